What follows belongs to an exercise in optimizing a design on an open flow for small area and a short achievable clock period; a production flow would make more cautious choices. RTL that was checked went through simulation tests only; none was proved equivalent to the original. Runs are listed by start time; runs that overlapped did not see each other's results, and the first one shown may already differ from the original design. The series may have gaps, and a smaller design here may also do less where the tests do not look. For runs 2 to 5 and 13, only the layout was checked, not whether the RTL still works.

==> design.v <==
package pattern_driver_pkg;
  typedef enum logic [1:0] {
    CMD_NOP    = 2'd0,
    CMD_WRITE  = 2'd1,
    CMD_INVERT = 2'd2,
    CMD_ENABLE = 2'd3
  } cmd_e;
  typedef logic [6-1:0] mem_addr_t;
  typedef logic [$clog2(8)-1:0] driver_idx_t;
  typedef logic [1:0] entry_t;
endpackage
`timescale 1ns/1ps
module pin_sync (
  input  logic user_clock2_i,
  input  logic reset_i,
  input  logic sclk_i,
  input  logic mosi_i,
  input  logic ss_n_i,
  input  logic control_trigger_i,
  input  logic latch_data_i,
  output logic sclk_rise_o,
  output logic mosi_o,
  output logic ss_active_o,
  output logic ss_rise_o,
  output logic trigger_rise_o,
  output logic latch_rise_o
);
  localparam int SCLK_B = 0;
  localparam int MOSI_B = 1;
  localparam int SS_B   = 2;
  localparam int TRIG_B = 3;
  localparam int LATCH_B = 4;
  localparam logic [4:0] PIN_IDLE = 5'b00100;
  logic [4:0] pins_in;
  logic [4:0] stage_q [2+1];
  logic [4:0] cur;
  logic [4:0] prev;
  logic [4:0] rise;
  assign pins_in = {latch_data_i, control_trigger_i, ss_n_i, mosi_i, sclk_i};
  always_ff @(posedge user_clock2_i) begin
    if (reset_i) begin
      for (int i = 0; i <= 2; i++) stage_q[i] <= PIN_IDLE;
    end else begin
      stage_q[0] <= pins_in;
      for (int i = 1; i <= 2; i++) stage_q[i] <= stage_q[i-1];
    end
  end
  assign cur  = stage_q[2-1];
  assign prev = stage_q[2];
  assign rise = cur & ~prev;
  assign sclk_rise_o    = rise[SCLK_B];
  assign mosi_o         = cur[MOSI_B];
  assign ss_active_o    = ~cur[SS_B];
  assign ss_rise_o      = rise[SS_B];
  assign trigger_rise_o = rise[TRIG_B];
  assign latch_rise_o   = rise[LATCH_B];
endmodule
`timescale 1ns/1ps
module spi_frame_rx (
  input  logic                      user_clock2_i,
  input  logic                      reset_i,
  input  logic                      sclk_rise_i,
  input  logic                      mosi_i,
  input  logic                      ss_active_i,
  input  logic                      ss_rise_i,
  output logic                      frame_valid_o,
  output logic [24-1:0] frame_data_o
);
  localparam int CNT_W = $clog2(24 + 2);
  logic [24-1:0] shift_q;
  logic [CNT_W-1:0]          bit_cnt_q;
  logic                      frame_valid_q;
  logic                      full_frame;
  assign full_frame = (bit_cnt_q == CNT_W'(24));
  always_ff @(posedge user_clock2_i) begin
    if (sclk_rise_i && ss_active_i) begin
      shift_q <= {shift_q[24-2:0], mosi_i};
    end
  end
  always_ff @(posedge user_clock2_i) begin
    if (reset_i) begin
      bit_cnt_q     <= '0;
      frame_valid_q <= 1'b0;
    end else begin
      frame_valid_q <= ss_rise_i && full_frame;
      if (ss_rise_i) begin
        bit_cnt_q <= '0;
      end else if (sclk_rise_i && ss_active_i && bit_cnt_q != '1) begin
        bit_cnt_q <= bit_cnt_q + 1'b1;
      end
    end
  end
  assign frame_valid_o = frame_valid_q;
  assign frame_data_o  = shift_q;
endmodule
`timescale 1ns/1ps
module command_decoder (
  input  logic                              user_clock2_i,
  input  logic                              reset_i,
  input  logic                              frame_valid_i,
  input  logic [24-1:0]         frame_data_i,
  input  logic                              latch_rise_i,
  output logic [8-1:0]        mem_we_o,
  output pattern_driver_pkg::mem_addr_t     mem_waddr_o,
  output pattern_driver_pkg::entry_t        mem_wdata_o,
  output logic [8-1:0]        invert_mask_o,
  output logic                              output_enable_o
);
  localparam int NUM_DRV = 8;
  pattern_driver_pkg::cmd_e        cmd;
  pattern_driver_pkg::driver_idx_t idx;
  pattern_driver_pkg::mem_addr_t   addr;
  logic [NUM_DRV-1:0]              we_d;
  logic [NUM_DRV-1:0]              mem_we_q;
  logic [NUM_DRV-1:0]              staged_mask_q;
  logic [NUM_DRV-1:0]              live_mask_q;
  logic                            enable_q;
  pattern_driver_pkg::mem_addr_t   waddr_q;
  pattern_driver_pkg::entry_t      wdata_q;
  assign cmd  = pattern_driver_pkg::cmd_e'(frame_data_i[23:22]);
  assign idx  = frame_data_i[21:19];
  assign addr = frame_data_i[18:13];
  always_comb begin
    we_d = '0;
    if (frame_valid_i && cmd == pattern_driver_pkg::CMD_WRITE &&
        addr < 48) begin
      for (int i = 0; i < NUM_DRV; i++) we_d[i] = (idx == i);
    end
  end
  always_ff @(posedge user_clock2_i) begin
    if (reset_i) begin
      mem_we_q      <= '0;
      staged_mask_q <= '0;
      live_mask_q   <= '0;
      enable_q      <= 1'b0;
    end else begin
      mem_we_q <= we_d;
      if (frame_valid_i) begin
        case (cmd)
          pattern_driver_pkg::CMD_INVERT: staged_mask_q <= frame_data_i[NUM_DRV-1:0];
          pattern_driver_pkg::CMD_ENABLE: enable_q      <= frame_data_i[0];
          default: ;
        endcase
      end
      if (latch_rise_i) begin
        live_mask_q <= staged_mask_q;
      end
    end
  end
  always_ff @(posedge user_clock2_i) begin
    if (frame_valid_i) begin
      waddr_q <= addr;
      wdata_q <= frame_data_i[1:0];
    end
  end
  assign mem_we_o        = mem_we_q;
  assign mem_waddr_o     = waddr_q;
  assign mem_wdata_o     = wdata_q;
  assign invert_mask_o   = live_mask_q;
  assign output_enable_o = enable_q;
endmodule
`timescale 1ns/1ps
module update_sequencer (
  input  logic                          user_clock2_i,
  input  logic                          reset_i,
  input  logic                          trigger_rise_i,
  output logic                          rd_en_o,
  output pattern_driver_pkg::mem_addr_t rd_addr_o,
  output logic                          update_cycle_complete_o
);
  localparam pattern_driver_pkg::mem_addr_t LAST_ADDR = 48 - 1;
  logic                          busy_q;
  pattern_driver_pkg::mem_addr_t addr_q;
  logic                          complete_q;
  logic                          last_step;
  assign last_step = busy_q && (addr_q == LAST_ADDR);
  always_ff @(posedge user_clock2_i) begin
    if (reset_i) begin
      busy_q     <= 1'b0;
      addr_q     <= '0;
      complete_q <= 1'b0;
    end else begin
      complete_q <= last_step;
      if (!busy_q) begin
        if (trigger_rise_i) begin
          busy_q <= 1'b1;
          addr_q <= '0;
        end
      end else if (last_step) begin
        busy_q <= 1'b0;
        addr_q <= '0;
      end else begin
        addr_q <= addr_q + 1'b1;
      end
    end
  end
  assign rd_en_o                 = busy_q;
  assign rd_addr_o               = addr_q;
  assign update_cycle_complete_o = complete_q;
endmodule
`timescale 1ns/1ps
module driver_core #(
  parameter int MEM_LENGTH = 48
) (
  input  logic                          user_clock2_i,
  input  logic                          reset_i,
  input  logic                          we_i,
  input  pattern_driver_pkg::mem_addr_t waddr_i,
  input  pattern_driver_pkg::entry_t    wdata_i,
  input  logic                          rd_en_i,
  input  pattern_driver_pkg::mem_addr_t rd_addr_i,
  input  logic                          invert_i,
  input  logic                          enable_i,
  output pattern_driver_pkg::entry_t    driver_io_o
);
  pattern_driver_pkg::entry_t mem [MEM_LENGTH];
  pattern_driver_pkg::entry_t out_q;
  always_ff @(posedge user_clock2_i) begin
    if (we_i && waddr_i < MEM_LENGTH) begin
      mem[waddr_i] <= wdata_i;
    end
  end
  always_ff @(posedge user_clock2_i) begin
    if (reset_i) begin
      out_q <= '0;
    end else if (rd_en_i) begin
      out_q <= mem[rd_addr_i] ^ {2{invert_i}};
    end
  end
  assign driver_io_o = enable_i ? out_q : '0;
endmodule
`timescale 1ns/1ps
module pattern_driver_top (
  input  logic                            user_clock2_i,
  input  logic                            reset_i,
  input  logic                            sclk_i,
  input  logic                            mosi_i,
  input  logic                            ss_n_i,
  input  logic                            control_trigger_i,
  input  logic                            latch_data_i,
  output logic [2*8-1:0]    driver_io_o,
  output logic                            update_cycle_complete_o
);
  logic                          sclk_rise;
  logic                          mosi_s;
  logic                          ss_active;
  logic                          ss_rise;
  logic                          trigger_rise;
  logic                          latch_rise;
  logic                          frame_valid;
  logic [24-1:0]     frame_data;
  logic [8-1:0]    mem_we;
  pattern_driver_pkg::mem_addr_t mem_waddr;
  pattern_driver_pkg::entry_t    mem_wdata;
  logic [8-1:0]    invert_mask;
  logic                          output_enable;
  logic                          rd_en;
  pattern_driver_pkg::mem_addr_t rd_addr;
  pin_sync pin_sync_i (
    .user_clock2_i     (user_clock2_i),
    .reset_i           (reset_i),
    .sclk_i            (sclk_i),
    .mosi_i            (mosi_i),
    .ss_n_i            (ss_n_i),
    .control_trigger_i (control_trigger_i),
    .latch_data_i      (latch_data_i),
    .sclk_rise_o       (sclk_rise),
    .mosi_o            (mosi_s),
    .ss_active_o       (ss_active),
    .ss_rise_o         (ss_rise),
    .trigger_rise_o    (trigger_rise),
    .latch_rise_o      (latch_rise)
  );
  spi_frame_rx spi_frame_rx_i (
    .user_clock2_i (user_clock2_i),
    .reset_i       (reset_i),
    .sclk_rise_i   (sclk_rise),
    .mosi_i        (mosi_s),
    .ss_active_i   (ss_active),
    .ss_rise_i     (ss_rise),
    .frame_valid_o (frame_valid),
    .frame_data_o  (frame_data)
  );
  command_decoder command_decoder_i (
    .user_clock2_i   (user_clock2_i),
    .reset_i         (reset_i),
    .frame_valid_i   (frame_valid),
    .frame_data_i    (frame_data),
    .latch_rise_i    (latch_rise),
    .mem_we_o        (mem_we),
    .mem_waddr_o     (mem_waddr),
    .mem_wdata_o     (mem_wdata),
    .invert_mask_o   (invert_mask),
    .output_enable_o (output_enable)
  );
  update_sequencer update_sequencer_i (
    .user_clock2_i           (user_clock2_i),
    .reset_i                 (reset_i),
    .trigger_rise_i          (trigger_rise),
    .rd_en_o                 (rd_en),
    .rd_addr_o               (rd_addr),
    .update_cycle_complete_o (update_cycle_complete_o)
  );
  for (genvar n = 0; n < 8; n++) begin : gen_core
    driver_core #(
      .MEM_LENGTH (48)
    ) core_i (
      .user_clock2_i (user_clock2_i),
      .reset_i       (reset_i),
      .we_i          (mem_we[n]),
      .waddr_i       (mem_waddr),
      .wdata_i       (mem_wdata),
      .rd_en_i       (rd_en),
      .rd_addr_i     (rd_addr),
      .invert_i      (invert_mask[n]),
      .enable_i      (output_enable),
      .driver_io_o   (driver_io_o[2*n +: 2])
    );
  end
endmodule
==> run.sh <==
#!/bin/bash
# synth_recipe.tcl (not shown) runs the flow's synth.tcl, then flattens the netlist and writes it again
# the make line also repeats each setting of config.mk as NAME=value (left out here)
make -C /OpenROAD-flow-scripts/flow DESIGN_CONFIG=/design/flow/config.mk WORK_HOME=/design/flow/orfs CLKGATE_MAP_FILE= SYNTH_SCRIPT=/design/flow/synth_recipe.tcl finish
==> config.mk <==
export PLATFORM = sky130hd
export DESIGN_NAME = pattern_driver_top
export DESIGN_NICKNAME = pattern_driver_top
export VERILOG_FILES = /design/flow/design.v
export SDC_FILE = /design/flow/constraint.sdc
export NUM_CORES = 4
export LEC_CHECK = 0
export CAP_MARGIN = 20
export CORE_MARGIN = 2
export CORE_UTILIZATION = 30
export SLEW_MARGIN = 20
==> constraint.sdc <==
create_clock -name core_clock -period 5.0 [get_ports {user_clock2_i}]
set_input_delay 1.0000 -clock core_clock [delete_from_list [all_inputs] [get_ports {user_clock2_i}]]
set_output_delay 1.0000 -clock core_clock [all_outputs]
set_load 0.01 [all_outputs]
==> results of run 1 <==
-- metrics by stage --
step                instances  setup TNS (ps)  hold slack, ps  util [%]  cell area (um^2)
floorplan                1958         -629330             386         -             35000
global placement         3399               0             397      31.8             36800
detailed placement       3399               0             398      31.8             36800
CTS                      3561               0             413      34.2             39600
global route             3563               0             431      34.2             39700
finish                   3563               0             412      34.2             39700
-- final cells by class --
class | count | area [um^2]
sequential | 875 | 25500
multi-input combinational | 951 | 8920
clock inverter | 47 | 434
fill | 10800 | 76200
clock buffer | 115 | 2360
inverter | 4 | 15.0
timing repair buffer | 47 | 493
tap | 1524 | 1910
-- synthesized netlist by cell type, types with 3 or more instances --
library cell / n / share of area (%)
mux2i_1: 66 / 1.9
nor3_1: 6 / 0.086
nand3_1: 3 / 0.043
clkbuf_1: 89 / 0.96
nand2b_1: 7 / 0.13
o22ai_1: 16 / 0.29
and3_1: 5 / 0.089
buf_4: 12 / 0.26
dfxtp_1: 75 / 4.3
nand2_1: 68 / 0.73
edfxtp_1: 800 / 69
nor2_1: 421 / 4.5
buf_1: 12 / 0.13
xor2_1: 19 / 0.48
inv_1: 4 / 0.043
and3b_1: 3 / 0.075
and2_1: 16 / 0.29
or2_2: 3 / 0.054
buf_2: 8 / 0.11
a21oi_1: 7 / 0.10
ha_1: 4 / 0.14
nor3b_1: 8 / 0.17
nor2b_1: 12 / 0.21
mux4_2: 224 / 14
buf_6: 7 / 0.23
a222oi_1: 16 / 0.46
xnor2_1: 33 / 0.83
-- layer usage --
layer,GRT usage [%],vias up,wire length (um)
li1,-,7597,-
met1,18.0,9466,33900
met2,24.3,570,43500
met3,2.23,109,5090
met4,4.30,0,1830
met5,0,-,0
-- sequential cells by signal (all words and copies together), names as in the netlist, named ones only --
signal                           flops
gen_core.core_i.out_q               16
update_sequencer_i.complete_q        1
update_sequencer_i.addr_q            6
command_decoder_i.waddr_q            6
command_decoder_i.enable_q           1
gen_core.core_i.mem                768
spi_frame_rx_i.bit_cnt_q             5
spi_frame_rx_i.shift_q              24
command_decoder_i.wdata_q            2
update_sequencer_i.busy_q            1
pin_sync_i.stage_q                  14
command_decoder_i.staged_mask_q      8
command_decoder_i.live_mask_q        8
command_decoder_i.mem_we_q           8
spi_frame_rx_i.frame_valid_q         1
-- worst max-delay path: stages, from the launching register on --
cell and delay [ps]:
dfxtp_1 820, and2_1 360, clkdlybuf4s50_1 590
-- cells by family after synthesis --
group,share of synthesized area [%]
buffers and inverters,1.72
adders and majority gates,0.143
and+or+nand+nor,6.56
muxes,16.3
DFF,73.0
AOI/OAI and AO/OA,0.962
xor gates and xnor gates,1.30
-- worst min path at each step --
stage | to | cells after the start
after detailed placement | spi_frame_rx_i.shift_q[0]$_DFFE_PP_ | 0
after floorplan | spi_frame_rx_i.shift_q[0]$_DFFE_PP_ | 0
after global placement | pin_sync_i.stage_q[1][2]$_SDFF_PP1_ | 1
final | pin_sync_i.stage_q[1][2]$_SDFF_PP1_ | 1
after global routing | pin_sync_i.stage_q[1][2]$_SDFF_PP1_ | 1
after CTS | pin_sync_i.stage_q[1][2]$_SDFF_PP1_ | 1
-- cell usage in the layout, fill, tap and decap left out, types with 6 or more instances in the layout --
| master | count |
|---|---|
| buf_4 | 15 |
| clkdlybuf4s50_1 | 22 |
| clkinv_1 | 15 |
| a222oi_1 | 16 |
| dfxtp_1 | 71 |
| clkbuf_8 | 8 |
| clkbuf_1 | 20 |
| nand2_4 | 6 |
| clkinv_2 | 17 |
| nand2_1 | 60 |
| nor2_1 | 420 |
| nor2b_1 | 12 |
| nand2b_1 | 7 |
| xnor2_1 | 33 |
| edfxtp_1 | 800 |
| mux4_2 | 224 |
| xor2_1 | 19 |
| clkbuf_16 | 87 |
| a21oi_1 | 7 |
| o22ai_1 | 16 |
| and2_1 | 16 |
| mux2i_1 | 66 |
==> run summary, run 1 <==
fin nets=1977; Core Region=116000 um^2; cell count of the worst reg-to-reg path=6; vias in the first global route=18.9k; first-pass GRT wire length=125000 um; final slew viol count=0; Final Cycle Share=68.9%; worst reg2reg setup slack=1700 ps; unrepaired setup endpoints after global routing=false; startpoint class of the critical path=register; Hold Path Class=register to register; GPL Wtd Cong=0.764; Worst R2R End=gen_core[4].core_i.out_q[1]$_SDFFE_PP0P_; Clk Latency, worst-skew pair=680 ps; CP Class=register to primary output; worst setup path startpoint=command_decoder_i.enable_q$_SDFFE_PP0P_; Total Routing Usage GR=14.0%; via count=17.7k; status=finished clean; die height=345 um; crit path capture=driver_io_o[7]; Root Buffer=clkbuf_16; Die Wd=345 um; Place WS=1630 ps; syn_area_per_cell=17.9 um^2; Final Hold Fails=0; Routed Antenna Nets=0; full die area=119000 um^2; CTS H-tree lvls=3; Post-CTS Setup Bufs=0; Async S/R FF share, synth=0%; Netlist cell types=38; HP Start=pin_sync_i.stage_q[0][2]$_SDFF_PP1_; DRT Pass-1 Iters=8; GRT overflow=0; Routed Wire Length=84400 um; Final Critical Period=3440 ps; post-synthesis sequential area ratio=73.0%; CTS resizes=0; Clock Skews=48.1 ps; post-synthesis cell area=35000 um^2; clock-pin slew on the worst setup and hold paths=60 ps; Yosys reg bits=875; layout cell share with drive strength beyond 1=19.5%; Via density=4.98; IO Pins=24; max_cap viols=0; WP data required=4000 ps; DRC=0; Critical Path AT=2440 ps; worst setup slack after layout=1560 ps; synth warn=6; first-iteration detailed-routing DRC count=1816; initial antenna violation count=1; Max clock buf depth=3; clk sink count=875; Achievable Freq=0.290 GHz; PortBufs=23; FP Rows=125; Starting Density=30.2%; Final setup viols=0; Setup crit end kind=primary output; largest net degree at the start of global routing=260; EDFF count, synth=800; HPWL after detailed placement=50000 um; Layout area overhead=13.4%; Post-Syn Instances=1958; critical path peak fanout=17; CTS Buf Count=87; CTS tree=done; Max transition margin=23.1%; Avg WL per Cell=23.7 um; worst-margin pin slew=1150 ps; hold_buf cts=0; Synth Flop Type=edfxtp_1; n_diodes=0; post-synth net total=1969
Power of run 1 is not shown: the default activity estimate is doubtful for this run.
==> run 2: changes to the inputs <==
--- a/design.v
+++ b/design.v
@@ -67,14 +67,18 @@
   output logic [24-1:0] frame_data_o
 );
   localparam int CNT_W = $clog2(24 + 2);
-  logic [24-1:0] shift_q;
-  logic [CNT_W-1:0]          bit_cnt_q;
-  logic                      frame_valid_q;
-  logic                      full_frame;
-  assign full_frame = (bit_cnt_q == CNT_W'(24));
+  logic [10:0]      hdr_q;    
+  logic [7:0]       data_q;   
+  logic [CNT_W-1:0] bit_cnt_q;
+  logic             frame_valid_q;
+  logic             shift_en;
+  assign shift_en = sclk_rise_i && ss_active_i;
   always_ff @(posedge user_clock2_i) begin
-    if (sclk_rise_i && ss_active_i) begin
-      shift_q <= {shift_q[24-2:0], mosi_i};
+    if (shift_en) begin
+      data_q <= {data_q[6:0], mosi_i};
+    end
+    if (shift_en && bit_cnt_q < CNT_W'(19)) begin
+      hdr_q <= {hdr_q[9:0], data_q[7]};
     end
   end
   always_ff @(posedge user_clock2_i) begin
@@ -82,16 +86,16 @@
       bit_cnt_q     <= '0;
       frame_valid_q <= 1'b0;
     end else begin
-      frame_valid_q <= ss_rise_i && full_frame;
+      frame_valid_q <= ss_rise_i && (bit_cnt_q == CNT_W'(24));
       if (ss_rise_i) begin
         bit_cnt_q <= '0;
-      end else if (sclk_rise_i && ss_active_i && bit_cnt_q != '1) begin
+      end else if (shift_en && bit_cnt_q != '1) begin
         bit_cnt_q <= bit_cnt_q + 1'b1;
       end
     end
   end
   assign frame_valid_o = frame_valid_q;
-  assign frame_data_o  = shift_q;
+  assign frame_data_o  = {hdr_q, 5'b0, data_q};
 endmodule
 `timescale 1ns/1ps
 module command_decoder (
@@ -104,7 +108,7 @@
   output pattern_driver_pkg::mem_addr_t     mem_waddr_o,
   output pattern_driver_pkg::entry_t        mem_wdata_o,
   output logic [8-1:0]        invert_mask_o,
-  output logic                              output_enable_o
+  output logic                              enable_next_o
 );
   localparam int NUM_DRV = 8;
   pattern_driver_pkg::cmd_e        cmd;
@@ -115,6 +119,7 @@
   logic [NUM_DRV-1:0]              staged_mask_q;
   logic [NUM_DRV-1:0]              live_mask_q;
   logic                            enable_q;
+  logic                            enable_d;
   pattern_driver_pkg::mem_addr_t   waddr_q;
   pattern_driver_pkg::entry_t      wdata_q;
   assign cmd  = pattern_driver_pkg::cmd_e'(frame_data_i[23:22]);
@@ -127,20 +132,21 @@
       for (int i = 0; i < NUM_DRV; i++) we_d[i] = (idx == i);
     end
   end
+  always_comb begin
+    enable_d = enable_q;
+    if (reset_i) enable_d = 1'b0;
+    else if (frame_valid_i && cmd == pattern_driver_pkg::CMD_ENABLE) enable_d = frame_data_i[0];
+  end
   always_ff @(posedge user_clock2_i) begin
+    enable_q <= enable_d;
     if (reset_i) begin
       mem_we_q      <= '0;
       staged_mask_q <= '0;
       live_mask_q   <= '0;
-      enable_q      <= 1'b0;
     end else begin
       mem_we_q <= we_d;
-      if (frame_valid_i) begin
-        case (cmd)
-          pattern_driver_pkg::CMD_INVERT: staged_mask_q <= frame_data_i[NUM_DRV-1:0];
-          pattern_driver_pkg::CMD_ENABLE: enable_q      <= frame_data_i[0];
-          default: ;
-        endcase
+      if (frame_valid_i && cmd == pattern_driver_pkg::CMD_INVERT) begin
+        staged_mask_q <= frame_data_i[NUM_DRV-1:0];
       end
       if (latch_rise_i) begin
         live_mask_q <= staged_mask_q;
@@ -153,11 +159,11 @@
       wdata_q <= frame_data_i[1:0];
     end
   end
-  assign mem_we_o        = mem_we_q;
-  assign mem_waddr_o     = waddr_q;
-  assign mem_wdata_o     = wdata_q;
-  assign invert_mask_o   = live_mask_q;
-  assign output_enable_o = enable_q;
+  assign mem_we_o      = mem_we_q;
+  assign mem_waddr_o   = waddr_q;
+  assign mem_wdata_o   = wdata_q;
+  assign invert_mask_o = live_mask_q;
+  assign enable_next_o = enable_d;
 endmodule
 `timescale 1ns/1ps
 module update_sequencer (
@@ -173,27 +179,23 @@
   pattern_driver_pkg::mem_addr_t addr_q;
   logic                          complete_q;
   logic                          last_step;
+  logic                          start;
   assign last_step = busy_q && (addr_q == LAST_ADDR);
+  assign start     = !busy_q && trigger_rise_i;
   always_ff @(posedge user_clock2_i) begin
     if (reset_i) begin
       busy_q     <= 1'b0;
-      addr_q     <= '0;
       complete_q <= 1'b0;
     end else begin
       complete_q <= last_step;
-      if (!busy_q) begin
-        if (trigger_rise_i) begin
-          busy_q <= 1'b1;
-          addr_q <= '0;
-        end
-      end else if (last_step) begin
-        busy_q <= 1'b0;
-        addr_q <= '0;
-      end else begin
-        addr_q <= addr_q + 1'b1;
-      end
+      if (start) busy_q <= 1'b1;
+      else if (last_step) busy_q <= 1'b0;
     end
   end
+  always_ff @(posedge user_clock2_i) begin
+    if (start) addr_q <= '0;
+    else addr_q <= addr_q + 1'b1;
+  end
   assign rd_en_o                 = busy_q;
   assign rd_addr_o               = addr_q;
   assign update_cycle_complete_o = complete_q;
@@ -210,24 +212,28 @@
   input  logic                          rd_en_i,
   input  pattern_driver_pkg::mem_addr_t rd_addr_i,
   input  logic                          invert_i,
-  input  logic                          enable_i,
+  input  logic                          enable_next_i,
   output pattern_driver_pkg::entry_t    driver_io_o
 );
   pattern_driver_pkg::entry_t mem [MEM_LENGTH];
   pattern_driver_pkg::entry_t out_q;
+  pattern_driver_pkg::entry_t out_d;
+  pattern_driver_pkg::entry_t pin_q;
   always_ff @(posedge user_clock2_i) begin
-    if (we_i && waddr_i < MEM_LENGTH) begin
+    if (we_i) begin
       mem[waddr_i] <= wdata_i;
     end
   end
+  always_comb begin
+    if (reset_i) out_d = '0;
+    else if (rd_en_i) out_d = mem[rd_addr_i] ^ {2{invert_i}};
+    else out_d = out_q;
+  end
   always_ff @(posedge user_clock2_i) begin
-    if (reset_i) begin
-      out_q <= '0;
-    end else if (rd_en_i) begin
-      out_q <= mem[rd_addr_i] ^ {2{invert_i}};
-    end
+    out_q <= out_d;
+    pin_q <= enable_next_i ? out_d : '0;
   end
-  assign driver_io_o = enable_i ? out_q : '0;
+  assign driver_io_o = pin_q;
 endmodule
 `timescale 1ns/1ps
 module pattern_driver_top (
@@ -241,6 +247,7 @@
   output logic [2*8-1:0]    driver_io_o,
   output logic                            update_cycle_complete_o
 );
+  localparam int MEM_LENGTH = 48;
   logic                          sclk_rise;
   logic                          mosi_s;
   logic                          ss_active;
@@ -253,7 +260,7 @@
   pattern_driver_pkg::mem_addr_t mem_waddr;
   pattern_driver_pkg::entry_t    mem_wdata;
   logic [8-1:0]    invert_mask;
-  logic                          output_enable;
+  logic                          enable_next;
   logic                          rd_en;
   pattern_driver_pkg::mem_addr_t rd_addr;
   pin_sync pin_sync_i (
@@ -291,7 +298,7 @@
     .mem_waddr_o     (mem_waddr),
     .mem_wdata_o     (mem_wdata),
     .invert_mask_o   (invert_mask),
-    .output_enable_o (output_enable)
+    .enable_next_o   (enable_next)
   );
   update_sequencer update_sequencer_i (
     .user_clock2_i           (user_clock2_i),
@@ -303,7 +310,7 @@
   );
   for (genvar n = 0; n < 8; n++) begin : gen_core
     driver_core #(
-      .MEM_LENGTH (48)
+      .MEM_LENGTH (MEM_LENGTH)
     ) core_i (
       .user_clock2_i (user_clock2_i),
       .reset_i       (reset_i),
@@ -313,7 +320,7 @@
       .rd_en_i       (rd_en),
       .rd_addr_i     (rd_addr),
       .invert_i      (invert_mask[n]),
-      .enable_i      (output_enable),
+      .enable_next_i (enable_next),
       .driver_io_o   (driver_io_o[2*n +: 2])
     );
   end
==> run summary, run 2 <==
status=finished clean; DRT Pass-1 Iters=6 (-2); syn_area_per_cell=16.6 um^2 (-7.1%); post-route cell area=41300 um^2 (+4.1%); post-synthesis sequential area ratio=70.3% (-2.7 points); count leader, synth=edfxtp_1; Routed Antenna Nets=0 (unchanged); Critical Path AT=3940 ps (+1500 ps); hold_buf cts=0 (unchanged); Starting Density=30.3% (+0.12 points); Final Critical Period=3410 ps (-37.7 ps); Die Wd=352 um (+2.0%); EDFF count, synth=795 (-0.63%); Via density=4.99 (+0.19%); DRC=0 (unchanged); placed insts=3737 (+9.9%); worst reg2reg setup slack=1590 ps (-110 ps); Post-CTS Setup Bufs=0 (unchanged); Hold Slack=403 ps (-9.61 ps); full die area=124000 um^2 (+4.0%); Yosys reg bits=880 (+0.57%); reg2reg start=update_sequencer_i.addr_q[0]$_SDFF_PP0_; synth warn=6 (unchanged); Placed Area=38300 um^2 (+4.1%); HPWL after detailed placement=57000 um (+14%); first-iteration detailed-routing DRC count=2125 (+17%); Netlist cell types=54 (+42%); Clock Skews=25.8 ps (-22.3 ps); fin nets=2227 (+13%); Synth top area share=65.6% (-3.1 points); Final setup viols=0 (unchanged); most common cell after layout, fill and taps aside=edfxtp_1; GRT overflow=0 (unchanged); CTS H-tree lvls=3 (unchanged); PortBufs=23 (unchanged); die height=352 um (+2.0%); critical path peak fanout=61 (+44); Avg WL per Cell=23.5 um (-0.97%); Setup crit end kind=register; Routed Wire Length=91500 um (+8.5%); final std cells w/o fill=3903 (+9.5%); Final Hold Fails=0 (unchanged); largest net degree at the start of global routing=233 (-10%); Synth Flop Type=edfxtp_1; initial antenna violation count=4 (+3); top cells by area, synth=edfxtp_1 (66%), mux4_2 (8.1%), and2_1 (6.7%), dfxtp_1 (4.7%), mux2i_1 (4.0%); Hold Path Class=register to register; crit path capture=gen_core[2].core_i.out_q[1]$_DFF_P_; Largest Register=gen_core.core_i.mem; vias in the first global route=20.0k (+5.9%); Final Cycle Share=68.1% (-0.75 points); FP Rows=127 (+1.6%); startpoint class of the critical path=register; Total Routing Usage GR=14.4% (+0.43 points); final slew viol count=0 (unchanged); layout cell share with drive strength beyond 1=15.7% (-3.8 points); max reg flops=768 (unchanged); WP data required=5530 ps (+1530 ps); unrepaired setup endpoints after global routing=false; post-synth net total=2204 (+12%); clock-pin slew on the worst setup and hold paths=60 ps (about the same); CTS resizes=0 (unchanged); cell count of the worst reg-to-reg path=7 (+1); CTS tree=done; IO Pins=24 (unchanged); Post-Syn Instances=2193 (+12%); Core Region=120000 um^2 (+3.7%); biggest regs=gen_core.core_i.mem x768, gen_core.core_i.out_q x16, gen_core.core_i.pin_q x16; Max clock buf depth=3 (unchanged); CP Class=register to register; Layout area overhead=13.5% (about the same); most frequent cells in the layout=edfxtp_1 (795), and2_1 (389), mux2i_1 (145); synth cell count leaders=edfxtp_1 (795), and2_1 (389), mux2i_1 (145), mux4_2 (131), nor2_1 (118); setup tns final=0 ps (unchanged); CTS Buf Count=89 (+2.3%); Clk Latency, worst-skew pair=660 ps (-20 ps); Max transition margin=22.2% (-0.91 points); post-synthesis cell area=36400 um^2 (+4.1%); worst setup path startpoint=update_sequencer_i.addr_q[0]$_SDFF_PP0_; via count=19.5k (+9.8%); Async S/R FF share, synth=0% (unchanged); Achievable Freq=0.294 GHz (+1.1%); GPL Wtd Cong=0.837 (+9.5%); clk sink count=880 (+0.57%); Root Buffer=clkbuf_16; largest area contributor in the netlist=edfxtp_1; Worst R2R End=gen_core[2].core_i.out_q[1]$_DFF_P_; max_cap viols=0 (unchanged); worst-margin pin slew=1160 ps (+9.28 ps); first-pass GRT wire length=135000 um (+8.1%); FILL cells=11.4k (+5.7%)
[run 2: cell types whose count changed in the layout (fill, tap and decap cells not counted), sizes merged, moves of 19 or more]
cell	before	now
nand2	68	43
mux2i	66	145
and2	16	389
nor2	421	120
a221oi	0	24
mux2	0	27
a21oi	7	27
mux4	224	131
nand3	3	22
xnor2	33	3
a22oi	2	43
a22o	0	23
nor2b	12	42
[run 2: per-stage QoR]
step | setup WS, ps | util [%]
2_1_floorplan | -819 | -
3_3_place_gp | 1760 | 31.9
3_5_place_dp | 1740 | 31.9
4_1_cts | 1720 | 34.4
5_1_grt | 1550 | 34.4
6_report | 1590 | 34.4
[run 2: worst min path at each step]
stage / depth (start not counted) / slack, ps / end / start
after CTS: 0 / 410 / spi_frame_rx_i.data_q[0]$_DFFE_PP_ / pin_sync_i.stage_q[1][1]$_SDFF_PP0_
after global routing: 0 / 420 / spi_frame_rx_i.data_q[0]$_DFFE_PP_ / pin_sync_i.stage_q[1][1]$_SDFF_PP0_
final: 0 / 400 / spi_frame_rx_i.data_q[0]$_DFFE_PP_ / pin_sync_i.stage_q[1][1]$_SDFF_PP0_
after global placement: 0 / 390 / spi_frame_rx_i.data_q[0]$_DFFE_PP_ / pin_sync_i.stage_q[1][1]$_SDFF_PP0_
after detailed placement: 0 / 390 / spi_frame_rx_i.data_q[0]$_DFFE_PP_ / pin_sync_i.stage_q[1][1]$_SDFF_PP0_
after floorplan: 0 / 390 / spi_frame_rx_i.data_q[0]$_DFFE_PP_ / pin_sync_i.stage_q[1][1]$_SDFF_PP0_
[run 2: cell families after synthesis]
family                     Yosys count  synth area share (%)
buffers and inverters              142                  2.08
muxes                              303                  12.9
DFF                                880                  70.3
xor gates and xnor gates             7                 0.168
and+or+nand+nor                    685                  10.7
adders and majority gates            4                 0.138
AOI/OAI and AO/OA                  172                  3.66
[run 2: area by class of cell]
cell class                 count  area (um^2)  share of cell area, %
clock buffer                 115         2460                   5.95
tap                         1612         2020                   4.88
clock inverter                50          508                   1.23
multi-input combinational   1171        10100                   24.4
sequential                   880        25600                   62.0
antenna                        1         2.50                0.00606
timing repair buffer          65          628                   1.52
inverter                       9         33.8                 0.0818
[run 2: worst max-delay path, cell delays in order (launching register included)]
cell and delay [ps]:
dfxtp_4 840, buf_12 450, and2_1 650, a22oi_1 220, nand3_1 210, nand2_1 90
mux2_2 310, a2111oi_2 390
[run 2: routing by layer]
layer	up-vias	track usage [%]	routed length, um
met2	635	23.9	44500
li1	8471	-	-
met4	4	4.92	2570
met5	-	0	22
met1	10200	19.4	39000
met3	141	2.10	5380
Power of run 2 is not shown: the default activity estimate is doubtful for this run.
==> run 3: changes to the inputs <==
--- a/config.mk
+++ b/config.mk
@@ -7,5 +7,6 @@
 export LEC_CHECK = 0
 export CAP_MARGIN = 20
 export CORE_MARGIN = 2
-export CORE_UTILIZATION = 30
+export CORE_UTILIZATION = 55
+export PLACE_DENSITY = 0.7
 export SLEW_MARGIN = 20
==> run summary, run 3 <==
vias in the first global route=19.8k (-0.96%); IO Pins=24 (unchanged); die height=261 um (-26%); Starting Density=55.4% (+25 points); layout cell share with drive strength beyond 1=15.4% (-0.32 points); Avg WL per Cell=27.7 um (+18%); Final setup viols=0 (unchanged); syn_area_per_cell=16.6 um^2 (unchanged); first-iteration detailed-routing DRC count=2081 (-2.1%); Final Hold Fails=0 (unchanged); DRT Pass-1 Iters=7 (+1); Final Critical Period=3260 ps (-144 ps); most common cell after layout, fill and taps aside=edfxtp_1; Die Wd=261 um (-26%); post-synthesis sequential area ratio=70.3% (unchanged); HPWL after detailed placement=53300 um (-6.5%); CTS tree=done; unrepaired setup endpoints after global routing=false; final slew viol count=0 (unchanged); placed insts=2985 (-20%); slowest stage delay, CP=880 ps (+40 ps); Hold Slack=414 ps (+11.3 ps); Achievable Freq=0.307 GHz (+4.4%); Netlist cell types=54 (unchanged); count leader, synth=edfxtp_1; Via density=6.28 (+26%); post-synthesis cell area=36400 um^2 (unchanged); CTS resizes=0 (unchanged); Yosys reg bits=880 (unchanged); Routed Wire Length=87300 um (-4.6%); CTS H-tree lvls=3 (unchanged); Total Routing Usage GR=25.9% (+11 points); Largest Register=gen_core.core_i.mem; post-synth net total=2204 (unchanged); CTS Buf Count=88 (-1.1%); FP Rows=94 (-26%); max reg flops=768 (unchanged); Post-CTS Setup Bufs=0 (unchanged); crit path cell chain=buf_12 -> mux4_2 -> mux2i_1 -> a221oi_1 -> a211oi_1 -> and3b_1 -> nor2_1; Core Util, Final=61.3% (+27 points); most frequent cells in the layout=edfxtp_1 (795), and2_1 (389), mux2i_1 (145); Async S/R FF share, synth=0% (unchanged); Reg area=25600 um^2 (unchanged); max_cap viols=0 (unchanged); hold_buf cts=0 (unchanged); first-pass GRT wire length=128000 um (-5.0%); multi-input logic area=10100 um^2 (+0.19%); critical path peak fanout=59 (-3.3%); Routed Antenna Nets=0 (unchanged); via count=19.8k (+1.7%); synth warn=6 (unchanged); status=finished clean; EDFF count, synth=795 (unchanged); worst-margin pin slew=1220 ps (+52.5 ps); Critical Path AT=3790 ps (-150 ps); Max clock buf depth=3 (unchanged); initial antenna violation count=5 (+1); startpoint class of the critical path=register; synth cell count leaders=edfxtp_1 (795), and2_1 (389), mux2i_1 (145), mux4_2 (131), nor2_1 (118); GPL Wtd Cong=0.832 (-0.59%); clock-pin slew on the worst setup and hold paths=60 ps (about the same); Post-Syn Instances=2193 (unchanged); WP data required=5520 ps (about the same); largest net degree at the start of global routing=255 (+9.4%); largest area contributor in the netlist=edfxtp_1; Setup crit end kind=register; DRC=0 (unchanged); Clock Skews=35.3 ps (+9.47 ps); FILL cells=4728 (-59%); PortBufs=23 (unchanged); Root Buffer=clkbuf_16; fin nets=2222 (-0.22%); top cells by area, synth=edfxtp_1 (66%), mux4_2 (8.1%), and2_1 (6.7%), dfxtp_1 (4.7%), mux2i_1 (4.0%); Synth Flop Type=edfxtp_1; biggest regs=gen_core.core_i.mem x768, gen_core.core_i.out_q x16, gen_core.core_i.pin_q x16; CP Class=register to register; clk sink count=880 (unchanged); Max transition margin=19.0% (-3.2 points); Slowest-stage cell, CP=a221oi_1; final std cells w/o fill=3154 (-19%); GRT overflow=0 (unchanged); Core Region=65600 um^2 (-45%); Clk Latency, worst-skew pair=650 ps (about the same); Synth top area share=65.6% (unchanged); Hold Path Class=register to register; Final Cycle Share=65.2% (-2.9 points); Layout area overhead=10.6%; full die area=68200 um^2 (-45%)
run 3: critical path: cells and delay by family, from the launching register on:
family / cells / cell delay (ps)
and+or+nand+nor: 2 / 330
buffers and inverters: 1 / 470
DFF: 1 / 780
muxes: 2 / 430
AOI/OAI and AO/OA: 2 / 1030
run 3: layer usage:
metal  vias to the layer above  track usage [%]  wire length, um
met5                         -                0                0
met4                         0             9.86             2940
met3                       165             4.49             6810
met2                       852             41.0            41800
met1                     10300             36.3            35800
li1                       8486                -                -
run 3: cell type report:
type | instances | share of cell area [%]
inverter | 9 | 0.0839
antenna | 5 | 0.0311
sequential | 880 | 63.6
timing repair buffer | 61 | 1.49
clock inverter | 52 | 1.26
clock buffer | 112 | 5.85
tap | 864 | 2.69
multi-input combinational | 1171 | 25.0
run 3: path summary, 6_finish.rpt:
kind / cells past startpoint / startpoint / slack, ps / endpoint
setup / recovery: 7 / update_sequencer_i.addr_q[1]$_SDFF_PP0_ / 1740 / gen_core[7].core_i.pin_q[0]$_SDFF_PN0_
hold / removal: 0 / pin_sync_i.stage_q[1][1]$_SDFF_PP0_ / 410 / spi_frame_rx_i.data_q[0]$_DFFE_PP_
setup reg to reg: 7 / update_sequencer_i.addr_q[1]$_SDFF_PP0_ / 1740 / gen_core[7].core_i.pin_q[0]$_SDFF_PN0_
hold reg to reg: 0 / pin_sync_i.stage_q[1][1]$_SDFF_PP0_ / 410 / spi_frame_rx_i.data_q[0]$_DFFE_PP_
run 3: per-stage QoR:
stage               setup WS (ps)  instance area [um^2]  setup TNS [ps]
detailed placement           1750                 37400               0
global placement             1780                 37400               0
global route                 1630                 40200               0
finish                       1740                 40300               0
CTS                          1720                 40200               0
floorplan                    -819                 36400         -629330
run 3: cell families (layout without fill, tap and decap cells):
kind of cell / count (synthesis) / count (layout) / share of synthesized area (%)
flops: 880 / 880 / 70.3
simple gates: 685 / 685 / 10.7
mux: 303 / 303 / 12.9
compound gates: 172 / 172 / 3.66
buf+inv: 142 / 234 / 2.08
xor+xnor: 7 / 7 / 0.168
fa+ha+maj: 4 / 4 / 0.138
other cells: 0 / 5 / 0
Power of run 3 is not shown: the default activity estimate is doubtful for this run.
==> run 4: changes to the inputs <==
--- a/design.v
+++ b/design.v
@@ -171,33 +171,31 @@
   input  logic                          reset_i,
   input  logic                          trigger_rise_i,
   output logic                          rd_en_o,
-  output pattern_driver_pkg::mem_addr_t rd_addr_o,
+  output logic [48-1:0]     rd_sel_o,
   output logic                          update_cycle_complete_o
 );
-  localparam pattern_driver_pkg::mem_addr_t LAST_ADDR = 48 - 1;
-  logic                          busy_q;
-  pattern_driver_pkg::mem_addr_t addr_q;
-  logic                          complete_q;
-  logic                          last_step;
-  logic                          start;
-  assign last_step = busy_q && (addr_q == LAST_ADDR);
+  localparam int LAST = 48 - 1;
+  logic                      busy_q;
+  logic [48-1:0] sel_q;
+  logic                      complete_q;
+  logic                      last_step;
+  logic                      start;
+  assign last_step = busy_q && sel_q[LAST];
   assign start     = !busy_q && trigger_rise_i;
   always_ff @(posedge user_clock2_i) begin
     if (reset_i) begin
       busy_q     <= 1'b0;
       complete_q <= 1'b0;
+      sel_q      <= '0;
     end else begin
       complete_q <= last_step;
       if (start) busy_q <= 1'b1;
       else if (last_step) busy_q <= 1'b0;
+      sel_q <= {sel_q[LAST-1:0], start};
     end
   end
-  always_ff @(posedge user_clock2_i) begin
-    if (start) addr_q <= '0;
-    else addr_q <= addr_q + 1'b1;
-  end
   assign rd_en_o                 = busy_q;
-  assign rd_addr_o               = addr_q;
+  assign rd_sel_o                = sel_q;
   assign update_cycle_complete_o = complete_q;
 endmodule
 `timescale 1ns/1ps
@@ -210,7 +208,7 @@
   input  pattern_driver_pkg::mem_addr_t waddr_i,
   input  pattern_driver_pkg::entry_t    wdata_i,
   input  logic                          rd_en_i,
-  input  pattern_driver_pkg::mem_addr_t rd_addr_i,
+  input  logic [MEM_LENGTH-1:0]         rd_sel_i,
   input  logic                          invert_i,
   input  logic                          enable_next_i,
   output pattern_driver_pkg::entry_t    driver_io_o
@@ -219,14 +217,19 @@
   pattern_driver_pkg::entry_t out_q;
   pattern_driver_pkg::entry_t out_d;
   pattern_driver_pkg::entry_t pin_q;
+  pattern_driver_pkg::entry_t rd_data;
   always_ff @(posedge user_clock2_i) begin
-    if (we_i) begin
+    if (we_i && waddr_i < MEM_LENGTH) begin
       mem[waddr_i] <= wdata_i;
     end
   end
   always_comb begin
+    rd_data = '0;
+    for (int k = 0; k < MEM_LENGTH; k++) rd_data |= mem[k] & {2{rd_sel_i[k]}};
+  end
+  always_comb begin
     if (reset_i) out_d = '0;
-    else if (rd_en_i) out_d = mem[rd_addr_i] ^ {2{invert_i}};
+    else if (rd_en_i) out_d = rd_data ^ {2{invert_i}};
     else out_d = out_q;
   end
   always_ff @(posedge user_clock2_i) begin
@@ -262,7 +265,7 @@
   logic [8-1:0]    invert_mask;
   logic                          enable_next;
   logic                          rd_en;
-  pattern_driver_pkg::mem_addr_t rd_addr;
+  logic [MEM_LENGTH-1:0]         rd_sel;
   pin_sync pin_sync_i (
     .user_clock2_i     (user_clock2_i),
     .reset_i           (reset_i),
@@ -305,7 +308,7 @@
     .reset_i                 (reset_i),
     .trigger_rise_i          (trigger_rise),
     .rd_en_o                 (rd_en),
-    .rd_addr_o               (rd_addr),
+    .rd_sel_o                (rd_sel),
     .update_cycle_complete_o (update_cycle_complete_o)
   );
   for (genvar n = 0; n < 8; n++) begin : gen_core
@@ -318,7 +321,7 @@
       .waddr_i       (mem_waddr),
       .wdata_i       (mem_wdata),
       .rd_en_i       (rd_en),
-      .rd_addr_i     (rd_addr),
+      .rd_sel_i      (rd_sel),
       .invert_i      (invert_mask[n]),
       .enable_next_i (enable_next),
       .driver_io_o   (driver_io_o[2*n +: 2])
==> run summary, run 4 <==
CP Class=register to register; grt peak-use layer=met2; WP data required=5320 ps (-200 ps); Total Routing Usage GR=35.5% (+9.6 points); Final Cycle Share=56.3% (-8.9 points); Post-Syn Instances=2387 (+8.8%); Via density=7.04 (+12%); Core Util, Final=62.4% (+1.1 points); DRT Pass-1 Iters=9 (+2); Final setup viols=0 (unchanged); worst reg2reg setup slack=2180 ps (+450 ps); vias in the first global route=22.2k (+12%); die height=256 um (-1.9%); CTS resizes=0 (unchanged); layout cell share with drive strength beyond 1=10.1% (-5.2 points); Post-CTS Setup Bufs=0 (unchanged); met3 usage=11.2% (+6.7 points); CTS tree=done; IO Pins=24 (unchanged); Setup crit end kind=register; CTS H-tree lvls=3 (unchanged); status=finished clean; max_cap viols=0 (unchanged); Max transition margin=13.7% (-5.3 points); PortBufs=23 (unchanged); Routed Wire Length=118000 um (+35%); synth warn=6 (unchanged); largest net degree at the start of global routing=245 (-3.9%); M1 GR Usage=47.0% (+11 points); final slew viol count=0 (unchanged); synth cell count leaders=edfxtp_1 (795), nor2_1 (447), a22oi_1 (256), dfxtp_1 (127), nand2_1 (116); fin nets=2413 (+8.6%); Clock Skews=33.5 ps (-1.74 ps); post-synthesis cell area=35000 um^2 (-3.8%); HPWL after detailed placement=69900 um (+31%); post-route cell area=39300 um^2 (-2.4%); Core Region=63000 um^2 (-4.1%); CTS Buf Count=92 (+4.5%); unrepaired setup endpoints after global routing=false; Layout area overhead=12.3%; clock-pin slew on the worst setup and hold paths=60 ps (about the same); full die area=65700 um^2 (-3.8%); Synth Flop Type=edfxtp_1; count leader, synth=edfxtp_1; largest area contributor in the netlist=edfxtp_1; Starting Density=55.6% (+0.13 points); max reg flops=768 (unchanged); Async S/R FF share, synth=0% (unchanged); critical path peak fanout=8 (-86%); Achievable Freq=0.355 GHz (+16%); worst-margin pin slew=1290 ps (+78.8 ps); top cells by area, synth=edfxtp_1 (68%), dfxtp_1 (7.3%), a22oi_1 (5.5%), nor2_1 (4.8%), a22o_1 (1.6%); Clk Latency, worst-skew pair=660 ps (about the same); Critical Path AT=3130 ps (-660 ps); biggest regs=gen_core.core_i.mem x768, update_sequencer_i.sel_q x48; Placed Area=36000 um^2 (-3.7%); startpoint class of the critical path=register; Root Buffer=clkbuf_16; Routed Antenna Nets=0 (unchanged); Hold Slack=413 ps (-0.681 ps); most frequent cells in the layout=edfxtp_1 (795), nor2_1 (447), a22oi_1 (256); via count=23.4k (+18%); Synth top area share=68.2% (+2.6 points); Largest Register=gen_core.core_i.mem; initial antenna violation count=6 (+1); GRT overflow=0 (unchanged); Final Critical Period=2820 ps (-446 ps); clk sink count=922 (+4.8%); EDFF count, synth=795 (unchanged); post-synthesis sequential area ratio=75.5% (+5.2 points); Netlist cell types=47 (-13%); met2 Use GR=51.3% (+10 points); GPL Wtd Cong=0.946 (+14%); Yosys reg bits=922 (+4.8%); hold_buf cts=0 (unchanged); FP Rows=92 (-2.1%); most common cell after layout, fill and taps aside=edfxtp_1; Hold Path Class=register to register; post-synth net total=2397 (+8.8%); Place WS=1740 ps (-14.5 ps); first-iteration detailed-routing DRC count=4789 (+130%); DRC=0 (unchanged); Max clock buf depth=3 (unchanged); first-pass GRT wire length=163000 um (+27%); Final Hold Fails=0 (unchanged); Die Wd=256 um (-1.9%); Avg WL per Cell=35.4 um (+28%); worst setup slack after layout=2180 ps (+446 ps); syn_area_per_cell=14.7 um^2 (-12%)
## run 4: cell count changes in the layout (fill, tap and decap cells not counted), sizes merged, moves of 40 or more
cell | before | now
a221oi | 24 | 64
a22o | 23 | 64
a22oi | 43 | 256
and2 | 389 | 0
dfxtp | 85 | 127
mux2i | 145 | 19
mux4 | 131 | 0
nand2 | 43 | 116
nand4 | 7 | 80
nor2 | 120 | 448
## run 4: kinds of logic after synthesis
| group | after synthesis | synth area share [%] |
|---|---|---|
| fa+ha+maj | 3 | 0.107 |
| buf+inv | 185 | 2.48 |
| mux | 19 | 0.554 |
| flops | 922 | 75.5 |
| simple gates | 802 | 10.9 |
| xor+xnor | 3 | 0.0751 |
| compound gates | 453 | 10.4 |
## run 4: path summary, 6_finish.rpt
path / from / depth (start not counted) / to
min: pin_sync_i.stage_q[0][2]$_SDFF_PP1_ / 1 / pin_sync_i.stage_q[1][2]$_SDFF_PP1_
max reg2reg: command_decoder_i.waddr_q[4]$_DFFE_PP_ / 3 / gen_core[1].core_i.mem[3][1]$_DFFE_PP_
max: command_decoder_i.waddr_q[4]$_DFFE_PP_ / 3 / gen_core[1].core_i.mem[3][1]$_DFFE_PP_
min reg2reg: pin_sync_i.stage_q[0][2]$_SDFF_PP1_ / 1 / pin_sync_i.stage_q[1][2]$_SDFF_PP1_
## run 4: worst max-delay path: stages (launching register included)
cell and delay (ps):
edfxtp_1 520, nor3_2 580, nand2_1 930, nor2_1 450
## run 4: layout make-up
type / instances / area (um^2)
sequential: 922 / 26400
fill: 4601 / 23700
multi-input combinational: 1280 / 7720
clock buffer: 121 / 2550
tap: 846 / 1060
clock inverter: 51 / 727
timing repair buffer: 86 / 726
inverter: 21 / 78.8
antenna: 2 / 5.00
## run 4: stage by stage
| step | instances | TNS (ps) |
|---|---|---|
| final | 3329 | 0 |
| after global routing | 3327 | 0 |
| after CTS | 3327 | 0 |
| after detailed placement | 3155 | 0 |
| after global placement | 3155 | 0 |
| after floorplan | 2387 | -629330 |
## run 4: per-layer routing
metal  part of all wire [%]  vias to the layer above
met5                      0                        -
met4                    7.9                        0
met3                     15                      476
met2                     43                     2123
met1                     34                    11600
li1                       -                     9240
Power of run 4 is not shown: the default activity estimate is doubtful for this run.
==> run 5: changes to the inputs <==
--- a/config.mk
+++ b/config.mk
@@ -9,4 +9,5 @@
 export CORE_MARGIN = 2
 export CORE_UTILIZATION = 55
 export PLACE_DENSITY = 0.7
+export SETUP_SLACK_MARGIN = 2.5
 export SLEW_MARGIN = 20
==> run summary, run 5 <==
first-iteration detailed-routing DRC count=4862 (+1.5%); most common cell after layout, fill and taps aside=edfxtp_1; die height=256 um (unchanged); count leader, synth=edfxtp_1; multi-input logic area=7810 um^2 (+1.2%); Final Cycle Share=58.3% (+2.0 points); synth warn=6 (unchanged); Final Critical Period=2910 ps (+97.6 ps); Final setup viols=0 (unchanged); CTS tree=done; Final Hold Fails=0 (unchanged); unrepaired setup endpoints after global routing=true; FILL cells=4603 (+0.043%); Max transition margin=7.36% (-6.3 points); initial antenna violation count=11 (+5); fin nets=2417 (+0.17%); critical path peak fanout=8 (unchanged); crit path cell chain=nor3b_2 -> nand2_1 -> nor2_1; largest area contributor in the netlist=edfxtp_1; EDFF count, synth=795 (unchanged); syn_area_per_cell=14.7 um^2 (unchanged); HPWL after detailed placement=69900 um (unchanged); Die Wd=256 um (unchanged); Post-Syn Instances=2387 (unchanged); Routed Wire Length=118000 um (+0.34%); Netlist cell types=47 (unchanged); max_cap viols=0 (unchanged); IO Pins=24 (unchanged); Clock Skews=33.9 ps (+0.308 ps); largest net degree at the start of global routing=245 (unchanged); CP Class=register to register; Critical Path AT=3240 ps (+110 ps); Avg WL per Cell=35.5 um (+0.19%); Reg area=26400 um^2 (about the same); biggest regs=gen_core.core_i.mem x768, update_sequencer_i.sel_q x48; full die area=65700 um^2 (unchanged); status=finished clean; final slew viol count=0 (unchanged); worst-margin pin slew=1390 ps (+95.3 ps); clk sink count=922 (unchanged); Core Region=63000 um^2 (unchanged); Max clock buf depth=3 (unchanged); Layout area overhead=12.7%; slowest stage delay, CP=840 ps (-90 ps); GRT overflow=0 (unchanged); Synth top area share=68.2% (unchanged); max reg flops=768 (unchanged); via count=23.3k (-0.49%); Slowest-stage cell, CP=nand2_1; Starting Density=55.6% (unchanged); CTS H-tree lvls=3 (unchanged); Total Routing Usage GR=35.7% (+0.15 points); synth cell count leaders=edfxtp_1 (795), nor2_1 (447), a22oi_1 (256), dfxtp_1 (127), nand2_1 (116); vias in the first global route=22.2k (+0.33%); Async S/R FF share, synth=0% (unchanged); clock-pin slew on the worst setup and hold paths=60 ps (about the same); DRC=0 (unchanged); startpoint class of the critical path=register; most frequent cells in the layout=edfxtp_1 (795), nor2_1 (447), a22oi_1 (256); post-synth net total=2397 (unchanged); FP Rows=92 (unchanged); Core Util, Final=62.6% (+0.21 points); Largest Register=gen_core.core_i.mem; layout cell share with drive strength beyond 1=11.8% (+1.6 points); post-synthesis sequential area ratio=75.5% (unchanged); top cells by area, synth=edfxtp_1 (68%), dfxtp_1 (7.3%), a22oi_1 (5.5%), nor2_1 (4.8%), a22o_1 (1.6%); CTS Buf Count=92 (unchanged); Root Buffer=clkbuf_16; DRT Pass-1 Iters=8 (-1); Via density=7.00 (-0.64%); GPL Wtd Cong=0.946 (unchanged); Yosys reg bits=922 (unchanged); post-synthesis cell area=35000 um^2 (unchanged); first-pass GRT wire length=163000 um (+0.37%); Setup crit end kind=register; Achievable Freq=0.343 GHz (-3.3%); WP data required=5320 ps (about the same); PortBufs=23 (unchanged); Hold Path Class=register to register; Clk Latency, worst-skew pair=670 ps (about the same); Routed Antenna Nets=0 (unchanged); Synth Flop Type=edfxtp_1
run 5: logic make-up after synthesis:
group | count (synthesis) | share of synthesized area (%)
flops | 922 | 75.5
buf+inv | 185 | 2.48
mux | 19 | 0.554
compound gates | 453 | 10.4
xor+xnor | 3 | 0.0751
simple gates | 802 | 10.9
fa+ha+maj | 3 | 0.107
run 5: worst paths after layout:
check | startpoint | slack (ps) | cells after the start | end
min | pin_sync_i.stage_q[0][2]$_SDFF_PP1_ | 410 | 1 | pin_sync_i.stage_q[1][2]$_SDFF_PP1_
max | command_decoder_i.waddr_q[4]$_DFFE_PP_ | 2090 | 3 | gen_core[1].core_i.mem[21][1]$_DFFE_PP_
max reg2reg | command_decoder_i.waddr_q[4]$_DFFE_PP_ | 2090 | 3 | gen_core[1].core_i.mem[21][1]$_DFFE_PP_
min reg2reg | pin_sync_i.stage_q[0][2]$_SDFF_PP1_ | 410 | 1 | pin_sync_i.stage_q[1][2]$_SDFF_PP1_
run 5: through the flow:
stage	area, um^2	setup slack [ps]	cells	TNS [ps]	hold WS, ps
after floorplan	35000	-819	2387	-629330	380
after CTS	39300	2360	3331	0	410
after global routing	39400	2110	3331	0	443
final	39400	2090	3334	0	413
after detailed placement	36000	1740	3155	0	396
after global placement	36000	1850	3155	0	401
run 5: timing repair:
action / 4_1_cts / 5_1_grt
setup endpoints to repair: 96 / 411
pin swaps: 0 / 0
hold buffers: 0 / 0
cloned: 0 / 0
resized for setup: 26 / 28
setup buffers: 4 / 0
hold endpoints to repair: 0 / 0
run 5: metal layers:
layer | vias to the layer above | track usage, % | part of all wire, %
met4 | 6 | 22.0 | 7.3
met5 | - | 0 | 0.032
met3 | 481 | 11.6 | 16
met2 | 2080 | 51.7 | 43
met1 | 11500 | 47.0 | 34
li1 | 9241 | - | -
run 5: worst max-delay path, delay by kind of cell, from the launching register on:
family	cells	cell delay [ps]
AND/OR/NAND/NOR	3	2050
flip-flops	1	530
run 5: final cells by class:
type | instances | share of cell area [%]
antenna | 3 | 0.0190
clock buffer | 121 | 6.48
clock inverter | 51 | 1.84
inverter | 21 | 0.200
multi-input combinational | 1280 | 19.8
sequential | 922 | 67.0
tap | 846 | 2.69
timing repair buffer | 90 | 1.93
Power of run 5 is not shown: the default activity estimate is doubtful for this run.
==> run 6: changes to the inputs <==
--- a/design.v
+++ b/design.v
@@ -105,7 +105,7 @@
   input  logic [24-1:0]         frame_data_i,
   input  logic                              latch_rise_i,
   output logic [8-1:0]        mem_we_o,
-  output pattern_driver_pkg::mem_addr_t     mem_waddr_o,
+  output logic [48-1:0]         row_o,
   output pattern_driver_pkg::entry_t        mem_wdata_o,
   output logic [8-1:0]        invert_mask_o,
   output logic                              enable_next_o
@@ -115,22 +115,27 @@
   pattern_driver_pkg::driver_idx_t idx;
   pattern_driver_pkg::mem_addr_t   addr;
   logic [NUM_DRV-1:0]              we_d;
-  logic [NUM_DRV-1:0]              mem_we_q;
   logic [NUM_DRV-1:0]              staged_mask_q;
   logic [NUM_DRV-1:0]              live_mask_q;
   logic                            enable_q;
   logic                            enable_d;
-  pattern_driver_pkg::mem_addr_t   waddr_q;
-  pattern_driver_pkg::entry_t      wdata_q;
   assign cmd  = pattern_driver_pkg::cmd_e'(frame_data_i[23:22]);
   assign idx  = frame_data_i[21:19];
   assign addr = frame_data_i[18:13];
+  logic [NUM_DRV-1:0] wcore_q;   
+  logic [7:0]         wlo_q;     
+  logic [5:0]         whi_q;     
+  logic               fire;
+  always_ff @(posedge user_clock2_i) begin
+    for (int i = 0; i < NUM_DRV; i++)
+      wcore_q[i] <= (cmd == pattern_driver_pkg::CMD_WRITE) && (idx == i);
+    for (int i = 0; i < 8; i++) wlo_q[i] <= (addr[2:0] == i);
+    for (int i = 0; i < 6; i++) whi_q[i] <= (addr[5:3] == i);
+  end
+  assign fire = frame_valid_i && !reset_i;
   always_comb begin
-    we_d = '0;
-    if (frame_valid_i && cmd == pattern_driver_pkg::CMD_WRITE &&
-        addr < 48) begin
-      for (int i = 0; i < NUM_DRV; i++) we_d[i] = (idx == i);
-    end
+    for (int i = 0; i < NUM_DRV; i++) we_d[i] = fire && wcore_q[i];
+    for (int k = 0; k < 48; k++) row_o[k] = whi_q[k/8] && wlo_q[k%8];
   end
   always_comb begin
     enable_d = enable_q;
@@ -140,11 +145,9 @@
   always_ff @(posedge user_clock2_i) begin
     enable_q <= enable_d;
     if (reset_i) begin
-      mem_we_q      <= '0;
       staged_mask_q <= '0;
       live_mask_q   <= '0;
     end else begin
-      mem_we_q <= we_d;
       if (frame_valid_i && cmd == pattern_driver_pkg::CMD_INVERT) begin
         staged_mask_q <= frame_data_i[NUM_DRV-1:0];
       end
@@ -153,15 +156,8 @@
       end
     end
   end
-  always_ff @(posedge user_clock2_i) begin
-    if (frame_valid_i) begin
-      waddr_q <= addr;
-      wdata_q <= frame_data_i[1:0];
-    end
-  end
-  assign mem_we_o      = mem_we_q;
-  assign mem_waddr_o   = waddr_q;
-  assign mem_wdata_o   = wdata_q;
+  assign mem_we_o      = we_d;
+  assign mem_wdata_o   = frame_data_i[1:0];
   assign invert_mask_o = live_mask_q;
   assign enable_next_o = enable_d;
 endmodule
@@ -174,28 +170,19 @@
   output logic [48-1:0]     rd_sel_o,
   output logic                          update_cycle_complete_o
 );
-  localparam int LAST = 48 - 1;
-  logic                      busy_q;
-  logic [48-1:0] sel_q;
-  logic                      complete_q;
-  logic                      last_step;
-  logic                      start;
-  assign last_step = busy_q && sel_q[LAST];
-  assign start     = !busy_q && trigger_rise_i;
+  localparam int LEN = 48;
+  logic           busy_q;
+  logic [LEN:0]   next_q;
+  logic           complete_q;
+  logic           busy_d;
+  assign busy_d = !reset_i && (busy_q ? !next_q[LEN] : trigger_rise_i);
   always_ff @(posedge user_clock2_i) begin
-    if (reset_i) begin
-      busy_q     <= 1'b0;
-      complete_q <= 1'b0;
-      sel_q      <= '0;
-    end else begin
-      complete_q <= last_step;
-      if (start) busy_q <= 1'b1;
-      else if (last_step) busy_q <= 1'b0;
-      sel_q <= {sel_q[LAST-1:0], start};
-    end
+    busy_q     <= busy_d;
+    complete_q <= !reset_i && next_q[LEN];
+    next_q     <= busy_d ? {next_q[LEN-1:0], 1'b0} : (LEN+1)'(1);
   end
   assign rd_en_o                 = busy_q;
-  assign rd_sel_o                = sel_q;
+  assign rd_sel_o                = next_q[LEN-1:0];
   assign update_cycle_complete_o = complete_q;
 endmodule
 `timescale 1ns/1ps
@@ -205,7 +192,7 @@
   input  logic                          user_clock2_i,
   input  logic                          reset_i,
   input  logic                          we_i,
-  input  pattern_driver_pkg::mem_addr_t waddr_i,
+  input  logic [MEM_LENGTH-1:0]         row_i,
   input  pattern_driver_pkg::entry_t    wdata_i,
   input  logic                          rd_en_i,
   input  logic [MEM_LENGTH-1:0]         rd_sel_i,
@@ -214,13 +201,14 @@
   output pattern_driver_pkg::entry_t    driver_io_o
 );
   pattern_driver_pkg::entry_t mem [MEM_LENGTH];
+  pattern_driver_pkg::entry_t rd_data;
+  pattern_driver_pkg::entry_t rd_q;
   pattern_driver_pkg::entry_t out_q;
   pattern_driver_pkg::entry_t out_d;
   pattern_driver_pkg::entry_t pin_q;
-  pattern_driver_pkg::entry_t rd_data;
-  always_ff @(posedge user_clock2_i) begin
-    if (we_i && waddr_i < MEM_LENGTH) begin
-      mem[waddr_i] <= wdata_i;
+  for (genvar k = 0; k < MEM_LENGTH; k++) begin : gen_entry
+    always_ff @(posedge user_clock2_i) begin
+      if (we_i && row_i[k]) mem[k] <= wdata_i;
     end
   end
   always_comb begin
@@ -229,10 +217,11 @@
   end
   always_comb begin
     if (reset_i) out_d = '0;
-    else if (rd_en_i) out_d = rd_data ^ {2{invert_i}};
+    else if (rd_en_i) out_d = rd_q ^ {2{invert_i}};
     else out_d = out_q;
   end
   always_ff @(posedge user_clock2_i) begin
+    rd_q  <= rd_data;
     out_q <= out_d;
     pin_q <= enable_next_i ? out_d : '0;
   end
@@ -260,7 +249,7 @@
   logic                          frame_valid;
   logic [24-1:0]     frame_data;
   logic [8-1:0]    mem_we;
-  pattern_driver_pkg::mem_addr_t mem_waddr;
+  logic [MEM_LENGTH-1:0]         wrow;
   pattern_driver_pkg::entry_t    mem_wdata;
   logic [8-1:0]    invert_mask;
   logic                          enable_next;
@@ -298,7 +287,7 @@
     .frame_data_i    (frame_data),
     .latch_rise_i    (latch_rise),
     .mem_we_o        (mem_we),
-    .mem_waddr_o     (mem_waddr),
+    .row_o           (wrow),
     .mem_wdata_o     (mem_wdata),
     .invert_mask_o   (invert_mask),
     .enable_next_o   (enable_next)
@@ -318,7 +307,7 @@
       .user_clock2_i (user_clock2_i),
       .reset_i       (reset_i),
       .we_i          (mem_we[n]),
-      .waddr_i       (mem_waddr),
+      .row_i         (wrow),
       .wdata_i       (mem_wdata),
       .rd_en_i       (rd_en),
       .rd_sel_i      (rd_sel),
--- a/config.mk
+++ b/config.mk
@@ -9,5 +9,5 @@
 export CORE_MARGIN = 2
 export CORE_UTILIZATION = 55
 export PLACE_DENSITY = 0.7
-export SETUP_SLACK_MARGIN = 2.5
+export SETUP_SLACK_MARGIN = 2.8
 export SLEW_MARGIN = 20
==> run summary, run 6 <==
post-synthesis cell area=34400 um^2 (-1.6%); hold_buf cts=0 (unchanged); Die Wd=254 um (-0.79%); Core Region=61800 um^2 (-1.8%); Root Buffer=clkbuf_16; Max transition margin=18.0% (+11 points); Setup crit end kind=register; critical path peak fanout=10 (+2); die height=254 um (-0.79%); count leader, synth=edfxtp_1; CP Class=register to register; max reg flops=768 (unchanged); Final Hold Fails=0 (unchanged); FILL cells=4399 (-4.4%); GRT overflow=0 (unchanged); IO Pins=24 (unchanged); layout cell share with drive strength beyond 1=16.4% (+4.6 points); EDFF count, synth=787 (-1.0%); fin nets=2272 (-6.0%); Clock Skews=39.2 ps (+5.32 ps); Reg area=26800 um^2 (+1.5%); Netlist cell types=37 (-21%); Total Routing Usage GR=35.2% (-0.49 points); most common cell after layout, fill and taps aside=edfxtp_1; first-iteration detailed-routing DRC count=3838 (-21%); full die area=64600 um^2 (-1.6%); initial antenna violation count=5 (-6); worst-margin pin slew=1230 ps (-163 ps); post-synthesis sequential area ratio=77.8% (+2.3 points); CTS tree=done; synth cell count leaders=edfxtp_1 (787), nor2_1 (434), a22o_1 (160), dfxtp_1 (158), a221oi_1 (154); Slowest-stage cell, CP=or4_4; largest area contributor in the netlist=edfxtp_1; PortBufs=23 (unchanged); CTS H-tree lvls=3 (unchanged); Post-Syn Instances=2238 (-6.2%); most frequent cells in the layout=edfxtp_1 (787), nor2_1 (332), a22o_1 (160); Achievable Freq=0.450 GHz (+31%); startpoint class of the critical path=register; Final setup viols=0 (unchanged); slowest stage delay, CP=520 ps (-320 ps); Synth top area share=68.6% (+0.41 points); clk sink count=945 (+2.5%); first-pass GRT wire length=156000 um (-4.5%); Max clock buf depth=3 (unchanged); GPL Wtd Cong=0.914 (-3.4%); syn_area_per_cell=15.4 um^2 (+5.0%); synth warn=7 (+1); reg2reg start=update_sequencer_i.next_q[23]$_SDFF_PN0_; multi-input logic area=7390 um^2 (-5.5%); Hold Path Class=register to register; status=finished clean; unrepaired setup endpoints after global routing=false; Largest Register=gen_core.core_i.mem; crit path cell chain=buf_6 -> a22o_1 -> a221oi_1 -> nand4_1 -> or4_4; biggest regs=gen_core.core_i.mem x768, update_sequencer_i.next_q x49; max_cap viols=0 (unchanged); Routed Antenna Nets=0 (unchanged); worst setup slack after layout=2780 ps (+692 ps); HPWL after detailed placement=65900 um (-5.6%); worst setup path startpoint=update_sequencer_i.next_q[23]$_SDFF_PN0_; clock-pin slew on the worst setup and hold paths=60 ps (about the same); DRC=0 (unchanged); FP Rows=91 (-1.1%); top cells by area, synth=edfxtp_1 (69%), dfxtp_1 (9.2%), nor2_1 (4.7%), a22o_1 (4.1%), a221oi_1 (3.9%); setup tns final=0 ps (unchanged); CTS Buf Count=92 (unchanged); Via density=6.87 (-1.8%); Final Cycle Share=44.4% (-14 points); Layout area overhead=13.5%; WP data required=5500 ps (+180 ps); Clk Latency, worst-skew pair=670 ps (about the same); Synth Flop Type=edfxtp_1; Critical Path AT=2720 ps (-520 ps); Starting Density=55.7% (+0.12 points); n_diodes=0 (-3); Yosys reg bits=945 (+2.5%); Final Critical Period=2220 ps (-692 ps); post-synth net total=2248 (-6.2%); Avg WL per Cell=35.3 um (-0.43%); final slew viol count=0 (unchanged); Routed Wire Length=112000 um (-5.1%); via count=21.8k (-6.4%); Async S/R FF share, synth=0% (unchanged); Place WS=1640 ps (-99.2 ps); largest net degree at the start of global routing=231 (-5.7%); HP Start=pin_sync_i.stage_q[1][1]$_SDFF_PP0_; DRT Pass-1 Iters=7 (-1); vias in the first global route=21.0k (-5.6%)
## run 6: stage by stage
stage | area [um^2] | hold WS, ps | util, % | cells
final | 39100 | 409 | 63.2 | 3177
after global routing | 39100 | 414 | 63.2 | 3177
after global placement | 35900 | 392 | 58.1 | 3000
after detailed placement | 35900 | 395 | 58.1 | 3001
after CTS | 39000 | 411 | 63.1 | 3175
after floorplan | 34900 | 386 | - | 2238
## run 6: final timing paths
check | end | slack [ps] | depth (start not counted)
worst max-delay path | gen_core[3].core_i.rd_q[1]$_DFF_P_ | 2780 | 5
worst min-delay path | spi_frame_rx_i.data_q[0]$_DFFE_PP_ | 410 | 0
worst max register to register | gen_core[3].core_i.rd_q[1]$_DFF_P_ | 2780 | 5
worst min register to register | spi_frame_rx_i.data_q[0]$_DFFE_PP_ | 410 | 0
## run 6: cell families after synthesis
logic type / Yosys count / share of synthesized area, %
compound gates: 405 / 10.1
xor+xnor: 19 / 0.483
fa+ha+maj: 3 / 0.109
buf+inv: 166 / 2.17
flops: 945 / 77.8
mux: 18 / 0.523
simple gates: 682 / 8.82
## run 6: what timing repair did
action,4_1_cts,5_1_grt
resized for setup,90,20
setup buffers,2,1
pin swaps,0,2
setup endpoints to repair,590,256
## run 6: layer usage
metal  track usage (%)  wire, um  vias up
li1                  -         -     8711
met1              44.3     37300    10800
met2              52.5     49400     1940
met3              13.1     17700      408
met4              20.7      7780        2
met5                 0        12        -
## run 6: area by class of cell
| cell class | instances | share of cell area, % |
|---|---|---|
| clock inverter | 43 | 1.01 |
| sequential | 945 | 68.6 |
| tap | 837 | 2.68 |
| timing repair buffer | 91 | 1.92 |
| multi-input combinational | 1127 | 18.9 |
| inverter | 5 | 0.0480 |
| clock buffer | 129 | 6.80 |
## run 6: worst max-delay path: cells and delay by family, from the launching register on
family / cells / cell delay [ps]
AOI/OAI and AO/OA: 2 / 630
buffers and inverters: 1 / 260
DFF: 1 / 480
and+or+nand+nor: 2 / 690
Power of run 6 is not shown: the default activity estimate is doubtful for this run.
==> run 7: changes to the inputs <==
--- a/config.mk
+++ b/config.mk
@@ -8,6 +8,9 @@
 export CAP_MARGIN = 20
 export CORE_MARGIN = 2
 export CORE_UTILIZATION = 55
+export CTS_BUF_LIST = sky130_fd_sc_hd__clkbuf_16
+export CTS_CLUSTER_DIAMETER = 100
+export CTS_CLUSTER_SIZE = 25
 export PLACE_DENSITY = 0.7
 export SETUP_SLACK_MARGIN = 2.8
 export SLEW_MARGIN = 20
==> run summary, run 7 <==
Achievable Freq=0.449 GHz (-0.32%); status=finished clean; Adder-Cell Fraction of Synth Area=0.109% (unchanged); xor/xnor share of the synthesized area=0.483% (unchanged); die height=254 um (unchanged); Placed Area=35900 um^2 (unchanged); syn_area_per_cell=15.4 um^2 (unchanged); main combinational cell family by area after synthesis=compound AO/OA/AOI/OAI gates; simple-gate area share of the yosys netlist=8.82% (unchanged); Synth top area share=68.6% (unchanged); FILL cells=4600 (+4.6%); first-iteration detailed-routing DRC count=3874 (+0.94%); max_cap viols=0 (unchanged); PortBufs=23 (unchanged); CP Class=register to register; via count=21.5k (-1.4%); initial antenna violation count=4 (-1); Place WS=1640 ps (unchanged); WP data required=5480 ps (-20 ps); Netlist cell types=37 (unchanged); worst reg2reg setup slack=2770 ps (about the same); GRT overflow=0 (unchanged); worst setup slack after layout=2770 ps (-7.12 ps); GPL Wtd Cong=0.914 (unchanged); most frequent cells in the layout=edfxtp_1 (787), nor2_1 (332), a22o_1 (160); mux share of post-synthesis cell area=0.523% (unchanged); Starting Density=55.7% (unchanged); Hold Path Class=register to register; clock-pin slew on the worst setup and hold paths=100 ps (+40 ps); largest area contributor in the netlist=edfxtp_1; reg2reg start=update_sequencer_i.next_q[31]$_SDFF_PN0_; Max clock buf depth=3 (unchanged); fin nets=2223 (-2.2%); startpoint class of the critical path=register; Routed Antenna Nets=0 (unchanged); post-synthesis cell area=34400 um^2 (unchanged); worst-margin pin slew=1320 ps (+89.5 ps); Synth Flop Type=edfxtp_1; Post-Syn Instances=2238 (unchanged); largest net degree at the start of global routing=231 (unchanged); Final Critical Period=2230 ps (+7.12 ps); CTS H-tree lvls=2 (-1); CTS Buf Count=43 (-53%); HPWL after detailed placement=65900 um (unchanged); vias in the first global route=20.4k (-2.8%); worst setup path startpoint=update_sequencer_i.next_q[31]$_SDFF_PN0_; crit path cell chain=buf_6 -> a22o_1 -> a221oi_1 -> nand4_1 -> or4_4; DRT Pass-1 Iters=8 (+1); Final Hold Fails=0 (unchanged); Largest Register=gen_core.core_i.mem; full die area=64600 um^2 (unchanged); Root Buffer=clkbuf_16; EDFF count, synth=787 (unchanged); Clock Skews=19.8 ps (-19.4 ps); post-route cell area=37300 um^2 (-4.5%); synth warn=7 (unchanged); Setup crit end kind=register; count leader, synth=edfxtp_1; slowest stage delay, CP=510 ps (about the same); IO Pins=24 (unchanged); post-synthesis compound-gate area fraction=10.1% (unchanged); Core Region=61800 um^2 (unchanged); Yosys reg bits=945 (unchanged); synth cell count leaders=edfxtp_1 (787), nor2_1 (434), a22o_1 (160), dfxtp_1 (158), a221oi_1 (154); critical path peak fanout=12 (+2); first-pass GRT wire length=152000 um (-2.1%); Total Routing Usage GR=34.5% (-0.67 points); Final Cycle Share=44.6% (+0.14 points); biggest regs=gen_core.core_i.mem x768, update_sequencer_i.next_q x49; most common cell after layout, fill and taps aside=edfxtp_1; final slew viol count=0 (unchanged); setup tns final=0 ps (unchanged); max reg flops=768 (unchanged); Final setup viols=0 (unchanged); layout cell share with drive strength beyond 1=12.7% (-3.7 points); Routed Wire Length=111000 um (-1.4%); Layout area overhead=8.42%; CTS tree=done; post-synthesis sequential area ratio=77.8% (unchanged); DRC=0 (unchanged); Max transition margin=12.0% (-6.0 points); Via density=6.97 (+1.5%); top cells by area, synth=edfxtp_1 (69%), dfxtp_1 (9.2%), nor2_1 (4.7%), a22o_1 (4.1%), a221oi_1 (3.9%); Async S/R FF share, synth=0% (unchanged); Die Wd=254 um (unchanged); unrepaired setup endpoints after global routing=false; Clk Latency, worst-skew pair=630 ps (-40 ps); FP Rows=91 (unchanged); clk sink count=945 (unchanged); post-synth net total=2248 (unchanged); HP Start=pin_sync_i.stage_q[1][1]$_SDFF_PP0_; Slowest-stage cell, CP=or4_4; Critical Path AT=2710 ps (about the same); Avg WL per Cell=35.8 um (+1.5%)
## run 7: critical path: cells and delay by family (launching register included)
kind	cells	cell delay, ps
AND/OR/NAND/NOR	2	690
AO/OA/AOI/OAI	2	660
buffers and inverters	1	260
flip-flops	1	460
## run 7: logic make-up (layout without fill, tap and decap cells)
| family | count (synthesis) | after routing |
|---|---|---|
| flip-flops | 945 | 945 |
| AND/OR/NAND/NOR | 682 | 682 |
| AO/OA/AOI/OAI | 405 | 405 |
| buffers and inverters | 166 | 175 |
| XOR/XNOR | 19 | 19 |
| multiplexers | 18 | 18 |
| adder cells (fa/ha/maj) | 3 | 3 |
| other | 0 | 2 |
## run 7: per-stage QoR
| stage | util [%] | hold WS [ps] | std cells |
|---|---|---|---|
| floorplan | - | 386 | 2238 |
| global placement | 58.1 | 392 | 3000 |
| detailed placement | 58.1 | 395 | 3001 |
| CTS | 60.3 | 422 | 3082 |
| global route | 60.4 | 428 | 3084 |
| finish | 60.4 | 421 | 3086 |
## run 7: worst paths after layout
path | cells after the start | end
setup / recovery | 5 | gen_core[3].core_i.rd_q[1]$_DFF_P_
hold / removal | 0 | spi_frame_rx_i.data_q[0]$_DFFE_PP_
setup reg to reg | 5 | gen_core[3].core_i.rd_q[1]$_DFF_P_
hold reg to reg | 0 | spi_frame_rx_i.data_q[0]$_DFFE_PP_
## run 7: what timing repair did
item                       4_1_cts  5_1_grt
setup endpoints to repair      621      255
hold buffers                     0        0
pin swaps                        0        2
setup buffers                    2        1
resized for setup               68       23
cloned                           0        0
## run 7: cell type report
cell class                 count  area (um^2)  area share [%]
timing repair buffer          91          807            2.16
sequential                   945        26800            71.9
multi-input combinational   1127         7360            19.7
tap                          837         1050            2.81
inverter                       5         18.8          0.0503
antenna                        2         5.00          0.0134
clock buffer                  45         1130            3.02
clock inverter                34          130           0.349
## run 7: layer usage
metal	global-route usage (%)	part of all wire, %	vias up
met4	21.0	7.0	4
met2	51.3	44	1824
met1	43.9	33	10800
li1	-	-	8552
met3	12.1	16	373
met5	0	0.021	-
Power of run 7 is not shown: the default activity estimate is doubtful for this run.
==> run 8: changes to the inputs <==
--- a/design.v
+++ b/design.v
@@ -201,8 +201,10 @@
   output pattern_driver_pkg::entry_t    driver_io_o
 );
   pattern_driver_pkg::entry_t mem [MEM_LENGTH];
-  pattern_driver_pkg::entry_t rd_data;
-  pattern_driver_pkg::entry_t rd_q;
+  pattern_driver_pkg::entry_t rd_lo;
+  pattern_driver_pkg::entry_t rd_hi;
+  pattern_driver_pkg::entry_t rd_lo_q;
+  pattern_driver_pkg::entry_t rd_hi_q;
   pattern_driver_pkg::entry_t out_q;
   pattern_driver_pkg::entry_t out_d;
   pattern_driver_pkg::entry_t pin_q;
@@ -212,16 +214,19 @@
     end
   end
   always_comb begin
-    rd_data = '0;
-    for (int k = 0; k < MEM_LENGTH; k++) rd_data |= mem[k] & {2{rd_sel_i[k]}};
+    rd_lo = '0;
+    rd_hi = '0;
+    for (int k = 0; k < MEM_LENGTH/2; k++) rd_lo |= mem[k] & {2{rd_sel_i[k]}};
+    for (int k = MEM_LENGTH/2; k < MEM_LENGTH; k++) rd_hi |= mem[k] & {2{rd_sel_i[k]}};
   end
   always_comb begin
     if (reset_i) out_d = '0;
-    else if (rd_en_i) out_d = rd_q ^ {2{invert_i}};
+    else if (rd_en_i) out_d = (rd_lo_q | rd_hi_q) ^ {2{invert_i}};
     else out_d = out_q;
   end
   always_ff @(posedge user_clock2_i) begin
-    rd_q  <= rd_data;
+    rd_lo_q <= rd_lo;
+    rd_hi_q <= rd_hi;
     out_q <= out_d;
     pin_q <= enable_next_i ? out_d : '0;
   end
==> run summary, run 8 <==
status=finished clean; Place WS=1320 ps (-319 ps); Avg WL per Cell=30.2 um (-16%); final std cells w/o fill=3157 (+2.3%); Async S/R FF share, synth=0% (unchanged); mux share of post-synthesis cell area=0.603% (+0.080 points); Routed Antenna Nets=0 (unchanged); Max clock buf depth=3 (unchanged); Netlist cell types=35 (-5.4%); count leader, synth=edfxtp_1; final slew viol count=0 (unchanged); max reg flops=768 (unchanged); simple-gate area share of the yosys netlist=10.1% (+1.3 points); GPL Wtd Cong=0.842 (-7.9%); post-synthesis compound-gate area fraction=9.27% (-0.81 points); Yosys reg bits=961 (+1.7%); met2 Use GR=44.8% (-6.4 points); full die area=65400 um^2 (+1.2%); post-synth net total=2354 (+4.7%); CP Buf/Inv Count=1 (unchanged); Core Region=62900 um^2 (+1.7%); met3 usage=7.93% (-4.2 points); Layout area overhead=7.20%; FP Rows=92 (+1.1%); fin nets=2285 (+2.8%); clk sink count=961 (+1.7%); slowest stage delay, CP=320 ps (-190 ps); Final Critical Period=2170 ps (-57.5 ps); vias in the first global route=20.3k (-0.73%); first-pass GRT wire length=136000 um (-11%); die height=256 um (+0.62%); Hold Slack=416 ps (-4.75 ps); main combinational cell family by area after synthesis=simple AND/OR/NAND/NOR gates; most frequent cells in the layout=edfxtp_1 (787), a22oi_1 (384), nor2_1 (320); WP data required=4000 ps (-1480 ps); hold_buf cts=0 (unchanged); Die Wd=256 um (+0.62%); Hold Path Class=register to register; post-synthesis cell area=34900 um^2 (+1.3%); Via density=6.64 (-4.8%); largest net degree at the start of global routing=189 (-18%); Setup crit end kind=primary output; Largest Register=gen_core.core_i.mem; Clock Skews=32.6 ps (+12.9 ps); reg2reg start=update_sequencer_i.busy_q$_DFF_P_; Adder-Cell Fraction of Synth Area=0.108% (-0.0014 points); Synth top area share=67.8% (-0.86 points); xor/xnor share of the synthesized area=0.0251% (-0.46 points); first-iteration detailed-routing DRC count=3444 (-11%); IO Pins=24 (unchanged); placed insts=3068 (+2.2%); initial antenna violation count=1 (-3); unrepaired setup endpoints after global routing=false; post-synthesis sequential area ratio=77.8% (about the same); Final setup viols=0 (unchanged); PortBufs=23 (unchanged); Final Hold Fails=0 (unchanged); GRT overflow=0 (unchanged); Post-Syn Instances=2344 (+4.7%); startpoint class of the critical path=register; Total Routing Usage GR=28.7% (-5.8 points); n_diodes=0 (-2); CP Class=register to primary output; M1 GR Usage=39.4% (-4.4 points); Achievable Freq=0.461 GHz (+2.6%); HP Start=pin_sync_i.stage_q[0][2]$_SDFF_PP1_; largest area contributor in the netlist=edfxtp_1; CTS Buf Count=44 (+2.3%); Critical Path AT=1170 ps (-1540 ps); Starting Density=55.5% (-0.21 points); critical path peak fanout=1 (-11); syn_area_per_cell=14.9 um^2 (-3.3%); grt peak-use layer=met2; synth cell count leaders=edfxtp_1 (787), nor2_1 (429), a22oi_1 (384), dfxtp_1 (174), nand4_1 (97); Slowest-stage cell, CP=dfxtp_1; Clk Latency, worst-skew pair=630 ps (about the same); worst-margin pin slew=1230 ps (-85.1 ps); DRC=0 (unchanged); DRT Pass-1 Iters=5 (-3); worst setup path startpoint=gen_core[5].core_i.pin_q[0]$_SDFF_PN0_; Core Util, Final=59.5% (-0.90 points); Synth Flop Type=edfxtp_1; max_cap viols=0 (unchanged); layout cell share with drive strength beyond 1=9.52% (-3.2 points); biggest regs=gen_core.core_i.mem x768, update_sequencer_i.next_q x49; Root Buffer=clkbuf_16; Routed Wire Length=95400 um (-14%); Final Cycle Share=43.4% (-1.2 points); top cells by area, synth=edfxtp_1 (68%), dfxtp_1 (10%), a22oi_1 (8.3%), nor2_1 (4.6%), nand4_1 (1.7%); worst setup slack after layout=2830 ps (+57.5 ps); Max transition margin=17.8% (+5.8 points); CTS H-tree lvls=2 (unchanged); clock-pin slew on the worst setup and hold paths=100 ps (about the same); HPWL after detailed placement=54500 um (-17%); EDFF count, synth=787 (unchanged); most common cell after layout, fill and taps aside=edfxtp_1; CTS tree=done; synth warn=7 (unchanged); via count=21.0k (-2.6%); Crit path max-delay family=flip-flops; crit path cell chain=clkdlybuf4s15_1
run 8: cell types whose count changed after synthesis, moves of 20 or more:
cell	change
a221oi_1	-154
a22o_1	-160
nand2b_1	+20
a22oi_1	+320
or3_1	+32
nand4_1	+64
run 8: cell families (layout without fill, tap and decap cells):
family,after synthesis,in the layout
AOI/OAI and AO/OA,435,436
xor gates and xnor gates,1,1
adders and majority gates,3,3
buffers and inverters,167,133
DFF,961,961
muxes,21,21
and+or+nand+nor,756,756
run 8: repair_timing:
action / 4_1_cts / 5_1_grt
setup buffers: 0 / 3
cloned: 1 / 0
setup endpoints to repair: 901 / 132
resized for setup: 50 / 9
run 8: layout make-up:
cell class | instances | area, um^2
sequential | 961 | 27100
fill | 4698 | 25500
multi-input combinational | 1217 | 7440
clock buffer | 45 | 1130
tap | 846 | 1060
timing repair buffer | 47 | 459
clock inverter | 37 | 161
inverter | 4 | 15.0
run 8: metrics by stage:
stage	cell area, um^2	setup TNS, ps
global placement	36000	0
floorplan	35300	-686800
CTS	37300	0
detailed placement	36000	0
global route	37400	0
finish	37400	0
run 8: worst reg2reg max path, cell delays in order (launching register included):
cell and delay (ps):
dfxtp_1 320, buf_4 330, nand2b_1 370, a21oi_4 720, and2_1 260
run 8: worst paths after layout:
| path | to | slack (ps) | depth (start not counted) |
|---|---|---|---|
| worst max-delay path | driver_io_o[10] | 2830 | 1 |
| worst min-delay path | pin_sync_i.stage_q[1][2]$_SDFF_PP1_ | 420 | 1 |
| worst max register to register | update_sequencer_i.next_q[3]$_SDFF_PN0_ | 2920 | 4 |
| worst min register to register | pin_sync_i.stage_q[1][2]$_SDFF_PP1_ | 420 | 1 |
run 8: per-layer routing:
metal	wire, um	up-vias	share of wire (%)
met5	0	-	0
met4	3380	0	3.5
met3	11900	178	12
met2	44100	1363	46
met1	36000	10600	38
li1	-	8808	-
Power of run 8 is not shown: the default activity estimate is doubtful for this run.
==> run 9: changes to the inputs <==
--- a/config.mk
+++ b/config.mk
@@ -12,5 +12,5 @@
 export CTS_CLUSTER_DIAMETER = 100
 export CTS_CLUSTER_SIZE = 25
 export PLACE_DENSITY = 0.7
-export SETUP_SLACK_MARGIN = 2.8
+export SETUP_SLACK_MARGIN = 3.1
 export SLEW_MARGIN = 20
==> run summary, run 9 <==
PortBufs=23 (unchanged); full die area=65400 um^2 (unchanged); worst setup slack after layout=2930 ps (+102 ps); Yosys reg bits=961 (unchanged); vias in the first global route=20.1k (-0.83%); DRC=0 (unchanged); Placed Area=36100 um^2 (+0.23%); worst-margin pin slew=1240 ps (+3.80 ps); most frequent cells in the layout=edfxtp_1 (787), a22oi_1 (384), nor2_1 (368); FILL cells=4715 (+0.36%); FP Rows=92 (unchanged); post-route cell area=37600 um^2 (+0.46%); initial antenna violation count=2 (+1); via count=20.9k (-0.36%); Setup crit end kind=primary output; syn_area_per_cell=14.9 um^2 (unchanged); HP Start=pin_sync_i.stage_q[1][1]$_SDFF_PP0_; final slew viol count=0 (unchanged); Root Buffer=clkbuf_16; Hold Path Class=register to register; WP data required=4000 ps (about the same); unrepaired setup endpoints after global routing=true; Critical Path AT=1070 ps (-100 ps); top cells by area, synth=edfxtp_1 (68%), dfxtp_1 (10%), a22oi_1 (8.3%), nor2_1 (4.6%), nand4_1 (1.7%); CTS Buf Count=44 (unchanged); Max transition margin=17.5% (-0.25 points); slowest stage delay, CP=340 ps (+20 ps); Routed Wire Length=94500 um (-0.97%); Core Region=62900 um^2 (unchanged); IO Pins=24 (unchanged); critical path peak fanout=1 (unchanged); hold_buf cts=0 (unchanged); GRT overflow=0 (unchanged); first-pass GRT wire length=135000 um (-0.54%); synth warn=7 (unchanged); GPL Wtd Cong=0.869 (+3.2%); largest area contributor in the netlist=edfxtp_1; clk sink count=961 (unchanged); Clk Latency, worst-skew pair=630 ps (about the same); Avg WL per Cell=30.0 um (-0.82%); clock-pin slew on the worst setup and hold paths=100 ps (about the same); layout cell share with drive strength beyond 1=8.29% (-1.2 points); Final Critical Period=2070 ps (-102 ps); Starting Density=55.5% (unchanged); Die Wd=256 um (unchanged); Total Routing Usage GR=28.5% (-0.25 points); status=finished clean; Via density=6.63 (-0.20%); Final setup viols=0 (unchanged); max reg flops=768 (unchanged); most common cell after layout, fill and taps aside=edfxtp_1; count leader, synth=edfxtp_1; Slowest-stage cell, CP=dfxtp_2; first-iteration detailed-routing DRC count=3511 (+1.9%); reg2reg start=command_decoder_i.whi_q[0]$_DFF_P_; Synth Flop Type=edfxtp_1; Netlist cell types=35 (unchanged); largest net degree at the start of global routing=265 (+40%); CP Buf/Inv Count=1 (unchanged); Routed Antenna Nets=0 (unchanged); Layout area overhead=7.69%; CTS H-tree lvls=2 (unchanged); EDFF count, synth=787 (unchanged); Max clock buf depth=3 (unchanged); cell count of the worst reg-to-reg path=2 (-2); biggest regs=gen_core.core_i.mem x768, update_sequencer_i.next_q x49; post-synth net total=2354 (unchanged); max_cap viols=0 (unchanged); WP depth=1 (unchanged); post-synthesis sequential area ratio=77.8% (unchanged); HPWL after detailed placement=53800 um (-1.3%); die height=256 um (unchanged); startpoint class of the critical path=register; Post-Syn Instances=2344 (unchanged); CP Class=register to primary output; crit path cell chain=buf_6; Largest Register=gen_core.core_i.mem; Synth top area share=67.8% (unchanged); worst hold path depth=0 (-1); Achievable Freq=0.483 GHz (+4.9%); post-synthesis cell area=34900 um^2 (unchanged); Clock Skews=26.7 ps (-5.88 ps); Final Hold Fails=0 (unchanged); Crit path max-delay family=flip-flops; worst setup path startpoint=gen_core[6].core_i.pin_q[1]$_SDFF_PN0_; CTS tree=done; Async S/R FF share, synth=0% (unchanged); fin nets=2283 (-0.088%); Final Cycle Share=41.4% (-2.0 points); Place WS=1940 ps (+621 ps); synth cell count leaders=edfxtp_1 (787), nor2_1 (429), a22oi_1 (384), dfxtp_1 (174), nand4_1 (97); DRT Pass-1 Iters=6 (+1)
-- run 9: cell counts after synthesis --
Identical to the previous run, type by type.
-- run 9: logic make-up (layout without fill, tap and decap cells) --
family                     count (synthesis)  in the layout  synth area share, %
AOI/OAI and AO/OA                        435            436                 9.27
muxes                                     21             21                0.603
buffers and inverters                    167            127                 2.13
adders and majority gates                  3              3                0.108
xor gates and xnor gates                   1              1               0.0251
and+or+nand+nor                          756            756                 10.1
DFF                                      961            961                 77.8
other                                      0              1                    0
-- run 9: metal layers --
layer / track usage [%] / vias to the layer above / share of wire, %
li1: - / 8799 / -
met4: 9.73 / 2 / 3.7
met2: 44.6 / 1304 / 47
met3: 6.01 / 195 / 12
met5: 0 / - / 0.012
met1: 40.1 / 10600 / 38
-- run 9: worst reg2reg max path, delay by kind of cell, from the launching register on --
| family | cells | cell delay, ps |
|---|---|---|
| AND/OR/NAND/NOR | 2 | 1150 |
| flip-flops | 1 | 520 |
-- run 9: worst paths after layout --
check                           slack, ps                                      to
worst max-delay path                 2930                         driver_io_o[13]
worst min-delay path                  420      spi_frame_rx_i.data_q[0]$_DFFE_PP_
worst min register to register        420      spi_frame_rx_i.data_q[0]$_DFFE_PP_
worst max register to register       3020  gen_core[7].core_i.mem[5][1]$_DFFE_PP_
-- run 9: stage by stage --
stage                     cells  hold WS [ps]  TNS, ps  util (%)
after detailed placement   3063           391        0      57.4
after global placement     3063           399        0      57.4
after floorplan            2344           386  -686800         -
final                      3152           420        0      59.8
after global routing       3151           438        0      59.7
after CTS                  3148           427        0      59.6
-- run 9: layout make-up --
type,count,area [um^2],share of cell area [%]
timing repair buffer,45,419,1.12
antenna,1,2.50,0.00666
clock buffer,45,1130,3.00
tap,846,1060,2.82
sequential,961,27100,72.3
inverter,4,15.0,0.0400
multi-input combinational,1217,7660,20.4
clock inverter,33,136,0.363
-- run 9: timing repair --
action,in CTS,in global routing
setup endpoints to repair,910,216
cloned,1,0
resized for setup,81,28
setup buffers,6,3
pin swaps,0,2
Power of run 9 is not shown: the default activity estimate is doubtful for this run.
==> run 10: changes to the inputs <==
--- a/config.mk
+++ b/config.mk
@@ -12,5 +12,5 @@
 export CTS_CLUSTER_DIAMETER = 100
 export CTS_CLUSTER_SIZE = 25
 export PLACE_DENSITY = 0.7
-export SETUP_SLACK_MARGIN = 3.1
+export SETUP_SLACK_MARGIN = 3.3
 export SLEW_MARGIN = 20
==> run summary, run 10 <==
syn_area_per_cell=14.9 um^2 (unchanged); critical path peak fanout=1 (unchanged); Slowest-stage cell, CP=dfxtp_2; unrepaired setup endpoints after global routing=true; Synth top area share=67.8% (unchanged); max reg flops=768 (unchanged); Largest Register=gen_core.core_i.mem; first-iteration detailed-routing DRC count=3827 (+9.0%); Core Util, Final=63.0% (+3.2 points); Final Hold Fails=0 (unchanged); Root Buffer=clkbuf_16; synth cell count leaders=edfxtp_1 (787), nor2_1 (429), a22oi_1 (384), dfxtp_1 (174), nand4_1 (97); Crit path max-delay family=flip-flops; via count=22.0k (+5.1%); Synth Flop Type=edfxtp_1; DRT Pass-1 Iters=8 (+2); M1 GR Usage=40.7% (+0.62 points); Yosys reg bits=961 (unchanged); status=finished clean; Final Critical Period=2070 ps (-1.51 ps); Critical Path AT=1070 ps (about the same); CTS Buf Count=44 (unchanged); Final setup viols=0 (unchanged); Layout area overhead=13.5%; Clock Skews=26.8 ps (+0.0473 ps); IO Pins=24 (unchanged); Netlist cell types=35 (unchanged); met3 usage=6.68% (+0.67 points); Core Region=62900 um^2 (unchanged); FP Rows=92 (unchanged); max_cap viols=0 (unchanged); Total Routing Usage GR=30.0% (+1.5 points); Clk Latency, worst-skew pair=630 ps (about the same); synth warn=7 (unchanged); worst setup slack after layout=2930 ps (+1.51 ps); Hold Path Class=register to register; met2 Use GR=47.4% (+2.8 points); DRC=0 (unchanged); first-pass GRT wire length=141000 um (+4.4%); GPL Wtd Cong=0.869 (unchanged); Final Cycle Share=41.4% (about the same); largest net degree at the start of global routing=265 (unchanged); PortBufs=23 (unchanged); Routed Wire Length=104000 um (+10%); Setup crit end kind=primary output; Async S/R FF share, synth=0% (unchanged); clk sink count=961 (unchanged); worst-margin pin slew=912 ps (-324 ps); clock-pin slew on the worst setup and hold paths=100 ps (about the same); GRT overflow=0 (unchanged); CTS tree=done; startpoint class of the critical path=register; count leader, synth=edfxtp_1; vias in the first global route=20.6k (+2.7%); Avg WL per Cell=32.5 um (+8.4%); fin nets=2331 (+2.1%); post-synth net total=2354 (unchanged); Starting Density=55.5% (unchanged); Achievable Freq=0.484 GHz (about the same); Max clock buf depth=3 (unchanged); full die area=65400 um^2 (unchanged); most common cell after layout, fill and taps aside=edfxtp_1; HPWL after detailed placement=53800 um (unchanged); initial antenna violation count=4 (+2); Routed Antenna Nets=0 (unchanged); FILL cells=4457 (-5.5%); die height=256 um (unchanged); CP Buf/Inv Count=1 (unchanged); Die Wd=256 um (unchanged); crit path cell chain=buf_6; largest area contributor in the netlist=edfxtp_1; grt peak-use layer=met2; post-synthesis cell area=34900 um^2 (unchanged); slowest stage delay, CP=340 ps (about the same); top cells by area, synth=edfxtp_1 (68%), dfxtp_1 (10%), a22oi_1 (8.3%), nor2_1 (4.6%), nand4_1 (1.7%); layout cell share with drive strength beyond 1=22.4% (+14 points); CTS H-tree lvls=2 (unchanged); Hold Slack=421 ps (+1.08 ps); Max transition margin=39.2% (+22 points); Post-Syn Instances=2344 (unchanged); post-synthesis sequential area ratio=77.8% (unchanged); final slew viol count=0 (unchanged); WP data required=4000 ps (about the same); Via density=6.86 (+3.6%); most frequent cells in the layout=edfxtp_1 (787), a22oi_1 (384), nor2_1 (168); Place WS=1940 ps (unchanged); biggest regs=gen_core.core_i.mem x768, update_sequencer_i.next_q x49; CP Class=register to primary output; EDFF count, synth=787 (unchanged)
-- run 10: cell counts after synthesis --
Identical to the previous run, type by type.
-- run 10: final timing paths --
kind                                     startpoint                                      end  slack [ps]  cells past startpoint
max reg2reg      command_decoder_i.whi_q[3]$_DFF_P_  gen_core[5].core_i.mem[25][1]$_DFFE_PP_        3160                      2
min             pin_sync_i.stage_q[1][1]$_SDFF_PP0_       spi_frame_rx_i.data_q[0]$_DFFE_PP_         420                      0
max          gen_core[6].core_i.pin_q[1]$_SDFF_PN0_                          driver_io_o[13]        2930                      1
min reg2reg     pin_sync_i.stage_q[1][1]$_SDFF_PP0_       spi_frame_rx_i.data_q[0]$_DFFE_PP_         420                      0
-- run 10: final cells by class --
type | instances | area [um^2] | share of cell area [%]
inverters | 4 | 15.0 | 0.0379
clock inverters | 33 | 136 | 0.345
multi-input cells | 1243 | 9240 | 23.4
diodes | 1 | 2.50 | 0.00632
repair buffers | 67 | 811 | 2.05
well taps | 846 | 1060 | 2.67
flip-flops and latches | 961 | 27200 | 68.7
clock buffers | 45 | 1130 | 2.84
-- run 10: cells by family (layout without fill, tap and decap cells) --
kind of cell	after synthesis	after routing	synth area share, %
compound gates	435	436	9.27
xor+xnor	1	1	0.0251
fa+ha+maj	3	3	0.108
buf+inv	167	149	2.13
mux	21	21	0.603
simple gates	756	782	10.1
other cells	0	1	0
flops	961	961	77.8
-- run 10: per-layer routing --
layer,wire (um),vias up
met3,13500,282
met2,49300,1680
met1,36400,11000
met5,13,-
li1,-,8969
met4,4700,2
-- run 10: repair_timing --
action | in CTS | in global routing
setup buffers | 15 | 14
resized for setup | 365 | 174
hold buffers | 0 | 0
pin swaps | 8 | 13
cloned | 15 | 14
endpoints found under the setup margin | 1263 | 1011
-- run 10: metrics by stage --
step	cells	TNS (ps)	instance area [um^2]
final	3200	0	39600
after global routing	3199	0	39600
after CTS	3171	0	38500
after detailed placement	3063	0	36100
after global placement	3063	0	36100
after floorplan	2344	-686800	35600
Power of run 10 is not shown: the default activity estimate is doubtful for this run.
==> run 11: changes to the inputs <==
--- a/config.mk
+++ b/config.mk
@@ -10,7 +10,7 @@
 export CORE_UTILIZATION = 55
 export CTS_BUF_LIST = sky130_fd_sc_hd__clkbuf_16
 export CTS_CLUSTER_DIAMETER = 100
-export CTS_CLUSTER_SIZE = 25
+export CTS_CLUSTER_SIZE = 30
 export PLACE_DENSITY = 0.7
-export SETUP_SLACK_MARGIN = 3.3
+export SETUP_SLACK_MARGIN = 3.1
 export SLEW_MARGIN = 20
==> run summary, run 11 <==
Netlist cell types=35 (unchanged); cell count of the worst reg-to-reg path=1 (-1); GRT overflow=0 (unchanged); Max transition margin=11.4% (-28 points); via count=20.8k (-5.1%); Avg WL per Cell=30.0 um (-7.8%); FILL cells=4750 (+6.6%); Synth Flop Type=edfxtp_1; CP Buf/Inv Count=1 (unchanged); Crit path max-delay family=flip-flops; Max clock buf depth=3 (unchanged); Final setup viols=0 (unchanged); Yosys reg bits=961 (unchanged); post-synthesis cell area=34900 um^2 (unchanged); Hold Path Class=register to register; post-synthesis sequential area ratio=77.8% (unchanged); Achievable Freq=0.482 GHz (-0.28%); Final Cycle Share=41.5% (+0.11 points); CTS H-tree lvls=2 (unchanged); Clock Skews=22.8 ps (-4.04 ps); full die area=65400 um^2 (unchanged); Routed Wire Length=94100 um (-9.4%); HPWL after detailed placement=53800 um (unchanged); Synth top area share=67.8% (unchanged); FP Rows=92 (unchanged); Via density=6.63 (-3.4%); Die Wd=256 um (unchanged); Core Region=62900 um^2 (unchanged); max reg flops=768 (unchanged); first-iteration detailed-routing DRC count=3558 (-7.0%); Critical Path AT=1070 ps (about the same); PortBufs=23 (unchanged); largest area contributor in the netlist=edfxtp_1; GPL Wtd Cong=0.869 (unchanged); Setup crit end kind=primary output; biggest regs=gen_core.core_i.mem x768, update_sequencer_i.next_q x49; largest net degree at the start of global routing=265 (unchanged); clk sink count=961 (unchanged); initial antenna violation count=1 (-3); worst hold path depth=0 (unchanged); WP data required=4000 ps (about the same); Final Hold Fails=0 (unchanged); Largest Register=gen_core.core_i.mem; startpoint class of the critical path=register; setup tns final=0 ps (unchanged); unrepaired setup endpoints after global routing=true; first-pass GRT wire length=135000 um (-4.5%); critical path peak fanout=1 (unchanged); die height=256 um (unchanged); synth warn=7 (unchanged); count leader, synth=edfxtp_1; DRT Pass-1 Iters=6 (-2); most frequent cells in the layout=edfxtp_1 (787), a22oi_1 (384), nor2_1 (367); Starting Density=55.5% (unchanged); worst-margin pin slew=1330 ps (+418 ps); Layout area overhead=7.41%; most common cell after layout, fill and taps aside=edfxtp_1; synth cell count leaders=edfxtp_1 (787), nor2_1 (429), a22oi_1 (384), dfxtp_1 (174), nand4_1 (97); vias in the first global route=20.0k (-2.9%); Post-Syn Instances=2344 (unchanged); CP Class=register to primary output; final std cells w/o fill=3143 (-1.8%); CTS Buf Count=38 (-14%); slowest stage delay, CP=340 ps (about the same); Slowest-stage cell, CP=dfxtp_2; layout cell share with drive strength beyond 1=8.36% (-14 points); WP depth=1 (unchanged); Total Routing Usage GR=28.4% (-1.6 points); IO Pins=24 (unchanged); CTS tree=done; placed insts=3063 (unchanged); DRC=0 (unchanged); post-synth net total=2354 (unchanged); Clk Latency, worst-skew pair=620 ps (about the same); Routed Antenna Nets=0 (unchanged); status=finished clean; clock-pin slew on the worst setup and hold paths=110 ps (about the same); fin nets=2277 (-2.3%); Root Buffer=clkbuf_16; Async S/R FF share, synth=0% (unchanged); final slew viol count=0 (unchanged); max_cap viols=0 (unchanged); syn_area_per_cell=14.9 um^2 (unchanged); top cells by area, synth=edfxtp_1 (68%), dfxtp_1 (10%), a22oi_1 (8.3%), nor2_1 (4.6%), nand4_1 (1.7%); Final Critical Period=2070 ps (+5.71 ps); EDFF count, synth=787 (unchanged); crit path cell chain=buf_6
==> run 11: cell types whose count changed in the layout (fill, tap and decap cells not counted), moves of 5 or more <==
cell | before | now
nor2_1 | 168 | 367
dfxtp_1 | 114 | 155
nor2_2 | 122 | 2
nand2_8 | 31 | 8
buf_12 | 12 | 5
nor2_4 | 139 | 60
nand2_1 | 5 | 47
clkbuf_16 | 46 | 41
inv_1 | 36 | 30
nand2_2 | 34 | 5
nand2_4 | 16 | 0
dfxtp_2 | 60 | 18
==> run 11: final timing paths <==
path | endpoint | from | slack [ps]
setup / recovery | driver_io_o[13] | gen_core[6].core_i.pin_q[1]$_SDFF_PN0_ | 2930
hold / removal | spi_frame_rx_i.data_q[0]$_DFFE_PP_ | pin_sync_i.stage_q[1][1]$_SDFF_PP0_ | 420
setup reg to reg | gen_core[6].core_i.mem[0][1]$_DFFE_PP_ | spi_frame_rx_i.data_q[1]$_DFFE_PP_ | 3070
hold reg to reg | spi_frame_rx_i.data_q[0]$_DFFE_PP_ | pin_sync_i.stage_q[1][1]$_SDFF_PP0_ | 420
==> run 11: area by class of cell <==
| type | instances | area [um^2] | area share [%] |
|---|---|---|---|
| inverter | 4 | 15.0 | 0.0401 |
| clock buffer | 41 | 1030 | 2.74 |
| multi-input combinational | 1217 | 7660 | 20.5 |
| antenna | 1 | 2.50 | 0.00668 |
| sequential | 961 | 27100 | 72.5 |
| tap | 846 | 1060 | 2.83 |
| clock inverter | 28 | 134 | 0.357 |
| timing repair buffer | 45 | 414 | 1.11 |
==> run 11: what timing repair did <==
item | 4_1_cts | 5_1_grt
setup buffers | 5 | 3
hold buffers | 0 | 0
gates resized for setup | 83 | 31
pin swaps | 0 | 2
gates cloned | 1 | 0
setup endpoints to repair | 910 | 244
==> run 11: per-stage QoR <==
step                setup slack [ps]  hold WS (ps)  instance area [um^2]  util (%)
detailed placement              1940           391                 36100      57.4
CTS                             2730           430                 37300      59.4
finish                          2930           423                 37500      59.6
floorplan                      -1540           386                 35600         -
global placement                2020           399                 36100      57.4
global route                    2890           442                 37500      59.6
==> run 11: metal layers <==
layer  GRT usage, %  up-vias  share of wire [%]
met5              0        -              0.015
met4           9.60        2                3.7
met3           6.27      188                 12
met2           44.6     1350                 47
met1           39.6    10500                 38
li1               -     8795                  -
==> run 11: kinds of logic (layout without fill, tap and decap cells) <==
family | after synthesis | count (layout) | synth area share, %
and+or+nand+nor | 756 | 756 | 10.1
DFF | 961 | 961 | 77.8
adders and majority gates | 3 | 3 | 0.108
buffers and inverters | 167 | 118 | 2.13
other | 0 | 1 | 0
AOI/OAI and AO/OA | 435 | 436 | 9.27
xor gates and xnor gates | 1 | 1 | 0.0251
muxes | 21 | 21 | 0.603
Power of run 11 is not shown: the default activity estimate is doubtful for this run.
==> run 12: changes to the inputs <==
--- a/config.mk
+++ b/config.mk
@@ -10,7 +10,8 @@
 export CORE_UTILIZATION = 55
 export CTS_BUF_LIST = sky130_fd_sc_hd__clkbuf_16
 export CTS_CLUSTER_DIAMETER = 100
-export CTS_CLUSTER_SIZE = 30
+export CTS_CLUSTER_SIZE = 25
 export PLACE_DENSITY = 0.7
 export SETUP_SLACK_MARGIN = 3.1
 export SLEW_MARGIN = 20
+export TNS_END_PERCENT = 5
==> run summary, run 12 <==
status=finished clean; FP Rows=92 (unchanged); DRC=0 (unchanged); EDFF count, synth=787 (unchanged); Synth Flop Type=edfxtp_1; via count=21.1k (+1.5%); reg2reg start=update_sequencer_i.next_q[47]$_SDFF_PN0_; Place WS=2060 ps (+124 ps); Netlist cell types=35 (unchanged); Post-Syn Instances=2344 (unchanged); layout cell share with drive strength beyond 1=5.00% (-3.4 points); post-synthesis cell area=34900 um^2 (unchanged); Placed Area=35600 um^2 (-1.3%); worst setup slack after layout=2910 ps (-13.2 ps); top cells by area, synth=edfxtp_1 (68%), dfxtp_1 (10%), a22oi_1 (8.3%), nor2_1 (4.6%), nand4_1 (1.7%); unrepaired setup endpoints after global routing=true; full die area=65400 um^2 (unchanged); slowest stage delay, CP=340 ps (about the same); Avg WL per Cell=30.1 um (+0.46%); DRT Pass-1 Iters=8 (+2); HP Start=pin_sync_i.stage_q[1][1]$_SDFF_PP0_; Largest Register=gen_core.core_i.mem; Setup crit end kind=primary output; worst setup path startpoint=gen_core[2].core_i.pin_q[0]$_SDFF_PN0_; HPWL after detailed placement=53700 um (-0.23%); clock-pin slew on the worst setup and hold paths=100 ps (about the same); Routed Wire Length=94800 um (+0.66%); Final Hold Fails=0 (unchanged); CP Class=register to primary output; Final Critical Period=2090 ps (+13.2 ps); Root Buffer=clkbuf_16; count leader, synth=edfxtp_1; FILL cells=4730 (-0.42%); Starting Density=55.5% (unchanged); clk sink count=961 (unchanged); Async S/R FF share, synth=0% (unchanged); initial antenna violation count=1 (unchanged); Layout area overhead=6.19%; biggest regs=gen_core.core_i.mem x768, update_sequencer_i.next_q x49; first-pass GRT wire length=134000 um (-0.30%); most frequent cells in the layout=edfxtp_1 (787), nor2_1 (428), a22oi_1 (384); largest area contributor in the netlist=edfxtp_1; post-synthesis sequential area ratio=77.8% (unchanged); IO Pins=24 (unchanged); hold_buf cts=0 (unchanged); post-route cell area=37000 um^2 (-1.1%); syn_area_per_cell=14.9 um^2 (unchanged); crit path cell chain=buf_6; vias in the first global route=20.1k (+0.22%); CTS tree=done; Max transition margin=15.6% (+4.3 points); critical path peak fanout=1 (unchanged); fin nets=2282 (+0.22%); Via density=6.72 (+1.3%); Critical Path AT=1090 ps (+20 ps); Achievable Freq=0.479 GHz (-0.63%); Yosys reg bits=961 (unchanged); startpoint class of the critical path=register; synth warn=7 (unchanged); Synth top area share=67.8% (unchanged); post-synth net total=2354 (unchanged); Max clock buf depth=3 (unchanged); largest net degree at the start of global routing=272 (+2.6%); die height=256 um (unchanged); Core Region=62900 um^2 (unchanged); Final Cycle Share=41.7% (+0.26 points); Die Wd=256 um (unchanged); most common cell after layout, fill and taps aside=edfxtp_1; Total Routing Usage GR=28.2% (-0.16 points); Clock Skews=41.3 ps (+18.5 ps); Routed Antenna Nets=0 (unchanged); CTS Buf Count=44 (+16%); max reg flops=768 (unchanged); worst-margin pin slew=1260 ps (-65.9 ps); CTS H-tree lvls=2 (unchanged); Final setup viols=0 (unchanged); synth cell count leaders=edfxtp_1 (787), nor2_1 (429), a22oi_1 (384), dfxtp_1 (174), nand4_1 (97); WP data required=4000 ps (about the same); first-iteration detailed-routing DRC count=3507 (-1.4%); GRT overflow=0 (unchanged); final slew viol count=0 (unchanged); Clk Latency, worst-skew pair=640 ps (+20 ps); Hold Path Class=register to register; Slowest-stage cell, CP=dfxtp_2; CP Buf/Inv Count=1 (unchanged); max_cap viols=0 (unchanged); PortBufs=23 (unchanged); GPL Wtd Cong=0.849 (-2.3%); Crit path max-delay family=flip-flops
## run 12: changes by cell type in the layout (fill, tap and decap cells not counted), moves of 5 or more
| cell | delta |
|---|---|
| nor2_4 | -60 |
| nor2_1 | +61 |
| clkbuf_16 | +6 |
| nand2_2 | -5 |
| dfxtp_1 | +8 |
| dfxtp_2 | -7 |
| nand2_1 | +8 |
## run 12: worst paths after layout
path	end	slack, ps	depth (start not counted)
setup / recovery	driver_io_o[4]	2910	1
hold / removal	spi_frame_rx_i.data_q[0]$_DFFE_PP_	430	0
setup reg to reg	gen_core[7].core_i.rd_hi_q[1]$_DFF_P_	2970	3
hold reg to reg	spi_frame_rx_i.data_q[0]$_DFFE_PP_	430	0
## run 12: cell families (layout without fill, tap and decap cells)
kind of cell	count (synthesis)	after routing	synth area share (%)
muxes	21	21	0.603
AOI/OAI and AO/OA	435	436	9.27
xor gates and xnor gates	1	1	0.0251
and+or+nand+nor	756	756	10.1
DFF	961	961	77.8
adders and majority gates	3	3	0.108
other	0	2	0
buffers and inverters	167	123	2.13
## run 12: per-layer routing
layer | GRT usage [%] | wire length, um | up-vias
met5 | 0 | 13 | -
met4 | 10.6 | 4130 | 2
met3 | 6.57 | 12500 | 265
met2 | 43.6 | 43200 | 1560
met1 | 39.4 | 34900 | 10500
li1 | - | - | 8792
## run 12: worst reg2reg max path, stage by stage (launching register included)
cell	delay [ps]
dfxtp_1	740
a22oi_1	430
nand4_1	130
or3_1	550
## run 12: cell type report
type                       instances  area (um^2)  share of cell area [%]
clock buffer                      46         1150                    3.11
tap                              846         1060                    2.86
multi-input combinational       1217         7110                    19.2
inverter                           4         15.0                  0.0405
sequential                       961        27100                    73.3
clock inverter                    29          134                   0.362
timing repair buffer              44          428                    1.16
antenna                            2         5.00                  0.0135
## run 12: through the flow
stage               cells  utilization (%)  setup TNS (ps)  hold slack [ps]
floorplan            2344                -         -686800              386
global placement     3067             56.7               0              390
detailed placement   3067             56.7               0              406
CTS                  3142             58.7               0              431
global route         3147             58.9               0              447
finish               3149             58.9               0              430
## run 12: timing repair
item                                   CTS  global route
gates resized for setup                 91             4
endpoints found under the hold margin    0             0
setup endpoints to repair              777           943
gates cloned                             0             2
pin swaps                                0             0
setup buffers                            0             2
Power of run 12 is not shown: the default activity estimate is doubtful for this run.
==> run 13: changes to the inputs <==
--- a/design.v
+++ b/design.v
@@ -167,22 +167,33 @@
   input  logic                          reset_i,
   input  logic                          trigger_rise_i,
   output logic                          rd_en_o,
-  output logic [48-1:0]     rd_sel_o,
+  output logic [7:0]                    rd_lo_o,
+  output logic [5:0]                    rd_hi_o,
   output logic                          update_cycle_complete_o
 );
-  localparam int LEN = 48;
-  logic           busy_q;
-  logic [LEN:0]   next_q;
-  logic           complete_q;
-  logic           busy_d;
-  assign busy_d = !reset_i && (busy_q ? !next_q[LEN] : trigger_rise_i);
+  logic       busy_q;
+  logic [7:0] lo_q;
+  logic [5:0] hi_q;
+  logic       last_q;       
+  logic       complete_q;
+  logic       busy_d;
+  assign busy_d = !reset_i && (busy_q ? !last_q : trigger_rise_i);
   always_ff @(posedge user_clock2_i) begin
     busy_q     <= busy_d;
-    complete_q <= !reset_i && next_q[LEN];
-    next_q     <= busy_d ? {next_q[LEN-1:0], 1'b0} : (LEN+1)'(1);
+    complete_q <= !reset_i && last_q;
+    if (busy_d) begin
+      lo_q   <= {lo_q[6:0], lo_q[7]};
+      if (lo_q[7]) hi_q <= {hi_q[4:0], 1'b0};
+      last_q <= lo_q[7] && hi_q[5];
+    end else begin
+      lo_q   <= 8'd1;
+      hi_q   <= 6'd1;
+      last_q <= 1'b0;
+    end
   end
   assign rd_en_o                 = busy_q;
-  assign rd_sel_o                = next_q[LEN-1:0];
+  assign rd_lo_o                 = lo_q;
+  assign rd_hi_o                 = hi_q;
   assign update_cycle_complete_o = complete_q;
 endmodule
 `timescale 1ns/1ps
@@ -195,7 +206,8 @@
   input  logic [MEM_LENGTH-1:0]         row_i,
   input  pattern_driver_pkg::entry_t    wdata_i,
   input  logic                          rd_en_i,
-  input  logic [MEM_LENGTH-1:0]         rd_sel_i,
+  input  logic [7:0]                    rd_lo_i,
+  input  logic [5:0]                    rd_hi_i,
   input  logic                          invert_i,
   input  logic                          enable_next_i,
   output pattern_driver_pkg::entry_t    driver_io_o
@@ -216,8 +228,8 @@
   always_comb begin
     rd_lo = '0;
     rd_hi = '0;
-    for (int k = 0; k < MEM_LENGTH/2; k++) rd_lo |= mem[k] & {2{rd_sel_i[k]}};
-    for (int k = MEM_LENGTH/2; k < MEM_LENGTH; k++) rd_hi |= mem[k] & {2{rd_sel_i[k]}};
+    for (int k = 0; k < MEM_LENGTH/2; k++) rd_lo |= mem[k] & {2{rd_hi_i[k/8] && rd_lo_i[k%8]}};
+    for (int k = MEM_LENGTH/2; k < MEM_LENGTH; k++) rd_hi |= mem[k] & {2{rd_hi_i[k/8] && rd_lo_i[k%8]}};
   end
   always_comb begin
     if (reset_i) out_d = '0;
@@ -259,7 +271,8 @@
   logic [8-1:0]    invert_mask;
   logic                          enable_next;
   logic                          rd_en;
-  logic [MEM_LENGTH-1:0]         rd_sel;
+  logic [7:0]                    rd_lo;
+  logic [5:0]                    rd_hi;
   pin_sync pin_sync_i (
     .user_clock2_i     (user_clock2_i),
     .reset_i           (reset_i),
@@ -302,7 +315,8 @@
     .reset_i                 (reset_i),
     .trigger_rise_i          (trigger_rise),
     .rd_en_o                 (rd_en),
-    .rd_sel_o                (rd_sel),
+    .rd_lo_o                 (rd_lo),
+    .rd_hi_o                 (rd_hi),
     .update_cycle_complete_o (update_cycle_complete_o)
   );
   for (genvar n = 0; n < 8; n++) begin : gen_core
@@ -315,7 +329,8 @@
       .row_i         (wrow),
       .wdata_i       (mem_wdata),
       .rd_en_i       (rd_en),
-      .rd_sel_i      (rd_sel),
+      .rd_lo_i       (rd_lo),
+      .rd_hi_i       (rd_hi),
       .invert_i      (invert_mask[n]),
       .enable_next_i (enable_next),
       .driver_io_o   (driver_io_o[2*n +: 2])
==> run summary, run 13 <==
FP Rows=91 (-1.1%); top cells by area, synth=edfxtp_1 (69%), dfxtp_1 (8.1%), a22oi_1 (6.0%), nor2_1 (4.6%), a222oi_1 (1.7%); post-synthesis cell area=34400 um^2 (-1.3%); Hold Path Class=register to register; post-route cell area=36900 um^2 (-0.47%); vias in the first global route=20.3k (+0.91%); die height=254 um (-0.66%); CP Class=register to primary output; Root Buffer=clkbuf_16; layout cell share with drive strength beyond 1=6.46% (+1.5 points); Yosys reg bits=927 (-3.5%); WP data required=4000 ps (about the same); first-pass GRT wire length=131000 um (-2.3%); synth warn=7 (unchanged); WP depth=1 (unchanged); Placed Area=35300 um^2 (-0.93%); Die Wd=254 um (-0.66%); most frequent cells in the layout=edfxtp_1 (787), nor2_1 (424), a22oi_1 (277); Hold Slack=422 ps (-8.46 ps); Avg WL per Cell=28.5 um (-5.3%); Max clock buf depth=3 (unchanged); Core Region=61800 um^2 (-1.6%); slowest stage delay, CP=320 ps (-20 ps); CTS H-tree lvls=2 (unchanged); full die area=64600 um^2 (-1.3%); first-iteration detailed-routing DRC count=3602 (+2.7%); crit path cell chain=buf_2; Setup crit end kind=primary output; cell count of the worst reg-to-reg path=5 (+2); EDFF count, synth=787 (unchanged); largest net degree at the start of global routing=232 (-15%); worst hold path depth=0 (unchanged); Clock Skews=34.4 ps (-6.88 ps); Starting Density=55.6% (+0.17 points); most common cell after layout, fill and taps aside=edfxtp_1; clock-pin slew on the worst setup and hold paths=100 ps (about the same); status=finished clean; CTS tree=done; syn_area_per_cell=14.6 um^2 (-1.6%); critical path peak fanout=1 (unchanged); Layout area overhead=7.12%; GPL Wtd Cong=0.831 (-2.1%); largest area contributor in the netlist=edfxtp_1; Clk Latency, worst-skew pair=620 ps (-20 ps); startpoint class of the critical path=register; Max transition margin=36.6% (+21 points); fin nets=2315 (+1.4%); Critical Path AT=1060 ps (-30 ps); Slowest-stage cell, CP=dfxtp_2; worst-margin pin slew=948 ps (-316 ps); Final Critical Period=2060 ps (-30.6 ps); max reg flops=768 (unchanged); FILL cells=4620 (-2.3%); IO Pins=24 (unchanged); n_diodes=0 (-2); DRC=0 (unchanged); CTS Buf Count=43 (-2.3%); CP Buf/Inv Count=1 (unchanged); Async S/R FF share, synth=0% (unchanged); Synth Flop Type=edfxtp_1; hold_buf cts=0 (unchanged); Via density=6.61 (-1.6%); final slew viol count=0 (unchanged); Total Routing Usage GR=28.2% (-0.036 points); Synth top area share=68.7% (+0.92 points); clk sink count=927 (-3.5%); initial antenna violation count=1 (unchanged); Achievable Freq=0.486 GHz (+1.5%); HPWL after detailed placement=47400 um (-12%); PortBufs=23 (unchanged); GRT overflow=0 (unchanged); unrepaired setup endpoints after global routing=true; post-synth net total=2360 (+0.25%); Final Hold Fails=0 (unchanged); post-synthesis sequential area ratio=76.8% (-0.93 points); via count=21.0k (-0.78%); Post-Syn Instances=2350 (+0.26%); Netlist cell types=46 (+31%); Largest Register=gen_core.core_i.mem; Routed Antenna Nets=0 (unchanged); Routed Wire Length=90500 um (-4.5%); synth cell count leaders=edfxtp_1 (787), nor2_1 (425), a22oi_1 (277), dfxtp_1 (140), nand2_1 (103); Crit path max-delay family=flip-flops; DRT Pass-1 Iters=6 (-2); Final Cycle Share=41.1% (-0.61 points); count leader, synth=edfxtp_1; max_cap viols=0 (unchanged); Final setup viols=0 (unchanged)
==> run 13: cell count changes after synthesis, moves of 21 or more <==
| cell | previous run | this run |
|---|---|---|
| a21oi_1 | 0 | 21 |
| a22o_1 | 0 | 46 |
| dfxtp_1 | 174 | 140 |
| buf_2 | 87 | 60 |
| nand4_1 | 97 | 30 |
| a22oi_1 | 384 | 277 |
| nand3_1 | 17 | 100 |
| nand2_1 | 60 | 103 |
| a222oi_1 | 0 | 60 |
| and2_1 | 48 | 27 |
| buf_1 | 7 | 35 |
==> run 13: worst paths after layout <==
check	start	endpoint	slack, ps
worst min-delay path	pin_sync_i.stage_q[1][1]$_SDFF_PP0_	spi_frame_rx_i.data_q[0]$_DFFE_PP_	420
worst max register to register	update_sequencer_i.lo_q[7]$_SDFF_PN0_	gen_core[0].core_i.rd_lo_q[1]$_DFF_P_	2950
worst max-delay path	update_sequencer_i.complete_q$_DFF_P_	update_cycle_complete_o	2940
worst min register to register	pin_sync_i.stage_q[1][1]$_SDFF_PP0_	spi_frame_rx_i.data_q[0]$_DFFE_PP_	420
==> run 13: routing by layer <==
metal	part of all wire [%]	global-route usage, %	vias to the layer above
met2	47	44.3	1368
met3	12	5.72	182
met4	3.3	9.28	0
met1	38	39.8	10500
li1	-	-	8926
met5	0	0	-
==> run 13: timing repair <==
item / 4_1_cts / 5_1_grt
endpoints found under the setup margin: 441 / 630
resized for setup: 83 / 19
cloned: 0 / 0
pin swaps: 0 / 3
setup buffers: 14 / 4
==> run 13: logic make-up after synthesis <==
| logic type | synth area share [%] |
|---|---|
| AOI/OAI and AO/OA | 10.2 |
| muxes | 0.640 |
| adders and majority gates | 0.109 |
| and+or+nand+nor | 9.78 |
| buffers and inverters | 2.31 |
| xor gates and xnor gates | 0.0764 |
| DFF | 76.8 |
==> run 13: metrics by stage <==
step / setup WS (ps) / TNS, ps / std cells / utilization (%)
final: 2940 / 0 / 3176 / 59.6
after global placement: 2330 / 0 / 3079 / 57.1
after CTS: 2920 / 0 / 3172 / 59.4
after global routing: 2910 / 0 / 3176 / 59.6
after detailed placement: 2280 / 0 / 3079 / 57.1
after floorplan: -867 / -674540 / 2350 / -
==> run 13: worst reg2reg max path: cells and delay by family (launching register included) <==
| family | cells | cell delay (ps) |
|---|---|---|
| simple gates | 2 | 320 |
| flops | 1 | 540 |
| compound gates | 2 | 700 |
| buf+inv | 1 | 370 |
==> run 13: cell type report <==
cell class	count	area (um^2)	share of cell area, %
well taps	837	1050	2.84
inverters	14	53.8	0.146
multi-input cells	1244	7230	19.6
repair buffers	75	777	2.11
flip-flops and latches	927	26500	71.8
clock buffers	45	1130	3.06
clock inverters	34	148	0.401
Power of run 13 is not shown: the default activity estimate is doubtful for this run.
==> run 14: changes to the inputs <==
==> design.v: back to that of run 8 <==
--- a/config.mk
+++ b/config.mk
@@ -14,4 +14,4 @@
 export PLACE_DENSITY = 0.7
 export SETUP_SLACK_MARGIN = 3.1
 export SLEW_MARGIN = 20
-export TNS_END_PERCENT = 5
+export TNS_END_PERCENT = 0
==> run summary, run 14 <==
status=finished clean; Setup crit end kind=register; WP data required=5260 ps (+1260 ps); Yosys reg bits=961 (+3.7%); unrepaired setup endpoints after global routing=true; Largest Register=gen_core.core_i.mem; cell count of the worst reg-to-reg path=1 (-4); Die Wd=256 um (+0.66%); worst setup path startpoint=spi_frame_rx_i.data_q[1]$_DFFE_PP_; Adder-Cell Fraction of Synth Area=0.108% (-0.0015 points); Post-Syn Instances=2344 (-0.26%); largest area contributor in the netlist=edfxtp_1; placed insts=3072 (-0.23%); Synth Flop Type=edfxtp_1; startpoint class of the critical path=register; top cells by area, synth=edfxtp_1 (68%), dfxtp_1 (10%), a22oi_1 (8.3%), nor2_1 (4.6%), nand4_1 (1.7%); Routed Antenna Nets=0 (unchanged); Worst R2R End=gen_core[0].core_i.mem[20][1]$_DFFE_PP_; Max clock buf depth=3 (unchanged); CTS Buf Count=44 (+2.3%); post-route cell area=37000 um^2 (+0.38%); Core Region=62900 um^2 (+1.7%); Avg WL per Cell=29.7 um (+4.2%); first-iteration detailed-routing DRC count=3732 (+3.6%); HPWL after detailed placement=54000 um (+14%); Placed Area=35700 um^2 (+1.1%); Final Hold Fails=0 (unchanged); IO Pins=24 (unchanged); post-synthesis sequential area ratio=77.8% (+0.93 points); Synth top area share=67.8% (-0.92 points); largest net degree at the start of global routing=260 (+12%); xor/xnor share of the synthesized area=0.0251% (-0.051 points); final std cells w/o fill=3156 (-0.63%); Clock Skews=23.0 ps (-11.4 ps); Max transition margin=15.5% (-21 points); hold_buf cts=0 (unchanged); Hold Path Class=register to register; syn_area_per_cell=14.9 um^2 (+1.6%); crit path cell chain=buf_16; critical path peak fanout=259 (+258); worst hold path depth=0 (unchanged); FP Rows=92 (+1.1%); clk sink count=961 (+3.7%); HP Start=pin_sync_i.stage_q[1][1]$_SDFF_PP0_; worst-margin pin slew=1270 ps (+318 ps); Critical Path AT=2330 ps (+1270 ps); max_cap viols=0 (unchanged); most common cell after layout, fill and taps aside=edfxtp_1; DRC=0 (unchanged); fin nets=2284 (-1.3%); vias in the first global route=20.1k (-0.69%); GPL Wtd Cong=0.850 (+2.3%); Root Buffer=clkbuf_16; first-pass GRT wire length=133000 um (+1.5%); simple-gate area share of the yosys netlist=10.1% (+0.32 points); PortBufs=23 (unchanged); clock-pin slew on the worst setup and hold paths=100 ps (about the same); count leader, synth=edfxtp_1; Layout area overhead=6.10%; Final Cycle Share=41.4% (+0.27 points); Clk Latency, worst-skew pair=620 ps (about the same); WP depth=1 (unchanged); worst reg2reg setup slack=2930 ps (-20 ps); reg2reg start=spi_frame_rx_i.data_q[1]$_DFFE_PP_; CTS tree=done; EDFF count, synth=787 (unchanged); slowest stage delay, CP=770 ps (+450 ps); post-synth net total=2354 (-0.25%); Async S/R FF share, synth=0% (unchanged); post-synthesis compound-gate area fraction=9.27% (-0.98 points); CP Buf/Inv Count=1 (unchanged); Starting Density=55.5% (-0.17 points); synth cell count leaders=edfxtp_1 (787), nor2_1 (429), a22oi_1 (384), dfxtp_1 (174), nand4_1 (97); Final setup viols=0 (unchanged); GRT overflow=0 (unchanged); post-synthesis cell area=34900 um^2 (+1.4%); Routed Wire Length=93700 um (+3.5%); initial antenna violation count=4 (+3); layout cell share with drive strength beyond 1=4.89% (-1.6 points); max reg flops=768 (unchanged); full die area=65400 um^2 (+1.3%); most frequent cells in the layout=edfxtp_1 (787), nor2_1 (429), a22oi_1 (384); final slew viol count=0 (unchanged); die height=256 um (+0.66%); mux share of post-synthesis cell area=0.603% (-0.037 points); synth warn=7 (unchanged); CP Class=register to register; Total Routing Usage GR=28.1% (-0.092 points); DRT Pass-1 Iters=6 (unchanged); Hold Path Sink=spi_frame_rx_i.data_q[0]$_DFFE_PP_; Final Critical Period=2070 ps (+13.4 ps); Crit path max-delay family=flip-flops; CTS H-tree lvls=2 (unchanged); Via density=6.61 (about the same); Slowest-stage cell, CP=edfxtp_1; biggest regs=gen_core.core_i.mem x768, update_sequencer_i.next_q x49; via count=20.9k (-0.57%); Netlist cell types=35 (-24%); Achievable Freq=0.483 GHz (-0.65%); main combinational cell family by area after synthesis=simple AND/OR/NAND/NOR gates
run 14: cell type report:
type / count / area [um^2]
inverters: 4 / 15.0
flip-flops and latches: 961 / 27100
diodes: 1 / 2.50
repair buffers: 47 / 432
clock inverters: 35 / 158
multi-input cells: 1216 / 7060
fillers: 4768 / 25900
clock buffers: 46 / 1150
well taps: 846 / 1060
run 14: through the flow:
stage | hold WS, ps | worst slack [ps] | util [%] | TNS (ps)
final | 415 | 2930 | 58.9 | 0
after detailed placement | 399 | 1500 | 56.7 | 0
after CTS | 423 | 2900 | 58.7 | 0
after global routing | 429 | 2910 | 58.9 | 0
after floorplan | 386 | -1570 | - | -687580
after global placement | 394 | 1620 | 56.7 | 0
run 14: logic make-up (layout without fill, tap and decap cells):
| kind of cell | Yosys count | count (layout) |
|---|---|---|
| AO/OA/AOI/OAI | 435 | 435 |
| AND/OR/NAND/NOR | 756 | 756 |
| adder cells (fa/ha/maj) | 3 | 3 |
| buffers and inverters | 167 | 132 |
| other | 0 | 1 |
| flip-flops | 961 | 961 |
| multiplexers | 21 | 21 |
| XOR/XNOR | 1 | 1 |
run 14: worst max path at each step:
stage	end	slack, ps
2_1_floorplan	gen_core[0].core_i.pin_q[1]$_SDFF_PN0_	-1570
3_3_place_gp	gen_core[7].core_i.mem[16][0]$_DFFE_PP_	1620
3_5_place_dp	gen_core[7].core_i.mem[13][0]$_DFFE_PP_	1500
4_1_cts	driver_io_o[5]	2900
5_1_grt	driver_io_o[3]	2910
6_report	gen_core[0].core_i.mem[20][1]$_DFFE_PP_	2930
run 14: routing by layer:
metal / part of all wire, % / vias to the layer above / track usage (%)
met4: 3.6 / 0 / 9.57
met3: 13 / 182 / 6.27
met2: 46 / 1382 / 43.6
met1: 37 / 10500 / 39.6
met5: 0 / - / 0
li1: - / 8792 / -
run 14: repair_timing:
action | 4_1_cts | 5_1_grt
setup endpoints to repair | 1439 | 1086
setup buffers | 0 | 1
gates resized for setup | 76 | 11
pin swaps | 0 | 0
Power of run 14 is not shown: the default activity estimate is doubtful for this run.
==> run 15: changes to the inputs <==
--- a/config.mk
+++ b/config.mk
@@ -12,6 +12,6 @@
 export CTS_CLUSTER_DIAMETER = 100
 export CTS_CLUSTER_SIZE = 25
 export PLACE_DENSITY = 0.7
-export SETUP_SLACK_MARGIN = 3.1
+export SETUP_SLACK_MARGIN = 3.0
 export SLEW_MARGIN = 20
-export TNS_END_PERCENT = 0
+export TNS_END_PERCENT = 5
==> run summary, run 15 <==
Placed Area=35600 um^2 (-0.12%); FP Rows=92 (unchanged); Clk Latency, worst-skew pair=640 ps (+20 ps); DRT Pass-1 Iters=6 (unchanged); post-route cell area=37000 um^2 (about the same); Final Critical Period=2100 ps (+34.9 ps); Setup crit end kind=primary output; post-synthesis sequential area ratio=77.8% (unchanged); HPWL after detailed placement=53700 um (-0.54%); Reg area=27100 um^2 (about the same); Final setup viols=0 (unchanged); Yosys reg bits=961 (unchanged); Async S/R FF share, synth=0% (unchanged); Routed Wire Length=94200 um (+0.56%); CTS Buf Count=44 (unchanged); critical path peak fanout=1 (-99.6%); initial antenna violation count=1 (-3); syn_area_per_cell=14.9 um^2 (unchanged); largest area contributor in the netlist=edfxtp_1; Post-Syn Instances=2344 (unchanged); final slew viol count=0 (unchanged); full die area=65400 um^2 (unchanged); slowest stage delay, CP=350 ps (-420 ps); Place WS=2060 ps (+567 ps); max_cap viols=0 (unchanged); Core Region=62900 um^2 (unchanged); Routed Antenna Nets=0 (unchanged); status=finished clean; Core Util, Final=58.8% (about the same); Total Routing Usage GR=28.2% (+0.11 points); Max transition margin=15.7% (+0.24 points); clk sink count=961 (unchanged); Final Cycle Share=42.1% (+0.70 points); Die Wd=256 um (unchanged); synth warn=7 (unchanged); CTS H-tree lvls=2 (unchanged); crit path cell chain=clkbuf_2; Crit path max-delay family=flip-flops; Netlist cell types=35 (unchanged); layout cell share with drive strength beyond 1=4.83% (-0.064 points); most common cell after layout, fill and taps aside=edfxtp_1; Final Hold Fails=0 (unchanged); count leader, synth=edfxtp_1; WP data required=4000 ps (-1260 ps); fin nets=2279 (-0.22%); clock-pin slew on the worst setup and hold paths=100 ps (about the same); synth cell count leaders=edfxtp_1 (787), nor2_1 (429), a22oi_1 (384), dfxtp_1 (174), nand4_1 (97); most frequent cells in the layout=edfxtp_1 (787), nor2_1 (429), a22oi_1 (384); worst reg2reg setup slack=2950 ps (+20 ps); top cells by area, synth=edfxtp_1 (68%), dfxtp_1 (10%), a22oi_1 (8.3%), nor2_1 (4.6%), nand4_1 (1.7%); DRC=0 (unchanged); Largest Register=gen_core.core_i.mem; CP Buf/Inv Count=1 (unchanged); max reg flops=768 (unchanged); vias in the first global route=20.0k (-0.38%); Hold Path Class=register to register; worst-margin pin slew=1260 ps (-3.52 ps); first-pass GRT wire length=134000 um (+0.80%); Synth Flop Type=edfxtp_1; CP Class=register to primary output; HP Start=pin_sync_i.stage_q[1][1]$_SDFF_PP0_; Starting Density=55.5% (unchanged); largest net degree at the start of global routing=272 (+4.6%); post-synth net total=2354 (unchanged); post-synthesis cell area=34900 um^2 (unchanged); CTS tree=done; die height=256 um (unchanged); Synth top area share=67.8% (unchanged); Avg WL per Cell=30.0 um (+0.91%); Max clock buf depth=3 (unchanged); Slowest-stage cell, CP=dfxtp_2; Clock Skews=44.8 ps (+21.8 ps); Root Buffer=clkbuf_16; unrepaired setup endpoints after global routing=true; Via density=6.71 (+1.5%); biggest regs=gen_core.core_i.mem x768, update_sequencer_i.next_q x49; GRT overflow=0 (unchanged); Layout area overhead=6.03% (about the same); first-iteration detailed-routing DRC count=3743 (+0.29%); IO Pins=24 (unchanged); via count=21.1k (+1.2%); Critical Path AT=1100 ps (-1230 ps); Achievable Freq=0.475 GHz (-1.7%); worst setup slack after layout=2900 ps (-34.9 ps); GPL Wtd Cong=0.849 (-0.12%); worst setup path startpoint=gen_core[2].core_i.pin_q[0]$_SDFF_PN0_; startpoint class of the critical path=register; EDFF count, synth=787 (unchanged); multi-input logic area=7100 um^2 (+0.67%); reg2reg start=spi_frame_rx_i.frame_valid_q$_SDFF_PP0_; PortBufs=23 (unchanged); FILL cells=4738 (-0.63%)
## run 15: what timing repair did
item | 4_1_cts | 5_1_grt
pin swaps | 0 | 0
hold buffers | 0 | 0
gates cloned | 0 | 1
setup endpoints to repair | 707 | 806
resized for setup | 77 | 14
setup buffers | 0 | 0
## run 15: final timing paths
kind                                             endpoint  cells past startpoint
setup / recovery                           driver_io_o[4]                      1
hold / removal         spi_frame_rx_i.data_q[0]$_DFFE_PP_                      0
hold reg to reg        spi_frame_rx_i.data_q[0]$_DFFE_PP_                      0
setup reg to reg  gen_core[5].core_i.mem[11][1]$_DFFE_PP_                      5
## run 15: cells by family (layout without fill, tap and decap cells)
logic type | after synthesis | in the layout | synth area share (%)
mux | 21 | 21 | 0.603
compound gates | 435 | 436 | 9.27
fa+ha+maj | 3 | 3 | 0.108
xor+xnor | 1 | 1 | 0.0251
flops | 961 | 961 | 77.8
simple gates | 756 | 756 | 10.1
buf+inv | 167 | 120 | 2.13
other cells | 0 | 1 | 0
## run 15: layout make-up
cell class                 instances  share of cell area, %
tap                              846                   2.86
inverter                           4                 0.0406
clock inverter                    29                  0.362
antenna                            1                0.00677
sequential                       961                   73.4
clock buffer                      46                   3.11
multi-input combinational       1217                   19.2
timing repair buffer              41                   1.02
## run 15: per-stage QoR
| stage | hold slack (ps) | TNS [ps] | cells |
|---|---|---|---|
| 2_1_floorplan | 386 | -686800 | 2344 |
| 3_5_place_dp | 406 | 0 | 3067 |
| 5_1_grt | 447 | 0 | 3144 |
| 6_report | 432 | 0 | 3145 |
| 3_3_place_gp | 390 | 0 | 3067 |
| 4_1_cts | 431 | 0 | 3142 |
## run 15: worst reg2reg max path, cell delays in order (launching register included)
cell and delay [ps]:
dfxtp_1 410, nor2b_1 220, buf_4 360, nand2_1 120, buf_4 300, nor2_1 330
## run 15: routing by layer
layer | up-vias | GRT usage, % | part of all wire, %
met2 | 1500 | 43.6 | 46
met3 | 243 | 6.47 | 13
met5 | - | 0 | 0.014
li1 | 8785 | - | -
met1 | 10600 | 39.4 | 37
met4 | 2 | 10.5 | 4.2
Power of run 15 is not shown: the default activity estimate is doubtful for this run.
==> run 16: changes to the inputs <==
--- a/config.mk
+++ b/config.mk
@@ -12,6 +12,6 @@
 export CTS_CLUSTER_DIAMETER = 100
 export CTS_CLUSTER_SIZE = 25
 export PLACE_DENSITY = 0.7
-export SETUP_SLACK_MARGIN = 3.0
+export SETUP_SLACK_MARGIN = 3.1
 export SLEW_MARGIN = 20
-export TNS_END_PERCENT = 5
+export TNS_END_PERCENT = 15
==> run summary, run 16 <==
initial antenna violation count=2 (+1); clk sink count=961 (unchanged); Final setup viols=0 (unchanged); worst-margin pin slew=1250 ps (-9.07 ps); Core Region=62900 um^2 (unchanged); Clock Skews=41.5 ps (-3.32 ps); status=finished clean; layout cell share with drive strength beyond 1=5.12% (+0.29 points); Routed Antenna Nets=0 (unchanged); most frequent cells in the layout=edfxtp_1 (787), nor2_1 (428), a22oi_1 (384); first-pass GRT wire length=134000 um (about the same); Routed Wire Length=94900 um (+0.68%); Place WS=2060 ps (unchanged); Netlist cell types=35 (unchanged); WP data required=4000 ps (about the same); largest area contributor in the netlist=edfxtp_1; Max clock buf depth=3 (unchanged); syn_area_per_cell=14.9 um^2 (unchanged); hold_buf cts=0 (unchanged); max reg flops=768 (unchanged); post-synthesis sequential area ratio=77.8% (unchanged); Max transition margin=16.3% (+0.61 points); FP Rows=92 (unchanged); Slowest-stage cell, CP=dfxtp_2; post-synthesis cell area=34900 um^2 (unchanged); Via density=6.73 (+0.31%); Die Wd=256 um (unchanged); DRT Pass-1 Iters=6 (unchanged); die height=256 um (unchanged); startpoint class of the critical path=register; unrepaired setup endpoints after global routing=true; Crit path max-delay family=flip-flops; CP Buf/Inv Count=1 (unchanged); Layout area overhead=6.33%; IO Pins=24 (unchanged); Synth Flop Type=edfxtp_1; post-synth net total=2354 (unchanged); biggest regs=gen_core.core_i.mem x768, update_sequencer_i.next_q x49; critical path peak fanout=1 (unchanged); Total Routing Usage GR=28.2% (about the same); Largest Register=gen_core.core_i.mem; Starting Density=55.5% (unchanged); DRC=0 (unchanged); vias in the first global route=20.1k (+0.19%); Final Hold Fails=0 (unchanged); largest net degree at the start of global routing=272 (unchanged); full die area=65400 um^2 (unchanged); CTS tree=done; Clk Latency, worst-skew pair=640 ps (about the same); top cells by area, synth=edfxtp_1 (68%), dfxtp_1 (10%), a22oi_1 (8.3%), nor2_1 (4.6%), nand4_1 (1.7%); synth warn=7 (unchanged); EDFF count, synth=787 (unchanged); Critical Path AT=1090 ps (about the same); CTS Buf Count=44 (unchanged); final slew viol count=0 (unchanged); fin nets=2285 (+0.26%); first-iteration detailed-routing DRC count=3697 (-1.2%); GPL Wtd Cong=0.849 (unchanged); CP Class=register to primary output; via count=21.2k (+0.53%); Avg WL per Cell=30.1 um (+0.46%); Root Buffer=clkbuf_16; Setup crit end kind=primary output; worst setup slack after layout=2910 ps (+17.9 ps); PortBufs=23 (unchanged); synth cell count leaders=edfxtp_1 (787), nor2_1 (429), a22oi_1 (384), dfxtp_1 (174), nand4_1 (97); Synth top area share=67.8% (unchanged); crit path cell chain=buf_6; Hold Path Class=register to register; Yosys reg bits=961 (unchanged); Async S/R FF share, synth=0% (unchanged); clock-pin slew on the worst setup and hold paths=100 ps (about the same); Post-Syn Instances=2344 (unchanged); slowest stage delay, CP=340 ps (about the same); most common cell after layout, fill and taps aside=edfxtp_1; GRT overflow=0 (unchanged); max_cap viols=0 (unchanged); count leader, synth=edfxtp_1; CTS H-tree lvls=2 (unchanged); Final Cycle Share=41.7% (-0.36 points); Achievable Freq=0.479 GHz (+0.86%); HPWL after detailed placement=53700 um (unchanged); Final Critical Period=2090 ps (-17.9 ps)
==> run 16: cell counts after synthesis <==
No cell type changed its count.
==> run 16: layer usage <==
layer,global-route usage [%],routed length [um]
met2,43.6,43300
met5,0,13
met4,10.6,3980
met1,39.4,35000
met3,6.61,12600
==> run 16: cell families (layout without fill, tap and decap cells) <==
| kind of cell | after synthesis | in the layout | share of synthesized area (%) |
|---|---|---|---|
| DFF | 961 | 961 | 77.8 |
| and+or+nand+nor | 756 | 756 | 10.1 |
| AOI/OAI and AO/OA | 435 | 436 | 9.27 |
| buffers and inverters | 167 | 126 | 2.13 |
| muxes | 21 | 21 | 0.603 |
| adders and majority gates | 3 | 3 | 0.108 |
| xor gates and xnor gates | 1 | 1 | 0.0251 |
| other | 0 | 2 | 0 |
==> run 16: timing repair <==
item	in CTS	in global routing
setup endpoints to repair	777	1050
gates resized for setup	92	4
setup buffers	0	5
cloned	0	2
==> run 16: path summary, 6_finish.rpt <==
check	startpoint	to	slack (ps)	cells past startpoint
min reg2reg	pin_sync_i.stage_q[1][1]$_SDFF_PP0_	spi_frame_rx_i.data_q[0]$_DFFE_PP_	430	0
min	pin_sync_i.stage_q[1][1]$_SDFF_PP0_	spi_frame_rx_i.data_q[0]$_DFFE_PP_	430	0
max	gen_core[2].core_i.pin_q[0]$_SDFF_PN0_	driver_io_o[4]	2910	1
max reg2reg	update_sequencer_i.next_q[39]$_SDFF_PN0_	gen_core[4].core_i.rd_hi_q[1]$_DFF_P_	2990	3
==> run 16: per-stage QoR <==
| step | cell area [um^2] | instances | utilization, % | hold slack [ps] | TNS, ps |
|---|---|---|---|---|---|
| final | 37100 | 3152 | 59.0 | 432 | 0 |
| after global routing | 37100 | 3150 | 59.0 | 447 | 0 |
| after CTS | 36900 | 3142 | 58.8 | 431 | 0 |
| after detailed placement | 35600 | 3067 | 56.7 | 406 | 0 |
| after global placement | 35600 | 3067 | 56.7 | 390 | 0 |
| after floorplan | 34900 | 2344 | - | 386 | -686800 |
==> run 16: layout make-up <==
type / instances / area [um^2]
fill: 4723 / 25800
clock inverter: 29 / 134
sequential: 961 / 27100
antenna: 2 / 5.00
timing repair buffer: 47 / 479
tap: 846 / 1060
multi-input combinational: 1217 / 7110
inverter: 4 / 15.0
clock buffer: 46 / 1150
Power of run 16 is not shown: the default activity estimate is doubtful for this run.
==> run 17: changes to the inputs <==
--- a/config.mk
+++ b/config.mk
@@ -12,6 +12,6 @@
 export CTS_CLUSTER_DIAMETER = 100
 export CTS_CLUSTER_SIZE = 25
 export PLACE_DENSITY = 0.7
-export SETUP_SLACK_MARGIN = 3.1
+export SETUP_SLACK_MARGIN = 3.2
 export SLEW_MARGIN = 20
-export TNS_END_PERCENT = 15
+export TNS_END_PERCENT = 5
==> run summary, run 17 <==
DRC=0 (unchanged); Hold Path Class=register to register; Post-Syn Instances=2344 (unchanged); first-pass GRT wire length=135000 um (+0.47%); HP Start=pin_sync_i.stage_q[1][1]$_SDFF_PP0_; post-synthesis sequential area ratio=77.8% (unchanged); syn_area_per_cell=14.9 um^2 (unchanged); Slowest-stage cell, CP=dfxtp_2; synth cell count leaders=edfxtp_1 (787), nor2_1 (429), a22oi_1 (384), dfxtp_1 (174), nand4_1 (97); Max transition margin=16.6% (+0.25 points); CP Buf/Inv Count=1 (unchanged); max_cap viols=0 (unchanged); die height=256 um (unchanged); Final setup viols=0 (unchanged); GPL Wtd Cong=0.849 (unchanged); Synth top area share=67.8% (unchanged); full die area=65400 um^2 (unchanged); largest area contributor in the netlist=edfxtp_1; Clock Skews=39.6 ps (-1.88 ps); CTS H-tree lvls=2 (unchanged); Core Region=62900 um^2 (unchanged); Placed Area=35600 um^2 (unchanged); Adder-Cell Fraction of Synth Area=0.108% (unchanged); Setup crit end kind=primary output; Largest Register=gen_core.core_i.mem; xor/xnor share of the synthesized area=0.0251% (unchanged); slowest stage delay, CP=340 ps (about the same); cell count of the worst reg-to-reg path=3 (unchanged); clock-pin slew on the worst setup and hold paths=100 ps (about the same); largest net degree at the start of global routing=272 (unchanged); WP data required=4000 ps (about the same); Achievable Freq=0.478 GHz (-0.18%); FP Rows=92 (unchanged); first-iteration detailed-routing DRC count=3714 (+0.46%); count leader, synth=edfxtp_1; Critical Path AT=1090 ps (about the same); layout cell share with drive strength beyond 1=5.77% (+0.65 points); status=finished clean; critical path peak fanout=1 (unchanged); Max clock buf depth=3 (unchanged); HPWL after detailed placement=53700 um (unchanged); Yosys reg bits=961 (unchanged); reg2reg start=update_sequencer_i.next_q[39]$_SDFF_PN0_; CP Class=register to primary output; setup tns final=0 ps (unchanged); startpoint class of the critical path=register; Via density=6.70 (-0.53%); most common cell after layout, fill and taps aside=edfxtp_1; CTS Buf Count=44 (unchanged); PortBufs=23 (unchanged); Synth Flop Type=edfxtp_1; simple-gate area share of the yosys netlist=10.1% (unchanged); Worst R2R End=gen_core[4].core_i.rd_hi_q[1]$_DFF_P_; main combinational cell family by area after synthesis=simple AND/OR/NAND/NOR gates; Starting Density=55.5% (unchanged); biggest regs=gen_core.core_i.mem x768, update_sequencer_i.next_q x49; worst reg2reg setup slack=2970 ps (-20 ps); Routed Antenna Nets=0 (unchanged); Die Wd=256 um (unchanged); worst hold path depth=0 (unchanged); post-route cell area=37100 um^2 (about the same); fin nets=2285 (unchanged); Netlist cell types=35 (unchanged); Routed Wire Length=94900 um (about the same); via count=21.1k (-0.56%); vias in the first global route=20.2k (+0.38%); mux share of post-synthesis cell area=0.603% (unchanged); Total Routing Usage GR=28.3% (+0.14 points); Avg WL per Cell=30.1 um (+0.13%); post-synthesis compound-gate area fraction=9.27% (unchanged); Layout area overhead=6.40% (about the same); max reg flops=768 (unchanged); post-synth net total=2354 (unchanged); initial antenna violation count=3 (+1); CTS tree=done; GRT overflow=0 (unchanged); DRT Pass-1 Iters=7 (+1); EDFF count, synth=787 (unchanged); synth warn=7 (unchanged); Hold Path Sink=spi_frame_rx_i.data_q[0]$_DFFE_PP_; Async S/R FF share, synth=0% (unchanged); worst-margin pin slew=1250 ps (-3.68 ps); crit path cell chain=buf_6; unrepaired setup endpoints after global routing=true; Clk Latency, worst-skew pair=640 ps (about the same); Core Util, Final=59.0% (about the same); clk sink count=961 (unchanged); Crit path max-delay family=flip-flops; top cells by area, synth=edfxtp_1 (68%), dfxtp_1 (10%), a22oi_1 (8.3%), nor2_1 (4.6%), nand4_1 (1.7%); Root Buffer=clkbuf_16; most frequent cells in the layout=edfxtp_1 (787), nor2_1 (413), a22oi_1 (384); final slew viol count=0 (unchanged); Final Cycle Share=41.8% (+0.074 points); Final Critical Period=2090 ps (+3.69 ps); post-synthesis cell area=34900 um^2 (unchanged); IO Pins=24 (unchanged); Final Hold Fails=0 (unchanged)
## run 17: cell count changes in the layout (fill, tap and decap cells not counted)
cell | before | now
nand2_4 | 0 | 1
buf_4 | 15 | 16
buf_12 | 4 | 3
nor2_2 | 1 | 16
diode_2 | 2 | 1
buf_6 | 9 | 8
nor2_1 | 428 | 413
## run 17: routing by layer
layer,wire length (um),vias up,share of wire (%),global-route usage (%)
met1,35100,10500,37,39.4
met2,43200,1514,46,43.6
met4,4160,2,4.4,11.1
li1,-,8789,-,-
met5,13,-,0.014,0
met3,12400,251,13,6.86
## run 17: kinds of logic after synthesis
kind of cell / after synthesis
flops: 961
simple gates: 756
compound gates: 435
buf+inv: 167
mux: 21
fa+ha+maj: 3
xor+xnor: 1
## run 17: what timing repair did
item                                    4_1_cts  5_1_grt
hold buffers                                  0        0
cloned                                        1        2
pin swaps                                     1        0
setup buffers                                 4        0
resized for setup                           109        1
endpoints found under the setup margin     1017     1141
## run 17: worst reg2reg max path, delay by kind of cell, from the launching register on
kind	cells	cell delay, ps
and+or+nand+nor	2	690
DFF	1	730
AOI/OAI and AO/OA	1	450
## run 17: worst max-delay path by stage
| stage | end | depth (start not counted) | from | slack (ps) |
|---|---|---|---|---|
| floorplan | gen_core[2].core_i.pin_q[1]$_SDFF_PN0_ | 3 | spi_frame_rx_i.data_q[0]$_DFFE_PP_ | -1540 |
| global placement | gen_core[7].core_i.mem[31][0]$_DFFE_PP_ | 5 | reset_i | 2120 |
| detailed placement | gen_core[1].core_i.mem[16][0]$_DFFE_PP_ | 5 | reset_i | 2060 |
| CTS | driver_io_o[4] | 1 | gen_core[2].core_i.pin_q[0]$_SDFF_PN0_ | 2880 |
| global route | driver_io_o[4] | 1 | gen_core[2].core_i.pin_q[0]$_SDFF_PN0_ | 2870 |
| finish | driver_io_o[4] | 1 | gen_core[2].core_i.pin_q[0]$_SDFF_PN0_ | 2910 |
## run 17: final cells by class
| type | instances | area, um^2 |
|---|---|---|
| diodes | 1 | 2.50 |
| clock buffers | 46 | 1150 |
| clock inverters | 29 | 134 |
| fillers | 4721 | 25700 |
| inverters | 4 | 15.0 |
| multi-input cells | 1218 | 7160 |
| flip-flops and latches | 961 | 27100 |
| well taps | 846 | 1060 |
| repair buffers | 46 | 455 |
## run 17: metrics by stage
step           setup slack (ps)  hold WS, ps  std cells
2_1_floorplan             -1540          386       2344
3_3_place_gp               2120          390       3067
3_5_place_dp               2060          406       3067
4_1_cts                    2880          431       3147
5_1_grt                    2870          447       3150
6_report                   2910          433       3151
Power of run 17 is not shown: the default activity estimate is doubtful for this run.

==> re-timing with driven ports <==
No port has a modelled driver above. Below, the same layouts with a new extraction and two added sets of constraints.
Step 1, drivers: a clkbuf_16 drives user_clock2_i and a buf_2 each remaining input, both assumed.
Step 2 adds t to the input delays and takes it off the output delays; t is the mean of the earliest and latest rising clock arrival at the registers after step 1. Input paths then give back, and output paths get back, about the clock's delay inside the block.
Three values: no drivers, after step 1, after step 2; two values: the first two.
run | t, ns | setup slack, ns | latest minus earliest clock arrival (ns) | worst slew at a driven data input, ns | cell pins on the clock port's net
run 1 | 0.728 | 1.557 / 1.486 / 1.695 | 0.053 / 0.053 | 0.03 | 1
run 2 | 0.708 | 1.594 / 1.594 / 1.594 | 0.028 / 0.027 | 0.07 | 1
run 3 | 0.699 | 1.738 / 1.738 / 1.738 | 0.039 / 0.038 | 0.04 | 1
run 4 | 0.718 | 2.184 / 2.184 / 1.696 | 0.037 / 0.036 | 0.04 | 1
run 5 | 0.720 | 2.087 / 2.087 / 2.087 | 0.037 / 0.036 | 0.04 | 1
run 6 | 0.714 | 2.778 / 2.772 / 2.244 | 0.039 / 0.039 | 0.04 | 1
run 7 | 0.675 | 2.771 / 2.771 / 2.327 | 0.024 / 0.025 | 0.04 | 1
run 8 | 0.683 | 2.829 / 2.762 / 2.407 | 0.035 / 0.035 | 0.04 | 1
run 9 | 0.674 | 2.931 / 2.868 / 2.475 | 0.036 / 0.037 | 0.03 | 1
run 10 | 0.678 | 2.932 / 2.866 / 2.530 | 0.034 / 0.034 | 0.05 | 1
run 11 | 0.680 | 2.927 / 2.860 / 2.462 | 0.025 / 0.024 | 0.03 | 1
run 12 | 0.689 | 2.913 / 2.843 / 2.354 | 0.043 / 0.043 | 0.05 | 1
run 13 | 0.663 | 2.944 / 2.885 / 2.440 | 0.036 / 0.036 | 0.04 | 1
run 14 | 0.678 | 2.931 / 2.875 / 2.361 | 0.025 / 0.025 | 0.04 | 1
run 15 | 0.692 | 2.896 / 2.825 / 2.281 | 0.047 / 0.048 | 0.05 | 1
run 16 | 0.686 | 2.914 / 2.846 / 2.481 | 0.046 / 0.045 | 0.05 | 1
run 17 | 0.691 | 2.910 / 2.842 / 2.447 | 0.044 / 0.043 | 0.05 | 1
After both steps setup and hold are still met in every run listed. The setup slack of run 15, which loses most, moves by -0.071 ns with the drivers and by -0.615 ns with both steps.
